This design comes from an exercise in tuning for small area on the open sky130 flow, not from production work. Only simulation tests tie the RTL to the original design; equivalence was not proved. Runs are listed by start time; runs that overlapped did not see each other's results, and the first one shown may already differ from the original design. Some runs may be left out. An edit can pass the tests and still lose a function that they never use. No activity file was given, so power comes from the tool's default toggle rates.

`run.sh`:
```
#!/bin/bash
# synth_recipe.tcl (not shown) runs the flow's synth.tcl, then flattens the netlist and writes it again
# the make line also repeats each setting of config.mk as NAME=value (left out here)
make -C /OpenROAD-flow-scripts/flow DESIGN_CONFIG=/design/flow/config.mk WORK_HOME=/design/flow/orfs CLKGATE_MAP_FILE= SYNTH_SCRIPT=/design/flow/synth_recipe.tcl finish
```
`config.mk`:
```
export PLATFORM = sky130hd
export DESIGN_NAME = eth_ipv4_tcp_header_parser
export DESIGN_NICKNAME = eth_ipv4_tcp_header_parser
export VERILOG_FILES = /design/flow/design.v
export SDC_FILE = /design/flow/constraint.sdc
export NUM_CORES = 4
export LEC_CHECK = 0
export CAP_MARGIN = 20
export CORE_MARGIN = 2
export CORE_UTILIZATION = 40
export SLEW_MARGIN = 20
```
`constraint.sdc`:
```
create_clock -name core_clock -period 5.5 [get_ports {i_clk}]
set_input_delay 1.1000 -clock core_clock [delete_from_list [all_inputs] [get_ports {i_clk}]]
set_output_delay 1.1000 -clock core_clock [all_outputs]
set_load 0.01 [all_outputs]
```
`design.v`:
```
package ethp_pkg;
    localparam int IN_TDATA_W  = 8;
    localparam int OUT_TDATA_W = 248;
    localparam int OUT_TUSER_W = 2;
    localparam logic [1:0] ST_OK  = 2'd0;
    localparam logic [1:0] ST_ETH = 2'd1;
    localparam logic [1:0] ST_IP  = 2'd2;
    localparam logic [1:0] ST_TCP = 2'd3;
    localparam logic [15:0] POS_SRC_MAC  = 16'd6;
    localparam logic [15:0] POS_ETYPE    = 16'd12;
    localparam logic [15:0] POS_VER_IHL  = 16'd14;
    localparam logic [15:0] POS_PROTO    = 16'd23;
    localparam logic [15:0] POS_SRC_IP   = 16'd26;
    localparam logic [15:0] POS_DST_IP   = 16'd30;
    localparam logic [15:0] POS_IP_END   = 16'd34;
    localparam logic [7:0]  ETH_LEN      = 8'd14;
    localparam logic [15:0] IP_MIN_END   = 16'd34;
    localparam logic [15:0] TCP_MIN      = 16'd20;
    localparam logic [3:0]  HDR_MIN_WORDS = 4'd5;
    localparam logic [15:0] ETYPE_IPV4   = 16'h0800;
    localparam logic [3:0]  IP_VERSION4  = 4'd4;
    localparam logic [7:0]  PROTO_TCP    = 8'd6;
    localparam logic [7:0] TCP_DPORT    = 8'd2;
    localparam logic [7:0] TCP_DOFF     = 8'd12;
    localparam logic [7:0] TCP_FLAGS    = 8'd13;
    typedef struct packed {
        logic [15:0] len;
        logic [47:0] dst_mac;
        logic [47:0] src_mac;
        logic [15:0] ether_type;
        logic [7:0]  ver_ihl;
        logic [7:0]  protocol;
        logic [31:0] src_ip;
        logic [31:0] dst_ip;
        logic [15:0] tcp_sport;
        logic [15:0] tcp_dport;
        logic [3:0]  data_off;
        logic [3:0]  flags;
    } t_frame;
endpackage
import ethp_pkg::*;
module ethp_front #(
    parameter int MAX_FRAME_BYTES = 65535
) (
    input  logic            i_clk,
    input  logic            i_rst_n,
    input  logic            i_accept,
    input  logic [7:0]      i_byte,
    input  logic            i_last,
    output logic            o_push,
    output ethp_pkg::t_frame o_frame
);
    ethp_pkg::t_frame r_rec;
    ethp_pkg::t_frame n_rec;
    logic [15:0] idx;
    logic [3:0]  ihl;
    logic [7:0]  tcp_base;
    logic [15:0] tcp_rel;
    assign idx      = r_rec.len;
    assign ihl      = r_rec.ver_ihl[3:0];
    assign tcp_base = ETH_LEN + {2'b00, ihl, 2'b00};
    assign tcp_rel  = idx - {8'd0, tcp_base};
    always_comb begin
        n_rec = r_rec;
        if (idx < POS_SRC_MAC) begin
            n_rec.dst_mac = {r_rec.dst_mac[39:0], i_byte};
        end else if (idx < POS_ETYPE) begin
            n_rec.src_mac = {r_rec.src_mac[39:0], i_byte};
        end else if (idx < POS_VER_IHL) begin
            n_rec.ether_type = {r_rec.ether_type[7:0], i_byte};
        end else if (idx == POS_VER_IHL) begin
            n_rec.ver_ihl = i_byte;
        end else if (idx == POS_PROTO) begin
            n_rec.protocol = i_byte;
        end else if (idx >= POS_SRC_IP && idx < POS_DST_IP) begin
            n_rec.src_ip = {r_rec.src_ip[23:0], i_byte};
        end else if (idx >= POS_DST_IP && idx < POS_IP_END) begin
            n_rec.dst_ip = {r_rec.dst_ip[23:0], i_byte};
        end
        if (idx > POS_VER_IHL && ihl >= HDR_MIN_WORDS && idx >= {8'd0, tcp_base}) begin
            if (tcp_rel < {8'd0, TCP_DPORT}) begin
                n_rec.tcp_sport = {r_rec.tcp_sport[7:0], i_byte};
            end else if (tcp_rel < {8'd0, TCP_DPORT} + 16'd2) begin
                n_rec.tcp_dport = {r_rec.tcp_dport[7:0], i_byte};
            end else if (tcp_rel == {8'd0, TCP_DOFF}) begin
                n_rec.data_off = i_byte[7:4];
            end else if (tcp_rel == {8'd0, TCP_FLAGS}) begin
                n_rec.flags = {i_byte[4], i_byte[2:0]};
            end
        end
        if (idx < 16'(MAX_FRAME_BYTES)) begin
            n_rec.len = idx + 16'd1;
        end
    end
    assign o_push  = i_accept && i_last;
    assign o_frame = n_rec;
    always_ff @(posedge i_clk) begin
        if (!i_rst_n) begin
            r_rec <= '0;
        end else if (i_accept) begin
            if (i_last) begin
                r_rec <= '0;
            end else begin
                r_rec <= n_rec;
            end
        end
    end
endmodule
import ethp_pkg::*;
module ethp_fifo (
    input  logic             i_clk,
    input  logic             i_rst_n,
    input  logic             i_push,
    input  ethp_pkg::t_frame i_frame,
    input  logic             i_pop,
    output logic             o_valid,
    output logic             o_full,
    output ethp_pkg::t_frame o_frame
);
    logic [247:0] r_mem [2];   
    logic        r_wr;
    logic        r_rd;
    logic [1:0]  r_cnt;
    logic        do_push;
    logic        do_pop;
    assign o_valid = (r_cnt != 2'd0);
    assign o_full  = (r_cnt == 2'd2);
    assign do_push = i_push && !o_full;
    assign do_pop  = i_pop && o_valid;
    assign o_frame = r_mem[r_rd];
    always_ff @(posedge i_clk) begin
        if (do_push) begin
            r_mem[r_wr] <= i_frame;
        end
    end
    always_ff @(posedge i_clk) begin
        if (!i_rst_n) begin
            r_wr  <= 1'b0;
            r_rd  <= 1'b0;
            r_cnt <= 2'd0;
        end else begin
            if (do_push) begin
                r_wr <= ~r_wr;
            end
            if (do_pop) begin
                r_rd <= ~r_rd;
            end
            r_cnt <= r_cnt + {1'b0, do_push} - {1'b0, do_pop};
        end
    end
endmodule
import ethp_pkg::*;
module ethp_back (
    input  logic                                i_clk,
    input  logic                                i_rst_n,
    input  logic                                i_valid,
    input  ethp_pkg::t_frame                    i_frame,
    output logic                                o_pop,
    output logic                                o_tvalid,
    input  logic                                i_tready,
    output logic [ethp_pkg::OUT_TDATA_W-1:0]    o_tdata,
    output logic [ethp_pkg::OUT_TUSER_W-1:0]    o_tuser
);
    logic                    r_valid;
    logic [OUT_TDATA_W-1:0]  r_data;
    logic [OUT_TUSER_W-1:0]  r_status;
    logic [OUT_TDATA_W-1:0]  n_data;
    logic [1:0]              n_status;
    logic [15:0] len;
    logic [3:0]  ihl;
    logic [3:0]  dof;
    logic [7:0]  ip_end;
    logic [7:0]  poff;
    logic        eth_vis;
    logic        ip_vis;
    logic        tcp_vis;
    logic [7:0]  out_poff;
    logic [15:0] out_plen;
    assign len    = i_frame.len;
    assign ihl    = i_frame.ver_ihl[3:0];
    assign dof    = i_frame.data_off;
    assign ip_end = ETH_LEN + {2'b00, ihl, 2'b00};
    assign poff   = ip_end + {2'b00, dof, 2'b00};
    always_comb begin
        eth_vis  = (len >= {8'd0, ETH_LEN});
        ip_vis   = 1'b0;
        tcp_vis  = 1'b0;
        n_status = ST_ETH;
        out_poff = 8'd0;
        out_plen = 16'd0;
        if (eth_vis && i_frame.ether_type == ETYPE_IPV4) begin
            n_status = ST_IP;
            if (len >= IP_MIN_END && i_frame.ver_ihl[7:4] == IP_VERSION4) begin
                ip_vis = 1'b1;
                if (ihl >= HDR_MIN_WORDS && {8'd0, ip_end} <= len) begin
                    n_status = ST_TCP;
                    if (i_frame.protocol == PROTO_TCP &&
                        len >= {8'd0, ip_end} + TCP_MIN) begin
                        tcp_vis = 1'b1;
                        if (dof >= HDR_MIN_WORDS && {8'd0, poff} <= len) begin
                            n_status = ST_OK;
                            out_poff = poff;
                            out_plen = len - {8'd0, poff};
                        end
                    end
                end
            end
        end
        n_data = '0;
        n_data[243:220] = {out_plen, out_poff};
        if (eth_vis) begin
            n_data[111:0] = {i_frame.ether_type, i_frame.src_mac, i_frame.dst_mac};
        end
        if (ip_vis) begin
            n_data[183:112] = {i_frame.dst_ip, i_frame.src_ip, i_frame.protocol};
        end
        if (tcp_vis) begin
            n_data[219:184] = {i_frame.flags, i_frame.tcp_dport, i_frame.tcp_sport};
        end
    end
    assign o_pop = i_valid && (!r_valid || i_tready);
    always_ff @(posedge i_clk) begin
        if (!i_rst_n) begin
            r_valid <= 1'b0;
        end else if (!r_valid || i_tready) begin
            r_valid <= i_valid;
        end
    end
    always_ff @(posedge i_clk) begin
        if (o_pop) begin
            r_data   <= n_data;
            r_status <= n_status;
        end
    end
    assign o_tvalid = r_valid;
    assign o_tdata  = r_data;
    assign o_tuser  = r_status;
endmodule
import ethp_pkg::*;
module eth_ipv4_tcp_header_parser #(
    parameter int MAX_FRAME_BYTES = 65535
) (
    input  logic         i_clk,
    input  logic         i_rst_n,
    input  logic         s_axis_tvalid,
    output logic         s_axis_tready,
    input  logic [ethp_pkg::IN_TDATA_W-1:0]  s_axis_tdata,   
    input  logic         s_axis_tlast,   
    output logic         m_axis_tvalid,
    input  logic         m_axis_tready,
    output logic [ethp_pkg::OUT_TDATA_W-1:0] m_axis_tdata,
    output logic [1:0]   m_axis_tuser    
);
    logic   accept;
    logic   push;
    logic   q_full;
    logic   q_valid;
    logic   pop;
    ethp_pkg::t_frame front_frame;
    ethp_pkg::t_frame head_frame;
    assign s_axis_tready = !q_full;
    assign accept        = s_axis_tvalid && s_axis_tready;
    ethp_front #(
        .MAX_FRAME_BYTES(MAX_FRAME_BYTES)
    ) u_front (
        .i_clk    (i_clk),
        .i_rst_n  (i_rst_n),
        .i_accept (accept),
        .i_byte   (s_axis_tdata),
        .i_last   (s_axis_tlast),
        .o_push   (push),
        .o_frame  (front_frame)
    );
    ethp_fifo u_fifo (
        .i_clk   (i_clk),
        .i_rst_n (i_rst_n),
        .i_push  (push),
        .i_frame (front_frame),
        .i_pop   (pop),
        .o_valid (q_valid),
        .o_full  (q_full),
        .o_frame (head_frame)
    );
    ethp_back u_back (
        .i_clk    (i_clk),
        .i_rst_n  (i_rst_n),
        .i_valid  (q_valid),
        .i_frame  (head_frame),
        .o_pop    (pop),
        .o_tvalid (m_axis_tvalid),
        .i_tready (m_axis_tready),
        .o_tdata  (m_axis_tdata),
        .o_tuser  (m_axis_tuser)
    );
endmodule
```
==> impl_results.md, run 1 <==
- Placement-stage cell area: 44,800 um^2
- Worst slew margin: 0.250
- Largest net degree at the start of global routing: 165
- Period utilization: 0.873
- Reg2reg setup slack: 700 ps
- Post-cts sizing count: 0
- Vias: 24,100
- Clk_skew: 47.7 ps
- Pwr Total: 0.0208 W
- Internal power: 0.0151 W
- Crit. path cell count: 14
- Worst path bufs/invs: 2
- Critical path cell sequence: buf_4 > mux2_2 > ha_1 > a21o_1 > a21oi_1 > xor2_1 > ha_1 > and2_1 > a221o_1 > maj3_1 > a211oi_1 > or4_1 > buf_4 > nor3_1
- Gate Count Post-Synth: 2,896
- Worst Path Arrival: 5190 ps
- Final setup fails: 0
- CTS tree: built
- FP Rows: 117
- Worst-path clk slew: 60 ps
- Crit-path max cell delay: 510 ps
- Filler cell count in the final layout: 8,746
- Die W: 323 um
- Post-route ant nets: 0
- Gpl congestion: 0.841
- Top Ports: 265
- CP max FO: 39
- Post-synthesis sequential area ratio: 0.671
- P_leak: 16.5 nW
- NetSw: 0.00568 W
- Family with the most delay on the worst path: compound AO/OA/AOI/OAI gates
- Commonest non-fill, non-tap cell in the layout: edfxtp_1
- Slowest cell on crit path: buf_4
- Residual DRC count: 0
- Area delta synth->final: 18.5%
- Num CTS Buffers: 104
- CP endpoint kind: flip-flop
- Gate power share: 0.205
- Switch share: 0.273
- Fin crit period: 4800 ps
- CTS max path bufs: 3
- Setup ws final: 700 ps
- Clock latency on the worst-skew pair: 690 ps
- Synth warn: 3
- Die Area: 104,000 um^2
- FMAX: 0.208 GHz
- Number of buffers added on ports: 259
- Total grt overflow: 0
- Critical Path Start Type: flip-flop
- Slew Limit Fails: 0
- #FFs+latches synth: 995
- Drt wl/cell: 21.1 um
- Final Hold Viols: 0
- Postcts setup bufs: 0
- 1st-iter DRT viols: 1,974
- Storage cell area: 27,300 um^2
- VDD IR-drop max: 365 uV
- Detailed placement HPWL: 60.3 mm
- Mapped Area: 40,700 um^2
- Hold crit path type: flip-flop to flip-flop
- Top_reg_cell synth: edfxtp_1
- WP data required: 5890 ps
- Inserted Diodes: 0
- Clock power frac: 0.336
- Gr usage total: 0.182
- Kind of critical path: flip-flop to flip-flop
- Core footprint: 101,000 um^2
- Max-Cap Viols: 0
- Netlist cell types: 73
- RSZ-0062 raised after global routing: false
- Worst-Margin Slew: 1120 ps
- Placement Setup Slack: 725 ps
- CP endpoint: u_back.r_data[231]
- CTS root buf: clkbuf_16
- Detailed Routing Iterations Pass 1: 5
- Count of hold-fix buffers inserted at cts: 0
- Initial antenna violation count: 2
- Die Span Y: 323 um
- Commonest non-fill, non-tap cells in the layout: 741 x edfxtp_1, 270 x nor2_1, 258 x clkdlybuf4s50_1
- Vias in the first global route: 24,000
- Post-Route WL: 96.3 mm
- Syn_area_per_cell: 14.1 um^2
- Setup TNS Final: 0 ps
- # clock sinks: 995
- Multi-input gate area: 12,600 um^2
- Worst R2R Path Depth: 14
- Share of layout cells above drive strength 1: 0.149
- Post-synth EDFFs: 741
- Fraction of registers with async set/reset: 0
- Status: finished clean
- First-pass GRT wire length: 146 mm
- Flop pwr share: 0.459
- Post-route cell area: 48,300 um^2
- Nets@finish: 3,159
- Vias per cell: 5.28
- Initial core utilization: 0.402
- H-tree depth: 3
- RR Endpoint: u_back.r_data[231]
- Power Dens Cells: 431 nW/um^2
- Final hold slack: 514 ps
==> layout make-up <==
class	instances	area share
clock inverters	57	0.0118
inverters	23	0.00179
well taps	1368	0.0355
multi-input cells	1678	0.261
flip-flops and latches	995	0.566
repair buffers	307	0.0646
clock buffers	141	0.0595
==> cells by family (layout without fill, tap and decap cells) <==
family | count (synthesis) | after routing | synth area share
AOI/OAI and AO/OA | 363 | 363 | 0.0652
xor gates and xnor gates | 36 | 36 | 0.00808
adders and majority gates | 38 | 38 | 0.0122
buffers and inverters | 227 | 528 | 0.0231
DFF | 995 | 995 | 0.671
muxes | 477 | 477 | 0.125
other | 1 | 5 | 0.0000920
and+or+nand+nor | 759 | 759 | 0.0959
==> tightest hold or removal path: stages (launching register included) <==
cell,delay (ps)
dfxtp_1,320
nand3_1,70
o211ai_1,70
==> how the worst min path moves through the flow <==
stage	from	to	slack (ps)	cells past startpoint
4_1_cts	u_front.r_rec[0]	u_front.r_rec[0]	510	2
5_1_grt	u_front.r_rec[2]	u_front.r_rec[2]	540	2
6_report	u_front.r_rec[0]	u_front.r_rec[0]	510	2
2_1_floorplan	u_fifo.r_cnt[0]	u_back.r_valid	470	1
3_5_place_dp	u_front.r_rec[0]	u_front.r_rec[0]	500	2
3_3_place_gp	u_front.r_rec[0]	u_front.r_rec[0]	490	2
==> synth_stat cells, types with 4 or more instances <==
library cell / number / area share
a211oi_1: 6 / 0.0011
a21boi_0: 6 / 0.0011
a21o_1: 9 / 0.0017
a21oi_1: 19 / 0.0023
a22oi_1: 200 / 0.037
a31oi_1: 4 / 0.00061
and2_1: 12 / 0.0018
and3_1: 20 / 0.0031
buf_1: 17 / 0.0016
buf_2: 25 / 0.0031
buf_4: 7 / 0.0013
buf_6: 4 / 0.0011
clkbuf_1: 151 / 0.014
dfxtp_1: 254 / 0.12
edfxtp_1: 741 / 0.55
ha_1: 34 / 0.010
inv_1: 23 / 0.0021
mux2_2: 237 / 0.065
mux2i_1: 238 / 0.058
nand2_1: 30 / 0.0028
nand2b_1: 5 / 0.00077
nand3_1: 108 / 0.013
nand4_1: 11 / 0.0017
nor2_1: 276 / 0.025
nor2b_1: 218 / 0.033
nor3_1: 21 / 0.0026
nor3b_1: 4 / 0.00074
nor4_1: 17 / 0.0026
o2111ai_1: 16 / 0.0034
o211ai_1: 29 / 0.0053
o21a_1: 8 / 0.0015
o21ai_0: 28 / 0.0034
o311ai_0: 17 / 0.0037
or3_1: 7 / 0.0011
xnor2_1: 18 / 0.0039
xor2_1: 17 / 0.0037
==> routing by layer <==
layer,vias up,global-route usage,wire (um)
met5,-,0,0
met4,0,0.0488,1820
met3,127,0.0255,4540
met1,12100,0.253,43900
met2,569,0.298,46100
li1,11300,-,-
==> power groups by stage <==
| stage | registers [W] | logic (W) | clock network [W] |
|---|---|---|---|
| 6_report | 0.00954 | 0.00427 | 0.00700 |
| 2_1_floorplan | 0.0100 | 0.00190 | 0 |
| 3_3_place_gp | 0.00971 | 0.00431 | 0 |
| 5_1_grt | 0.00962 | 0.00460 | 0.00748 |
| 4_1_cts | 0.00957 | 0.00435 | 0.00717 |
| 3_5_place_dp | 0.00971 | 0.00433 | 0 |
==> flip-flops by register name, indices dropped and copies added (netlist names), named ones only <==
signal and count:
u_fifo.r_mem 496, u_front.r_rec 248, u_back.r_data 243, u_back.r_status 2, u_fifo.r_cnt 2, u_back.r_valid 1
u_fifo.r_rd 1, u_fifo.r_wr 1
==> per-stage QoR <==
step | util | instances
3_5_place_dp | 0.442 | 4370
6_report | 0.476 | 4569
5_1_grt | 0.476 | 4569
4_1_cts | 0.476 | 4568
3_3_place_gp | 0.442 | 4370
2_1_floorplan | - | 2900
==> inputs of run 2 (changes only) <==
==> design.v (replaced) <==
package ethp_pkg;
    localparam int IN_TDATA_W  = 8;
    localparam int OUT_TDATA_W = 248;
    localparam int OUT_TUSER_W = 2;
    localparam logic [1:0] ST_OK  = 2'd0;
    localparam logic [1:0] ST_ETH = 2'd1;
    localparam logic [1:0] ST_IP  = 2'd2;
    localparam logic [1:0] ST_TCP = 2'd3;
    localparam logic [15:0] POS_SRC_MAC  = 16'd6;
    localparam logic [15:0] POS_ETYPE    = 16'd12;
    localparam logic [15:0] POS_VER_IHL  = 16'd14;
    localparam logic [15:0] POS_PROTO    = 16'd23;
    localparam logic [15:0] POS_SRC_IP   = 16'd26;
    localparam logic [15:0] POS_DST_IP   = 16'd30;
    localparam logic [15:0] POS_IP_END   = 16'd34;
    localparam logic [7:0]  ETH_LEN      = 8'd14;
    localparam logic [15:0] IP_MIN_END   = 16'd34;
    localparam logic [15:0] TCP_MIN      = 16'd20;
    localparam logic [3:0]  HDR_MIN_WORDS = 4'd5;
    localparam logic [15:0] ETYPE_IPV4   = 16'h0800;
    localparam logic [3:0]  IP_VERSION4  = 4'd4;
    localparam logic [7:0]  PROTO_TCP    = 8'd6;
    localparam logic [7:0] TCP_DPORT    = 8'd2;
    localparam logic [7:0] TCP_DOFF     = 8'd12;
    localparam logic [7:0] TCP_FLAGS    = 8'd13;
    typedef struct packed {
        logic [15:0] len;
        logic [47:0] dst_mac;
        logic [47:0] src_mac;
        logic [15:0] ether_type;
        logic [7:0]  ver_ihl;
        logic [7:0]  protocol;
        logic [31:0] src_ip;
        logic [31:0] dst_ip;
        logic [15:0] tcp_sport;
        logic [15:0] tcp_dport;
        logic [3:0]  data_off;
        logic [3:0]  flags;
    } t_frame;
endpackage
import ethp_pkg::*;
module eth_ipv4_tcp_header_parser #(
    parameter int MAX_FRAME_BYTES = 65535
) (
    input  logic         i_clk,
    input  logic         i_rst_n,
    input  logic         s_axis_tvalid,
    output logic         s_axis_tready,
    input  logic [ethp_pkg::IN_TDATA_W-1:0]  s_axis_tdata,
    input  logic         s_axis_tlast,
    output logic         m_axis_tvalid,
    input  logic         m_axis_tready,
    output logic [ethp_pkg::OUT_TDATA_W-1:0] m_axis_tdata,
    output logic [1:0]   m_axis_tuser
);
    logic        r_full_a, r_full_b;    
    logic        r_wr;                  
    logic        r_rd;                  
    logic        r_ov;                  
    logic        accept, fin, ld;
    logic        rd_full;
    assign s_axis_tready = !(r_full_a && r_full_b);
    assign accept        = s_axis_tvalid && s_axis_tready;
    assign fin           = accept && s_axis_tlast;
    assign rd_full       = r_rd ? r_full_b : r_full_a;
    assign ld            = rd_full && (!r_ov || m_axis_tready);
    always_ff @(posedge i_clk) begin
        if (!i_rst_n) begin
            r_full_a <= 1'b0;
            r_full_b <= 1'b0;
            r_wr     <= 1'b0;
            r_rd     <= 1'b0;
            r_ov     <= 1'b0;
        end else begin
            if (fin) r_wr <= !r_wr;
            if (ld)  r_rd <= !r_rd;
            if ((fin && !r_wr) || (ld && !r_rd)) r_full_a <= fin && !r_wr;
            if ((fin &&  r_wr) || (ld &&  r_rd)) r_full_b <= fin &&  r_wr;
            if (!r_ov || m_axis_tready) r_ov <= rd_full;
        end
    end
    logic [15:0] r_cnt;          
    logic [3:0]  r_ihl;
    logic        r_ver4;
    logic        r_et8;          
    logic        r_et;           
    logic        r_tcp;          
    logic [3:0]  r_dof;
    logic        lo6, lo8;       
    logic [7:0]  pos;
    logic [5:0]  rel_hi;
    logic [7:0]  rel;            
    logic [7:0]  b;
    assign b      = s_axis_tdata;
    assign lo8    = (r_cnt[15:8] == 8'd0);
    assign lo6    = lo8 && (r_cnt[7:6] == 2'd0);
    assign pos    = r_cnt[7:0];
    assign rel_hi = pos[7:2] - {2'b00, r_ihl};
    assign rel    = {rel_hi, pos[1:0]};
    logic at12, at13, at14, at23, at_dof;
    assign at12   = lo6 && pos[5:0] == 6'd12;
    assign at13   = lo6 && pos[5:0] == 6'd13;
    assign at14   = lo6 && pos[5:0] == 6'd14;
    assign at23   = lo6 && pos[5:0] == 6'd23;
    assign at_dof = lo8 && rel == 8'd26;
    always_ff @(posedge i_clk) begin
        if (!i_rst_n) begin
            r_cnt <= 16'd0;
        end else if (accept) begin
            if (s_axis_tlast)           r_cnt <= 16'd0;
            else if (r_cnt != 16'hFFFF) r_cnt <= r_cnt + 16'd1;
        end
    end
    always_ff @(posedge i_clk) begin
        if (accept) begin
            if (at12) r_et8 <= (b == 8'h08);
            if (at13) r_et  <= r_et8 && (b == 8'h00);
            if (at14) begin
                r_ver4 <= (b[7:4] == 4'd4);
                r_ihl  <= b[3:0];
            end
            if (at23)   r_tcp <= (b == 8'd6);
            if (at_dof) r_dof <= b[7:4];
        end
    end
    logic        f_eth, f_et, f_ip, f_st3, f_tcp, f_ok;
    logic [1:0]  f_st;
    logic [5:0]  f_poff;         
    logic [15:0] f_len, f_plen;
    logic [7:0]  t_m1;           
    logic [7:0]  p_m1;           
    assign t_m1   = 8'd13 + {2'b00, r_ihl, 2'b00};
    assign f_poff = 6'd3 + {2'b00, r_ihl} + {2'b00, r_dof};
    assign p_m1   = {f_poff, 2'b01};
    assign f_eth  = !lo8 || pos >= 8'd13;
    assign f_et   = at13 ? (r_et8 && b == 8'h00) : r_et;
    assign f_ip   = f_eth && f_et && r_ver4 && (!lo8 || pos >= 8'd33);
    assign f_st3  = f_ip && r_ihl >= 4'd5 && (!lo8 || pos >= t_m1);
    assign f_tcp  = f_st3 && r_tcp && (!lo8 || pos >= t_m1 + 8'd20);
    assign f_ok   = f_tcp && r_dof >= 4'd5 && (!lo8 || pos >= p_m1);
    assign f_st   = (!f_eth || !f_et) ? ST_ETH : f_ok ? ST_OK : f_st3 ? ST_TCP : ST_IP;
    assign f_len  = (r_cnt == 16'hFFFF) ? 16'hFFFF : r_cnt + 16'd1;
    assign f_plen = f_len - {8'd0, f_poff, 2'b10};
    localparam int NL = 28;      
    logic [NL-1:0] lane_en;
    logic [219:0]  lane_d;
    always_comb begin
        lane_en = '0;
        for (int k = 0; k < 6; k++) lane_en[5-k]  = lo6 && pos[5:0] == 6'(k);
        for (int k = 0; k < 6; k++) lane_en[11-k] = lo6 && pos[5:0] == 6'(6 + k);
        lane_en[13] = at12;
        lane_en[12] = at13;
        lane_en[14] = at23;
        for (int k = 0; k < 4; k++) lane_en[18-k] = lo6 && pos[5:0] == 6'(26 + k);
        for (int k = 0; k < 4; k++) lane_en[22-k] = lo6 && pos[5:0] == 6'(30 + k);
        lane_en[24] = lo8 && rel == 8'd14;
        lane_en[23] = lo8 && rel == 8'd15;
        lane_en[26] = lo8 && rel == 8'd16;
        lane_en[25] = lo8 && rel == 8'd17;
        lane_en[27] = lo8 && rel == 8'd27;
        lane_d = {{b[4], b[2:0]}, {27{b}}};
    end
    logic [219:0] r_fa, r_fb;        
    logic [1:0]   r_sta, r_stb;      
    logic [2:0]   r_visa, r_visb;    
    logic [5:0]   r_pofa, r_pofb;
    logic [15:0]  r_plna, r_plnb;
    always_ff @(posedge i_clk) begin
        for (int k = 0; k < NL - 1; k++) begin
            if (accept && !r_wr && lane_en[k]) r_fa[8*k +: 8] <= lane_d[8*k +: 8];
            if (accept &&  r_wr && lane_en[k]) r_fb[8*k +: 8] <= lane_d[8*k +: 8];
        end
        if (accept && !r_wr && lane_en[NL-1]) r_fa[219:216] <= lane_d[219:216];
        if (accept &&  r_wr && lane_en[NL-1]) r_fb[219:216] <= lane_d[219:216];
        if (fin && !r_wr) begin
            r_sta  <= f_st;
            r_visa <= {f_tcp, f_ip, f_eth};
            r_pofa <= f_poff;
            r_plna <= f_plen;
        end
        if (fin && r_wr) begin
            r_stb  <= f_st;
            r_visb <= {f_tcp, f_ip, f_eth};
            r_pofb <= f_poff;
            r_plnb <= f_plen;
        end
    end
    logic         sa, sb, hold;
    logic [241:0] va, vb, ma, mb;
    logic [241:0] r_o;
    logic [1:0]   r_ost;
    logic         oka, okb;
    assign hold = !ld;
    assign sa   = ld && !r_rd;
    assign sb   = ld &&  r_rd;
    assign oka  = (r_sta == ST_OK);
    assign okb  = (r_stb == ST_OK);
    assign va   = {r_plna, r_pofa, r_fa};
    assign vb   = {r_plnb, r_pofb, r_fb};
    assign ma   = {{22{sa && oka}}, {36{sa && r_visa[2]}}, {72{sa && r_visa[1]}},
                   {112{sa && r_visa[0]}}};
    assign mb   = {{22{sb && okb}}, {36{sb && r_visb[2]}}, {72{sb && r_visb[1]}},
                   {112{sb && r_visb[0]}}};
    always_ff @(posedge i_clk) begin
        r_o   <= ({242{hold}} & r_o) | (ma & va) | (mb & vb);
        r_ost <= ({2{hold}} & r_ost) | ({2{sa}} & r_sta) | ({2{sb}} & r_stb);
    end
    assign m_axis_tvalid = r_ov;
    assign m_axis_tdata  = {4'd0, r_o[241:220], ~|r_ost, 1'b0, r_o[219:0]};
    assign m_axis_tuser  = r_ost;
endmodule
==> run 2 against run 1 <==
Compared with the run above:
- via count down 31%
- largest power group unchanged
- worst setup slack better by 590 ps
- global-route usage up 1.3 points
- hold slack worse by 68 ps
- still clean on timing, DRC and antenna
- clock power down 23%
- core utilization up 2.1 points
- sequential power down about 30%
- die area down 33%
- register-to-register slack better by 590 ps
- non-clock buffer count down 20
- count of clock-buffer cells in the layout down 34
- synthesized cell count down 36%
==> impl_results.md, run 2 <==
- Syn_area_per_cell: 14.9 um^2 (was 14.1 um^2)
- Critical Path Start Type: flip-flop (unchanged)
- CP max FO: 13 (was 39)
- Nets@finish: 2,160 (was 3,159)
- Final setup fails: 0 (unchanged)
- Max-Cap Viols: 0 (unchanged)
- Number of buffers added on ports: 259 (unchanged)
- Worst slew margin: 0.272 (was 0.250)
- CTS max path bufs: 3 (unchanged)
- Filler cell count in the final layout: 5,583 (was 8,746)
- Reg2reg setup slack: 1290 ps (was 700 ps)
- Dpl cells: 2,897 (was 4,370)
- Worst Path Arrival: 4530 ps (was 5190 ps)
- Top_reg_cell synth: edfxtp_1 (unchanged)
- Setup TNS Final: 0 ps (unchanged)
- Clock latency on the worst-skew pair: 620 ps (was 690 ps)
- Detailed Routing Iterations Pass 1: 10 (was 5)
- Slowest cell on crit path: dfxtp_1 (was buf_4)
- Biggest register: r_o (was u_fifo.r_mem)
- Post-Route WL: 69.6 mm (was 96.3 mm)
- Worst path bufs/invs: 0 (was 2)
- Die Area: 70,400 um^2 (was 104,000 um^2)
- Kind of critical path: flip-flop to flip-flop (unchanged)
- Power Dens Cells: 394 nW/um^2 (was 431 nW/um^2)
- H-tree depth: 3 (unchanged)
- Vias per cell: 5.46 (was 5.28)
- M3 GR Usage: 0.0376 (was 0.0255)
- Detailed placement HPWL: 43.3 mm (was 60.3 mm)
- Fin crit period: 4210 ps (was 4800 ps)
- Most common cell in the synthesized netlist: edfxtp_1 (unchanged)
- Family with the most delay on the worst path: simple AND/OR/NAND/NOR gates (was compound AO/OA/AOI/OAI gates)
- Status: finished clean (unchanged)
- Postcts setup bufs: 0 (unchanged)
- Yosys top cell by area: edfxtp_1 (unchanged)
- Vias in the first global route: 16,800 (was 24,000)
- Num CTS Buffers: 78 (was 104)
- Critical path cell sequence: and4_1 > nand2_2 > or3_1 > nand2_1 > ha_1 > nor2b_1 > o31a_1 > o31a_1 > a2111oi_4 > o21ai_1 > xnor2_1 > nand2_1 (was buf_4 > mux2_2 > ha_1 > a21o_1 > a21oi_1 > xor2_1 > ha_1 > and2_1 > a221o_1 > maj3_1 > a211oi_1 > or4_1 > buf_4 > nor3_1)
- FP Rows: 95 (was 117)
- Worst-Margin Slew: 1090 ps (was 1120 ps)
- Top Ports: 265 (unchanged)
- Commonest non-fill, non-tap cell in the layout: edfxtp_1 (unchanged)
- Post-synth EDFFs: 506 (was 741)
- Post-route ant nets: 0 (unchanged)
- WP data required: 5830 ps (was 5890 ps)
- Drt wl/cell: 22.9 um (was 21.1 um)
- Largest net degree at the start of global routing: 103 (was 165)
- Post-Layout Cell Count: 3,043 (was 4,569)
- First-pass GRT wire length: 104 mm (was 146 mm)
- Commonest non-fill, non-tap cells in the layout: 506 x edfxtp_1, 272 x inv_1, 265 x dfxtp_1 (was 741 x edfxtp_1, 270 x nor2_1, 258 x clkdlybuf4s50_1)
- Count of hold-fix buffers inserted at cts: 0 (unchanged)
- Met1 Use GR: 0.254 (was 0.253)
- Initial antenna violation count: 3 (was 2)
- Post-synthesis sequential area ratio: 0.750 (was 0.671)
- Synth warn: 1 (was 3)
- Layer with the highest usage: met2 (unchanged)
- Final hold slack: 447 ps (was 514 ps)
- Gate Count Post-Synth: 1,839 (was 2,896)
- Setup ws final: 1290 ps (was 700 ps)
- 1st-iter DRT viols: 2,130 (was 1,974)
- Top flop regs: r_o x242, r_fa x220, r_fb x220 (was u_fifo.r_mem x496, u_front.r_rec x248, u_back.r_data x243)
- CP endpoint kind: flip-flop (unchanged)
- Post-cts sizing count: 0 (unchanged)
- Fraction of registers with async set/reset: 0 (unchanged)
- Gr usage total: 0.195 (was 0.182)
- Crit-path max cell delay: 760 ps (was 510 ps)
- Placement Setup Slack: 1280 ps (was 725 ps)
- RSZ-0062 raised after global routing: false (unchanged)
- # clock sinks: 771 (was 995)
- #FFs+latches synth: 771 (was 995)
- P_leak: 13.0 nW (was 16.5 nW)
- Storage cell area: 20,500 um^2 (was 27,300 um^2)
- Share of the synthesized area in the top cell type: 0.556 (was 0.546)
- Die W: 265 um (was 323 um)
- Clk_skew: 18.2 ps (was 47.7 ps)
- Final Hold Viols: 0 (unchanged)
- CTS root buf: clkbuf_16 (unchanged)
- Inserted Diodes: 0 (unchanged)
- Met2 GRT Util: 0.332 (was 0.298)
- Area delta synth->final: 22.6% (was 18.5%)
- Hold crit path type: flip-flop to flip-flop (unchanged)
- Multi-input gate area: 5410 um^2 (was 12,600 um^2)
- CTS tree: built (unchanged)
- Gpl congestion: 0.823 (was 0.841)
- Worst-path clk slew: 60 ps (about the same)
- Share of layout cells above drive strength 1: 0.0857 (was 0.149)
- Synth area leaders: edfxtp_1 56%, dfxtp_1 19%, a222oi_1 8.9% (was edfxtp_1 55%, dfxtp_1 12%, mux2_2 6.5%)
- Core footprint: 67,400 um^2 (was 101,000 um^2)
- Die Span Y: 265 um (was 323 um)
- Mapped Area: 27,300 um^2 (was 40,700 um^2)
- Total grt overflow: 0 (unchanged)
- Residual DRC count: 0 (unchanged)
- Period utilization: 0.765 (was 0.873)
- Initial core utilization: 0.405 (was 0.402)
- Vias: 16,600 (was 24,100)
- Slew Limit Fails: 0 (unchanged)
- Top post-synthesis cells by count: 506 x edfxtp_1, 272 x inv_1, 265 x dfxtp_1, 242 x a222oi_1, 87 x nor2_1 (was 741 x edfxtp_1, 276 x nor2_1, 254 x dfxtp_1, 238 x mux2i_1, 237 x mux2_2)
- Pwr Total: 0.0132 W (was 0.0208 W)
- FMAX: 0.238 GHz (was 0.208 GHz)
- VDD IR-drop max: 248 uV (was 365 uV)
- Netlist cell types: 67 (was 73)
- Max reg flops: 242 (was 496)
==> run 2: cell count changes after synthesis, sizes merged, moves of 82 or more <==
cell | previous run | this run
a222oi | 0 | 242
a22oi | 200 | 4
edfxtp | 741 | 506
clkbuf | 151 | 69
mux2i | 240 | 3
mux2 | 237 | 1
nor2 | 278 | 87
nor2b | 218 | 20
inv | 23 | 272
nand3 | 108 | 17
==> run 2: cells by family after synthesis <==
group           share of synthesized area
flops                               0.750
buf+inv                            0.0542
compound gates                      0.114
simple gates                       0.0497
fa+ha+maj                          0.0205
xor+xnor                          0.00962
mux                               0.00151
other cells                      0.000137
==> run 2: metrics by stage <==
| stage | area [um^2] | util |
|---|---|---|
| finish | 33500 | 0.497 |
| global route | 33500 | 0.497 |
| CTS | 33500 | 0.497 |
| detailed placement | 30800 | 0.457 |
| global placement | 30800 | 0.457 |
| floorplan | 27300 | - |
==> run 2: worst min-delay path, stage by stage (launching register included) <==
cell and delay (ps):
edfxtp_1 320, a222oi_1 60, inv_1 50
==> run 2: path summary, 6_finish.rpt <==
path | start | end | depth (start not counted)
worst max-delay path | r_cnt[5] | r_plna[13] | 12
worst min-delay path | r_fb[205] | r_o[205] | 2
worst max register to register | r_cnt[5] | r_plna[13] | 12
worst min register to register | r_fb[205] | r_o[205] | 2
==> run 2: report_power, final <==
part / switching (W) / internal [W] / leakage, nW / total, W
clock: 0.00222 / 0.00317 / 1.31 / 0.00539
sequential: 0.000226 / 0.00644 / 6.68 / 0.00666
combinational: 0.000518 / 0.000636 / 5.03 / 0.00115
==> run 2: routing by layer <==
metal  vias to the layer above  share of wire
met5                         -        0.00070
met4                         6          0.018
met3                        86          0.067
met2                       605           0.50
met1                      8370           0.41
li1                       7560              -
==> run 2: area by class of cell <==
cell class                      instances  share of cell area
Tap cell                              873              0.0326
Timing Repair Buffer                  287              0.0837
Clock inverter                         39              0.0136
Inverter                              272              0.0305
Clock buffer                          107              0.0658
Sequential cell                       771               0.612
Multi-Input combinational cell        694               0.162
==> inputs of run 3 (changes only) <==
--- a/design.v
+++ b/design.v
@@ -126,7 +126,8 @@
     logic        f_eth, f_et, f_ip, f_st3, f_tcp, f_ok;
     logic [1:0]  f_st;
     logic [5:0]  f_poff;         
-    logic [15:0] f_len, f_plen;
+    logic [15:0] f_plen;
+    logic        f_sat;
     logic [7:0]  t_m1;           
     logic [7:0]  p_m1;           
     assign t_m1   = 8'd13 + {2'b00, r_ihl, 2'b00};
@@ -139,8 +140,8 @@
     assign f_tcp  = f_st3 && r_tcp && (!lo8 || pos >= t_m1 + 8'd20);
     assign f_ok   = f_tcp && r_dof >= 4'd5 && (!lo8 || pos >= p_m1);
     assign f_st   = (!f_eth || !f_et) ? ST_ETH : f_ok ? ST_OK : f_st3 ? ST_TCP : ST_IP;
-    assign f_len  = (r_cnt == 16'hFFFF) ? 16'hFFFF : r_cnt + 16'd1;
-    assign f_plen = f_len - {8'd0, f_poff, 2'b10};
+    assign f_sat  = &r_cnt;
+    assign f_plen = r_cnt - {8'd0, f_poff, f_sat, !f_sat};
     localparam int NL = 28;      
     logic [NL-1:0] lane_en;
     logic [219:0]  lane_d;
--- a/config.mk
+++ b/config.mk
@@ -8,4 +8,7 @@
 export CAP_MARGIN = 20
 export CORE_MARGIN = 2
 export CORE_UTILIZATION = 40
+export CTS_BUF_LIST = sky130_fd_sc_hd__clkbuf_8
+export CTS_CLUSTER_DIAMETER = 40
+export CTS_CLUSTER_SIZE = 12
 export SLEW_MARGIN = 20
==> run 3 against run 2 <==
Compared with the run above:
- final cell count fell by 0.33%
- largest cell class unchanged
- clock power fell by 14%
- sequential share of layout area rose by 1.3 points
- non-clock buffer count rose by 6
- highest routed layer unchanged
- sequential cell count did not move
- routed wire length rose by 1.9%
- largest power group unchanged
- core utilization fell by 0.77 points
- global-route usage rose by 0.39 points
- synthesized area fell by 1.1%
==> impl_results.md, run 3 <==
- Commonest non-fill, non-tap cell in the layout: edfxtp_1 (unchanged)
- Nets@finish: 2,125 (was 2,160)
- # clock sinks: 771 (unchanged)
- VDD IR-drop max: 198 uV (was 248 uV)
- Clock latency on the worst-skew pair: 700 ps (was 620 ps)
- Post-synthesis sequential area ratio: 0.759 (was 0.750)
- Initial core utilization: 0.403 (was 0.405)
- RSZ-0062 raised after global routing: false (unchanged)
- Mapped Area: 27,000 um^2 (was 27,300 um^2)
- Fraction of registers with async set/reset: 0 (unchanged)
- Final Hold Viols: 0 (unchanged)
- Yosys top cell by area: edfxtp_1 (unchanged)
- Worst-Margin Slew: 1080 ps (was 1090 ps)
- Post-Route WL: 71.0 mm (was 69.6 mm)
- H-tree depth: 3 (unchanged)
- Hold path start: r_fb[199] (was r_fb[205])
- CTS tree: built (unchanged)
- Top_reg_cell synth: edfxtp_1 (unchanged)
- Share of layout cells above drive strength 1: 0.110 (was 0.0857)
- CTS root buf: clkbuf_8 (was clkbuf_16)
- Worst slew margin: 0.281 (was 0.272)
- Residual DRC count: 0 (unchanged)
- Final core utilization: 0.489 (was 0.497)
- Share of the synthesized area in the top cell type: 0.563 (was 0.556)
- CP endpoint kind: flip-flop (unchanged)
- Netlist cell types: 65 (was 67)
- Gr usage total: 0.199 (was 0.195)
- Initial antenna violation count: 3 (unchanged)
- Postcts setup bufs: 0 (unchanged)
- 1st-iter DRT viols: 1,980 (was 2,130)
- Worst reg2reg startpoint: r_ihl[0] (was r_cnt[5])
- Post-route ant nets: 0 (unchanged)
- Slew Limit Fails: 0 (unchanged)
- CP startpoint: r_ihl[0] (was r_cnt[5])
- Post-route cell area: 32,800 um^2 (was 33,500 um^2)
- Synth area leaders: edfxtp_1 56%, dfxtp_1 20%, a222oi_1 9.0% (was edfxtp_1 56%, dfxtp_1 19%, a222oi_1 8.9%)
- WP data required: 5910 ps (was 5830 ps)
- Num CTS Buffers: 100 (was 78)
- Detailed placement HPWL: 43.6 mm (was 43.3 mm)
- Gate Count Post-Synth: 1,781 (was 1,839)
- Hold crit path type: flip-flop to flip-flop (unchanged)
- Post-synth EDFFs: 506 (unchanged)
- CP max FO: 12 (was 13)
- Crit-path max cell delay: 580 ps (was 760 ps)
- Final setup fails: 0 (unchanged)
- Fin crit period: 3740 ps (was 4210 ps)
- Count of hold-fix buffers inserted at cts: 0 (unchanged)
- Slowest cell on crit path: edfxtp_1 (was dfxtp_1)
- Setup TNS Final: 0 ps (unchanged)
- Gpl congestion: 0.840 (was 0.823)
- Vias in the first global route: 16,400 (was 16,800)
- Syn_area_per_cell: 15.2 um^2 (was 14.9 um^2)
- Top Ports: 265 (unchanged)
- Vias: 16,500 (was 16,600)
- Setup ws final: 1760 ps (was 1290 ps)
- Total grt overflow: 0 (unchanged)
- Placement Setup Slack: 1480 ps (was 1280 ps)
- Most common cell in the synthesized netlist: edfxtp_1 (unchanged)
- Critical Path Start Type: flip-flop (unchanged)
- Post-Layout Cell Count: 3,033 (was 3,043)
- Vias per cell: 5.45 (was 5.46)
- Die W: 264 um (was 265 um)
- Die Area: 69,600 um^2 (was 70,400 um^2)
- Core footprint: 67,000 um^2 (was 67,400 um^2)
- #FFs+latches synth: 771 (unchanged)
- FMAX: 0.268 GHz (was 0.238 GHz)
- Die Span Y: 264 um (was 265 um)
- Dpl cells: 2,843 (was 2,897)
- Multi-input gate area: 5100 um^2 (was 5410 um^2)
- Worst Path Arrival: 4150 ps (was 4530 ps)
- Storage cell area: 20,500 um^2 (unchanged)
- Status: finished clean (unchanged)
- Inserted Diodes: 0 (unchanged)
- Max reg flops: 242 (unchanged)
- Period utilization: 0.680 (was 0.765)
- Area delta synth->final: 21.4% (was 22.6%)
- Top flop regs: r_o x242, r_fa x220, r_fb x220 (unchanged)
- CTS max path bufs: 3 (unchanged)
- First-pass GRT wire length: 103 mm (was 104 mm)
- P_leak: 12.7 nW (was 13.0 nW)
- Top post-synthesis cells by count: 506 x edfxtp_1, 274 x inv_1, 265 x dfxtp_1, 242 x a222oi_1, 72 x nor2_1 (was 506 x edfxtp_1, 272 x inv_1, 265 x dfxtp_1, 242 x a222oi_1, 87 x nor2_1)
- Clk_skew: 33.4 ps (was 18.2 ps)
- Post-cts sizing count: 0 (unchanged)
- Commonest non-fill, non-tap cells in the layout: 506 x edfxtp_1, 296 x inv_1, 265 x dfxtp_1 (was 506 x edfxtp_1, 272 x inv_1, 265 x dfxtp_1)
- Detailed Routing Iterations Pass 1: 9 (was 10)
- FP Rows: 95 (unchanged)
- Placement-stage cell area: 30,500 um^2 (was 30,800 um^2)
- Drt wl/cell: 23.4 um (was 22.9 um)
- Critical path cell sequence: inv_1 > ha_1 > inv_1 > ha_1 > inv_1 > fa_1 > nor2b_1 > o21ai_0 > ha_1 > nand2_1 > o21ai_0 > a21oi_1 > a221oi_1 > a21oi_1 (was and4_1 > nand2_2 > or3_1 > nand2_1 > ha_1 > nor2b_1 > o31a_1 > o31a_1 > a2111oi_4 > o21ai_1 > xnor2_1 > nand2_1)
- Worst-path clk slew: 80 ps (was 60 ps)
- Filler cell count in the final layout: 5,679 (was 5,583)
- Synth warn: 1 (unchanged)
- Max-Cap Viols: 0 (unchanged)
- Largest net degree at the start of global routing: 111 (was 103)
- Kind of critical path: flip-flop to flip-flop (unchanged)
- Biggest register: r_o (unchanged)
- Number of buffers added on ports: 259 (unchanged)
- Power Dens Cells: 382 nW/um^2 (was 394 nW/um^2)
run 3: cell types whose count changed after synthesis, moves of 13 or more:
cell | before | now
buf_2 | 22 | 43
nand2_1 | 57 | 39
nor2_1 | 87 | 72
clkbuf_1 | 69 | 56
nor4_1 | 3 | 16
run 3: power breakdown:
group	switching [W]	leakage (nW)	internal (W)
clock network	0.00224	1.19	0.00237
registers	0.000218	6.70	0.00646
logic	0.000572	4.82	0.000691
total	0.00303	12.7	0.00951
run 3: metal layers:
layer,global-route usage,routed length [um]
met1,0.260,29500
met2,0.328,34300
met3,0.0393,5070
met4,0.0749,2050
met5,0,9
run 3: path summary, 6_finish.rpt:
check | endpoint | slack (ps) | cells past startpoint
worst min-delay path | r_o[199] | 440 | 2
worst min register to register | r_o[199] | 440 | 2
worst max-delay path | r_sta[1] | 1760 | 14
worst max register to register | r_sta[1] | 1760 | 14
run 3: area by class of cell:
cell class | count | share of cell area
inverter | 275 | 0.0315
clock inverter | 81 | 0.0228
clock buffer | 108 | 0.0453
timing repair buffer | 293 | 0.0864
sequential | 771 | 0.625
tap | 873 | 0.0333
multi-input combinational | 632 | 0.156
run 3: cell families (layout without fill, tap and decap cells):
| kind of cell | after synthesis | after routing | share of synthesized area |
|---|---|---|---|
| other | 1 | 5 | 0.000139 |
| AO/OA/AOI/OAI | 326 | 326 | 0.110 |
| multiplexers | 2 | 2 | 0.000741 |
| adder cells (fa/ha/maj) | 39 | 39 | 0.0189 |
| XOR/XNOR | 31 | 31 | 0.0101 |
| buffers and inverters | 382 | 757 | 0.0563 |
| flip-flops | 771 | 771 | 0.759 |
| AND/OR/NAND/NOR | 229 | 229 | 0.0448 |
run 3: critical path: cells and delay by family (launching register included):
family          cells  cell delay [ps]
compound gates      5             1100
fa+ha+maj           4             1230
buf+inv             3              300
flops               1              580
simple gates        2              270
run 3: stage by stage:
stage          hold WS (ps)  power [W]
2_1_floorplan           430    0.00724
3_3_place_gp            430    0.00805
3_5_place_dp            439    0.00808
4_1_cts                 441     0.0127
5_1_grt                 453     0.0130
6_report                442     0.0125
==> inputs of run 4 (changes only) <==
--- a/config.mk
+++ b/config.mk
@@ -8,7 +8,7 @@
 export CAP_MARGIN = 20
 export CORE_MARGIN = 2
 export CORE_UTILIZATION = 40
-export CTS_BUF_LIST = sky130_fd_sc_hd__clkbuf_8
-export CTS_CLUSTER_DIAMETER = 40
-export CTS_CLUSTER_SIZE = 12
+export CTS_BUF_LIST = sky130_fd_sc_hd__clkbuf_16
+export CTS_CLUSTER_DIAMETER = 60
+export CTS_CLUSTER_SIZE = 25
 export SLEW_MARGIN = 20
==> run 4 against run 3 <==
Compared with the run above:
- worst setup slack worse by 27 ps
- final area down 2.1%
- sequential share of layout area up 1.4 points
- first-iteration DRC count up 11%
- count of clock-buffer cells in the layout down 60
- non-clock buffer count unchanged
- critical endpoint is now r_plnb[14]
- highest routed layer is now met4
==> impl_results.md, run 4 <==
- Status: finished clean (unchanged)
- Vias in the first global route: 15,700 (was 16,400)
- Worst-Margin Slew: 1050 ps (was 1080 ps)
- Gpl congestion: 0.840 (unchanged)
- Power Dens Cells: 363 nW/um^2 (was 382 nW/um^2)
- Crit-path max cell delay: 590 ps (was 580 ps)
- First-pass GRT wire length: 102 mm (was 103 mm)
- Synth warn: 1 (unchanged)
- Worst reg2reg startpoint: r_ihl[0] (unchanged)
- Initial antenna violation count: 2 (was 3)
- Post-synthesis sequential area ratio: 0.759 (unchanged)
- Final setup fails: 0 (unchanged)
- Critical path cell sequence: inv_1 > ha_1 > inv_1 > ha_1 > inv_1 > fa_1 > xnor2_1 > inv_1 > ha_1 > a21oi_1 > o21ai_0 > a2111oi_2 > nand2_1 > xnor2_1 (was inv_1 > ha_1 > inv_1 > ha_1 > inv_1 > fa_1 > nor2b_1 > o21ai_0 > ha_1 > nand2_1 > o21ai_0 > a21oi_1 > a221oi_1 > a21oi_1)
- Final Hold Viols: 0 (unchanged)
- Gr usage total: 0.194 (was 0.199)
- Vias per cell: 5.53 (was 5.45)
- Drt wl/cell: 23.9 um (was 23.4 um)
- Die Area: 69,600 um^2 (unchanged)
- Residual DRC count: 0 (unchanged)
- Top_reg_cell synth: edfxtp_1 (unchanged)
- Netlist cell types: 65 (unchanged)
- Vias: 16,200 (was 16,500)
- FP Rows: 95 (unchanged)
- 1st-iter DRT viols: 2,203 (was 1,980)
- Critical Path Start Type: flip-flop (unchanged)
- Postcts setup bufs: 0 (unchanged)
- RSZ-0062 raised after global routing: false (unchanged)
- Gate Count Post-Synth: 1,781 (unchanged)
- RR Endpoint: r_plnb[14] (was r_sta[1])
- Slowest cell on crit path: edfxtp_1 (unchanged)
- Hold crit path type: flip-flop to flip-flop (unchanged)
- VDD IR-drop max: 234 uV (was 198 uV)
- Die Span Y: 264 um (unchanged)
- P_leak: 12.3 nW (was 12.7 nW)
- Worst R2R Path Depth: 14 (unchanged)
- Flop pwr share: 0.573 (was 0.532)
- Share of layout cells above drive strength 1: 0.0716 (was 0.110)
- CP endpoint kind: flip-flop (unchanged)
- Number of buffers added on ports: 259 (unchanged)
- Worst Path Arrival: 4100 ps (was 4150 ps)
- CTS tree: built (unchanged)
- Detailed placement HPWL: 43.6 mm (unchanged)
- Slew Limit Fails: 0 (unchanged)
- Final core utilization: 0.479 (was 0.489)
- Clock power frac: 0.318 (was 0.367)
- Share of the synthesized area in the top cell type: 0.563 (unchanged)
- Family with the most delay on the worst path: adder cells (unchanged)
- Internal power: 0.00883 W (was 0.00951 W)
- Core footprint: 67,000 um^2 (unchanged)
- CP max FO: 12 (unchanged)
- CP startpoint: r_ihl[0] (unchanged)
- Kind of critical path: flip-flop to flip-flop (unchanged)
- Syn_area_per_cell: 15.2 um^2 (unchanged)
- Commonest non-fill, non-tap cells in the layout: 506 x edfxtp_1, 278 x inv_1, 265 x dfxtp_1 (was 506 x edfxtp_1, 296 x inv_1, 265 x dfxtp_1)
- Largest net degree at the start of global routing: 111 (unchanged)
- Detailed Routing Iterations Pass 1: 10 (was 9)
- Num CTS Buffers: 46 (was 100)
- Post-route ant nets: 0 (unchanged)
- Clk_skew: 24.9 ps (was 33.4 ps)
- Post-cts sizing count: 0 (unchanged)
- Nets@finish: 2,071 (was 2,125)
- FMAX: 0.266 GHz (was 0.268 GHz)
- Area delta synth->final: 18.8% (was 21.4%)
- Worst path bufs/invs: 4 (was 3)
- NetSw: 0.00281 W (was 0.00303 W)
- Post-synth EDFFs: 506 (unchanged)
- #FFs+latches synth: 771 (unchanged)
- H-tree depth: 2 (was 3)
- Top Ports: 265 (unchanged)
- CTS max path bufs: 3 (unchanged)
- Mapped Area: 27,000 um^2 (unchanged)
- Filler cell count in the final layout: 5,730 (was 5,679)
- Worst-path clk slew: 90 ps (was 80 ps)
- Fin crit period: 3760 ps (was 3740 ps)
- Biggest register: r_o (unchanged)
- Max-Cap Viols: 0 (unchanged)
- Top flop regs: r_o x242, r_fa x220, r_fb x220 (unchanged)
- Crit. path cell count: 14 (unchanged)
- WP data required: 5840 ps (was 5910 ps)
- Pwr Total: 0.0116 W (was 0.0125 W)
- Period utilization: 0.684 (was 0.680)
- Setup TNS Final: 0 ps (unchanged)
- Initial core utilization: 0.403 (unchanged)
- Count of hold-fix buffers inserted at cts: 0 (unchanged)
- Synth area leaders: edfxtp_1 56%, dfxtp_1 20%, a222oi_1 9.0% (unchanged)
- Switch share: 0.241 (was 0.242)
- CP endpoint: r_plnb[14] (was r_sta[1])
- Commonest non-fill, non-tap cell in the layout: edfxtp_1 (unchanged)
- Crit path top cell by count: inv_1
- Final hold slack: 447 ps (was 442 ps)
- Clock latency on the worst-skew pair: 600 ps (was 700 ps)
- Post-Route WL: 69.9 mm (was 71.0 mm)
- Gate power share: 0.108 (was 0.101)
- Inserted Diodes: 0 (unchanged)
- # clock sinks: 771 (unchanged)
- Fraction of registers with async set/reset: 0 (unchanged)
- Most common cell in the synthesized netlist: edfxtp_1 (unchanged)
- Max reg flops: 242 (unchanged)
- Die W: 264 um (unchanged)
- Total grt overflow: 0 (unchanged)
- Yosys top cell by area: edfxtp_1 (unchanged)
- Reg2reg setup slack: 1740 ps (was 1760 ps)
- Worst slew margin: 0.297 (was 0.281)
- Top post-synthesis cells by count: 506 x edfxtp_1, 274 x inv_1, 265 x dfxtp_1, 242 x a222oi_1, 72 x nor2_1 (unchanged)
- CTS root buf: clkbuf_16 (was clkbuf_8)
[run 4: cell counts after synthesis]
No cell type changed its count.
[run 4: routing by layer]
| metal | wire length [um] | vias up | track usage | part of all wire |
|---|---|---|---|---|
| met2 | 34400 | 575 | 0.330 | 0.49 |
| met3 | 4390 | 85 | 0.0309 | 0.063 |
| met5 | 0 | - | 0 | 0 |
| li1 | - | 7295 | - | - |
| met1 | 29500 | 8227 | 0.262 | 0.42 |
| met4 | 1620 | 0 | 0.0498 | 0.023 |
[run 4: layout make-up]
cell class / count / area (um^2) / share of cell area
flip-flops and latches: 771 / 20500 / 0.639
multi-input cells: 632 / 5100 / 0.159
repair buffers: 293 / 2830 / 0.0883
clock buffers: 48 / 1200 / 0.0374
well taps: 873 / 1090 / 0.0340
inverters: 275 / 1030 / 0.0322
clock inverters: 35 / 328 / 0.0102
[run 4: tightest hold or removal path: stages (launching register included)]
cell      delay [ps]
edfxtp_1         330
a222oi_1          60
inv_1             50
[run 4: cells by family after synthesis]
family / count (synthesis) / synth area share
flip-flops: 771 / 0.759
buffers and inverters: 382 / 0.0563
AO/OA/AOI/OAI: 326 / 0.110
AND/OR/NAND/NOR: 229 / 0.0448
adder cells (fa/ha/maj): 39 / 0.0189
XOR/XNOR: 31 / 0.0101
multiplexers: 2 / 0.000741
other: 1 / 0.000139
[run 4: per-stage QoR]
step / std cells / area [um^2] / setup slack (ps)
after floorplan: 1785 / 27000 / 2040
after global routing: 2927 / 32100 / 1470
after global placement: 2843 / 30500 / 1610
after detailed placement: 2843 / 30500 / 1480
final: 2927 / 32100 / 1740
after CTS: 2926 / 32000 / 1740
[run 4: how the worst min path moves through the flow]
stage	start	to	slack [ps]	cells past startpoint
after global placement	r_fb[7]	r_o[7]	430	2
after global routing	r_fb[199]	r_o[199]	470	2
after detailed placement	r_fb[106]	r_o[106]	440	2
after floorplan	r_fb[0]	r_o[0]	430	2
after CTS	r_fb[173]	r_o[173]	450	2
final	r_fb[1]	r_o[1]	450	2
[run 4: power groups by stage]
| stage | clock (W) | combinational (W) | sequential (W) |
|---|---|---|---|
| after floorplan | 0 | 0.000392 | 0.00685 |
| after global routing | 0.00403 | 0.00135 | 0.00670 |
| final | 0.00371 | 0.00126 | 0.00667 |
| after CTS | 0.00381 | 0.00128 | 0.00667 |
| after detailed placement | 0 | 0.00128 | 0.00680 |
| after global placement | 0 | 0.00125 | 0.00680 |
==> inputs of run 5 (changes only) <==
--- a/config.mk
+++ b/config.mk
@@ -9,6 +9,6 @@
 export CORE_MARGIN = 2
 export CORE_UTILIZATION = 40
 export CTS_BUF_LIST = sky130_fd_sc_hd__clkbuf_16
-export CTS_CLUSTER_DIAMETER = 60
-export CTS_CLUSTER_SIZE = 25
+export CTS_CLUSTER_DIAMETER = 80
+export CTS_CLUSTER_SIZE = 35
 export SLEW_MARGIN = 20
==> run 5 against run 4 <==
Compared with the run above:
- global-route usage fell by 0.14 points
- sequential power barely moved
- maximum frequency rose by 0.10%
- die area did not move
- critical endpoint is now r_plna[12]
- count of clock-buffer cells in the layout fell by 10
- first-iteration DRC count fell by 2.7%
==> impl_results.md, run 5 <==
- Post-Route WL: 69.4 mm (was 69.9 mm)
- FMAX: 0.266 GHz (about the same)
- Vias per cell: 5.54 (was 5.53)
- Initial core utilization: 0.403 (unchanged)
- Power Dens Cells: 354 nW/um^2 (was 363 nW/um^2)
- WP data required: 5820 ps (was 5840 ps)
- Mapped Area: 27,000 um^2 (unchanged)
- Yosys top cell by area: edfxtp_1 (unchanged)
- Vias in the first global route: 15,600 (was 15,700)
- Kind of critical path: flip-flop to flip-flop (unchanged)
- CP endpoint kind: flip-flop (unchanged)
- Area delta synth->final: 17.8% (was 18.8%)
- Drt wl/cell: 23.9 um (about the same)
- Post-synthesis compound-gate area fraction: 0.110 (unchanged)
- First-pass GRT wire length: 101 mm (was 102 mm)
- Synth area leaders: edfxtp_1 56%, dfxtp_1 20%, a222oi_1 9.0% (unchanged)
- Pwr Total: 0.0113 W (was 0.0116 W)
- Post-synthesis sequential area ratio: 0.759 (unchanged)
- Max reg flops: 242 (unchanged)
- Worst-path clk slew: 120 ps (was 90 ps)
- Slew Limit Fails: 0 (unchanged)
- Status: finished clean (unchanged)
- Largest net degree at the start of global routing: 111 (unchanged)
- Worst-Margin Slew: 1030 ps (was 1050 ps)
- Top post-synthesis cells by count: 506 x edfxtp_1, 274 x inv_1, 265 x dfxtp_1, 242 x a222oi_1, 72 x nor2_1 (unchanged)
- Vias: 16,100 (was 16,200)
- Commonest non-fill, non-tap cells in the layout: 506 x edfxtp_1, 277 x inv_1, 265 x dfxtp_1 (was 506 x edfxtp_1, 278 x inv_1, 265 x dfxtp_1)
- CP max FO: 7 (was 12)
- Post-route cell area: 31,800 um^2 (was 32,100 um^2)
- Core footprint: 67,000 um^2 (unchanged)
- Residual DRC count: 0 (unchanged)
- Period utilization: 0.684 (about the same)
- Reg2reg setup slack: 1740 ps (about the same)
- Max-Cap Viols: 0 (unchanged)
- Worst Path Arrival: 4080 ps (was 4100 ps)
- Gr usage total: 0.193 (was 0.194)
- Post-synth EDFFs: 506 (unchanged)
- Post-route ant nets: 0 (unchanged)
- Filler cell count in the final layout: 5,748 (was 5,730)
- Detailed Routing Iterations Pass 1: 9 (was 10)
- Post-cts sizing count: 0 (unchanged)
- Die W: 264 um (unchanged)
- Worst slew margin: 0.311 (was 0.297)
- Share of layout cells above drive strength 1: 0.0639 (was 0.0716)
- Hold crit path type: flip-flop to flip-flop (unchanged)
- Initial antenna violation count: 2 (unchanged)
- # clock sinks: 771 (unchanged)
- Fin crit period: 3760 ps (about the same)
- Mux cell area share after synthesis: 0.000741 (unchanged)
- Top flop regs: r_o x242, r_fa x220, r_fb x220 (unchanged)
- Die Area: 69,600 um^2 (unchanged)
- Main combinational cell family by area after synthesis: compound AO/OA/AOI/OAI gates (unchanged)
- Syn_area_per_cell: 15.2 um^2 (unchanged)
- VDD IR-drop max: 202 uV (was 234 uV)
- Nets@finish: 2,060 (was 2,071)
- Adder-cell share of the synthesized area: 0.0189 (unchanged)
- Commonest non-fill, non-tap cell in the layout: edfxtp_1 (unchanged)
- Total grt overflow: 0 (unchanged)
- Number of buffers added on ports: 259 (unchanged)
- Netlist cell types: 65 (unchanged)
- Setup TNS Final: 0 ps (unchanged)
- Final setup fails: 0 (unchanged)
- H-tree depth: 2 (unchanged)
- RSZ-0062 raised after global routing: false (unchanged)
- Most common cell in the synthesized netlist: edfxtp_1 (unchanged)
- Top Ports: 265 (unchanged)
- Synth warn: 1 (unchanged)
- Fraction of registers with async set/reset: 0 (unchanged)
- Biggest register: r_o (unchanged)
- 1st-iter DRT viols: 2,143 (was 2,203)
- CTS max path bufs: 3 (unchanged)
- Clock latency on the worst-skew pair: 600 ps (about the same)
- Final core utilization: 0.475 (was 0.479)
- Top_reg_cell synth: edfxtp_1 (unchanged)
- Placement-stage cell area: 30,500 um^2 (unchanged)
- Critical Path Start Type: flip-flop (unchanged)
- Final Hold Viols: 0 (unchanged)
- Die Span Y: 264 um (unchanged)
- Share of the synthesized area in the top cell type: 0.563 (unchanged)
- Gate Count Post-Synth: 1,781 (unchanged)
- Detailed placement HPWL: 43.6 mm (unchanged)
- #FFs+latches synth: 771 (unchanged)
- Postcts setup bufs: 0 (unchanged)
- CTS tree: built (unchanged)
- Xor/xnor share of the synthesized area: 0.0101 (unchanged)
- Count of hold-fix buffers inserted at cts: 0 (unchanged)
- P_leak: 12.1 nW (was 12.3 nW)
- Inserted Diodes: 0 (unchanged)
- CTS root buf: clkbuf_16 (unchanged)
- Gpl congestion: 0.840 (unchanged)
- FP Rows: 95 (unchanged)
- Num CTS Buffers: 35 (was 46)
- Fraction of the mapped netlist area in simple logic gates: 0.0448 (unchanged)
- Clk_skew: 28.7 ps (was 24.9 ps)
## run 5: worst paths after layout
kind	from	end	depth (start not counted)
max	r_ihl[1]	r_plna[12]	14
min	r_fb[77]	r_o[77]	2
max reg2reg	r_ihl[1]	r_plna[12]	14
min reg2reg	r_fb[77]	r_o[77]	2
## run 5: cell type report
type / count / area (um^2) / area share
multi-input cells: 632 / 5100 / 0.160
flip-flops and latches: 771 / 20500 / 0.644
clock buffers: 38 / 951 / 0.0299
well taps: 873 / 1090 / 0.0343
clock inverters: 25 / 303 / 0.00952
repair buffers: 293 / 2830 / 0.0890
inverters: 275 / 1030 / 0.0324
## run 5: per-layer routing
metal	up-vias	global-route usage	routed length (um)
li1	7259	-	-
met4	0	0.0465	1570
met5	-	0	0
met1	8193	0.258	29200
met2	565	0.329	34200
met3	74	0.0320	4400
## run 5: cells by family after synthesis
| kind of cell | after synthesis |
|---|---|
| AO/OA/AOI/OAI | 326 |
| XOR/XNOR | 31 |
| adder cells (fa/ha/maj) | 39 |
| buffers and inverters | 382 |
| flip-flops | 771 |
| multiplexers | 2 |
| other | 1 |
| AND/OR/NAND/NOR | 229 |
## run 5: per-stage QoR
step | instances | setup slack (ps) | hold WS, ps
final | 2907 | 1740 | 451
after global routing | 2907 | 1480 | 469
after CTS | 2906 | 1760 | 452
after detailed placement | 2843 | 1480 | 439
after global placement | 2843 | 1610 | 430
after floorplan | 1785 | 2040 | 430
## run 5: report_power, final
group	leakage (nW)	internal, W	switching, W
registers	6.70	0.00645	0.000218
logic	4.82	0.000691	0.000572
clock network	0.621	0.00141	0.00191
## run 5: critical path: stages (launching register included)
cell and delay, ps:
edfxtp_1 500, inv_1 260, ha_1 270, inv_1 60, ha_1 160, inv_1 60, fa_1 450, xnor2_1 240
inv_1 80, ha_1 330, a21oi_1 220, o21ai_0 200, a2111oi_2 400, nand2_1 120, xnor2_1 160
==> inputs of run 6 (changes only) <==
==> flow/run.sh (new file) <==
#!/bin/bash
# The standard layout (standard.sh), with one change: the port buffers that placement
# puts on every input and output are buf_1 cells instead of the cell buffer_ports picks.
set -euo pipefail
cd "$(dirname "$0")/.."
export BUFFER_PORTS_ARGS="-buffer_cell sky130_fd_sc_hd__buf_1"
bash standard.sh > flow_standard.log 2>&1
==> standard.sh (new file) <==
#!/bin/bash
# synth_recipe.tcl (not shown) runs the flow's synth.tcl, then flattens the netlist and writes it again
# the make line also repeats each setting of config.mk as NAME=value (left out here)
make -C /OpenROAD-flow-scripts/flow DESIGN_CONFIG=/design/flow/config.mk WORK_HOME=/design/flow/orfs CLKGATE_MAP_FILE= SYNTH_SCRIPT=/design/flow/synth_recipe.tcl "${@:-finish}"
--- a/config.mk
+++ b/config.mk
@@ -9,6 +9,6 @@
 export CORE_MARGIN = 2
 export CORE_UTILIZATION = 40
 export CTS_BUF_LIST = sky130_fd_sc_hd__clkbuf_16
-export CTS_CLUSTER_DIAMETER = 80
-export CTS_CLUSTER_SIZE = 35
+export CTS_CLUSTER_DIAMETER = 60
+export CTS_CLUSTER_SIZE = 25
 export SLEW_MARGIN = 20
removed: run.sh
==> run 6 against run 5 <==
Compared with the run above:
- routed wire length down 0.91%
- final area down 3.4%
- highest routed layer unchanged
- sequential share of layout area up 2.2 points
- maximum frequency down 4.4%
- largest power group unchanged
- synthesized area unchanged
- still clean on timing, DRC and antenna
- critical path depth unchanged
- count of clock-buffer cells in the layout up 12
==> impl_results.md, run 6 <==
- Power Dens Cells: 383 nW/um^2 (was 354 nW/um^2)
- Initial core utilization: 0.403 (unchanged)
- Hold crit path type: flip-flop to flip-flop (unchanged)
- # clock sinks: 771 (unchanged)
- Die Span Y: 264 um (unchanged)
- Vias: 16,200 (was 16,100)
- Most common cell in the synthesized netlist: edfxtp_1 (unchanged)
- Final setup fails: 0 (unchanged)
- Clock latency on the worst-skew pair: 630 ps (was 600 ps)
- Post-synthesis sequential area ratio: 0.759 (unchanged)
- CTS root buf: clkbuf_16 (unchanged)
- Max-Cap Viols: 0 (unchanged)
- Synth warn: 1 (unchanged)
- Status: finished clean (unchanged)
- Num CTS Buffers: 50 (was 35)
- Gpl congestion: 0.851 (was 0.840)
- Met1 Use GR: 0.260 (was 0.258)
- Core footprint: 67,000 um^2 (unchanged)
- Reg2reg setup slack: 1570 ps (was 1740 ps)
- Yosys top cell by area: edfxtp_1 (unchanged)
- Top Ports: 265 (unchanged)
- CTS tree: built (unchanged)
- M3 GR Usage: 0.0349 (was 0.0320)
- Met2 GRT Util: 0.315 (was 0.329)
- Count of hold-fix buffers inserted at cts: 0 (unchanged)
- Number of buffers added on ports: 259 (unchanged)
- CP endpoint kind: flip-flop (unchanged)
- Syn_area_per_cell: 15.2 um^2 (unchanged)
- 1st-iter DRT viols: 2,111 (was 2,143)
- Fraction of registers with async set/reset: 0 (unchanged)
- Residual DRC count: 0 (unchanged)
- Setup ws final: 1570 ps (was 1740 ps)
- Top flop regs: r_o x242, r_fa x220, r_fb x220 (unchanged)
- Placement Setup Slack: 1640 ps (was 1480 ps)
- Period utilization: 0.715 (was 0.684)
- Slew Limit Fails: 0 (unchanged)
- Gate Count Post-Synth: 1,781 (unchanged)
- Worst Path Arrival: 4270 ps (was 4080 ps)
- Initial antenna violation count: 1 (was 2)
- Netlist cell types: 65 (unchanged)
- Critical path cell sequence: inv_1 > ha_1 > inv_1 > ha_1 > inv_1 > fa_1 > xnor2_1 > inv_1 > ha_1 > a21oi_1 > o21ai_0 > a2111oi_2 > nand2_1 > xnor2_1 (unchanged)
- Top post-synthesis cells by count: 506 x edfxtp_1, 274 x inv_1, 265 x dfxtp_1, 242 x a222oi_1, 72 x nor2_1 (unchanged)
- Final Hold Viols: 0 (unchanged)
- Kind of critical path: flip-flop to flip-flop (unchanged)
- FP Rows: 95 (unchanged)
- RSZ-0062 raised after global routing: false (unchanged)
- Crit-path max cell delay: 630 ps (was 500 ps)
- Biggest register: r_o (unchanged)
- Worst-path clk slew: 90 ps (was 120 ps)
- Total grt overflow: 0 (unchanged)
- Synth area leaders: edfxtp_1 56%, dfxtp_1 20%, a222oi_1 9.0% (unchanged)
- Area delta synth->final: 13.8% (was 17.8%)
- Detailed placement HPWL: 41.9 mm (was 43.6 mm)
- CTS max path bufs: 3 (unchanged)
- Share of the synthesized area in the top cell type: 0.563 (unchanged)
- Worst slew margin: 0.280 (was 0.311)
- Post-cts sizing count: 0 (unchanged)
- Mapped Area: 27,000 um^2 (unchanged)
- VDD IR-drop max: 233 uV (was 202 uV)
- Vias per cell: 5.52 (was 5.54)
- First-pass GRT wire length: 100 mm (was 101 mm)
- Crit path top cell by count: inv_1 (unchanged)
- CP max FO: 12 (was 7)
- H-tree depth: 2 (unchanged)
- Max reg flops: 242 (unchanged)
- #FFs+latches synth: 771 (unchanged)
- P_leak: 11.8 nW (was 12.1 nW)
- Commonest non-fill, non-tap cells in the layout: 506 x edfxtp_1, 278 x inv_1, 265 x dfxtp_1 (was 506 x edfxtp_1, 277 x inv_1, 265 x dfxtp_1)
- Vias in the first global route: 15,600 (about the same)
- Worst-Margin Slew: 1080 ps (was 1030 ps)
- Setup TNS Final: 0 ps (unchanged)
- WP data required: 5840 ps (was 5820 ps)
- Slowest cell on crit path: edfxtp_1 (unchanged)
- Critical Path Start Type: flip-flop (unchanged)
- Fin crit period: 3930 ps (was 3760 ps)
- Inserted Diodes: 0 (unchanged)
- Die Area: 69,600 um^2 (unchanged)
- Nets@finish: 2,068 (was 2,060)
- Post-synth EDFFs: 506 (unchanged)
- Postcts setup bufs: 0 (unchanged)
- Gr usage total: 0.191 (was 0.193)
- Commonest non-fill, non-tap cell in the layout: edfxtp_1 (unchanged)
- Post-Route WL: 68.8 mm (was 69.4 mm)
- Share of layout cells above drive strength 1: 0.0720 (was 0.0639)
- Detailed Routing Iterations Pass 1: 8 (was 9)
- Top_reg_cell synth: edfxtp_1 (unchanged)
- Drt wl/cell: 23.5 um (was 23.9 um)
- Die W: 264 um (unchanged)
- Post-route ant nets: 0 (unchanged)
- Largest net degree at the start of global routing: 93 (was 111)
- Layer with the highest usage: met2 (unchanged)
- Clk_skew: 39.9 ps (was 28.7 ps)
- FMAX: 0.254 GHz (was 0.266 GHz)
## run 6: cell types whose count changed in the layout (fill, tap and decap cells not counted), sizes merged
cell,previous run,this run
clkdlybuf4s50,251,0
inv,290,298
clkinvlp,1,4
clkbuf,38,58
clkinv,8,10
buf,42,278
bufinv,1,4
## run 6: cells by family after synthesis
kind of cell / Yosys count / share of synthesized area
muxes: 2 / 0.000741
buffers and inverters: 382 / 0.0563
adders and majority gates: 39 / 0.0189
DFF: 771 / 0.759
and+or+nand+nor: 229 / 0.0448
other: 1 / 0.000139
xor gates and xnor gates: 31 / 0.0101
AOI/OAI and AO/OA: 326 / 0.110
## run 6: critical path, delay by kind of cell (launching register included)
family	cells	cell delay [ps]
fa+ha+maj	4	1210
compound gates	3	820
flops	1	630
xor+xnor	2	480
buf+inv	4	410
simple gates	1	120
## run 6: power by group
part / internal [W] / switching (W)
clock: 0.00200 / 0.00217
combinational: 0.000356 / 0.000583
sequential: 0.00645 / 0.000201
total: 0.00881 / 0.00296
## run 6: stage by stage
step	hold WS [ps]	cells	cell area, um^2	utilization	power [W]
6_report	437	2928	30700	0.459	0.0118
5_1_grt	454	2928	30700	0.459	0.0122
4_1_cts	434	2927	30700	0.458	0.0119
3_5_place_dp	438	2836	28900	0.431	0.00774
3_3_place_gp	430	2836	28900	0.431	0.00770
2_1_floorplan	430	1785	27000	-	0.00724
## run 6: final cells by class
class | count | area (um^2)
fillers | 5895 | 36300
clock inverters | 41 | 559
repair buffers | 286 | 1220
well taps | 873 | 1090
flip-flops and latches | 771 | 20500
multi-input cells | 632 | 5090
inverters | 275 | 1030
clock buffers | 50 | 1250
## run 6: worst paths after layout
path	depth (start not counted)	endpoint	start
setup / recovery	14	r_plna[12]	r_ihl[0]
hold / removal	2	r_o[35]	r_fb[35]
setup reg to reg	14	r_plna[12]	r_ihl[0]
hold reg to reg	2	r_o[35]	r_fb[35]
## run 6: per-layer routing
layer	share of wire	vias up
li1	-	7286
met1	0.42	8181
met2	0.48	594
met3	0.070	107
met4	0.026	0
met5	0	-
==> inputs of run 7 (changes only) <==
==> flow/run.sh (replaced) <==
#!/bin/bash
# The standard layout (standard.sh), with one change: the port buffers that placement
# puts on every input and output are buf_1 cells instead of the cell buffer_ports picks, and
# clock tree synthesis adds no dummy loads to its leaf nets.
set -euo pipefail
cd "$(dirname "$0")/.."
export BUFFER_PORTS_ARGS="-buffer_cell sky130_fd_sc_hd__buf_1"
export CTS_ARGS="-sink_clustering_enable -repair_clock_nets -dont_use_dummy_load -sink_clustering_size 25 -sink_clustering_max_diameter 60 -buf_list sky130_fd_sc_hd__clkbuf_16"
bash standard.sh > flow_standard.log 2>&1
==> run 7 against run 6 <==
Compared with the run above:
- still clean on timing, DRC and antenna
- routed wire length hardly changed
- register-to-register slack worse by 30 ps
- clock power is 19% lower
- sequential share of layout area is 1.2 points higher
- maximum frequency is 0.73% lower
- via count is 0.17% lower
- core utilization is 0.82 points lower
- clock skew is 41 ps higher
- critical endpoint unchanged
- largest power group unchanged
==> impl_results.md, run 7 <==
- Status: finished clean (unchanged)
- Top_reg_cell synth: edfxtp_1 (unchanged)
- Synth area leaders: edfxtp_1 56%, dfxtp_1 20%, a222oi_1 9.0% (unchanged)
- Nets@finish: 2,068 (unchanged)
- Slowest cell on crit path: edfxtp_1 (unchanged)
- Initial core utilization: 0.403 (unchanged)
- VDD IR-drop max: 229 uV (was 233 uV)
- Commonest non-fill, non-tap cell in the layout: edfxtp_1 (unchanged)
- Total grt overflow: 0 (unchanged)
- Adder-cell share of the synthesized area: 0.0189 (unchanged)
- Period utilization: 0.720 (was 0.715)
- Worst-Margin Slew: 1070 ps (was 1080 ps)
- Mapped Area: 27,000 um^2 (unchanged)
- Top Ports: 265 (unchanged)
- P_leak: 11.5 nW (was 11.8 nW)
- Area delta synth->final: 11.8% (was 13.8%)
- Top post-synthesis cells by count: 506 x edfxtp_1, 274 x inv_1, 265 x dfxtp_1, 242 x a222oi_1, 72 x nor2_1 (unchanged)
- RSZ-0062 raised after global routing: false (unchanged)
- Worst-path clk slew: 80 ps (was 90 ps)
- Fraction of the mapped netlist area in simple logic gates: 0.0448 (unchanged)
- Critical path cell sequence: inv_1 > ha_1 > inv_1 > ha_1 > inv_1 > fa_1 > xnor2_1 > inv_1 > ha_1 > a21oi_1 > o21ai_0 > a2111oi_2 > nand2_1 > xnor2_1 (unchanged)
- WP data required: 5790 ps (was 5840 ps)
- Biggest register: r_o (unchanged)
- Worst Path Arrival: 4250 ps (was 4270 ps)
- Post-Route WL: 68.8 mm (about the same)
- Share of layout cells above drive strength 1: 0.0556 (was 0.0720)
- Max reg flops: 242 (unchanged)
- Clk_skew: 80.5 ps (was 39.9 ps)
- Gate Count Post-Synth: 1,781 (unchanged)
- Commonest non-fill, non-tap cells in the layout: 506 x edfxtp_1, 274 x inv_1, 265 x dfxtp_1 (was 506 x edfxtp_1, 278 x inv_1, 265 x dfxtp_1)
- Setup TNS Final: 0 ps (unchanged)
- Worst slew margin: 0.287 (was 0.280)
- Detailed Routing Iterations Pass 1: 10 (was 8)
- Kind of critical path: flip-flop to flip-flop (unchanged)
- Most common cell in the synthesized netlist: edfxtp_1 (unchanged)
- Vias in the first global route: 15,600 (about the same)
- Final hold slack: 390 ps (was 437 ps)
- Postcts setup bufs: 0 (unchanged)
- Final setup fails: 0 (unchanged)
- Share of the synthesized area in the top cell type: 0.563 (unchanged)
- Xor/xnor share of the synthesized area: 0.0101 (unchanged)
- Number of buffers added on ports: 259 (unchanged)
- Vias: 16,100 (was 16,200)
- Yosys top cell by area: edfxtp_1 (unchanged)
- Initial antenna violation count: 1 (unchanged)
- Filler cell count in the final layout: 5,924 (was 5,895)
- Hold path start: r_fb[189] (was r_fb[35])
- Count of hold-fix buffers inserted at cts: 0 (unchanged)
- Main combinational cell family by area after synthesis: compound AO/OA/AOI/OAI gates (unchanged)
- CP endpoint kind: flip-flop (unchanged)
- Hold crit path type: flip-flop to flip-flop (unchanged)
- Crit path top cell by count: inv_1 (unchanged)
- FMAX: 0.252 GHz (was 0.254 GHz)
- CTS root buf: clkbuf_16 (unchanged)
- Drt wl/cell: 23.8 um (was 23.5 um)
- Post-synthesis compound-gate area fraction: 0.110 (unchanged)
- Detailed placement HPWL: 41.9 mm (unchanged)
- CP startpoint: r_ihl[0] (unchanged)
- Crit-path max cell delay: 620 ps (was 630 ps)
- #FFs+latches synth: 771 (unchanged)
- Worst reg2reg startpoint: r_ihl[0] (unchanged)
- Critical Path Start Type: flip-flop (unchanged)
- Post-synth EDFFs: 506 (unchanged)
- Largest net degree at the start of global routing: 93 (unchanged)
- Post-route ant nets: 0 (unchanged)
- Residual DRC count: 0 (unchanged)
- Mux cell area share after synthesis: 0.000741 (unchanged)
- Top flop regs: r_o x242, r_fa x220, r_fb x220 (unchanged)
- Post-synthesis sequential area ratio: 0.759 (unchanged)
- H-tree depth: 2 (unchanged)
- Fin crit period: 3960 ps (was 3930 ps)
- Gr usage total: 0.191 (about the same)
- Vias per cell: 5.59 (was 5.52)
- 1st-iter DRT viols: 2,228 (was 2,111)
- CTS max path bufs: 3 (unchanged)
- First-pass GRT wire length: 100 mm (about the same)
- Num CTS Buffers: 50 (unchanged)
- Gpl congestion: 0.851 (unchanged)
- Die Area: 69,600 um^2 (unchanged)
- Clock latency on the worst-skew pair: 630 ps (about the same)
- Die Span Y: 264 um (unchanged)
- Netlist cell types: 65 (unchanged)
- CP max FO: 12 (unchanged)
- FP Rows: 95 (unchanged)
- Final Hold Viols: 0 (unchanged)
- Synth warn: 1 (unchanged)
- CTS tree: built (unchanged)
- Power Dens Cells: 364 nW/um^2 (was 383 nW/um^2)
- Max-Cap Viols: 0 (unchanged)
- Post-cts sizing count: 0 (unchanged)
- Syn_area_per_cell: 15.2 um^2 (unchanged)
- Core footprint: 67,000 um^2 (unchanged)
- Die W: 264 um (unchanged)
- # clock sinks: 771 (unchanged)
- Fraction of registers with async set/reset: 0 (unchanged)
- Slew Limit Fails: 0 (unchanged)
## run 7: layout make-up
type / instances / area (um^2) / area share
Inverter: 275 / 1030 / 0.0342
Tap cell: 873 / 1090 / 0.0362
Sequential cell: 771 / 20500 / 0.679
Antenna cell: 1 / 2.50 / 0.0000829
Multi-Input combinational cell: 632 / 5090 / 0.168
Timing Repair Buffer: 286 / 1230 / 0.0407
Clock buffer: 50 / 1250 / 0.0414
## run 7: final timing paths
| path | endpoint | slack, ps | depth (start not counted) |
|---|---|---|---|
| min | r_o[189] | 390 | 2 |
| max reg2reg | r_plna[12] | 1540 | 14 |
| min reg2reg | r_o[189] | 390 | 2 |
| max | r_plna[12] | 1540 | 14 |
## run 7: kinds of logic (layout without fill, tap and decap cells)
kind of cell | Yosys count | after routing
DFF | 771 | 771
buffers and inverters | 382 | 611
AOI/OAI and AO/OA | 326 | 326
and+or+nand+nor | 229 | 229
adders and majority gates | 39 | 39
xor gates and xnor gates | 31 | 31
muxes | 2 | 2
other | 1 | 6
## run 7: power by group
part	internal (W)	switching, W
sequential	0.00646	0.000201
clock	0.00160	0.00178
combinational	0.000357	0.000584
total	0.00842	0.00256
## run 7: layer usage
metal / global-route usage / share of wire / up-vias
li1: - / - / 7235
met1: 0.259 / 0.42 / 8169
met2: 0.315 / 0.48 / 628
met3: 0.0341 / 0.070 / 108
met4: 0.0550 / 0.026 / 0
met5: 0 / 0 / -
## run 7: through the flow
stage / std cells / setup WS [ps] / cell area, um^2 / utilization / total power (W)
6_report: 2888 / 1540 / 30200 / 0.450 / 0.0110
3_3_place_gp: 2836 / 1790 / 28900 / 0.431 / 0.00770
3_5_place_dp: 2836 / 1640 / 28900 / 0.431 / 0.00774
5_1_grt: 2887 / 1310 / 30200 / 0.450 / 0.0114
4_1_cts: 2886 / 1570 / 30200 / 0.450 / 0.0111
2_1_floorplan: 1785 / 2040 / 27000 / - / 0.00724
## run 7: critical path: cells and delay by family (launching register included)
kind | cells | cell delay, ps
AO/OA/AOI/OAI | 3 | 830
flip-flops | 1 | 620
buffers and inverters | 4 | 400
AND/OR/NAND/NOR | 1 | 120
adder cells (fa/ha/maj) | 4 | 1210
XOR/XNOR | 2 | 480
==> inputs of run 8 (changes only) <==
--- a/design.v
+++ b/design.v
@@ -166,13 +166,16 @@
     logic [2:0]   r_visa, r_visb;    
     logic [5:0]   r_pofa, r_pofb;
     logic [15:0]  r_plna, r_plnb;
+    logic wa, wb;
+    assign wa = s_axis_tvalid && !r_wr && !r_full_a;
+    assign wb = s_axis_tvalid &&  r_wr && !r_full_b;
     always_ff @(posedge i_clk) begin
         for (int k = 0; k < NL - 1; k++) begin
-            if (accept && !r_wr && lane_en[k]) r_fa[8*k +: 8] <= lane_d[8*k +: 8];
-            if (accept &&  r_wr && lane_en[k]) r_fb[8*k +: 8] <= lane_d[8*k +: 8];
-        end
-        if (accept && !r_wr && lane_en[NL-1]) r_fa[219:216] <= lane_d[219:216];
-        if (accept &&  r_wr && lane_en[NL-1]) r_fb[219:216] <= lane_d[219:216];
+            if (wa && lane_en[k]) r_fa[8*k +: 8] <= lane_d[8*k +: 8];
+            if (wb && lane_en[k]) r_fb[8*k +: 8] <= lane_d[8*k +: 8];
+        end
+        if (wa && lane_en[NL-1]) r_fa[219:216] <= lane_d[219:216];
+        if (wb && lane_en[NL-1]) r_fb[219:216] <= lane_d[219:216];
         if (fin && !r_wr) begin
             r_sta  <= f_st;
             r_visa <= {f_tcp, f_ip, f_eth};
--- a/flow/run.sh
+++ b/flow/run.sh
@@ -5,5 +5,5 @@
 set -euo pipefail
 cd "$(dirname "$0")/.."
 export BUFFER_PORTS_ARGS="-buffer_cell sky130_fd_sc_hd__buf_1"
-export CTS_ARGS="-sink_clustering_enable -repair_clock_nets -dont_use_dummy_load -sink_clustering_size 25 -sink_clustering_max_diameter 60 -buf_list sky130_fd_sc_hd__clkbuf_16"
+export CTS_ARGS="-sink_clustering_enable -repair_clock_nets -dont_use_dummy_load -sink_clustering_size 35 -sink_clustering_max_diameter 60 -buf_list sky130_fd_sc_hd__clkbuf_16"
 bash standard.sh > flow_standard.log 2>&1
--- a/config.mk
+++ b/config.mk
@@ -7,8 +7,5 @@
 export LEC_CHECK = 0
 export CAP_MARGIN = 20
 export CORE_MARGIN = 2
-export CORE_UTILIZATION = 40
-export CTS_BUF_LIST = sky130_fd_sc_hd__clkbuf_16
-export CTS_CLUSTER_DIAMETER = 60
-export CTS_CLUSTER_SIZE = 25
+export CORE_UTILIZATION = 65
 export SLEW_MARGIN = 20
==> run 8 against run 7 <==
Compared with the run above:
- routed wire length is 9.5% lower
- sequential share of layout area is 1.9 points higher
- non-clock buffer count is 3 lower
- global-route usage is 9.5 points higher
- highest routed layer unchanged
==> impl_results.md, run 8 <==
- Worst hold stages: 2 (unchanged)
- Top Ports: 265 (unchanged)
- Post-Route WL: 62.2 mm (was 68.8 mm)
- Post-route ant nets: 0 (unchanged)
- Gr usage total: 0.285 (was 0.191)
- Status: finished clean (unchanged)
- Synth area leaders: edfxtp_1 56%, dfxtp_1 20%, a222oi_1 9.0% (unchanged)
- Flop pwr share: 0.624 (was 0.606)
- Area delta synth->final: 8.86% (was 11.8%)
- Switch share: 0.235 (was 0.233)
- Worst R2R Path Depth: 10 (was 14)
- Post-synth EDFFs: 506 (unchanged)
- CTS tree: built (unchanged)
- Netlist cell types: 68 (was 65)
- Die Area: 43,200 um^2 (was 69,600 um^2)
- Storage cell area: 20,500 um^2 (unchanged)
- Fraction of registers with async set/reset: 0 (unchanged)
- Crit-path max cell delay: 750 ps (was 620 ps)
- RSZ-0062 raised after global routing: false (unchanged)
- Slew Limit Fails: 0 (unchanged)
- Residual DRC count: 0 (unchanged)
- Top flop regs: r_o x242, r_fa x220, r_fb x220 (unchanged)
- Initial core utilization: 0.660 (was 0.403)
- Count of hold-fix buffers inserted at cts: 0 (unchanged)
- Worst-path clk slew: 90 ps (was 80 ps)
- Final setup fails: 0 (unchanged)
- Syn_area_per_cell: 15.2 um^2 (about the same)
- Largest net degree at the start of global routing: 134 (was 93)
- Core footprint: 40,900 um^2 (was 67,000 um^2)
- Num CTS Buffers: 40 (was 50)
- Clock power frac: 0.274 (was 0.308)
- Post-cts sizing count: 0 (unchanged)
- Critical path cell sequence: ha_1 > nand3_1 > or4_1 > ha_1 > nor2b_1 > o21ai_0 > a21oi_1 > o41ai_1 > nand4b_1 > xnor2_1 (was inv_1 > ha_1 > inv_1 > ha_1 > inv_1 > fa_1 > xnor2_1 > inv_1 > ha_1 > a21oi_1 > o21ai_0 > a2111oi_2 > nand2_1 > xnor2_1)
- Die Span Y: 208 um (was 264 um)
- #FFs+latches synth: 771 (unchanged)
- Gate Count Post-Synth: 1,776 (was 1,781)
- Final Hold Viols: 0 (unchanged)
- Detailed placement HPWL: 38.4 mm (was 41.9 mm)
- Top post-synthesis cells by count: 506 x edfxtp_1, 272 x inv_1, 265 x dfxtp_1, 242 x a222oi_1, 80 x nor2_1 (was 506 x edfxtp_1, 274 x inv_1, 265 x dfxtp_1, 242 x a222oi_1, 72 x nor2_1)
- RR Endpoint: r_plnb[13] (was r_plna[12])
- CP startpoint: r_cnt[0] (was r_ihl[0])
- Worst-Margin Slew: 1030 ps (was 1070 ps)
- Post-Layout Cell Count: 2,528 (was 2,888)
- Commonest non-fill, non-tap cell in the layout: edfxtp_1 (unchanged)
- Postcts setup bufs: 0 (unchanged)
- Vias in the first global route: 15,600 (about the same)
- Final hold slack: 396 ps (was 390 ps)
- Total grt overflow: 0 (unchanged)
- Detailed Routing Iterations Pass 1: 10 (unchanged)
- CP endpoint: r_plnb[13] (was r_plna[12])
- VDD IR-drop max: 314 uV (was 229 uV)
- Most common cell in the synthesized netlist: edfxtp_1 (unchanged)
- Initial antenna violation count: 0 (was 1)
- # clock sinks: 771 (unchanged)
- Filler cell count in the final layout: 2,740 (was 5,924)
- Setup TNS Final: 0 ps (unchanged)
- Kind of critical path: flip-flop to flip-flop (unchanged)
- Drt wl/cell: 24.6 um (was 23.8 um)
- CP max FO: 9 (was 12)
- Internal power: 0.00818 W (was 0.00842 W)
- H-tree depth: 2 (unchanged)
- Synth warn: 1 (unchanged)
- Post-route cell area: 29,400 um^2 (was 30,200 um^2)
- Gate power share: 0.101 (was 0.086)
- Nets@finish: 2,049 (was 2,068)
- Vias per cell: 6.37 (was 5.59)
- Slowest cell on crit path: or4_1 (was edfxtp_1)
- Pwr Total: 0.0107 W (was 0.0110 W)
- Max reg flops: 242 (unchanged)
- Inserted Diodes: 0 (was 1)
- CTS root buf: clkbuf_16 (unchanged)
- Top_reg_cell synth: edfxtp_1 (unchanged)
- Reg2reg setup slack: 1340 ps (was 1540 ps)
- Share of layout cells above drive strength 1: 0.0466 (was 0.0556)
- Post-synthesis sequential area ratio: 0.760 (was 0.759)
- CP endpoint kind: flip-flop (unchanged)
- Clock latency on the worst-skew pair: 590 ps (was 630 ps)
- Share of the synthesized area in the top cell type: 0.563 (about the same)
- Crit path top cell by count: ha_1 (was inv_1)
- Fin crit period: 4160 ps (was 3960 ps)
- Multi-input gate area: 5010 um^2 (was 5090 um^2)
- Max-Cap Viols: 0 (unchanged)
- Die W: 208 um (was 264 um)
- Period utilization: 0.756 (was 0.720)
- Hold crit path type: flip-flop to flip-flop (unchanged)
- First-pass GRT wire length: 94.1 mm (was 100 mm)
- Worst Path Arrival: 4450 ps (was 4250 ps)
- Mapped Area: 27,000 um^2 (about the same)
- Number of buffers added on ports: 259 (unchanged)
- Biggest register: r_o (unchanged)
- WP data required: 5790 ps (about the same)
- CTS max path bufs: 3 (unchanged)
- Power Dens Cells: 364 nW/um^2 (about the same)
- 1st-iter DRT viols: 2,171 (was 2,228)
- Gpl congestion: 0.923 (was 0.851)
- Dpl cells: 2,488 (was 2,836)
- NetSw: 0.00251 W (was 0.00256 W)
- FMAX: 0.241 GHz (was 0.252 GHz)
- FP Rows: 74 (was 95)
- Critical Path Start Type: flip-flop (unchanged)
- Yosys top cell by area: edfxtp_1 (unchanged)
- Placement-stage cell area: 28,400 um^2 (was 28,900 um^2)
- Commonest non-fill, non-tap cells in the layout: 506 x edfxtp_1, 272 x inv_1, 265 x dfxtp_1 (was 506 x edfxtp_1, 274 x inv_1, 265 x dfxtp_1)
- Clk_skew: 74.2 ps (was 80.5 ps)
- Worst slew margin: 0.304 (was 0.287)
- P_leak: 11.4 nW (was 11.5 nW)
- Worst reg2reg startpoint: r_cnt[0] (was r_ihl[0])
- Vias: 16,100 (about the same)
## run 8: cell types whose count changed after synthesis, sizes merged, moves of 4 or more
cell / previous run / this run
nor4: 19 / 7
buf: 51 / 38
or3: 9 / 3
a211o: 0 / 5
clkbuf: 56 / 69
nor3: 6 / 14
and4: 3 / 9
o21a: 3 / 7
a21o: 7 / 3
nand3: 18 / 13
nor2: 74 / 80
o211ai: 5 / 0
## run 8: metal layers
| metal | vias to the layer above | track usage | share of wire |
|---|---|---|---|
| met5 | - | 0 | 0 |
| met4 | 0 | 0.0822 | 0.025 |
| met3 | 94 | 0.0561 | 0.090 |
| met2 | 740 | 0.451 | 0.48 |
| met1 | 8087 | 0.410 | 0.41 |
| li1 | 7180 | - | - |
## run 8: worst min-delay path by stage
stage / slack, ps / startpoint / endpoint
floorplan: 430 / r_fb[0] / r_o[0]
global placement: 430 / r_fb[112] / r_o[112]
detailed placement: 440 / r_fb[125] / r_o[125]
CTS: 400 / r_fb[103] / r_o[103]
global route: 400 / r_fb[103] / r_o[103]
finish: 400 / r_fb[103] / r_o[103]
## run 8: critical path, delay by kind of cell, from the launching register on
family / cells / cell delay [ps]
simple gates: 4 / 1440
compound gates: 3 / 1120
fa+ha+maj: 2 / 710
flops: 1 / 410
xor+xnor: 1 / 210
## run 8: cells by family after synthesis
group | count (synthesis) | share of synthesized area
flops | 771 | 0.760
buf+inv | 379 | 0.0568
compound gates | 325 | 0.110
simple gates | 231 | 0.0450
fa+ha+maj | 38 | 0.0185
xor+xnor | 30 | 0.00974
other cells | 1 | 0.000139
mux | 1 | 0.000371
## run 8: per-stage QoR
| step | setup slack, ps | utilization |
|---|---|---|
| finish | 1340 | 0.718 |
| global route | 880 | 0.718 |
| CTS | 1430 | 0.718 |
| detailed placement | 1420 | 0.693 |
| global placement | 1490 | 0.693 |
| floorplan | 2000 | - |
## run 8: layout make-up
class | instances | area share
sequential | 771 | 0.698
inverter | 272 | 0.0347
timing repair buffer | 283 | 0.0404
clock buffer | 40 | 0.0341
multi-input combinational | 630 | 0.170
tap | 532 | 0.0227
## run 8: power groups by stage
stage	clock network (W)	registers, W	logic [W]
after global routing	0.00317	0.00671	0.00118
after global placement	0	0.00679	0.00105
final	0.00294	0.00668	0.00108
after CTS	0.00299	0.00668	0.00109
after floorplan	0	0.00691	0.000449
after detailed placement	0	0.00681	0.00109
==> inputs of run 9 (changes only) <==
--- a/flow/run.sh
+++ b/flow/run.sh
@@ -5,5 +5,5 @@
 set -euo pipefail
 cd "$(dirname "$0")/.."
 export BUFFER_PORTS_ARGS="-buffer_cell sky130_fd_sc_hd__buf_1"
-export CTS_ARGS="-sink_clustering_enable -repair_clock_nets -dont_use_dummy_load -sink_clustering_size 35 -sink_clustering_max_diameter 60 -buf_list sky130_fd_sc_hd__clkbuf_16"
+export CTS_ARGS="-sink_clustering_enable -repair_clock_nets -dont_use_dummy_load -sink_clustering_size 25 -sink_clustering_max_diameter 60 -buf_list sky130_fd_sc_hd__clkbuf_16"
 bash standard.sh > flow_standard.log 2>&1
==> run 9 against run 8 <==
Compared with the run above:
- clock power up 2%
- routed wire length up 0.26%
- power up 0.72%
- sequential share of layout area is 0.12 points lower
- maximum frequency increased by 1.3%
- global-route usage up 0.13 points
- via count about the same
- count of clock-buffer cells in the layout is 2 higher
- hold slack gained 21 ps
- worst setup slack gained 53 ps
==> impl_results.md, run 9 <==
- CP startpoint: r_cnt[1] (was r_cnt[0])
- Share of the synthesized area in the top cell type: 0.563 (unchanged)
- Commonest non-fill, non-tap cell in the layout: edfxtp_1 (unchanged)
- CTS tree: built (unchanged)
- Die Span Y: 208 um (unchanged)
- RR Endpoint: r_plnb[13] (unchanged)
- Commonest non-fill, non-tap cells in the layout: 506 x edfxtp_1, 272 x inv_1, 265 x dfxtp_1 (unchanged)
- Drt wl/cell: 24.7 um (was 24.6 um)
- Worst R2R Path Depth: 10 (unchanged)
- Total grt overflow: 0 (unchanged)
- Yosys top cell by area: edfxtp_1 (unchanged)
- Hold path endpoint: r_o[103] (unchanged)
- Most common cell in the synthesized netlist: edfxtp_1 (unchanged)
- Nets@finish: 2,051 (was 2,049)
- FP Rows: 74 (unchanged)
- Kind of critical path: flip-flop to flip-flop (unchanged)
- Vias: 16,100 (about the same)
- FMAX: 0.244 GHz (was 0.241 GHz)
- Filler cell count in the final layout: 2,735 (was 2,740)
- CP max FO: 9 (unchanged)
- H-tree depth: 2 (unchanged)
- Synth area leaders: edfxtp_1 56%, dfxtp_1 20%, a222oi_1 9.0% (unchanged)
- Hold path start: r_fb[103] (unchanged)
- #FFs+latches synth: 771 (unchanged)
- Worst-path clk slew: 90 ps (about the same)
- Power Dens Cells: 366 nW/um^2 (was 364 nW/um^2)
- Post-route ant nets: 0 (unchanged)
- Max-Cap Viols: 0 (unchanged)
- Initial core utilization: 0.660 (unchanged)
- Worst reg2reg startpoint: r_cnt[1] (was r_cnt[0])
- Gpl congestion: 0.923 (unchanged)
- Clk_skew: 73.3 ps (was 74.2 ps)
- Number of buffers added on ports: 259 (unchanged)
- Critical Path Start Type: flip-flop (unchanged)
- Share of layout cells above drive strength 1: 0.0475 (was 0.0466)
- First-pass GRT wire length: 94.4 mm (was 94.1 mm)
- Synth warn: 1 (unchanged)
- Hold crit path type: flip-flop to flip-flop (unchanged)
- Fraction of registers with async set/reset: 0 (unchanged)
- Vias per cell: 6.36 (was 6.37)
- Period utilization: 0.746 (was 0.756)
- Worst slew margin: 0.342 (was 0.304)
- Post-Layout Cell Count: 2,530 (was 2,528)
- CTS max path bufs: 3 (unchanged)
- Mapped Area: 27,000 um^2 (unchanged)
- Top post-synthesis cells by count: 506 x edfxtp_1, 272 x inv_1, 265 x dfxtp_1, 242 x a222oi_1, 80 x nor2_1 (unchanged)
- Vias in the first global route: 15,800 (was 15,600)
- Worst-Margin Slew: 978 ps (was 1030 ps)
- Post-cts sizing count: 0 (unchanged)
- Residual DRC count: 0 (unchanged)
- 1st-iter DRT viols: 2,313 (was 2,171)
- Clock latency on the worst-skew pair: 590 ps (about the same)
- Status: finished clean (unchanged)
- # clock sinks: 771 (unchanged)
- Gate Count Post-Synth: 1,776 (unchanged)
- Final core utilization: 0.719 (was 0.718)
- P_leak: 11.4 nW (about the same)
- Top_reg_cell synth: edfxtp_1 (unchanged)
- Count of hold-fix buffers inserted at cts: 0 (unchanged)
- Postcts setup bufs: 0 (unchanged)
- Die W: 208 um (unchanged)
- Detailed Routing Iterations Pass 1: 10 (unchanged)
- CP endpoint kind: flip-flop (unchanged)
- VDD IR-drop max: 287 uV (was 314 uV)
- Dpl cells: 2,488 (unchanged)
- Netlist cell types: 68 (unchanged)
- Final Hold Viols: 0 (unchanged)
- Max reg flops: 242 (unchanged)
- Post-Route WL: 62.4 mm (was 62.2 mm)
- Core footprint: 40,900 um^2 (unchanged)
- RSZ-0062 raised after global routing: false (unchanged)
- Post-synthesis sequential area ratio: 0.760 (unchanged)
- Setup TNS Final: 0 ps (unchanged)
- Final setup fails: 0 (unchanged)
- Num CTS Buffers: 42 (was 40)
- Fin crit period: 4100 ps (was 4160 ps)
- Top flop regs: r_o x242, r_fa x220, r_fb x220 (unchanged)
- Post-synth EDFFs: 506 (unchanged)
- Die Area: 43,200 um^2 (unchanged)
- WP data required: 5800 ps (was 5790 ps)
- Largest net degree at the start of global routing: 134 (unchanged)
- Reg2reg setup slack: 1400 ps (was 1340 ps)
- Worst Path Arrival: 4410 ps (was 4450 ps)
- Detailed placement HPWL: 38.4 mm (unchanged)
- CTS root buf: clkbuf_16 (unchanged)
- Area delta synth->final: 9.05% (was 8.86%)
- Biggest register: r_o (unchanged)
- Inserted Diodes: 0 (unchanged)
- Initial antenna violation count: 0 (unchanged)
- Top Ports: 265 (unchanged)
- Slew Limit Fails: 0 (unchanged)
- Gr usage total: 0.287 (was 0.285)
- Worst hold stages: 2 (unchanged)
- Syn_area_per_cell: 15.2 um^2 (unchanged)
## run 9: cell counts after synthesis
Identical to the previous run, type by type.
## run 9: worst max-delay path by stage
stage | endpoint | slack [ps] | depth (start not counted)
after detailed placement | r_plnb[13] | 1420 | 10
after global routing | r_plnb[13] | 890 | 10
after global placement | r_plna[15] | 1490 | 10
final | r_plnb[13] | 1400 | 10
after CTS | r_plnb[13] | 1440 | 10
after floorplan | r_plna[14] | 2000 | 14
## run 9: report_power, final
part	switching (W)	leakage [nW]	internal, W
Combinational	0.000684	4.15	0.000397
Sequential	0.000193	6.71	0.00649
Clock	0.00165	0.518	0.00136
## run 9: cells by family (layout without fill, tap and decap cells)
group	Yosys count	count (layout)	synth area share
buf+inv	379	597	0.0568
xor+xnor	30	30	0.00974
flops	771	771	0.760
mux	1	1	0.000371
simple gates	231	231	0.0450
fa+ha+maj	38	38	0.0185
other cells	1	5	0.000139
compound gates	325	325	0.110
## run 9: routing by layer
layer  part of all wire  up-vias  global-route usage
met3              0.095       94              0.0631
met2               0.48      775               0.459
met5                  0        -                   0
met1               0.40     8027               0.408
met4              0.022        0              0.0697
li1                   -     7191                   -
## run 9: area by class of cell
class / count / area (um^2) / share of cell area
clock buffers: 42 / 1050 / 0.0357
flip-flops and latches: 771 / 20500 / 0.697
multi-input cells: 630 / 5010 / 0.170
repair buffers: 283 / 1190 / 0.0403
inverters: 272 / 1020 / 0.0347
well taps: 532 / 666 / 0.0226
## run 9: stage by stage
step / cell area, um^2 / hold slack (ps) / power, W / setup WS [ps]
2_1_floorplan: 27000 / 430 / 0.00736 / 2000
3_3_place_gp: 28400 / 430 / 0.00784 / 1490
3_5_place_dp: 28400 / 439 / 0.00789 / 1420
4_1_cts: 29400 / 414 / 0.0108 / 1440
5_1_grt: 29400 / 422 / 0.0111 / 890
6_report: 29400 / 417 / 0.0108 / 1400
## run 9: worst max-delay path, cell delays in order (launching register included)
cell      delay [ps]
dfxtp_1          430
ha_1             400
nand3_1          340
or4_1            750
ha_1             320
nor2b_1          120
o21ai_0          200
a21oi_1          160
o41ai_1          730
nand4b_1         220
xnor2_1          210
==> inputs of run 10 (changes only) <==
--- a/config.mk
+++ b/config.mk
@@ -7,5 +7,5 @@
 export LEC_CHECK = 0
 export CAP_MARGIN = 20
 export CORE_MARGIN = 2
-export CORE_UTILIZATION = 65
+export CORE_UTILIZATION = 80
 export SLEW_MARGIN = 20
==> run 10 against run 9 <==
Compared with the run above:
- via count rose by 5.6%
- clock skew is 3.0 ps lower
- still clean
- first-iteration DRC count grew 35%
- hold slack better by 7.1 ps
==> impl_results.md, run 10 <==
- FMAX: 0.237 GHz (was 0.244 GHz)
- Post-route ant nets: 0 (unchanged)
- Top flop regs: r_o x242, r_fa x220, r_fb x220 (unchanged)
- Total grt overflow: 0 (unchanged)
- Post-Route WL: 66.1 mm (was 62.4 mm)
- Critical path cell sequence: inv_1 > ha_1 > inv_1 > ha_1 > inv_1 > fa_1 > xnor2_1 > inv_1 > ha_1 > a21oi_1 > o21ai_0 > a2111oi_1 > nand2_1 > xnor2_1 (was ha_1 > nand3_1 > or4_1 > ha_1 > nor2b_1 > o21ai_0 > a21oi_1 > o41ai_1 > nand4b_1 > xnor2_1)
- Count of hold-fix buffers inserted at cts: 0 (unchanged)
- Worst-path clk slew: 90 ps (about the same)
- Crit-path max cell delay: 790 ps (was 750 ps)
- Clock latency on the worst-skew pair: 560 ps (was 590 ps)
- # clock sinks: 771 (unchanged)
- Drt wl/cell: 27.1 um (was 24.7 um)
- Kind of critical path: flip-flop to flip-flop (unchanged)
- Gate Count Post-Synth: 1,776 (unchanged)
- Fraction of registers with async set/reset: 0 (unchanged)
- Max reg flops: 242 (unchanged)
- Worst slew margin: 0.240 (was 0.342)
- Most common cell in the synthesized netlist: edfxtp_1 (unchanged)
- Setup ws final: 1290 ps (was 1400 ps)
- Worst Path Arrival: 4470 ps (was 4410 ps)
- CP endpoint kind: flip-flop (unchanged)
- Residual DRC count: 0 (unchanged)
- CTS max path bufs: 3 (unchanged)
- VDD IR-drop max: 345 uV (was 287 uV)
- Filler cell count in the final layout: 1,411 (was 2,735)
- Gpl congestion: 0.949 (was 0.923)
- Family with the most delay on the worst path: adder cells (was simple AND/OR/NAND/NOR gates)
- Period utilization: 0.766 (was 0.746)
- Power Dens Cells: 366 nW/um^2 (about the same)
- Detailed Routing Iterations Pass 1: 13 (was 10)
- Share of layout cells above drive strength 1: 0.0456 (was 0.0475)
- Post-synthesis sequential area ratio: 0.760 (unchanged)
- P_leak: 11.3 nW (was 11.4 nW)
- Synth warn: 1 (unchanged)
- Post-cts sizing count: 0 (unchanged)
- Initial antenna violation count: 1 (was 0)
- Die Area: 35,200 um^2 (was 43,200 um^2)
- Biggest register: r_o (unchanged)
- Area delta synth->final: 8.30% (was 9.05%)
- Vias per cell: 6.96 (was 6.36)
- Initial core utilization: 0.809 (was 0.660)
- Status: finished clean (unchanged)
- WP data required: 5750 ps (was 5800 ps)
- Placement-stage cell area: 28,300 um^2 (was 28,400 um^2)
- Final hold slack: 424 ps (was 417 ps)
- Inserted Diodes: 0 (unchanged)
- Post-synth EDFFs: 506 (unchanged)
- Post-route cell area: 29,200 um^2 (was 29,400 um^2)
- Core footprint: 33,400 um^2 (was 40,900 um^2)
- Top_reg_cell synth: edfxtp_1 (unchanged)
- Commonest non-fill, non-tap cell in the layout: edfxtp_1 (unchanged)
- Fin crit period: 4210 ps (was 4100 ps)
- Netlist cell types: 68 (unchanged)
- Slowest cell on crit path: a2111oi_1 (was or4_1)
- Top post-synthesis cells by count: 506 x edfxtp_1, 272 x inv_1, 265 x dfxtp_1, 242 x a222oi_1, 80 x nor2_1 (unchanged)
- Worst-Margin Slew: 1140 ps (was 978 ps)
- Crit path top cell by count: inv_1 (was ha_1)
- Number of buffers added on ports: 259 (unchanged)
- Detailed placement HPWL: 39.0 mm (was 38.4 mm)
- CTS root buf: clkbuf_16 (unchanged)
- Nets@finish: 2,047 (was 2,051)
- Num CTS Buffers: 38 (was 42)
- Die W: 188 um (was 208 um)
- Vias: 17,000 (was 16,100)
- CTS tree: built (unchanged)
- Max-Cap Viols: 0 (unchanged)
- FP Rows: 67 (was 74)
- CP max FO: 6 (was 9)
- Top Ports: 265 (unchanged)
- Clk_skew: 70.3 ps (was 73.3 ps)
- Hold crit path type: flip-flop to flip-flop (unchanged)
- Synth area leaders: edfxtp_1 56%, dfxtp_1 20%, a222oi_1 9.0% (unchanged)
- First-pass GRT wire length: 99.5 mm (was 94.4 mm)
- Final Hold Viols: 0 (unchanged)
- Pwr Total: 0.0107 W (was 0.0108 W)
- Worst path bufs/invs: 4 (was 0)
- Placement Setup Slack: 1370 ps (was 1420 ps)
- Critical Path Start Type: flip-flop (unchanged)
- Die Span Y: 188 um (was 208 um)
- Postcts setup bufs: 0 (unchanged)
- Syn_area_per_cell: 15.2 um^2 (unchanged)
- Yosys top cell by area: edfxtp_1 (unchanged)
- Largest net degree at the start of global routing: 96 (was 134)
- Slew Limit Fails: 0 (unchanged)
- Share of the synthesized area in the top cell type: 0.563 (unchanged)
- RSZ-0062 raised after global routing: false (unchanged)
- Setup TNS Final: 0 ps (unchanged)
- Final setup fails: 0 (unchanged)
- Vias in the first global route: 16,900 (was 15,800)
- Commonest non-fill, non-tap cells in the layout: 506 x edfxtp_1, 272 x inv_1, 265 x dfxtp_1 (unchanged)
- H-tree depth: 2 (unchanged)
- Mapped Area: 27,000 um^2 (unchanged)
- 1st-iter DRT viols: 3,131 (was 2,313)
- Gr usage total: 0.376 (was 0.287)
- #FFs+latches synth: 771 (unchanged)
run 10: cell types whose count changed in the layout (fill, tap and decap cells not counted), sizes merged:
cell and change:
clkbuf -4
run 10: metal layers:
metal,vias to the layer above,GRT usage,wire [um]
met2,1343,0.620,32500
met5,-,0,13
met3,204,0.0751,8000
met4,2,0.157,2930
li1,7173,-,-
met1,8273,0.498,22700
run 10: kinds of logic (layout without fill, tap and decap cells):
family                   after synthesis  in the layout  synth area share
XOR/XNOR                              30             30           0.00974
flip-flops                           771            771             0.760
buffers and inverters                379            593            0.0568
AND/OR/NAND/NOR                      231            231            0.0450
AO/OA/AOI/OAI                        325            325             0.110
other                                  1              5          0.000139
multiplexers                           1              1          0.000371
adder cells (fa/ha/maj)               38             38            0.0185
run 10: stage by stage:
step | util | std cells
final | 0.876 | 2442
after global routing | 0.876 | 2442
after CTS | 0.876 | 2442
after detailed placement | 0.848 | 2404
after global placement | 0.847 | 2404
after floorplan | - | 1780
run 10: final timing paths:
check	from	endpoint	slack (ps)	cells past startpoint
min reg2reg	r_fb[1]	r_o[1]	420	2
max reg2reg	r_ihl[1]	r_plna[12]	1290	14
max	r_ihl[1]	r_plna[12]	1290	14
min	r_fb[1]	r_o[1]	420	2
run 10: final cells by class:
| type | instances | area (um^2) | share of cell area |
|---|---|---|---|
| flip-flops and latches | 771 | 20500 | 0.701 |
| multi-input cells | 630 | 5010 | 0.171 |
| repair buffers | 283 | 1190 | 0.0406 |
| inverters | 272 | 1020 | 0.0349 |
| clock buffers | 38 | 951 | 0.0325 |
| well taps | 448 | 561 | 0.0192 |
run 10: where the power goes:
part	internal [W]	switching (W)	leakage [nW]	total [W]
clock network	0.00124	0.00163	0.468	0.00287
registers	0.00649	0.000216	6.71	0.00670
logic	0.000398	0.000710	4.15	0.00111
run 10: worst register-to-register path, delay by kind of cell (launching register included):
| family | cells | cell delay (ps) |
|---|---|---|
| buffers and inverters | 4 | 420 |
| adder cells (fa/ha/maj) | 4 | 1220 |
| flip-flops | 1 | 440 |
| AND/OR/NAND/NOR | 1 | 180 |
| AO/OA/AOI/OAI | 3 | 1220 |
| XOR/XNOR | 2 | 490 |
==> inputs of run 11 (changes only) <==
--- a/design.v
+++ b/design.v
@@ -79,7 +79,8 @@
             if (!r_ov || m_axis_tready) r_ov <= rd_full;
         end
     end
-    logic [15:0] r_cnt;          
+    logic [15:0] r_cnt;
+    logic        r_pay;
     logic [3:0]  r_ihl;
     logic        r_ver4;
     logic        r_et8;          
@@ -88,27 +89,47 @@
     logic [3:0]  r_dof;
     logic        lo6, lo8;       
     logic [7:0]  pos;
-    logic [5:0]  rel_hi;
+    logic [6:0]  rel_hi;
     logic [7:0]  rel;            
+    logic        rel_neg;        
     logic [7:0]  b;
     assign b      = s_axis_tdata;
-    assign lo8    = (r_cnt[15:8] == 8'd0);
+    assign lo8    = !r_pay && (r_cnt[15:8] == 8'd0);
     assign lo6    = lo8 && (r_cnt[7:6] == 2'd0);
     assign pos    = r_cnt[7:0];
-    assign rel_hi = pos[7:2] - {2'b00, r_ihl};
-    assign rel    = {rel_hi, pos[1:0]};
+    assign rel_hi  = {1'b0, pos[7:2]} - {3'b000, r_ihl};
+    assign rel     = {rel_hi[5:0], pos[1:0]};
+    assign rel_neg = rel_hi[6];
     logic at12, at13, at14, at23, at_dof;
     assign at12   = lo6 && pos[5:0] == 6'd12;
     assign at13   = lo6 && pos[5:0] == 6'd13;
     assign at14   = lo6 && pos[5:0] == 6'd14;
     assign at23   = lo6 && pos[5:0] == 6'd23;
     assign at_dof = lo8 && rel == 8'd26;
+    logic        c_sat, c_pay;
+    logic [15:0] c_inc;
+    logic [5:0]  f_poff;         
+    logic [7:0]  c_lim;          
+    assign f_poff = 6'd3 + {2'b00, r_ihl} + {2'b00, r_dof};
+    assign c_lim  = r_pay ? ~{f_poff, 2'b10} : 8'hFF;
+    assign c_sat  = (&r_cnt[15:8]) && (r_cnt[7:0] == c_lim);
+    assign c_inc  = c_sat ? r_cnt : r_cnt + 16'd1;
+    assign c_pay  = lo8 && !rel_neg && rel == {1'b0, r_dof + 5'd3, 2'b00} && r_et && r_ver4 && r_ihl >= 4'd5 &&
+                    r_tcp && r_dof >= 4'd5;
     always_ff @(posedge i_clk) begin
         if (!i_rst_n) begin
             r_cnt <= 16'd0;
+            r_pay <= 1'b0;
         end else if (accept) begin
-            if (s_axis_tlast)           r_cnt <= 16'd0;
-            else if (r_cnt != 16'hFFFF) r_cnt <= r_cnt + 16'd1;
+            if (s_axis_tlast) begin
+                r_cnt <= 16'd0;
+                r_pay <= 1'b0;
+            end else if (c_pay) begin
+                r_cnt <= 16'hFFFF;
+                r_pay <= 1'b1;
+            end else begin
+                r_cnt <= c_inc;
+            end
         end
     end
     always_ff @(posedge i_clk) begin
@@ -125,23 +146,15 @@
     end
     logic        f_eth, f_et, f_ip, f_st3, f_tcp, f_ok;
     logic [1:0]  f_st;
-    logic [5:0]  f_poff;         
     logic [15:0] f_plen;
-    logic        f_sat;
-    logic [7:0]  t_m1;           
-    logic [7:0]  p_m1;           
-    assign t_m1   = 8'd13 + {2'b00, r_ihl, 2'b00};
-    assign f_poff = 6'd3 + {2'b00, r_ihl} + {2'b00, r_dof};
-    assign p_m1   = {f_poff, 2'b01};
     assign f_eth  = !lo8 || pos >= 8'd13;
     assign f_et   = at13 ? (r_et8 && b == 8'h00) : r_et;
     assign f_ip   = f_eth && f_et && r_ver4 && (!lo8 || pos >= 8'd33);
-    assign f_st3  = f_ip && r_ihl >= 4'd5 && (!lo8 || pos >= t_m1);
-    assign f_tcp  = f_st3 && r_tcp && (!lo8 || pos >= t_m1 + 8'd20);
-    assign f_ok   = f_tcp && r_dof >= 4'd5 && (!lo8 || pos >= p_m1);
+    assign f_st3  = f_ip && r_ihl >= 4'd5 && (!lo8 || (!rel_neg && rel >= 8'd13));
+    assign f_tcp  = f_st3 && r_tcp && (!lo8 || (!rel_neg && rel >= 8'd33));
+    assign f_ok   = r_pay;
     assign f_st   = (!f_eth || !f_et) ? ST_ETH : f_ok ? ST_OK : f_st3 ? ST_TCP : ST_IP;
-    assign f_sat  = &r_cnt;
-    assign f_plen = r_cnt - {8'd0, f_poff, f_sat, !f_sat};
+    assign f_plen = c_inc;
     localparam int NL = 28;      
     logic [NL-1:0] lane_en;
     logic [219:0]  lane_d;
--- a/config.mk
+++ b/config.mk
@@ -7,5 +7,5 @@
 export LEC_CHECK = 0
 export CAP_MARGIN = 20
 export CORE_MARGIN = 2
-export CORE_UTILIZATION = 80
+export CORE_UTILIZATION = 65
 export SLEW_MARGIN = 20
==> run 11 against run 10 <==
Compared with the run above:
- still clean on timing, DRC and antenna
- sequential cell count increased by 1
- hold slack got worse by 6.1 ps
- first-iteration DRC count decreased by 17%
- maximum frequency increased by 12%
- power increased by 0.96%
- critical endpoint is now r_fb[190]
==> impl_results.md, run 11 <==
- Status: finished clean (unchanged)
- Drt wl/cell: 24.9 um (was 27.1 um)
- Final Hold Viols: 0 (unchanged)
- Vias in the first global route: 15,100 (was 16,900)
- Synth warn: 1 (unchanged)
- # clock sinks: 772 (was 771)
- Detailed placement HPWL: 37.8 mm (was 39.0 mm)
- RSZ-0062 raised after global routing: false (unchanged)
- Postcts setup bufs: 0 (unchanged)
- #FFs+latches synth: 772 (was 771)
- Die Span Y: 207 um (was 188 um)
- Worst Path Arrival: 3970 ps (was 4470 ps)
- Gr usage total: 0.288 (was 0.376)
- CTS root buf: clkbuf_16 (unchanged)
- Family with the most delay on the worst path: simple AND/OR/NAND/NOR gates (was adder cells)
- Nets@finish: 2,018 (was 2,047)
- 1st-iter DRT viols: 2,609 (was 3,131)
- Count of hold-fix buffers inserted at cts: 0 (unchanged)
- Total grt overflow: 0 (unchanged)
- First-pass GRT wire length: 91.4 mm (was 99.5 mm)
- Initial antenna violation count: 2 (was 1)
- Fraction of registers with async set/reset: 0 (unchanged)
- CTS max path bufs: 3 (unchanged)
- Slew Limit Fails: 0 (unchanged)
- WP data required: 5720 ps (was 5750 ps)
- Reg2reg setup slack: 1750 ps (was 1290 ps)
- Gpl congestion: 0.912 (was 0.949)
- Syn_area_per_cell: 15.2 um^2 (about the same)
- Worst R2R Path Depth: 10 (was 14)
- Die Area: 42,800 um^2 (was 35,200 um^2)
- Vias per cell: 6.42 (was 6.96)
- Post-synth EDFFs: 506 (unchanged)
- Max-Cap Viols: 0 (unchanged)
- Top_reg_cell synth: edfxtp_1 (unchanged)
- Yosys top cell by area: edfxtp_1 (unchanged)
- Crit. path cell count: 10 (was 14)
- Top post-synthesis cells by count: 506 x edfxtp_1, 266 x dfxtp_1, 263 x inv_1, 242 x a222oi_1, 88 x clkbuf_1 (was 506 x edfxtp_1, 272 x inv_1, 265 x dfxtp_1, 242 x a222oi_1, 80 x nor2_1)
- Worst hold stages: 2 (unchanged)
- Post-Route WL: 62.8 mm (was 66.1 mm)
- Period utilization: 0.682 (was 0.766)
- Max reg flops: 242 (unchanged)
- Area delta synth->final: 9.58% (was 8.30%)
- Power Dens Cells: 368 nW/um^2 (was 366 nW/um^2)
- Crit path top cell by count: inv_1 (unchanged)
- Share of layout cells above drive strength 1: 0.0479 (was 0.0456)
- Final setup fails: 0 (unchanged)
- Number of buffers added on ports: 259 (unchanged)
- CP max FO: 11 (was 6)
- Final hold slack: 418 ps (was 424 ps)
- Residual DRC count: 0 (unchanged)
- FMAX: 0.267 GHz (was 0.237 GHz)
- CTS tree: built (unchanged)
- Post-synthesis sequential area ratio: 0.767 (was 0.760)
- Worst-Margin Slew: 1120 ps (was 1140 ps)
- Worst path bufs/invs: 2 (was 4)
- Mapped Area: 26,700 um^2 (was 27,000 um^2)
- Netlist cell types: 68 (unchanged)
- CP endpoint kind: flip-flop (unchanged)
- Most common cell in the synthesized netlist: edfxtp_1 (unchanged)
- Share of the synthesized area in the top cell type: 0.568 (was 0.563)
- Synth area leaders: edfxtp_1 57%, dfxtp_1 20%, a222oi_1 9.1% (was edfxtp_1 56%, dfxtp_1 20%, a222oi_1 9.0%)
- Top flop regs: r_o x242, r_fa x220, r_fb x220 (unchanged)
- Post-route ant nets: 0 (unchanged)
- Initial core utilization: 0.656 (was 0.809)
- Clk_skew: 70.4 ps (was 70.3 ps)
- FP Rows: 74 (was 67)
- Slowest cell on crit path: nor3_1 (was a2111oi_1)
- Commonest non-fill, non-tap cells in the layout: 506 x edfxtp_1, 266 x dfxtp_1, 263 x inv_1 (was 506 x edfxtp_1, 272 x inv_1, 265 x dfxtp_1)
- VDD IR-drop max: 346 uV (was 345 uV)
- Hold crit path type: flip-flop to flip-flop (unchanged)
- Vias: 16,200 (was 17,000)
- Detailed Routing Iterations Pass 1: 12 (was 13)
- H-tree depth: 2 (unchanged)
- Post-cts sizing count: 0 (unchanged)
- Crit-path max cell delay: 900 ps (was 790 ps)
- Top Ports: 265 (unchanged)
- Die W: 207 um (was 188 um)
- Commonest non-fill, non-tap cell in the layout: edfxtp_1 (unchanged)
- Largest net degree at the start of global routing: 202 (was 96)
- Critical path cell sequence: inv_1 > ha_1 > inv_1 > fa_1 > a21o_1 > a21oi_1 > xnor2_1 > nor4_1 > nand3b_1 > nor3_1 (was inv_1 > ha_1 > inv_1 > ha_1 > inv_1 > fa_1 > xnor2_1 > inv_1 > ha_1 > a21oi_1 > o21ai_0 > a2111oi_1 > nand2_1 > xnor2_1)
- Clock latency on the worst-skew pair: 590 ps (was 560 ps)
- Gate Count Post-Synth: 1,761 (was 1,776)
- Critical Path Start Type: flip-flop (unchanged)
- Worst slew margin: 0.254 (was 0.240)
- Fin crit period: 3750 ps (was 4210 ps)
- Biggest register: r_o (unchanged)
- Worst-path clk slew: 90 ps (about the same)
- P_leak: 11.3 nW (about the same)
- Setup TNS Final: 0 ps (unchanged)
- Core footprint: 40,700 um^2 (was 33,400 um^2)
- Kind of critical path: flip-flop to flip-flop (unchanged)
- Num CTS Buffers: 42 (was 38)
[run 11: changes by cell type in the layout (fill, tap and decap cells not counted), sizes merged, moves of 5 or more]
cell / before / now
nand2: 43 / 56
nand3: 13 / 18
nor3: 14 / 24
nor2b: 12 / 4
a211o: 5 / 0
nor2: 80 / 75
ha: 35 / 18
and4: 9 / 2
o311ai: 0 / 7
inv: 272 / 264
[run 11: kinds of logic (layout without fill, tap and decap cells)]
logic type               count (synthesis)  in the layout  share of synthesized area
flip-flops                             772            772                      0.767
buffers and inverters                  369            587                     0.0527
AO/OA/AOI/OAI                          329            329                      0.115
AND/OR/NAND/NOR                        240            240                     0.0438
XOR/XNOR                                27             27                    0.00992
adder cells (fa/ha/maj)                 20             20                    0.00992
multiplexers                             3              3                    0.00117
other                                    1              7                   0.000140
[run 11: final timing paths]
| path | start | to |
|---|---|---|
| setup / recovery | r_cnt[2] | r_fb[190] |
| hold / removal | r_fb[217] | r_o[217] |
| setup reg to reg | r_cnt[2] | r_fb[190] |
| hold reg to reg | r_fb[217] | r_o[217] |
[run 11: power by group]
part           internal [W]  total [W]  switching, W
sequential          0.00649    0.00669      0.000195
combinational      0.000393    0.00106      0.000666
clock               0.00136    0.00304       0.00168
[run 11: metrics by stage]
step	cell area, um^2	power, W	util	std cells	setup slack, ps
finish	29300	0.0108	0.719	2517	1750
global route	29300	0.0112	0.719	2516	1410
CTS	29200	0.0108	0.718	2514	1800
detailed placement	28200	0.00788	0.692	2472	1790
global placement	28200	0.00783	0.692	2472	1910
floorplan	26800	0.00736	-	1765	2330
[run 11: worst register-to-register path: stages, from the launching register on]
cell and delay [ps]:
dfxtp_1 440, inv_1 170, ha_1 170, inv_1 50, fa_1 400, a21o_1 170
a21oi_1 300, xnor2_1 180, nor4_1 330, nand3b_1 300, nor3_1 900
[run 11: final cells by class]
class	count	area, um^2
Sequential cell	772	20500
Fill cell	2786	11400
Multi-Input combinational cell	624	4890
Timing Repair Buffer	280	1170
Clock buffer	42	1050
Inverter	265	995
Tap cell	532	666
Antenna cell	2	5.00
[run 11: routing by layer]
layer / up-vias / track usage / wire [um]
li1: 7158 / - / -
met1: 8138 / 0.404 / 25000
met2: 772 / 0.470 / 30800
met3: 82 / 0.0608 / 5720
met4: 0 / 0.0631 / 1180
met5: - / 0 / 0
==> inputs of run 12 (changes only) <==
--- a/flow/run.sh
+++ b/flow/run.sh
@@ -5,5 +5,5 @@
 set -euo pipefail
 cd "$(dirname "$0")/.."
 export BUFFER_PORTS_ARGS="-buffer_cell sky130_fd_sc_hd__buf_1"
-export CTS_ARGS="-sink_clustering_enable -repair_clock_nets -dont_use_dummy_load -sink_clustering_size 25 -sink_clustering_max_diameter 60 -buf_list sky130_fd_sc_hd__clkbuf_16"
+export CTS_ARGS="-sink_clustering_enable -repair_clock_nets -dont_use_dummy_load -sink_clustering_size 25 -sink_clustering_max_diameter 60 -buf_list \"sky130_fd_sc_hd__clkbuf_4 sky130_fd_sc_hd__clkbuf_8 sky130_fd_sc_hd__clkbuf_16\""
 bash standard.sh > flow_standard.log 2>&1
==> run 12 against run 11 <==
Compared with the run above:
- highest routed layer unchanged
- sequential share of layout area unchanged
- global-route usage unchanged
- core utilization unchanged
- clock power about the same
- hold slack unchanged
- largest power group unchanged
- register-to-register slack about the same
- maximum frequency unchanged
- synthesized area unchanged
- sequential cell count unchanged
- sequential power about the same
- first-iteration DRC count unchanged
==> impl_results.md, run 12 <==
- Clk_skew: 70.4 ps (unchanged)
- Status: finished clean (unchanged)
- Post-cts sizing count: 0 (unchanged)
- H-tree depth: 2 (unchanged)
- Gate Count Post-Synth: 1,761 (unchanged)
- Share of layout cells above drive strength 1: 0.0479 (unchanged)
- Number of buffers added on ports: 259 (unchanged)
- Post-synth EDFFs: 506 (unchanged)
- Netlist cell types: 68 (unchanged)
- CTS max path bufs: 3 (unchanged)
- Post-route ant nets: 0 (unchanged)
- Top_reg_cell synth: edfxtp_1 (unchanged)
- Commonest non-fill, non-tap cells in the layout: 506 x edfxtp_1, 266 x dfxtp_1, 263 x inv_1 (unchanged)
- Worst slew margin: 0.254 (unchanged)
- Fraction of registers with async set/reset: 0 (unchanged)
- RSZ-0062 raised after global routing: false (unchanged)
- Postcts setup bufs: 0 (unchanged)
- Area delta synth->final: 9.58% (unchanged)
- Worst-path clk slew: 90 ps (about the same)
- CP max FO: 11 (unchanged)
- Gr usage total: 0.288 (unchanged)
- Multi-input gate area: 4890 um^2 (unchanged)
- Setup TNS Final: 0 ps (unchanged)
- Largest net degree at the start of global routing: 202 (unchanged)
- CTS tree: built (unchanged)
- # clock sinks: 772 (unchanged)
- Top post-synthesis cells by count: 506 x edfxtp_1, 266 x dfxtp_1, 263 x inv_1, 242 x a222oi_1, 88 x clkbuf_1 (unchanged)
- Post-synthesis sequential area ratio: 0.767 (unchanged)
- Crit path top cell by count: inv_1 (unchanged)
- Placement-stage cell area: 28,200 um^2 (unchanged)
- Final setup fails: 0 (unchanged)
- Vias: 16,200 (unchanged)
- Post-route cell area: 29,300 um^2 (unchanged)
- Critical Path Start Type: flip-flop (unchanged)
- Hold crit path type: flip-flop to flip-flop (unchanged)
- Worst Path Arrival: 3970 ps (about the same)
- Vias per cell: 6.42 (unchanged)
- FP Rows: 74 (unchanged)
- WP data required: 5720 ps (about the same)
- Final Hold Viols: 0 (unchanged)
- Yosys top cell by area: edfxtp_1 (unchanged)
- Kind of critical path: flip-flop to flip-flop (unchanged)
- Core footprint: 40,700 um^2 (unchanged)
- Die Span Y: 207 um (unchanged)
- Vias in the first global route: 15,100 (unchanged)
- Slowest cell on crit path: nor3_1 (unchanged)
- Synth warn: 1 (unchanged)
- Nets@finish: 2,018 (unchanged)
- Biggest register: r_o (unchanged)
- Fin crit period: 3750 ps (unchanged)
- Critical path cell sequence: inv_1 > ha_1 > inv_1 > fa_1 > a21o_1 > a21oi_1 > xnor2_1 > nor4_1 > nand3b_1 > nor3_1 (unchanged)
- Die W: 207 um (unchanged)
- Worst-Margin Slew: 1120 ps (unchanged)
- Total grt overflow: 0 (unchanged)
- Mapped Area: 26,700 um^2 (unchanged)
- Period utilization: 0.682 (unchanged)
- First-pass GRT wire length: 91.4 mm (unchanged)
- Count of hold-fix buffers inserted at cts: 0 (unchanged)
- P_leak: 11.3 nW (unchanged)
- Gpl congestion: 0.912 (unchanged)
- Share of the synthesized area in the top cell type: 0.568 (unchanged)
- Power Dens Cells: 368 nW/um^2 (unchanged)
- VDD IR-drop max: 346 uV (unchanged)
- Die Area: 42,800 um^2 (unchanged)
- Top Ports: 265 (unchanged)
- Filler cell count in the final layout: 2,786 (unchanged)
- Most common cell in the synthesized netlist: edfxtp_1 (unchanged)
- CTS root buf: clkbuf_16 (unchanged)
- Max-Cap Viols: 0 (unchanged)
- #FFs+latches synth: 772 (unchanged)
- Slew Limit Fails: 0 (unchanged)
- Clock latency on the worst-skew pair: 590 ps (about the same)
- Detailed placement HPWL: 37.8 mm (unchanged)
- FMAX: 0.267 GHz (unchanged)
- Crit-path max cell delay: 900 ps (about the same)
- Detailed Routing Iterations Pass 1: 12 (unchanged)
- CP endpoint kind: flip-flop (unchanged)
- Storage cell area: 20,500 um^2 (unchanged)
- Top flop regs: r_o x242, r_fa x220, r_fb x220 (unchanged)
- Initial antenna violation count: 2 (unchanged)
- Max reg flops: 242 (unchanged)
- Num CTS Buffers: 42 (unchanged)
- 1st-iter DRT viols: 2,609 (unchanged)
- Post-Route WL: 62.8 mm (unchanged)
- Commonest non-fill, non-tap cell in the layout: edfxtp_1 (unchanged)
- Drt wl/cell: 24.9 um (unchanged)
- Residual DRC count: 0 (unchanged)
- Initial core utilization: 0.656 (unchanged)
- Syn_area_per_cell: 15.2 um^2 (unchanged)
- Synth area leaders: edfxtp_1 57%, dfxtp_1 20%, a222oi_1 9.1% (unchanged)
[run 12: routing by layer]
metal	part of all wire	vias to the layer above	global-route usage
met3	0.091	82	0.0608
met5	0	-	0
met2	0.49	772	0.470
met4	0.019	0	0.0631
li1	-	7158	-
met1	0.40	8138	0.404
[run 12: cell families after synthesis]
family,share of synthesized area
flops,0.767
buf+inv,0.0527
compound gates,0.115
simple gates,0.0438
xor+xnor,0.00992
fa+ha+maj,0.00992
mux,0.00117
other cells,0.000140
[run 12: power breakdown]
group / switching [W] / internal (W) / total (W)
sequential: 0.000195 / 0.00649 / 0.00669
combinational: 0.000666 / 0.000393 / 0.00106
clock: 0.00168 / 0.00136 / 0.00304
[run 12: worst max-delay path, delay by kind of cell (launching register included)]
family	cells	cell delay (ps)
buffers and inverters	2	220
AO/OA/AOI/OAI	2	470
flip-flops	1	440
XOR/XNOR	1	180
adder cells (fa/ha/maj)	2	560
AND/OR/NAND/NOR	3	1530
[run 12: area by class of cell]
cell class | count | area share
clock buffers | 42 | 0.0359
flip-flops and latches | 772 | 0.700
multi-input cells | 624 | 0.167
well taps | 532 | 0.0227
repair buffers | 280 | 0.0400
diodes | 2 | 0.000171
inverters | 265 | 0.0339
[run 12: final timing paths]
kind | start | endpoint | slack (ps) | cells after the start
setup / recovery | r_cnt[2] | r_fb[190] | 1750 | 10
hold / removal | r_fb[217] | r_o[217] | 420 | 2
setup reg to reg | r_cnt[2] | r_fb[190] | 1750 | 10
hold reg to reg | r_fb[217] | r_o[217] | 420 | 2
[run 12: through the flow]
stage	hold slack (ps)	power [W]	utilization	cells	worst slack, ps
after floorplan	430	0.00736	-	1765	2330
after global placement	431	0.00783	0.692	2472	1910
after detailed placement	439	0.00788	0.692	2472	1790
after CTS	416	0.0108	0.718	2514	1800
after global routing	429	0.0112	0.719	2516	1410
final	418	0.0108	0.719	2517	1750
==> inputs of run 13 (changes only) <==
==> flow/run.sh (replaced) <==
#!/bin/bash
# The standard layout (standard.sh), with one change: the port buffers that placement
# puts on every input and output are buf_1 cells instead of the cell buffer_ports picks, and
# clock tree synthesis adds no dummy loads to its leaf nets.
set -euo pipefail
cd "$(dirname "$0")/.."
export BUFFER_PORTS_ARGS="-buffer_cell sky130_fd_sc_hd__buf_1"
export CTS_ARGS="-sink_clustering_enable -repair_clock_nets -dont_use_dummy_load -sink_clustering_size 25 -sink_clustering_max_diameter 60 -buf_list sky130_fd_sc_hd__clkbuf_16"
bash standard.sh > flow_standard.log 2>&1
--- a/config.mk
+++ b/config.mk
@@ -5,7 +5,7 @@
 export SDC_FILE = /design/flow/constraint.sdc
 export NUM_CORES = 4
 export LEC_CHECK = 0
-export CAP_MARGIN = 20
+export CAP_MARGIN = 0
 export CORE_MARGIN = 2
 export CORE_UTILIZATION = 65
-export SLEW_MARGIN = 20
+export SLEW_MARGIN = 0
==> run 13 against run 12 <==
Compared with the run above:
- critical path depth unchanged
- non-clock buffer count decreased by 1
- final area decreased by 0.17%
- largest cell class unchanged
- power about the same
- synthesized cell count unchanged
- final cell count about the same
- core utilization decreased by 0.12 points
- clock power about the same
- sequential share of layout area increased by 0.12 points
- maximum frequency increased by 0.77%
- sequential cell count unchanged
- worst setup slack improved by 29 ps
==> impl_results.md, run 13 <==
- Top routing layer in use: met4 (unchanged)
- M1 WL: 24.8 mm (was 25.0 mm)
- Post-cts sizing count: 0 (unchanged)
- Die W: 207 um (unchanged)
- CP max FO: 11 (unchanged)
- Share of the synthesized area in the top cell type: 0.568 (unchanged)
- Slew Limit Fails: 0 (unchanged)
- Gr usage total: 0.288 (unchanged)
- Netlist cell types: 68 (unchanged)
- Final hold slack: 418 ps (about the same)
- Power Dens Cells: 369 nW/um^2 (was 368 nW/um^2)
- Final setup fails: 0 (unchanged)
- FMAX: 0.269 GHz (was 0.267 GHz)
- P_leak: 11.3 nW (about the same)
- Detailed placement HPWL: 37.8 mm (unchanged)
- Postcts setup bufs: 0 (unchanged)
- Post-synthesis sequential area ratio: 0.767 (unchanged)
- Vias per cell: 6.39 (was 6.42)
- CTS tree: built (unchanged)
- Hold crit path type: flip-flop to flip-flop (unchanged)
- Gpl congestion: 0.912 (unchanged)
- Post-Route WL: 62.4 mm (was 62.8 mm)
- Worst Path Arrival: 3930 ps (was 3970 ps)
- # clock sinks: 772 (unchanged)
- Top post-synthesis cells by count: 506 x edfxtp_1, 266 x dfxtp_1, 263 x inv_1, 242 x a222oi_1, 88 x clkbuf_1 (unchanged)
- Placement Setup Slack: 1790 ps (unchanged)
- #FFs+latches synth: 772 (unchanged)
- Residual DRC count: 0 (unchanged)
- Syn_area_per_cell: 15.2 um^2 (unchanged)
- Initial antenna violation count: 2 (unchanged)
- Nets@finish: 2,017 (was 2,018)
- Most common cell in the synthesized netlist: edfxtp_1 (unchanged)
- Die Area: 42,800 um^2 (unchanged)
- Mapped Area: 26,700 um^2 (unchanged)
- Drt wl/cell: 24.8 um (was 24.9 um)
- Crit path top cell by count: inv_1 (unchanged)
- Reg2reg setup slack: 1780 ps (was 1750 ps)
- CTS max path bufs: 3 (unchanged)
- Largest net degree at the start of global routing: 202 (unchanged)
- Detailed Routing Iterations Pass 1: 10 (was 12)
- Post-Layout Cell Count: 2,516 (was 2,517)
- WP data required: 5710 ps (was 5720 ps)
- Clk_skew: 70.8 ps (was 70.4 ps)
- Fin crit period: 3720 ps (was 3750 ps)
- CP endpoint kind: flip-flop (unchanged)
- Dpl cells: 2,472 (unchanged)
- Share of layout cells above drive strength 1: 0.0454 (was 0.0479)
- Commonest non-fill, non-tap cells in the layout: 506 x edfxtp_1, 266 x dfxtp_1, 263 x inv_1 (unchanged)
- Synth warn: 1 (unchanged)
- Top flop regs: r_o x242, r_fa x220, r_fb x220 (unchanged)
- First-pass GRT wire length: 91.4 mm (unchanged)
- Synth area leaders: edfxtp_1 57%, dfxtp_1 20%, a222oi_1 9.1% (unchanged)
- Area delta synth->final: 9.40% (was 9.58%)
- 1st-iter DRT viols: 2,644 (was 2,609)
- Slowest cell on crit path: nor3_1 (unchanged)
- Vias in the first global route: 15,100 (unchanged)
- Met3 routed WL: 5.57 mm (was 5.72 mm)
- Setup ws final: 1780 ps (was 1750 ps)
- Num CTS Buffers: 42 (unchanged)
- Final Hold Viols: 0 (unchanged)
- Critical Path Start Type: flip-flop (unchanged)
- Worst-path clk slew: 90 ps (about the same)
- Worst reg2reg startpoint: r_cnt[2] (unchanged)
- Crit-path max cell delay: 910 ps (was 900 ps)
- Status: finished clean (unchanged)
- Worst R2R Path Depth: 10 (unchanged)
- Post-synth EDFFs: 506 (unchanged)
- Hold path endpoint: r_o[217] (unchanged)
- Worst slew margin: 0.212 (was 0.254)
- Biggest register: r_o (unchanged)
- CTS root buf: clkbuf_16 (unchanged)
- Met2 Wirelength: 30.8 mm (about the same)
- Post-route ant nets: 0 (unchanged)
- Core footprint: 40,700 um^2 (unchanged)
- Commonest non-fill, non-tap cell in the layout: edfxtp_1 (unchanged)
- Die Span Y: 207 um (unchanged)
- Initial core utilization: 0.656 (unchanged)
- Max-Cap Viols: 0 (unchanged)
- Setup TNS Final: 0 ps (unchanged)
- H-tree depth: 2 (unchanged)
- Vias: 16,100 (was 16,200)
- Hold path start: r_fb[217] (unchanged)
- Critical path cell sequence: inv_1 > ha_1 > inv_1 > fa_1 > a21o_1 > a21oi_1 > xnor2_1 > nor4_1 > nand3b_1 > nor3_1 (unchanged)
- Period utilization: 0.676 (was 0.682)
- Yosys top cell by area: edfxtp_1 (unchanged)
- Count of hold-fix buffers inserted at cts: 0 (unchanged)
- Kind of critical path: flip-flop to flip-flop (unchanged)
- Top Ports: 265 (unchanged)
- Clock latency on the worst-skew pair: 590 ps (about the same)
- RSZ-0062 raised after global routing: false (unchanged)
- Top_reg_cell synth: edfxtp_1 (unchanged)
- FP Rows: 74 (unchanged)
- RR Endpoint: r_fa[198] (was r_fb[190])
- Worst hold stages: 2 (unchanged)
- Worst-Margin Slew: 1180 ps (was 1120 ps)
- Fraction of registers with async set/reset: 0 (unchanged)
- Max reg flops: 242 (unchanged)
- Total grt overflow: 0 (unchanged)
- VDD IR-drop max: 346 uV (about the same)
- Number of buffers added on ports: 259 (unchanged)
- Gate Count Post-Synth: 1,761 (unchanged)
## run 13: cell counts after synthesis
Identical to the previous run, type by type.
## run 13: worst max-delay path by stage
| stage | start | cells after the start | slack, ps | to |
|---|---|---|---|---|
| 6_report | r_cnt[2] | 10 | 1780 | r_fa[198] |
| 5_1_grt | r_cnt[2] | 10 | 1440 | r_fa[188] |
| 4_1_cts | r_cnt[2] | 10 | 1800 | r_fa[198] |
| 3_5_place_dp | r_cnt[2] | 10 | 1790 | r_fa[194] |
| 3_3_place_gp | r_cnt[2] | 10 | 1910 | r_fb[189] |
| 2_1_floorplan | r_cnt[2] | 11 | 2330 | r_fb[184] |
## run 13: critical path: cells and delay by family (launching register included)
family / cells / cell delay [ps]
adder cells (fa/ha/maj): 2 / 560
AO/OA/AOI/OAI: 2 / 470
XOR/XNOR: 1 / 170
AND/OR/NAND/NOR: 3 / 1500
flip-flops: 1 / 440
buffers and inverters: 2 / 220
## run 13: layout make-up
class                   instances  area, um^2
fillers                      2785       11500
multi-input cells             624        4870
repair buffers                279        1140
diodes                          2        5.00
inverters                     265         995
flip-flops and latches        772       20500
clock buffers                  42        1050
well taps                     532         666
## run 13: where the power goes
part           total, W  switching [W]  internal, W
logic           0.00105       0.000663     0.000392
clock network   0.00304        0.00168      0.00136
registers       0.00669       0.000195      0.00649
total            0.0108        0.00254      0.00825
## run 13: kinds of logic (layout without fill, tap and decap cells)
kind of cell	count (synthesis)	after routing	synth area share
buffers and inverters	369	586	0.0527
adder cells (fa/ha/maj)	20	20	0.00992
AO/OA/AOI/OAI	329	329	0.115
other	1	7	0.000140
flip-flops	772	772	0.767
AND/OR/NAND/NOR	240	240	0.0438
XOR/XNOR	27	27	0.00992
multiplexers	3	3	0.00117
## run 13: metal layers
layer  global-route usage  vias to the layer above
met3               0.0608                       79
met2                0.470                      734
li1                     -                     7175
met5                    0                        -
met4               0.0631                        0
met1                0.404                     8097
## run 13: stage by stage
step                power [W]  cell area [um^2]  utilization
finish                 0.0108             29300        0.718
global route           0.0112             29200        0.718
CTS                    0.0108             29200        0.718
detailed placement    0.00788             28200        0.692
global placement      0.00783             28200        0.692
floorplan             0.00736             26800            -
==> inputs of run 14 (changes only) <==
--- a/flow/run.sh
+++ b/flow/run.sh
@@ -5,5 +5,5 @@
 set -euo pipefail
 cd "$(dirname "$0")/.."
 export BUFFER_PORTS_ARGS="-buffer_cell sky130_fd_sc_hd__buf_1"
-export CTS_ARGS="-sink_clustering_enable -repair_clock_nets -dont_use_dummy_load -sink_clustering_size 25 -sink_clustering_max_diameter 60 -buf_list sky130_fd_sc_hd__clkbuf_16"
+export CTS_ARGS="-sink_clustering_enable -repair_clock_nets -dont_use_dummy_load -sink_clustering_size 40 -sink_clustering_max_diameter 45 -sink_buffer_max_cap_derate 1.0 -buf_list sky130_fd_sc_hd__clkbuf_16"
 bash standard.sh > flow_standard.log 2>&1
--- a/config.mk
+++ b/config.mk
@@ -5,7 +5,7 @@
 export SDC_FILE = /design/flow/constraint.sdc
 export NUM_CORES = 4
 export LEC_CHECK = 0
-export CAP_MARGIN = 0
+export CAP_MARGIN = 20
 export CORE_MARGIN = 2
 export CORE_UTILIZATION = 65
-export SLEW_MARGIN = 0
+export SLEW_MARGIN = 20
==> run 14 against run 13 <==
Compared with the run above:
- still clean
- register-to-register slack got worse by 30 ps
- hold slack improved by 3.8 ps
- worst setup slack got worse by 28 ps
- sequential power barely moved
- via count rose by 0.99%
- clock skew rose by 28 ps
- combinational power barely moved
- final area rose by 1.4%
- largest power group unchanged
- highest routed layer unchanged
==> impl_results.md, run 14 <==
- Synth area leaders: edfxtp_1 57%, dfxtp_1 20%, a222oi_1 9.1% (unchanged)
- Share of the synthesized area in the top cell type: 0.568 (unchanged)
- Core footprint: 40,700 um^2 (unchanged)
- Share of layout cells above drive strength 1: 0.0551 (was 0.0454)
- Gate power share: 0.093 (was 0.098)
- VDD IR-drop max: 293 uV (was 346 uV)
- Syn_area_per_cell: 15.2 um^2 (unchanged)
- WP data required: 5710 ps (about the same)
- Detailed placement HPWL: 37.8 mm (unchanged)
- First-pass GRT wire length: 91.9 mm (was 91.4 mm)
- 1st-iter DRT viols: 2,686 (was 2,644)
- CP endpoint kind: flip-flop (unchanged)
- Die W: 207 um (unchanged)
- Status: finished clean (unchanged)
- Hold crit path type: flip-flop to flip-flop (unchanged)
- H-tree depth: 2 (unchanged)
- Crit path top cell by count: inv_1 (unchanged)
- Top flop regs: r_o x242, r_fa x220, r_fb x220 (unchanged)
- CTS root buf: clkbuf_16 (unchanged)
- Largest net degree at the start of global routing: 202 (unchanged)
- CTS max path bufs: 3 (unchanged)
- Family with the most delay on the worst path: simple AND/OR/NAND/NOR gates (unchanged)
- Pwr Total: 0.0113 W (was 0.0108 W)
- Netlist cell types: 68 (unchanged)
- Post-route ant nets: 0 (unchanged)
- Commonest non-fill, non-tap cells in the layout: 506 x edfxtp_1, 266 x dfxtp_1, 263 x inv_1 (unchanged)
- NetSw: 0.00261 W (was 0.00254 W)
- Post-synthesis sequential area ratio: 0.767 (unchanged)
- Worst slew margin: 0.252 (was 0.212)
- Commonest non-fill, non-tap cell in the layout: edfxtp_1 (unchanged)
- Power Dens Cells: 382 nW/um^2 (was 369 nW/um^2)
- Initial core utilization: 0.656 (unchanged)
- Worst-path clk slew: 80 ps (was 90 ps)
- Top_reg_cell synth: edfxtp_1 (unchanged)
- Top post-synthesis cells by count: 506 x edfxtp_1, 266 x dfxtp_1, 263 x inv_1, 242 x a222oi_1, 88 x clkbuf_1 (unchanged)
- Worst path bufs/invs: 2 (unchanged)
- Placement Setup Slack: 1790 ps (unchanged)
- FP Rows: 74 (unchanged)
- Gpl congestion: 0.912 (unchanged)
- FMAX: 0.267 GHz (was 0.269 GHz)
- Multi-input gate area: 4890 um^2 (was 4870 um^2)
- Area delta synth->final: 11.0% (was 9.40%)
- Detailed Routing Iterations Pass 1: 9 (was 10)
- #FFs+latches synth: 772 (unchanged)
- Initial antenna violation count: 2 (unchanged)
- Post-synth EDFFs: 506 (unchanged)
- Top Ports: 265 (unchanged)
- Residual DRC count: 0 (unchanged)
- Die Area: 42,800 um^2 (unchanged)
- Period utilization: 0.681 (was 0.676)
- Crit-path max cell delay: 890 ps (was 910 ps)
- CTS tree: built (unchanged)
- Num CTS Buffers: 57 (was 42)
- Total grt overflow: 0 (unchanged)
- RSZ-0062 raised after global routing: false (unchanged)
- Vias: 16,200 (was 16,100)
- Count of hold-fix buffers inserted at cts: 0 (unchanged)
- Final setup fails: 0 (unchanged)
- Clk_skew: 99.0 ps (was 70.8 ps)
- Gate Count Post-Synth: 1,761 (unchanged)
- P_leak: 11.5 nW (was 11.3 nW)
- Die Span Y: 207 um (unchanged)
- Internal power: 0.00871 W (was 0.00825 W)
- Fraction of registers with async set/reset: 0 (unchanged)
- Gr usage total: 0.290 (was 0.288)
- Post-Route WL: 63.0 mm (was 62.4 mm)
- Vias in the first global route: 15,200 (was 15,100)
- Slowest cell on crit path: nor3_1 (unchanged)
- CP max FO: 11 (unchanged)
- Synth warn: 1 (unchanged)
- Storage cell area: 20,500 um^2 (unchanged)
- Worst Path Arrival: 3960 ps (was 3930 ps)
- Max reg flops: 242 (unchanged)
- Post-cts sizing count: 0 (unchanged)
- Max-Cap Viols: 0 (unchanged)
- Flop pwr share: 0.591 (was 0.620)
- Yosys top cell by area: edfxtp_1 (unchanged)
- Critical path cell sequence: inv_1 > ha_1 > inv_1 > fa_1 > a21o_1 > a21oi_1 > xnor2_1 > nor4_1 > nand3b_1 > nor3_1 (unchanged)
- Setup TNS Final: 0 ps (unchanged)
- Setup ws final: 1750 ps (was 1780 ps)
- Number of buffers added on ports: 259 (unchanged)
- Filler cell count in the final layout: 2,733 (was 2,785)
- Fin crit period: 3750 ps (was 3720 ps)
- # clock sinks: 772 (unchanged)
- Most common cell in the synthesized netlist: edfxtp_1 (unchanged)
- Kind of critical path: flip-flop to flip-flop (unchanged)
- Mapped Area: 26,700 um^2 (unchanged)
- Biggest register: r_o (unchanged)
- Critical Path Start Type: flip-flop (unchanged)
- Postcts setup bufs: 0 (unchanged)
- Final Hold Viols: 0 (unchanged)
- Switch share: 0.231 (was 0.235)
- Nets@finish: 2,033 (was 2,017)
- Drt wl/cell: 24.9 um (was 24.8 um)
- Clock latency on the worst-skew pair: 640 ps (was 590 ps)
- Slew Limit Fails: 0 (unchanged)
- Clock power frac: 0.315 (was 0.282)
- Worst-Margin Slew: 1120 ps (was 1180 ps)
- Vias per cell: 6.42 (was 6.39)
run 14: cell counts after synthesis:
Identical to the previous run, type by type.
run 14: layout make-up:
cell class	count	share of cell area
Antenna cell	2	0.000169
Sequential cell	772	0.691
Inverter	265	0.0335
Timing Repair Buffer	280	0.0395
Clock buffer	57	0.0481
Multi-Input combinational cell	624	0.165
Tap cell	532	0.0224
run 14: worst reg2reg max path: stages, from the launching register on:
cell	delay, ps
dfxtp_1	430
inv_1	170
ha_1	170
inv_1	50
fa_1	390
a21o_1	170
a21oi_1	300
xnor2_1	170
nor4_1	330
nand3b_1	300
nor3_1	890
run 14: metrics by stage:
| step | hold WS [ps] | cells | utilization | area, um^2 |
|---|---|---|---|---|
| 2_1_floorplan | 430 | 1765 | - | 26800 |
| 3_3_place_gp | 431 | 2472 | 0.692 | 28200 |
| 3_5_place_dp | 439 | 2472 | 0.692 | 28200 |
| 4_1_cts | 427 | 2529 | 0.727 | 29600 |
| 5_1_grt | 423 | 2531 | 0.728 | 29700 |
| 6_report | 422 | 2532 | 0.728 | 29700 |
run 14: final timing paths:
path | cells after the start | slack, ps | startpoint | endpoint
setup / recovery | 10 | 1750 | r_cnt[2] | r_fb[187]
hold / removal | 2 | 420 | r_fb[82] | r_o[82]
setup reg to reg | 10 | 1750 | r_cnt[2] | r_fb[187]
hold reg to reg | 2 | 420 | r_fb[82] | r_o[82]
run 14: power by group through the flow:
stage / Clock [W] / Combinational (W) / Sequential (W)
after floorplan: 0 / 0.000444 / 0.00692
after global placement: 0 / 0.00103 / 0.00680
after global routing: 0.00382 / 0.00116 / 0.00673
after CTS: 0.00362 / 0.00106 / 0.00669
final: 0.00357 / 0.00106 / 0.00670
after detailed placement: 0 / 0.00106 / 0.00682
run 14: metal layers:
metal / global-route usage / part of all wire / up-vias / wire length, um
met5: 0 / 0 / - / 0
met4: 0.0676 / 0.018 / 0 / 1160
met3: 0.0584 / 0.087 / 85 / 5450
met2: 0.475 / 0.50 / 796 / 31300
met1: 0.407 / 0.40 / 8151 / 25000
li1: - / - / 7213 / -
run 14: logic make-up after synthesis:
logic type,Yosys count,share of synthesized area
XOR/XNOR,27,0.00992
AO/OA/AOI/OAI,329,0.115
AND/OR/NAND/NOR,240,0.0438
other,1,0.000140
buffers and inverters,369,0.0527
multiplexers,3,0.00117
adder cells (fa/ha/maj),20,0.00992
flip-flops,772,0.767
==> inputs of run 15 (changes only) <==
==> flow/run.sh (replaced) <==
#!/bin/bash
# The standard layout (standard.sh), with one change: the port buffers that placement
# puts on every input and output are buf_1 cells instead of the cell buffer_ports picks, and
# clock tree synthesis adds no dummy loads to its leaf nets.
set -euo pipefail
cd "$(dirname "$0")/.."
export BUFFER_PORTS_ARGS="-buffer_cell sky130_fd_sc_hd__buf_1"
export CTS_ARGS="-sink_clustering_enable -repair_clock_nets -dont_use_dummy_load -sink_clustering_size 30 -sink_clustering_max_diameter 70 -buf_list sky130_fd_sc_hd__clkbuf_16"
bash standard.sh > flow_standard.log 2>&1
--- a/config.mk
+++ b/config.mk
@@ -5,7 +5,7 @@
 export SDC_FILE = /design/flow/constraint.sdc
 export NUM_CORES = 4
 export LEC_CHECK = 0
-export CAP_MARGIN = 20
+export CAP_MARGIN = 0
 export CORE_MARGIN = 2
 export CORE_UTILIZATION = 65
-export SLEW_MARGIN = 20
+export SLEW_MARGIN = 0
==> run 15 against run 14 <==
Compared with the run above:
- still clean
- routed wire length down 1.0%
- clock power is 21% lower
- critical path depth stayed put
- worst setup slack better by 27 ps
- critical path type unchanged
==> impl_results.md, run 15 <==
- #FFs+latches synth: 772 (unchanged)
- Setup ws final: 1780 ps (was 1750 ps)
- P_leak: 11.2 nW (was 11.5 nW)
- Num CTS Buffers: 36 (was 57)
- Share of layout cells above drive strength 1: 0.0425 (was 0.0551)
- Die W: 207 um (unchanged)
- Mapped Area: 26,700 um^2 (unchanged)
- Commonest non-fill, non-tap cells in the layout: 506 x edfxtp_1, 266 x dfxtp_1, 263 x inv_1 (unchanged)
- Worst Path Arrival: 3920 ps (was 3960 ps)
- NetSw: 0.00249 W (was 0.00261 W)
- Max reg flops: 242 (unchanged)
- CTS max path bufs: 3 (unchanged)
- Worst R2R Path Depth: 10 (unchanged)
- Vias in the first global route: 15,100 (was 15,200)
- Storage cell area: 20,500 um^2 (unchanged)
- Residual DRC count: 0 (unchanged)
- Worst-Margin Slew: 1190 ps (was 1120 ps)
- H-tree depth: 2 (unchanged)
- Biggest register: r_o (unchanged)
- Top Ports: 265 (unchanged)
- Initial core utilization: 0.656 (unchanged)
- Clk_skew: 72.9 ps (was 99.0 ps)
- Gate power share: 0.100 (was 0.093)
- CTS tree: built (unchanged)
- Hold path endpoint: r_o[231] (was r_o[82])
- # clock sinks: 772 (unchanged)
- Top_reg_cell synth: edfxtp_1 (unchanged)
- Switch share: 0.236 (was 0.231)
- Final Hold Viols: 0 (unchanged)
- Largest net degree at the start of global routing: 202 (unchanged)
- Final hold slack: 437 ps (was 422 ps)
- Vias: 16,000 (was 16,200)
- Syn_area_per_cell: 15.2 um^2 (unchanged)
- Worst-path clk slew: 100 ps (was 80 ps)
- Reg2reg setup slack: 1780 ps (was 1750 ps)
- Kind of critical path: flip-flop to flip-flop (unchanged)
- FMAX: 0.269 GHz (was 0.267 GHz)
- Clock latency on the worst-skew pair: 590 ps (was 640 ps)
- Slew Limit Fails: 0 (unchanged)
- CP endpoint kind: flip-flop (unchanged)
- Die Span Y: 207 um (unchanged)
- Critical Path Start Type: flip-flop (unchanged)
- Vias per cell: 6.38 (was 6.42)
- Detailed Routing Iterations Pass 1: 12 (was 9)
- Hold path start: r_plna[5] (was r_fb[82])
- Detailed placement HPWL: 37.8 mm (unchanged)
- Post-Route WL: 62.3 mm (was 63.0 mm)
- Area delta synth->final: 8.83% (was 11.0%)
- Top flop regs: r_o x242, r_fa x220, r_fb x220 (unchanged)
- Power Dens Cells: 363 nW/um^2 (was 382 nW/um^2)
- Gpl congestion: 0.912 (unchanged)
- Drt wl/cell: 24.8 um (was 24.9 um)
- Nets@finish: 2,011 (was 2,033)
- Multi-input gate area: 4870 um^2 (was 4890 um^2)
- Netlist cell types: 68 (unchanged)
- Filler cell count in the final layout: 2,780 (was 2,733)
- Die Area: 42,800 um^2 (unchanged)
- Final core utilization: 0.714 (was 0.728)
- Gate Count Post-Synth: 1,761 (unchanged)
- Period utilization: 0.676 (was 0.681)
- FP Rows: 74 (unchanged)
- RR Endpoint: r_fa[197] (was r_fb[187])
- Share of the synthesized area in the top cell type: 0.568 (unchanged)
- WP data required: 5700 ps (was 5710 ps)
- CTS root buf: clkbuf_16 (unchanged)
- Post-cts sizing count: 0 (unchanged)
- Clock power frac: 0.266 (was 0.315)
- Worst hold stages: 2 (unchanged)
- Fin crit period: 3720 ps (was 3750 ps)
- Final setup fails: 0 (unchanged)
- Synth area leaders: edfxtp_1 57%, dfxtp_1 20%, a222oi_1 9.1% (unchanged)
- Max-Cap Viols: 0 (unchanged)
- Top post-synthesis cells by count: 506 x edfxtp_1, 266 x dfxtp_1, 263 x inv_1, 242 x a222oi_1, 88 x clkbuf_1 (unchanged)
- Total grt overflow: 0 (unchanged)
- Count of hold-fix buffers inserted at cts: 0 (unchanged)
- Fraction of registers with async set/reset: 0 (unchanged)
- Hold crit path type: flip-flop to flip-flop (unchanged)
- Number of buffers added on ports: 259 (unchanged)
- Initial antenna violation count: 2 (unchanged)
- Post-route ant nets: 0 (unchanged)
- VDD IR-drop max: 316 uV (was 293 uV)
- Worst reg2reg startpoint: r_cnt[2] (unchanged)
- Commonest non-fill, non-tap cell in the layout: edfxtp_1 (unchanged)
- Flop pwr share: 0.634 (was 0.591)
- First-pass GRT wire length: 91.1 mm (was 91.9 mm)
- CP max FO: 11 (unchanged)
- Gr usage total: 0.287 (was 0.290)
- Status: finished clean (unchanged)
- Post-synth EDFFs: 506 (unchanged)
- Core footprint: 40,700 um^2 (unchanged)
- Most common cell in the synthesized netlist: edfxtp_1 (unchanged)
- RSZ-0062 raised after global routing: false (unchanged)
- Synth warn: 1 (unchanged)
- Worst slew margin: 0.209 (was 0.252)
- Internal power: 0.00806 W (was 0.00871 W)
- 1st-iter DRT viols: 2,601 (was 2,686)
- Postcts setup bufs: 0 (unchanged)
- Post-synthesis sequential area ratio: 0.767 (unchanged)
- Placement Setup Slack: 1790 ps (unchanged)
- Setup TNS Final: 0 ps (unchanged)
- Yosys top cell by area: edfxtp_1 (unchanged)
[run 15: changes by cell type in the layout (fill, tap and decap cells not counted)]
cell	change
and2_4	-1
clkbuf_16	-21
buf_16	-1
nor3_2	-4
and2_2	+1
nor3_1	+4
[run 15: layer usage]
| layer | wire, um | track usage | vias up | share of wire |
|---|---|---|---|---|
| met2 | 31000 | 0.471 | 740 | 0.50 |
| met4 | 1300 | 0.0767 | 0 | 0.021 |
| met3 | 5480 | 0.0502 | 81 | 0.088 |
| met1 | 24600 | 0.403 | 8047 | 0.39 |
| met5 | 0 | 0 | - | 0 |
| li1 | - | - | 7146 | - |
[run 15: final cells by class]
| cell class | instances | area share |
|---|---|---|
| Sequential cell | 772 | 0.705 |
| Multi-Input combinational cell | 624 | 0.167 |
| Timing Repair Buffer | 279 | 0.0393 |
| Inverter | 265 | 0.0342 |
| Clock buffer | 36 | 0.0310 |
| Tap cell | 532 | 0.0229 |
| Antenna cell | 2 | 0.000172 |
[run 15: metrics by stage]
stage / total power [W] / instances / area, um^2
after floorplan: 0.00736 / 1765 / 26800
after global placement: 0.00783 / 2472 / 28200
after detailed placement: 0.00788 / 2472 / 28200
after CTS: 0.0106 / 2508 / 29100
after global routing: 0.0109 / 2509 / 29100
final: 0.0105 / 2510 / 29100
[run 15: worst max path at each step]
| stage | endpoint | slack (ps) | start | depth (start not counted) |
|---|---|---|---|---|
| after floorplan | r_fb[184] | 2330 | r_cnt[2] | 11 |
| after global placement | r_fb[189] | 1910 | r_cnt[2] | 10 |
| after detailed placement | r_fa[194] | 1790 | r_cnt[2] | 10 |
| after CTS | r_fa[197] | 1780 | r_cnt[2] | 10 |
| after global routing | r_fa[186] | 1400 | r_cnt[2] | 10 |
| final | r_fa[197] | 1780 | r_cnt[2] | 10 |
[run 15: kinds of logic after synthesis]
family	Yosys count	share of synthesized area
flops	772	0.767
buf+inv	369	0.0527
compound gates	329	0.115
simple gates	240	0.0438
xor+xnor	27	0.00992
fa+ha+maj	20	0.00992
mux	3	0.00117
other cells	1	0.000140
[run 15: worst max-delay path, cell delays in order, from the launching register on]
cell      delay (ps)
dfxtp_1          430
inv_1            160
ha_1             170
inv_1             50
fa_1             390
a21o_1           170
a21oi_1          300
xnor2_1          170
nor4_1           330
nand3b_1         260
nor3_1           900
[run 15: power groups by stage]
stage | combinational [W] | sequential (W) | clock (W)
after floorplan | 0.000444 | 0.00692 | 0
after global placement | 0.00103 | 0.00680 | 0
after detailed placement | 0.00106 | 0.00682 | 0
after CTS | 0.00106 | 0.00669 | 0.00285
after global routing | 0.00116 | 0.00672 | 0.00304
final | 0.00105 | 0.00669 | 0.00281
==> inputs of run 16 (changes only) <==
--- a/flow/run.sh
+++ b/flow/run.sh
@@ -5,5 +5,5 @@
 set -euo pipefail
 cd "$(dirname "$0")/.."
 export BUFFER_PORTS_ARGS="-buffer_cell sky130_fd_sc_hd__buf_1"
-export CTS_ARGS="-sink_clustering_enable -repair_clock_nets -dont_use_dummy_load -sink_clustering_size 30 -sink_clustering_max_diameter 70 -buf_list sky130_fd_sc_hd__clkbuf_16"
+export CTS_ARGS="-sink_clustering_enable -repair_clock_nets -dont_use_dummy_load -sink_clustering_size 36 -sink_clustering_max_diameter 80 -buf_list sky130_fd_sc_hd__clkbuf_16"
 bash standard.sh > flow_standard.log 2>&1
==> run 16 against run 15 <==
Compared with the run above:
- register-to-register slack about the same
- first-iteration DRC count down 5.4%
- maximum frequency up 0.25%
- final area down 0.43%
- global-route usage down 0.39 points
- count of clock-buffer cells in the layout down 5
- combinational power about the same
- sequential cell count unchanged
- critical endpoint is now r_fa[186]
==> impl_results.md, run 16 <==
- Final setup fails: 0 (unchanged)
- H-tree depth: 1 (was 2)
- Syn_area_per_cell: 15.2 um^2 (unchanged)
- Total grt overflow: 0 (unchanged)
- Final Hold Viols: 0 (unchanged)
- Setup ws final: 1790 ps (was 1780 ps)
- FMAX: 0.269 GHz (about the same)
- FP Rows: 74 (unchanged)
- Setup TNS Final: 0 ps (unchanged)
- Initial core utilization: 0.656 (unchanged)
- Max-Cap Viols: 0 (unchanged)
- Largest net degree at the start of global routing: 202 (unchanged)
- Vias in the first global route: 15,000 (was 15,100)
- Vias per cell: 6.38 (about the same)
- Share of layout cells above drive strength 1: 0.0401 (was 0.0425)
- Post-synth EDFFs: 506 (unchanged)
- Worst slew margin: 0.203 (was 0.209)
- Detailed Routing Iterations Pass 1: 13 (was 12)
- Fraction of registers with async set/reset: 0 (unchanged)
- Top Ports: 265 (unchanged)
- Nets@finish: 2,006 (was 2,011)
- Status: finished clean (unchanged)
- Post-route ant nets: 0 (unchanged)
- P_leak: 11.2 nW (about the same)
- Drt wl/cell: 24.8 um (about the same)
- Top flop regs: r_o x242, r_fa x220, r_fb x220 (unchanged)
- Netlist cell types: 68 (unchanged)
- Worst Path Arrival: 3930 ps (was 3920 ps)
- Initial antenna violation count: 2 (unchanged)
- Vias: 16,000 (about the same)
- Gr usage total: 0.283 (was 0.287)
- Max reg flops: 242 (unchanged)
- Power Dens Cells: 356 nW/um^2 (was 363 nW/um^2)
- 1st-iter DRT viols: 2,460 (was 2,601)
- Synth warn: 1 (unchanged)
- Yosys top cell by area: edfxtp_1 (unchanged)
- Worst-Margin Slew: 1190 ps (about the same)
- Critical Path Start Type: flip-flop (unchanged)
- CP endpoint kind: flip-flop (unchanged)
- Slew Limit Fails: 0 (unchanged)
- Postcts setup bufs: 0 (unchanged)
- Residual DRC count: 0 (unchanged)
- CTS root buf: clkbuf_16 (unchanged)
- Multi-input gate area: 4870 um^2 (unchanged)
- Die Area: 42,800 um^2 (unchanged)
- WP data required: 5720 ps (was 5700 ps)
- #FFs+latches synth: 772 (unchanged)
- Placement Setup Slack: 1790 ps (unchanged)
- Fin crit period: 3710 ps (was 3720 ps)
- Filler cell count in the final layout: 2,807 (was 2,780)
- Commonest non-fill, non-tap cell in the layout: edfxtp_1 (unchanged)
- Kind of critical path: flip-flop to flip-flop (unchanged)
- # clock sinks: 772 (unchanged)
- Mapped Area: 26,700 um^2 (unchanged)
- Top post-synthesis cells by count: 506 x edfxtp_1, 266 x dfxtp_1, 263 x inv_1, 242 x a222oi_1, 88 x clkbuf_1 (unchanged)
- Gate Count Post-Synth: 1,761 (unchanged)
- Core footprint: 40,700 um^2 (unchanged)
- Post-cts sizing count: 0 (unchanged)
- Biggest register: r_o (unchanged)
- VDD IR-drop max: 321 uV (was 316 uV)
- Clk_skew: 78.1 ps (was 72.9 ps)
- Most common cell in the synthesized netlist: edfxtp_1 (unchanged)
- Number of buffers added on ports: 259 (unchanged)
- Detailed placement HPWL: 37.8 mm (unchanged)
- Final core utilization: 0.711 (was 0.714)
- Post-synthesis sequential area ratio: 0.767 (unchanged)
- First-pass GRT wire length: 90.5 mm (was 91.1 mm)
- Synth area leaders: edfxtp_1 57%, dfxtp_1 20%, a222oi_1 9.1% (unchanged)
- Die W: 207 um (unchanged)
- Count of hold-fix buffers inserted at cts: 0 (unchanged)
- Top_reg_cell synth: edfxtp_1 (unchanged)
- Worst-path clk slew: 120 ps (was 100 ps)
- Storage cell area: 20,500 um^2 (unchanged)
- Post-Route WL: 62.1 mm (was 62.3 mm)
- Commonest non-fill, non-tap cells in the layout: 506 x edfxtp_1, 266 x dfxtp_1, 263 x inv_1 (unchanged)
- Num CTS Buffers: 31 (was 36)
- Gpl congestion: 0.912 (unchanged)
- Final hold slack: 426 ps (was 437 ps)
- Hold crit path type: flip-flop to flip-flop (unchanged)
- CTS tree: built (unchanged)
- CP max FO: 11 (unchanged)
- Share of the synthesized area in the top cell type: 0.568 (unchanged)
- Post-route cell area: 29,000 um^2 (was 29,100 um^2)
- Area delta synth->final: 8.37% (was 8.83%)
- RSZ-0062 raised after global routing: false (unchanged)
- Period utilization: 0.675 (was 0.676)
- CTS max path bufs: 3 (unchanged)
- Die Span Y: 207 um (unchanged)
- Placement-stage cell area: 28,200 um^2 (unchanged)
- Clock latency on the worst-skew pair: 620 ps (was 590 ps)
## run 16: metal layers
metal / vias up / GRT usage / routed length [um]
met1: 8011 / 0.402 / 24700
met3: 58 / 0.0504 / 5540
met4: 0 / 0.0491 / 956
met5: - / 0 / 0
li1: 7139 / - / -
met2: 785 / 0.471 / 30900
## run 16: cell families after synthesis
logic type / after synthesis / share of synthesized area
compound gates: 329 / 0.115
flops: 772 / 0.767
xor+xnor: 27 / 0.00992
fa+ha+maj: 20 / 0.00992
other cells: 1 / 0.000140
mux: 3 / 0.00117
buf+inv: 369 / 0.0527
simple gates: 240 / 0.0438
## run 16: final timing paths
path / cells after the start / slack [ps] / from / endpoint
worst min register to register: 2 / 430 / r_fb[9] / r_o[9]
worst max-delay path: 10 / 1790 / r_cnt[2] / r_fa[186]
worst min-delay path: 2 / 430 / r_fb[9] / r_o[9]
worst max register to register: 10 / 1790 / r_cnt[2] / r_fa[186]
## run 16: cell type report
type | count | share of cell area
clock buffer | 31 | 0.0268
tap | 532 | 0.0230
sequential | 772 | 0.708
inverter | 265 | 0.0343
timing repair buffer | 279 | 0.0395
antenna | 2 | 0.000173
multi-input combinational | 624 | 0.168
## run 16: where the power goes
| group | total (W) | internal [W] | switching (W) |
|---|---|---|---|
| sequential | 0.00669 | 0.00649 | 0.000194 |
| combinational | 0.00105 | 0.000392 | 0.000663 |
| clock | 0.00259 | 0.00101 | 0.00158 |
| total | 0.0103 | 0.00789 | 0.00243 |
## run 16: stage by stage
stage | power (W) | instances
detailed placement | 0.00788 | 2472
CTS | 0.0104 | 2503
global route | 0.0107 | 2504
finish | 0.0103 | 2505
global placement | 0.00783 | 2472
floorplan | 0.00736 | 1765
## run 16: critical path, cell delays in order, from the launching register on
cell and delay, ps:
dfxtp_1 430, inv_1 160, ha_1 180, inv_1 60
fa_1 400, a21o_1 170, a21oi_1 300, xnor2_1 180
nor4_1 330, nand3b_1 270, nor3_1 870
==> inputs of run 17 (changes only) <==
--- a/design.v
+++ b/design.v
@@ -54,29 +54,22 @@
     output logic [1:0]   m_axis_tuser
 );
     logic        r_full_a, r_full_b;    
-    logic        r_wr;                  
-    logic        r_rd;                  
     logic        r_ov;                  
-    logic        accept, fin, ld;
-    logic        rd_full;
-    assign s_axis_tready = !(r_full_a && r_full_b);
+    logic        accept, fin, ld, mv;
+    assign s_axis_tready = !(r_full_a && r_full_b && r_ov);
     assign accept        = s_axis_tvalid && s_axis_tready;
     assign fin           = accept && s_axis_tlast;
-    assign rd_full       = r_rd ? r_full_b : r_full_a;
-    assign ld            = rd_full && (!r_ov || m_axis_tready);
+    assign ld            = r_full_a && (!r_ov || m_axis_tready);    
+    assign mv            = r_full_b && (!r_full_a || ld);           
     always_ff @(posedge i_clk) begin
         if (!i_rst_n) begin
             r_full_a <= 1'b0;
             r_full_b <= 1'b0;
-            r_wr     <= 1'b0;
-            r_rd     <= 1'b0;
             r_ov     <= 1'b0;
         end else begin
-            if (fin) r_wr <= !r_wr;
-            if (ld)  r_rd <= !r_rd;
-            if ((fin && !r_wr) || (ld && !r_rd)) r_full_a <= fin && !r_wr;
-            if ((fin &&  r_wr) || (ld &&  r_rd)) r_full_b <= fin &&  r_wr;
-            if (!r_ov || m_axis_tready) r_ov <= rd_full;
+            if (fin || mv)             r_full_b <= fin;
+            if (mv || ld)              r_full_a <= mv;
+            if (!r_ov || m_axis_tready) r_ov    <= r_full_a;
         end
     end
     logic [15:0] r_cnt;
@@ -179,48 +172,38 @@
     logic [2:0]   r_visa, r_visb;    
     logic [5:0]   r_pofa, r_pofb;
     logic [15:0]  r_plna, r_plnb;
-    logic wa, wb;
-    assign wa = s_axis_tvalid && !r_wr && !r_full_a;
-    assign wb = s_axis_tvalid &&  r_wr && !r_full_b;
     always_ff @(posedge i_clk) begin
         for (int k = 0; k < NL - 1; k++) begin
-            if (wa && lane_en[k]) r_fa[8*k +: 8] <= lane_d[8*k +: 8];
-            if (wb && lane_en[k]) r_fb[8*k +: 8] <= lane_d[8*k +: 8];
-        end
-        if (wa && lane_en[NL-1]) r_fa[219:216] <= lane_d[219:216];
-        if (wb && lane_en[NL-1]) r_fb[219:216] <= lane_d[219:216];
-        if (fin && !r_wr) begin
-            r_sta  <= f_st;
-            r_visa <= {f_tcp, f_ip, f_eth};
-            r_pofa <= f_poff;
-            r_plna <= f_plen;
-        end
-        if (fin && r_wr) begin
+            if (accept && lane_en[k]) r_fb[8*k +: 8] <= lane_d[8*k +: 8];
+        end
+        if (accept && lane_en[NL-1]) r_fb[219:216] <= lane_d[219:216];
+        if (fin) begin
             r_stb  <= f_st;
             r_visb <= {f_tcp, f_ip, f_eth};
             r_pofb <= f_poff;
             r_plnb <= f_plen;
         end
-    end
-    logic         sa, sb, hold;
-    logic [241:0] va, vb, ma, mb;
+        if (mv) begin
+            r_fa   <= r_fb;
+            r_sta  <= r_stb;
+            r_visa <= r_visb;
+            r_pofa <= r_pofb;
+            r_plna <= r_plnb;
+        end
+    end
+    logic         hold;
+    logic [241:0] va, ma;
     logic [241:0] r_o;
     logic [1:0]   r_ost;
-    logic         oka, okb;
+    logic         oka;
     assign hold = !ld;
-    assign sa   = ld && !r_rd;
-    assign sb   = ld &&  r_rd;
     assign oka  = (r_sta == ST_OK);
-    assign okb  = (r_stb == ST_OK);
     assign va   = {r_plna, r_pofa, r_fa};
-    assign vb   = {r_plnb, r_pofb, r_fb};
-    assign ma   = {{22{sa && oka}}, {36{sa && r_visa[2]}}, {72{sa && r_visa[1]}},
-                   {112{sa && r_visa[0]}}};
-    assign mb   = {{22{sb && okb}}, {36{sb && r_visb[2]}}, {72{sb && r_visb[1]}},
-                   {112{sb && r_visb[0]}}};
-    always_ff @(posedge i_clk) begin
-        r_o   <= ({242{hold}} & r_o) | (ma & va) | (mb & vb);
-        r_ost <= ({2{hold}} & r_ost) | ({2{sa}} & r_sta) | ({2{sb}} & r_stb);
+    assign ma   = {{22{ld && oka}}, {36{ld && r_visa[2]}}, {72{ld && r_visa[1]}},
+                   {112{ld && r_visa[0]}}};
+    always_ff @(posedge i_clk) begin
+        r_o   <= ({242{hold}} & r_o) | (ma & va);
+        r_ost <= ({2{hold}} & r_ost) | ({2{ld}} & r_sta);
     end
     assign m_axis_tvalid = r_ov;
     assign m_axis_tdata  = {4'd0, r_o[241:220], ~|r_ost, 1'b0, r_o[219:0]};
--- a/flow/run.sh
+++ b/flow/run.sh
@@ -5,5 +5,5 @@
 set -euo pipefail
 cd "$(dirname "$0")/.."
 export BUFFER_PORTS_ARGS="-buffer_cell sky130_fd_sc_hd__buf_1"
-export CTS_ARGS="-sink_clustering_enable -repair_clock_nets -dont_use_dummy_load -sink_clustering_size 36 -sink_clustering_max_diameter 80 -buf_list sky130_fd_sc_hd__clkbuf_16"
+export CTS_ARGS="-sink_clustering_enable -repair_clock_nets -dont_use_dummy_load -sink_clustering_size 30 -sink_clustering_max_diameter 70 -buf_list sky130_fd_sc_hd__clkbuf_16"
 bash standard.sh > flow_standard.log 2>&1
==> run 17 against run 16 <==
Compared with the run above:
- maximum frequency shrank 0.92%
- first-iteration DRC count shrank 45%
- sequential share of layout area grew 1.2 points
- non-clock buffer count shrank 1
- worst setup slack lost 35 ps
- hold slack lost 71 ps
- final cell count grew 5.5%
- clock skew shrank 14 ps
- sequential power shrank 2%
- count of clock-buffer cells in the layout grew 5
- core utilization grew 0.64 points
- register-to-register slack lost 30 ps
- critical path type unchanged
- largest cell class unchanged
==> impl_results.md, run 17 <==
- Gr usage total: 0.257 (was 0.283)
- Main combinational cell family by area after synthesis: simple AND/OR/NAND/NOR gates (was compound AO/OA/AOI/OAI gates)
- Hold crit path type: flip-flop to flip-flop (unchanged)
- Commonest non-fill, non-tap cell in the layout: edfxtp_1 (unchanged)
- CP max FO: 10 (was 11)
- FMAX: 0.267 GHz (was 0.269 GHz)
- H-tree depth: 2 (was 1)
- Layer with the highest usage: met2 (unchanged)
- Drt wl/cell: 20.3 um (was 24.8 um)
- Worst Path Arrival: 4160 ps (was 3930 ps)
- Critical Path Start Type: flip-flop (unchanged)
- FP Rows: 73 (was 74)
- CTS root buf: clkbuf_16 (unchanged)
- Top Ports: 265 (unchanged)
- Detailed Routing Iterations Pass 1: 6 (was 13)
- Final setup fails: 0 (unchanged)
- Critical path cell sequence: inv_1 > ha_1 > inv_1 > ha_1 > fa_1 > xor2_2 > o41ai_1 > o311ai_4 > a21o_1 > nand4_1 > and3_1 > or4b_1 (was inv_1 > ha_1 > inv_1 > fa_1 > a21o_1 > a21oi_1 > xnor2_1 > nor4_1 > nand3b_1 > nor3_1)
- Postcts setup bufs: 0 (unchanged)
- Share of layout cells above drive strength 1: 0.0397 (was 0.0401)
- Inserted Diodes: 0 (was 2)
- Placement-stage cell area: 27,500 um^2 (was 28,200 um^2)
- 1st-iter DRT viols: 1,364 (was 2,460)
- Number of buffers added on ports: 259 (unchanged)
- Post-cts sizing count: 0 (unchanged)
- Kind of critical path: flip-flop to flip-flop (unchanged)
- Vias per cell: 5.67 (was 6.38)
- Slew Limit Fails: 0 (unchanged)
- VDD IR-drop max: 256 uV (was 321 uV)
- # clock sinks: 770 (was 772)
- Initial antenna violation count: 0 (was 2)
- Die Area: 41,700 um^2 (was 42,800 um^2)
- Top_reg_cell synth: edfxtp_1 (unchanged)
- Share of the synthesized area in the top cell type: 0.585 (was 0.568)
- Clock latency on the worst-skew pair: 560 ps (was 620 ps)
- Core footprint: 39,600 um^2 (was 40,700 um^2)
- CTS tree: built (unchanged)
- Gate Count Post-Synth: 1,900 (was 1,761)
- Worst slew margin: 0.121 (was 0.203)
- Post-route cell area: 28,400 um^2 (was 29,000 um^2)
- Gpl congestion: 0.869 (was 0.912)
- Final Hold Viols: 0 (unchanged)
- Synth area leaders: edfxtp_1 58%, dfxtp_1 20%, nand2_1 7.1% (was edfxtp_1 57%, dfxtp_1 20%, a222oi_1 9.1%)
- Max reg flops: 242 (unchanged)
- Count of hold-fix buffers inserted at cts: 0 (unchanged)
- Crit-path max cell delay: 510 ps (was 870 ps)
- Xor/xnor share of the synthesized area: 0.00921 (was 0.00992)
- Met2 GRT Util: 0.418 (was 0.471)
- Netlist cell types: 71 (was 68)
- Met1 Use GR: 0.365 (was 0.402)
- Max-Cap Viols: 0 (unchanged)
- Largest net degree at the start of global routing: 164 (was 202)
- Vias: 15,000 (was 16,000)
- Residual DRC count: 0 (unchanged)
- First-pass GRT wire length: 80.9 mm (was 90.5 mm)
- M3 GR Usage: 0.0387 (was 0.0504)
- P_leak: 10.5 nW (was 11.2 nW)
- CTS max path bufs: 3 (unchanged)
- Power Dens Cells: 351 nW/um^2 (was 356 nW/um^2)
- Post-Layout Cell Count: 2,643 (was 2,505)
- Placement Setup Slack: 1810 ps (was 1790 ps)
- Nets@finish: 2,153 (was 2,006)
- Mux cell area share after synthesis: 0.00125 (was 0.00117)
- WP data required: 5920 ps (was 5720 ps)
- Post-synth EDFFs: 508 (was 506)
- Fin crit period: 3750 ps (was 3710 ps)
- RSZ-0062 raised after global routing: false (unchanged)
- Post-synthesis compound-gate area fraction: 0.0285 (was 0.115)
- Top post-synthesis cells by count: 508 x edfxtp_1, 491 x nand2_1, 262 x dfxtp_1, 230 x nand3_1, 74 x clkbuf_1 (was 506 x edfxtp_1, 266 x dfxtp_1, 263 x inv_1, 242 x a222oi_1, 88 x clkbuf_1)
- Filler cell count in the final layout: 2,707 (was 2,807)
- Yosys top cell by area: edfxtp_1 (unchanged)
- Most common cell in the synthesized netlist: edfxtp_1 (unchanged)
- Setup ws final: 1750 ps (was 1790 ps)
- Adder-cell share of the synthesized area: 0.0102 (was 0.00992)
- Initial core utilization: 0.658 (was 0.656)
- Die Span Y: 204 um (was 207 um)
- Clk_skew: 63.9 ps (was 78.1 ps)
- #FFs+latches synth: 770 (was 772)
- Worst-path clk slew: 90 ps (was 120 ps)
- Die W: 204 um (was 207 um)
- Status: finished clean (unchanged)
- Fraction of the mapped netlist area in simple logic gates: 0.146 (was 0.0438)
- Detailed placement HPWL: 33.3 mm (was 37.8 mm)
- Syn_area_per_cell: 13.7 um^2 (was 15.2 um^2)
- Num CTS Buffers: 36 (was 31)
- Worst-Margin Slew: 1310 ps (was 1190 ps)
- Post-route ant nets: 0 (unchanged)
- CP endpoint kind: flip-flop (unchanged)
- Post-Route WL: 53.8 mm (was 62.1 mm)
- Slowest cell on crit path: fa_1 (was nor3_1)
- Mapped Area: 26,100 um^2 (was 26,700 um^2)
- Biggest register: r_o (unchanged)
- Top flop regs: r_o x242, r_fa x220, r_fb x220 (unchanged)
- Commonest non-fill, non-tap cells in the layout: 508 x edfxtp_1, 491 x nand2_1, 262 x dfxtp_1 (was 506 x edfxtp_1, 266 x dfxtp_1, 263 x inv_1)
- Fraction of registers with async set/reset: 0 (unchanged)
- Area delta synth->final: 9.06% (was 8.37%)
- Total grt overflow: 0 (unchanged)
- Period utilization: 0.681 (was 0.675)
- Post-synthesis sequential area ratio: 0.786 (was 0.767)
- Vias in the first global route: 14,200 (was 15,000)
- Synth warn: 1 (unchanged)
- Dpl cells: 2,607 (was 2,472)
## run 17: changes by cell type after synthesis, sizes merged, moves of 5 or more
| cell | previous run | this run |
|---|---|---|
| and2 | 16 | 5 |
| nor2 | 75 | 52 |
| nand3 | 18 | 230 |
| o21ai | 25 | 15 |
| a22o | 1 | 24 |
| nor3 | 24 | 14 |
| inv | 264 | 20 |
| buf | 16 | 26 |
| clkbuf | 88 | 74 |
| xnor2 | 16 | 11 |
| nand2 | 56 | 491 |
| a222oi | 242 | 0 |
| o311ai | 7 | 2 |
| nand3b | 1 | 9 |
## run 17: area by class of cell
cell class	count	area [um^2]	area share
Multi-Input combinational cell	1012	5150	0.181
Timing Repair Buffer	278	1150	0.0404
Clock buffer	36	901	0.0317
Sequential cell	770	20500	0.721
Tap cell	525	657	0.0231
Inverter	22	87.6	0.00308
## run 17: final timing paths
kind | endpoint | startpoint | depth (start not counted) | slack (ps)
setup / recovery | r_cnt[11] | r_dof[0] | 12 | 1750
hold / removal | r_fa[197] | r_fb[197] | 0 | 350
setup reg to reg | r_cnt[11] | r_dof[0] | 12 | 1750
hold reg to reg | r_fa[197] | r_fb[197] | 0 | 350
## run 17: worst max-delay path, delay by kind of cell, from the launching register on
family	cells	cell delay, ps
xor gates and xnor gates	1	250
and+or+nand+nor	3	980
AOI/OAI and AO/OA	3	850
DFF	1	440
adders and majority gates	3	910
buffers and inverters	2	160
## run 17: report_power, final
group          internal, W  switching, W  total (W)
Clock              0.00118       0.00160    0.00278
Sequential         0.00642      0.000163    0.00658
Combinational     0.000174      0.000438   0.000612
## run 17: per-stage QoR
step	setup TNS [ps]	total power, W	utilization	hold slack, ps
floorplan	-35540	0.00700	-	400
global placement	0	0.00731	0.695	401
detailed placement	0	0.00734	0.695	405
CTS	0	0.0100	0.718	351
global route	0	0.0103	0.718	373
finish	0	0.00997	0.718	355
## run 17: routing by layer
metal  part of all wire  routed length [um]
met2               0.48               26000
met4              0.024                1310
met1               0.43               23000
met3              0.064                3430
met5                  0                   0
## run 17: logic make-up (layout without fill, tap and decap cells)
| kind of cell | after synthesis | in the layout |
|---|---|---|
| buffers and inverters | 122 | 336 |
| flip-flops | 770 | 770 |
| other | 1 | 5 |
| adder cells (fa/ha/maj) | 20 | 20 |
| AND/OR/NAND/NOR | 865 | 865 |
| multiplexers | 2 | 2 |
| AO/OA/AOI/OAI | 95 | 95 |
| XOR/XNOR | 25 | 25 |
==> inputs of run 18 (changes only) <==
--- a/design.v
+++ b/design.v
@@ -38,6 +38,16 @@
         logic [3:0]  flags;
     } t_frame;
 endpackage
+module ethp_omux (
+    input  logic         i_hold,
+    input  logic [3:0]   i_sel,     
+    input  logic [241:0] i_q,
+    input  logic [241:0] i_a,
+    output logic [241:0] o_d
+);
+    assign o_d = ({242{i_hold}} & i_q) |
+                 ({{22{i_sel[3]}}, {36{i_sel[2]}}, {72{i_sel[1]}}, {112{i_sel[0]}}} & i_a);
+endmodule
 import ethp_pkg::*;
 module eth_ipv4_tcp_header_parser #(
     parameter int MAX_FRAME_BYTES = 65535
@@ -192,17 +202,22 @@
         end
     end
     logic         hold;
-    logic [241:0] va, ma;
+    logic [241:0] va, r_o_d;
     logic [241:0] r_o;
     logic [1:0]   r_ost;
     logic         oka;
     assign hold = !ld;
     assign oka  = (r_sta == ST_OK);
     assign va   = {r_plna, r_pofa, r_fa};
-    assign ma   = {{22{ld && oka}}, {36{ld && r_visa[2]}}, {72{ld && r_visa[1]}},
-                   {112{ld && r_visa[0]}}};
-    always_ff @(posedge i_clk) begin
-        r_o   <= ({242{hold}} & r_o) | (ma & va);
+    ethp_omux u_omux (
+        .i_hold (hold),
+        .i_sel  ({ld && oka, ld && r_visa[2], ld && r_visa[1], ld && r_visa[0]}),
+        .i_q    (r_o),
+        .i_a    (va),
+        .o_d    (r_o_d)
+    );
+    always_ff @(posedge i_clk) begin
+        r_o   <= r_o_d;
         r_ost <= ({2{hold}} & r_ost) | ({2{ld}} & r_sta);
     end
     assign m_axis_tvalid = r_ov;
--- a/config.mk
+++ b/config.mk
@@ -9,3 +9,5 @@
 export CORE_MARGIN = 2
 export CORE_UTILIZATION = 65
 export SLEW_MARGIN = 0
+export SYNTH_HIERARCHICAL = 1
+export SYNTH_MINIMUM_KEEP_SIZE = 0
==> run 18 against run 17 <==
Compared with the run above:
- synthesized area is 2.9% lower
- maximum frequency is 9.1% lower
- routed wire length is 7.3% lower
- core utilization hardly changed
- sequential power is 0.6% higher
- worst setup slack worse by 370 ps
- clock skew is 0.97 ps higher
- hold slack better by 40 ps
- sequential cell count stayed put
==> impl_results.md, run 18 <==
- Main combinational cell family by area after synthesis: compound AO/OA/AOI/OAI gates (was simple AND/OR/NAND/NOR gates)
- Fraction of registers with async set/reset: 0 (unchanged)
- FMAX: 0.243 GHz (was 0.267 GHz)
- Fin crit period: 4120 ps (was 3750 ps)
- Residual DRC count: 0 (unchanged)
- Num CTS Buffers: 36 (unchanged)
- Worst-Margin Slew: 1090 ps (was 1310 ps)
- Slew Limit Fails: 0 (unchanged)
- Dpl cells: 2,165 (was 2,607)
- Xor/xnor share of the synthesized area: 0.0100 (was 0.00921)
- Pwr Total: 0.0101 W (was 0.00997 W)
- Post-cts sizing count: 0 (unchanged)
- Number of buffers added on ports: 259 (unchanged)
- Placement Setup Slack: 1380 ps (was 1810 ps)
- VDD IR-drop max: 326 uV (was 256 uV)
- CTS root buf: clkbuf_16 (unchanged)
- Hold crit path type: flip-flop to flip-flop (unchanged)
- Final Hold Viols: 0 (unchanged)
- Max reg flops: 242 (unchanged)
- RSZ-0062 raised after global routing: false (unchanged)
- Netlist cell types: 67 (was 71)
- Top_reg_cell synth: edfxtp_1 (unchanged)
- Power Dens Cells: 364 nW/um^2 (was 351 nW/um^2)
- Detailed Routing Iterations Pass 1: 5 (was 6)
- Top Ports: 265 (unchanged)
- Initial antenna violation count: 0 (unchanged)
- Hold path start: r_fb[203] (was r_fb[197])
- Fraction of the mapped netlist area in simple logic gates: 0.0408 (was 0.146)
- Drt wl/cell: 22.6 um (was 20.3 um)
- Top post-synthesis cells by count: 508 x edfxtp_1, 262 x dfxtp_1, 243 x a22o_1, 42 x nand2_1, 42 x nor2_1 (was 508 x edfxtp_1, 491 x nand2_1, 262 x dfxtp_1, 230 x nand3_1, 74 x clkbuf_1)
- Biggest register: r_o (unchanged)
- 1st-iter DRT viols: 1,334 (was 1,364)
- Setup ws final: 1380 ps (was 1750 ps)
- Critical Path Start Type: flip-flop (unchanged)
- Largest net degree at the start of global routing: 105 (was 164)
- #FFs+latches synth: 770 (unchanged)
- Commonest non-fill, non-tap cells in the layout: 508 x edfxtp_1, 262 x dfxtp_1, 251 x buf_1 (was 508 x edfxtp_1, 491 x nand2_1, 262 x dfxtp_1)
- Crit-path max cell delay: 720 ps (was 510 ps)
- CP endpoint kind: flip-flop (unchanged)
- Initial core utilization: 0.657 (was 0.658)
- Crit path top cell by count: inv_1
- Synth area leaders: edfxtp_1 60%, dfxtp_1 21%, a22o_1 8.4% (was edfxtp_1 58%, dfxtp_1 20%, nand2_1 7.1%)
- Final setup fails: 0 (unchanged)
- P_leak: 9.41 nW (was 10.5 nW)
- Postcts setup bufs: 0 (unchanged)
- Vias per cell: 5.95 (was 5.67)
- Critical path cell sequence: inv_1 > ha_1 > inv_1 > fa_1 > nand3_1 > and2_1 > xnor2_1 > o311ai_0 > or4_1 > or2_2 > nor4_2 (was inv_1 > ha_1 > inv_1 > ha_1 > fa_1 > xor2_2 > o41ai_1 > o311ai_4 > a21o_1 > nand4_1 > and3_1 > or4b_1)
- Status: finished clean (unchanged)
- Count of hold-fix buffers inserted at cts: 0 (unchanged)
- M1 WL: 22.3 mm (was 23.0 mm)
- Yosys top cell by area: edfxtp_1 (unchanged)
- First-pass GRT wire length: 76.0 mm (was 80.9 mm)
- Period utilization: 0.749 (was 0.681)
- H-tree depth: 2 (unchanged)
- Mapped Area: 25,300 um^2 (was 26,100 um^2)
- Worst-path clk slew: 90 ps (about the same)
- Gr usage total: 0.247 (was 0.257)
- CP max FO: 14 (was 10)
- Worst R2R Path Depth: 11 (was 12)
- Worst Path Arrival: 4290 ps (was 4160 ps)
- Share of the synthesized area in the top cell type: 0.602 (was 0.585)
- Post-route ant nets: 0 (unchanged)
- Vias: 13,100 (was 15,000)
- Gate Count Post-Synth: 1,435 (was 1,900)
- Synth warn: 7 (was 1)
- WP data required: 5670 ps (was 5920 ps)
- Met2 Wirelength: 23.8 mm (was 26.0 mm)
- CTS tree: built (unchanged)
- Share of layout cells above drive strength 1: 0.0523 (was 0.0397)
- Top flop regs: r_o x242, r_fa x220, r_fb x220 (unchanged)
- Worst slew margin: 0.274 (was 0.121)
- Post-synthesis sequential area ratio: 0.810 (was 0.786)
- Worst reg2reg startpoint: r_cnt[2] (was r_dof[0])
- Die W: 201 um (was 204 um)
- Gpl congestion: 0.906 (was 0.869)
- Total grt overflow: 0 (unchanged)
- Max-Cap Viols: 0 (unchanged)
- Post-Layout Cell Count: 2,201 (was 2,643)
- Most common cell in the synthesized netlist: edfxtp_1 (unchanged)
- Post-synth EDFFs: 508 (unchanged)
- # clock sinks: 770 (unchanged)
- Core footprint: 38,600 um^2 (was 39,600 um^2)
- Die Span Y: 201 um (was 204 um)
- Detailed placement HPWL: 30.3 mm (was 33.3 mm)
- Mux cell area share after synthesis: 0.000791 (was 0.00125)
- Top routing layer in use: met4 (unchanged)
- Syn_area_per_cell: 17.6 um^2 (was 13.7 um^2)
- CTS max path bufs: 3 (unchanged)
- Inserted Diodes: 0 (unchanged)
- Adder-cell share of the synthesized area: 0.0105 (was 0.0102)
- Hold path endpoint: r_fa[203] (was r_fa[197])
- FP Rows: 72 (was 73)
- Setup TNS Final: 0 ps (unchanged)
- Slowest cell on crit path: nor4_2 (was fa_1)
- RR Endpoint: r_fb[186] (was r_cnt[11])
- Commonest non-fill, non-tap cell in the layout: edfxtp_1 (unchanged)
- Reg2reg setup slack: 1380 ps (was 1750 ps)
- Die Area: 40,600 um^2 (was 41,700 um^2)
- Clk_skew: 64.9 ps (was 63.9 ps)
- Vias in the first global route: 12,700 (was 14,200)
- Nets@finish: 1,718 (was 2,153)
- Worst hold stages: 0 (unchanged)
- Kind of critical path: flip-flop to flip-flop (unchanged)
- Post-Route WL: 49.8 mm (was 53.8 mm)
- Clock latency on the worst-skew pair: 570 ps (was 560 ps)
- Post-synthesis compound-gate area fraction: 0.105 (was 0.0285)
- Met3 routed WL: 2.74 mm (was 3.43 mm)
- Area delta synth->final: 9.27% (was 9.06%)
==> run 18: cell count changes in the layout (fill, tap and decap cells not counted), sizes merged, moves of 4 or more <==
cell    change
nor3        +8
a22o      +219
o311ai      +5
xnor2       +7
nand3     -214
buf         +5
nor2       -10
nand4       -5
nand2     -449
and2        +6
and3        -4
==> run 18: layer usage <==
| metal | track usage | vias up |
|---|---|---|
| li1 | - | 6006 |
| met1 | 0.366 | 6587 |
| met2 | 0.396 | 445 |
| met3 | 0.0329 | 60 |
| met4 | 0.0614 | 0 |
| met5 | 0 | - |
==> run 18: layout make-up <==
type | instances | area (um^2)
well taps | 518 | 648
clock buffers | 36 | 901
repair buffers | 283 | 1210
multi-input cells | 572 | 4320
fillers | 2539 | 10900
inverters | 22 | 87.6
flip-flops and latches | 770 | 20500
==> run 18: per-module statistics from Yosys, one instance, submodules excluded <==
module | cell area [um^2] | times used | flops+latches
eth_ipv4_tcp_header_parser | 22800 | 1 | 770
ethp_omux | 2510 | 1 | 0
==> run 18: power by group <==
part	switching (W)	internal (W)	total [W]
clock	0.00158	0.00118	0.00275
combinational	0.000398	0.000302	0.000700
sequential	0.000182	0.00643	0.00662
total	0.00216	0.00791	0.0101
==> run 18: cell families after synthesis <==
family,Yosys count
flip-flops,770
AO/OA/AOI/OAI,320
AND/OR/NAND/NOR,196
buffers and inverters,97
XOR/XNOR,29
adder cells (fa/ha/maj),20
multiplexers,2
other,1
==> run 18: worst max path at each step <==
stage               depth (start not counted)        end  slack, ps           from
floorplan                                   2    r_fa[0]       -150  m_axis_tready
global placement                           11  r_fb[189]       1690       r_cnt[2]
detailed placement                         11  r_fb[184]       1380       r_cnt[2]
CTS                                        11  r_fb[189]       1410       r_cnt[2]
global route                               11  r_fb[186]       1060       r_cnt[2]
finish                                     11  r_fb[186]       1380       r_cnt[2]
==> run 18: worst max-delay path, delay by kind of cell, from the launching register on <==
kind | cells | cell delay, ps
DFF | 1 | 660
xor gates and xnor gates | 1 | 200
and+or+nand+nor | 5 | 1920
AOI/OAI and AO/OA | 1 | 210
adders and majority gates | 2 | 460
buffers and inverters | 2 | 320
==> run 18: metrics by stage <==
stage                util  area, um^2  hold WS, ps
global route        0.718       27700          401
global placement    0.694       26800          400
detailed placement  0.694       26800          405
CTS                 0.718       27700          397
finish              0.718       27700          395
floorplan               -       25400          400
==> inputs of run 19 (changes only) <==
--- a/flow/run.sh
+++ b/flow/run.sh
@@ -5,5 +5,5 @@
 set -euo pipefail
 cd "$(dirname "$0")/.."
 export BUFFER_PORTS_ARGS="-buffer_cell sky130_fd_sc_hd__buf_1"
-export CTS_ARGS="-sink_clustering_enable -repair_clock_nets -dont_use_dummy_load -sink_clustering_size 30 -sink_clustering_max_diameter 70 -buf_list sky130_fd_sc_hd__clkbuf_16"
+export CTS_ARGS="-sink_clustering_enable -repair_clock_nets -dont_use_dummy_load -sink_clustering_size 33 -sink_clustering_max_diameter 75 -buf_list sky130_fd_sc_hd__clkbuf_16"
 bash standard.sh > flow_standard.log 2>&1
==> run 19 against run 18 <==
Compared with the run above:
- still clean
- count of clock-buffer cells in the layout decreased by 2
- sequential share of layout area up 0.13 points
- clock power decreased by 3%
- critical endpoint unchanged
==> impl_results.md, run 19 <==
- Status: finished clean (unchanged)
- Gr usage total: 0.243 (was 0.247)
- Fraction of the mapped netlist area in simple logic gates: 0.0408 (unchanged)
- Top_reg_cell synth: edfxtp_1 (unchanged)
- VDD IR-drop max: 267 uV (was 326 uV)
- RR Endpoint: r_fb[186] (unchanged)
- Syn_area_per_cell: 17.6 um^2 (unchanged)
- Top post-synthesis cells by count: 508 x edfxtp_1, 262 x dfxtp_1, 243 x a22o_1, 42 x nand2_1, 42 x nor2_1 (unchanged)
- CP endpoint: r_fb[186] (unchanged)
- Die Span Y: 201 um (unchanged)
- CTS tree: built (unchanged)
- Worst R2R Path Depth: 11 (unchanged)
- Critical Path Start Type: flip-flop (unchanged)
- Mapped Area: 25,300 um^2 (unchanged)
- Die Area: 40,600 um^2 (unchanged)
- Period utilization: 0.764 (was 0.749)
- H-tree depth: 2 (unchanged)
- Largest net degree at the start of global routing: 105 (unchanged)
- Worst-Margin Slew: 1090 ps (about the same)
- Power Dens Cells: 361 nW/um^2 (was 364 nW/um^2)
- CP startpoint: r_cnt[2] (unchanged)
- Max-Cap Viols: 0 (unchanged)
- Post-synth EDFFs: 508 (unchanged)
- Final Hold Viols: 0 (unchanged)
- Hold crit path type: flip-flop to flip-flop (unchanged)
- Mux cell area share after synthesis: 0.000791 (unchanged)
- Detailed placement HPWL: 30.3 mm (unchanged)
- Pwr Total: 0.00997 W (was 0.0101 W)
- Post-synthesis sequential area ratio: 0.810 (unchanged)
- FP Rows: 72 (unchanged)
- Drt wl/cell: 22.4 um (was 22.6 um)
- Setup ws final: 1300 ps (was 1380 ps)
- Filler cell count in the final layout: 2,551 (was 2,539)
- Share of the synthesized area in the top cell type: 0.602 (unchanged)
- Post-synthesis compound-gate area fraction: 0.105 (unchanged)
- First-pass GRT wire length: 75.3 mm (was 76.0 mm)
- Count of hold-fix buffers inserted at cts: 0 (unchanged)
- Final hold slack: 386 ps (was 395 ps)
- Top flop regs: r_o x242, r_fa x220, r_fb x220 (unchanged)
- Commonest non-fill, non-tap cell in the layout: edfxtp_1 (unchanged)
- Synth area leaders: edfxtp_1 60%, dfxtp_1 21%, a22o_1 8.4% (unchanged)
- Fraction of registers with async set/reset: 0 (unchanged)
- Kind of critical path: flip-flop to flip-flop (unchanged)
- 1st-iter DRT viols: 1,241 (was 1,334)
- Final setup fails: 0 (unchanged)
- Vias per cell: 5.92 (was 5.95)
- CP max FO: 14 (unchanged)
- Postcts setup bufs: 0 (unchanged)
- Num CTS Buffers: 34 (was 36)
- Total grt overflow: 0 (unchanged)
- WP data required: 5650 ps (was 5670 ps)
- Reg2reg setup slack: 1300 ps (was 1380 ps)
- Commonest non-fill, non-tap cells in the layout: 508 x edfxtp_1, 262 x dfxtp_1, 251 x buf_1 (unchanged)
- Share of layout cells above drive strength 1: 0.0512 (was 0.0523)
- Slew Limit Fails: 0 (unchanged)
- Initial antenna violation count: 0 (unchanged)
- Main combinational cell family by area after synthesis: compound AO/OA/AOI/OAI gates (unchanged)
- CTS root buf: clkbuf_16 (unchanged)
- Post-Route WL: 49.2 mm (was 49.8 mm)
- Number of buffers added on ports: 259 (unchanged)
- Initial core utilization: 0.657 (unchanged)
- Clock latency on the worst-skew pair: 550 ps (was 570 ps)
- RSZ-0062 raised after global routing: false (unchanged)
- Worst Path Arrival: 4350 ps (was 4290 ps)
- Vias: 13,000 (was 13,100)
- Post-route ant nets: 0 (unchanged)
- P_leak: 9.39 nW (was 9.41 nW)
- Biggest register: r_o (unchanged)
- Worst slew margin: 0.273 (was 0.274)
- CP endpoint kind: flip-flop (unchanged)
- Clk_skew: 46.0 ps (was 64.9 ps)
- Yosys top cell by area: edfxtp_1 (unchanged)
- Area delta synth->final: 9.08% (was 9.27%)
- Max reg flops: 242 (unchanged)
- #FFs+latches synth: 770 (unchanged)
- Fin crit period: 4200 ps (was 4120 ps)
- Gate Count Post-Synth: 1,435 (unchanged)
- Netlist cell types: 67 (unchanged)
- Worst-path clk slew: 100 ps (was 90 ps)
- Xor/xnor share of the synthesized area: 0.0100 (unchanged)
- FMAX: 0.238 GHz (was 0.243 GHz)
- Core footprint: 38,600 um^2 (unchanged)
- Vias in the first global route: 12,600 (was 12,700)
- Placement Setup Slack: 1380 ps (unchanged)
- Worst reg2reg startpoint: r_cnt[2] (unchanged)
- Post-cts sizing count: 0 (unchanged)
- Nets@finish: 1,716 (was 1,718)
- Detailed Routing Iterations Pass 1: 5 (unchanged)
- Residual DRC count: 0 (unchanged)
- CTS max path bufs: 3 (unchanged)
- Adder-cell share of the synthesized area: 0.0105 (unchanged)
- # clock sinks: 770 (unchanged)
- Die W: 201 um (unchanged)
- Top Ports: 265 (unchanged)
- Gpl congestion: 0.906 (unchanged)
- Synth warn: 7 (unchanged)
- Most common cell in the synthesized netlist: edfxtp_1 (unchanged)
-- run 19: report_power, final --
group	leakage (nW)	total, W	internal [W]	switching (W)
sequential	6.80	0.00661	0.00643	0.000179
clock	0.419	0.00266	0.00112	0.00155
combinational	2.16	0.000699	0.000302	0.000396
-- run 19: area by class of cell --
type                       count  area, um^2  area share
clock buffer                  34         851      0.0308
inverter                      22        87.6     0.00317
timing repair buffer         283        1210      0.0439
antenna                        1        2.50   0.0000906
multi-input combinational    572        4320       0.156
sequential                   770       20500       0.742
tap                          518         648      0.0235
-- run 19: stage by stage --
stage / utilization / setup TNS (ps) / instances / area (um^2)
2_1_floorplan: - / -35870 / 1439 / 25400
3_3_place_gp: 0.694 / 0 / 2165 / 26800
3_5_place_dp: 0.694 / 0 / 2165 / 26800
4_1_cts: 0.716 / 0 / 2199 / 27600
5_1_grt: 0.716 / 0 / 2199 / 27600
6_report: 0.716 / 0 / 2200 / 27600
-- run 19: critical path: stages, from the launching register on --
cell,delay (ps)
dfxtp_1,680
inv_1,250
ha_1,260
inv_1,70
fa_1,200
nand3_1,100
and2_1,210
xnor2_1,210
o311ai_0,210
or4_1,530
or2_2,360
nor4_2,720
-- run 19: metal layers --
layer,wire [um],vias up,part of all wire,GRT usage
met4,748,0,0.015,0.0536
li1,-,6003,-,-
met1,22100,6559,0.45,0.364
met2,23700,409,0.48,0.393
met5,0,-,0,0
met3,2650,54,0.054,0.0293
-- run 19: worst min path at each step --
stage                          from         to  slack (ps)  cells past startpoint
after floorplan             r_fb[0]    r_fa[0]         400                      0
after global placement    r_fb[182]  r_fa[182]         400                      0
after detailed placement  r_fb[115]  r_fa[115]         400                      0
after CTS                 r_plnb[6]  r_plna[6]         390                      0
after global routing      r_plnb[6]  r_plna[6]         400                      0
final                     r_plnb[6]  r_plna[6]         390                      0
-- run 19: cells by family (layout without fill, tap and decap cells) --
| group | Yosys count | count (layout) |
|---|---|---|
| other | 1 | 6 |
| buffers and inverters | 97 | 339 |
| DFF | 770 | 770 |
| adders and majority gates | 20 | 20 |
| xor gates and xnor gates | 29 | 29 |
| AOI/OAI and AO/OA | 320 | 320 |
| and+or+nand+nor | 196 | 196 |
| muxes | 2 | 2 |
-- run 19: Yosys stat by module (local to each module, per instance) --
module	flops+latches	area (um^2)	copies in the design
eth_ipv4_tcp_header_parser	770	22800	1
ethp_omux	0	2510	1
==> inputs of run 20 (changes only) <==
--- a/flow/run.sh
+++ b/flow/run.sh
@@ -5,5 +5,5 @@
 set -euo pipefail
 cd "$(dirname "$0")/.."
 export BUFFER_PORTS_ARGS="-buffer_cell sky130_fd_sc_hd__buf_1"
-export CTS_ARGS="-sink_clustering_enable -repair_clock_nets -dont_use_dummy_load -sink_clustering_size 33 -sink_clustering_max_diameter 75 -buf_list sky130_fd_sc_hd__clkbuf_16"
+export CTS_ARGS="-sink_clustering_enable -repair_clock_nets -dont_use_dummy_load -sink_clustering_size 30 -sink_clustering_max_diameter 70 -buf_list sky130_fd_sc_hd__clkbuf_16"
 bash standard.sh > flow_standard.log 2>&1
--- a/config.mk
+++ b/config.mk
@@ -7,7 +7,7 @@
 export LEC_CHECK = 0
 export CAP_MARGIN = 0
 export CORE_MARGIN = 2
-export CORE_UTILIZATION = 65
+export CORE_UTILIZATION = 72
 export SLEW_MARGIN = 0
 export SYNTH_HIERARCHICAL = 1
 export SYNTH_MINIMUM_KEEP_SIZE = 0
==> run 20 against run 19 <==
Compared with the run above:
- power is 0.43% higher
- hold slack worse by 26 ps
- routed wire length increased by 0.94%
- die area is 9.5% lower
- critical endpoint is now r_fb[191]
- highest routed layer unchanged
- still clean
- combinational power is 0.6% higher
- critical path type unchanged
- largest power group unchanged
==> impl_results.md, run 20 <==
- H-tree depth: 2 (unchanged)
- Clock latency on the worst-skew pair: 550 ps (about the same)
- Top post-synthesis cells by count: 508 x edfxtp_1, 262 x dfxtp_1, 243 x a22o_1, 42 x nand2_1, 42 x nor2_1 (unchanged)
- Power Dens Cells: 364 nW/um^2 (was 361 nW/um^2)
- Die W: 192 um (was 201 um)
- Post-route cell area: 27,500 um^2 (was 27,600 um^2)
- Slowest cell on crit path: nor4_2 (unchanged)
- Gate power share: 0.070 (about the same)
- Vias in the first global route: 12,500 (was 12,600)
- Switch share: 0.213 (about the same)
- Post-route ant nets: 0 (unchanged)
- Count of hold-fix buffers inserted at cts: 0 (unchanged)
- Synth area leaders: edfxtp_1 60%, dfxtp_1 21%, a22o_1 8.4% (unchanged)
- Filler cell count in the final layout: 1,890 (was 2,551)
- Placement-stage cell area: 26,600 um^2 (was 26,800 um^2)
- Slew Limit Fails: 0 (unchanged)
- Mapped Area: 25,300 um^2 (unchanged)
- Detailed Routing Iterations Pass 1: 5 (unchanged)
- Gpl congestion: 0.879 (was 0.906)
- Crit path top cell by count: inv_1 (unchanged)
- Post-Route WL: 49.7 mm (was 49.2 mm)
- Vias per cell: 6.19 (was 5.92)
- Postcts setup bufs: 0 (unchanged)
- Clk_skew: 57.1 ps (was 46.0 ps)
- 1st-iter DRT viols: 1,175 (was 1,241)
- Core footprint: 34,600 um^2 (was 38,600 um^2)
- Worst Path Arrival: 4250 ps (was 4350 ps)
- Drt wl/cell: 23.2 um (was 22.4 um)
- Kind of critical path: flip-flop to flip-flop (unchanged)
- Area delta synth->final: 8.70% (was 9.08%)
- First-pass GRT wire length: 73.5 mm (was 75.3 mm)
- Commonest non-fill, non-tap cells in the layout: 508 x edfxtp_1, 262 x dfxtp_1, 251 x buf_1 (unchanged)
- CP endpoint kind: flip-flop (unchanged)
- # clock sinks: 770 (unchanged)
- Largest net degree at the start of global routing: 144 (was 105)
- CTS tree: built (unchanged)
- Top Ports: 265 (unchanged)
- Clock power frac: 0.269 (was 0.267)
- Worst-path clk slew: 100 ps (about the same)
- CP max FO: 14 (unchanged)
- Worst slew margin: 0.172 (was 0.273)
- Fraction of registers with async set/reset: 0 (unchanged)
- Yosys top cell by area: edfxtp_1 (unchanged)
- FMAX: 0.242 GHz (was 0.238 GHz)
- Post-synthesis sequential area ratio: 0.810 (unchanged)
- Syn_area_per_cell: 17.6 um^2 (unchanged)
- Xor/xnor share of the synthesized area: 0.0100 (unchanged)
- Critical path cell sequence: inv_1 > ha_1 > inv_1 > fa_1 > nand3_1 > and2_1 > xnor2_1 > o311ai_0 > or4_1 > or2_2 > nor4_2 (unchanged)
- Crit-path max cell delay: 690 ps (was 720 ps)
- Fin crit period: 4130 ps (was 4200 ps)
- Post-synth EDFFs: 508 (unchanged)
- Num CTS Buffers: 35 (was 34)
- Residual DRC count: 0 (unchanged)
- Total grt overflow: 0 (unchanged)
- Hold crit path type: flip-flop to flip-flop (unchanged)
- Number of buffers added on ports: 259 (unchanged)
- Die Area: 36,700 um^2 (was 40,600 um^2)
- Top_reg_cell synth: edfxtp_1 (unchanged)
- Top flop regs: r_o x242, r_fa x220, r_fb x220 (unchanged)
- Final Hold Viols: 0 (unchanged)
- Fraction of the mapped netlist area in simple logic gates: 0.0408 (unchanged)
- CTS max path bufs: 3 (unchanged)
- Status: finished clean (unchanged)
- Storage cell area: 20,500 um^2 (unchanged)
- Max reg flops: 242 (unchanged)
- Die Span Y: 192 um (was 201 um)
- Gr usage total: 0.269 (was 0.243)
- VDD IR-drop max: 313 uV (was 267 uV)
- Post-synthesis compound-gate area fraction: 0.105 (unchanged)
- Period utilization: 0.751 (was 0.764)
- Final core utilization: 0.795 (was 0.716)
- Vias: 13,200 (was 13,000)
- Biggest register: r_o (unchanged)
- Initial antenna violation count: 0 (unchanged)
- Final setup fails: 0 (unchanged)
- Most common cell in the synthesized netlist: edfxtp_1 (unchanged)
- Worst path bufs/invs: 2 (unchanged)
- Gate Count Post-Synth: 1,435 (unchanged)
- Mux cell area share after synthesis: 0.000791 (unchanged)
- Initial core utilization: 0.731 (was 0.657)
- RSZ-0062 raised after global routing: false (unchanged)
- Inserted Diodes: 0 (was 1)
- P_leak: 9.39 nW (about the same)
- Share of layout cells above drive strength 1: 0.0511 (was 0.0512)
- Adder-cell share of the synthesized area: 0.0105 (unchanged)
- Synth warn: 7 (unchanged)
- Flop pwr share: 0.661 (was 0.663)
- Commonest non-fill, non-tap cell in the layout: edfxtp_1 (unchanged)
- Detailed placement HPWL: 30.5 mm (was 30.3 mm)
- CTS root buf: clkbuf_16 (unchanged)
- NetSw: 0.00213 W (was 0.00212 W)
- Multi-input gate area: 4310 um^2 (was 4320 um^2)
- WP data required: 5620 ps (was 5650 ps)
- FP Rows: 68 (was 72)
- Netlist cell types: 67 (unchanged)
- Post-cts sizing count: 0 (unchanged)
- Nets@finish: 1,718 (was 1,716)
- Critical Path Start Type: flip-flop (unchanged)
- Share of the synthesized area in the top cell type: 0.602 (unchanged)
- Family with the most delay on the worst path: simple AND/OR/NAND/NOR gates (unchanged)
- Internal power: 0.00788 W (was 0.00785 W)
- Worst-Margin Slew: 1240 ps (was 1090 ps)
- Max-Cap Viols: 0 (unchanged)
- #FFs+latches synth: 770 (unchanged)
- Main combinational cell family by area after synthesis: compound AO/OA/AOI/OAI gates (unchanged)
-- run 20: power groups by stage --
stage / clock [W] / sequential [W] / combinational (W)
3_5_place_dp: 0 / 0.00675 / 0.000705
5_1_grt: 0.00291 / 0.00665 / 0.000759
6_report: 0.00269 / 0.00662 / 0.000703
2_1_floorplan: 0 / 0.00681 / 0.000296
3_3_place_gp: 0 / 0.00674 / 0.000678
4_1_cts: 0.00273 / 0.00662 / 0.000709
-- run 20: final timing paths --
kind                                  end  cells after the start  startpoint  slack, ps
worst max-delay path            r_fb[191]                     11    r_cnt[2]       1370
worst min-delay path            r_fa[180]                      0   r_fb[180]        360
worst max register to register  r_fb[191]                     11    r_cnt[2]       1370
worst min register to register  r_fa[180]                      0   r_fb[180]        360
-- run 20: modules after synthesis (local to each module, per instance) --
| module | area [um^2] | flops+latches |
|---|---|---|
| eth_ipv4_tcp_header_parser | 22800 | 770 |
| ethp_omux | 2510 | 0 |
-- run 20: metal layers --
metal | GRT usage | part of all wire | routed length, um
met1 | 0.402 | 0.43 | 21500
met2 | 0.433 | 0.48 | 24000
met3 | 0.0354 | 0.064 | 3180
met4 | 0.0577 | 0.019 | 938
met5 | 0 | 0 | 0
-- run 20: cell type report --
class,count,share of cell area
sequential,770,0.745
clock buffer,35,0.0318
tap,455,0.0207
timing repair buffer,284,0.0430
multi-input combinational,572,0.157
inverter,22,0.00318
-- run 20: logic make-up after synthesis --
kind of cell / count (synthesis)
other: 1
AOI/OAI and AO/OA: 320
xor gates and xnor gates: 29
buffers and inverters: 97
and+or+nand+nor: 196
DFF: 770
muxes: 2
adders and majority gates: 20
-- run 20: worst reg2reg max path, delay by kind of cell, from the launching register on --
| kind | cells | cell delay [ps] |
|---|---|---|
| AOI/OAI and AO/OA | 1 | 210 |
| xor gates and xnor gates | 1 | 210 |
| adders and majority gates | 2 | 450 |
| buffers and inverters | 2 | 290 |
| DFF | 1 | 660 |
| and+or+nand+nor | 5 | 1890 |
-- run 20: per-stage QoR --
| step | instances | hold slack (ps) | power, W | setup slack, ps | TNS [ps] |
|---|---|---|---|---|---|
| final | 2138 | 360 | 0.0100 | 1370 | 0 |
| after global routing | 2138 | 363 | 0.0103 | 1150 | 0 |
| after detailed placement | 2103 | 405 | 0.00745 | 1480 | 0 |
| after CTS | 2138 | 357 | 0.0101 | 1400 | 0 |
| after floorplan | 1439 | 400 | 0.00711 | -145 | -35870 |
| after global placement | 2103 | 400 | 0.00741 | 1750 | 0 |

-- port drivers added, routing unchanged --
Ports are ideal in the flow. The routed layouts listed here were re-timed in OpenROAD. Step 1 (the two cells are an assumption about what drives the block):
set clk [get_ports {i_clk}]
set_driving_cell -lib_cell sky130_fd_sc_hd__clkbuf_16 $clk
set_driving_cell -lib_cell sky130_fd_sc_hd__buf_2 [delete_from_list [all_inputs] $clk]
Step 2 also shifts input and output timing later by t, the mid clock arrival at the registers, as if the neighbouring blocks saw the same clock. a / b / c = no drivers / after step 1 / after step 2; a / b = the first two.
| run | t, ns | slack for setup (ns) | clock arrival spread, ns | worst slew at a driven data input, ns |
|---|---|---|---|---|
| run 1 | 0.730 | 0.700 / 0.700 / 0.700 | 0.049 / 0.049 | 0.04 |
| run 2 | 0.680 | 1.295 / 1.295 / 1.295 | 0.023 / 0.023 | 0.08 |
| run 3 | 0.742 | 1.763 / 1.763 / 1.441 | 0.034 / 0.034 | 0.07 |
| run 4 | 0.659 | 1.736 / 1.736 / 1.453 | 0.033 / 0.034 | 0.07 |
| run 5 | 0.642 | 1.740 / 1.740 / 1.480 | 0.034 / 0.034 | 0.07 |
| run 6 | 0.670 | 1.568 / 1.568 / 1.568 | 0.045 / 0.045 | 0.09 |
| run 7 | 0.645 | 1.539 / 1.539 / 1.539 | 0.097 / 0.096 | 0.09 |
| run 8 | 0.613 | 1.343 / 1.343 / 1.343 | 0.074 / 0.075 | 0.05 |
| run 9 | 0.619 | 1.395 / 1.395 / 1.395 | 0.073 / 0.073 | 0.05 |
| run 10 | 0.581 | 1.287 / 1.287 / 1.287 | 0.070 / 0.071 | 0.06 |
| run 11 | 0.616 | 1.751 / 1.751 / 1.751 | 0.073 / 0.072 | 0.11 |
| run 12 | 0.616 | 1.751 / 1.751 / 1.751 | 0.073 / 0.072 | 0.11 |
| run 13 | 0.618 | 1.780 / 1.780 / 1.780 | 0.078 / 0.078 | 0.11 |
| run 14 | 0.651 | 1.752 / 1.752 / 1.752 | 0.099 / 0.099 | 0.12 |
| run 15 | 0.617 | 1.780 / 1.780 / 1.780 | 0.073 / 0.073 | 0.11 |
| run 16 | 0.643 | 1.789 / 1.789 / 1.789 | 0.083 / 0.083 | 0.12 |
| run 17 | 0.591 | 1.754 / 1.754 / 1.754 | 0.077 / 0.077 | 0.03 |
| run 18 | 0.595 | 1.380 / 1.380 / 1.380 | 0.065 / 0.065 | 0.04 |
| run 19 | 0.587 | 1.299 / 1.299 / 1.299 | 0.047 / 0.046 | 0.04 |
| run 20 | 0.578 | 1.367 / 1.367 / 1.367 | 0.058 / 0.057 | 0.03 |
After both steps setup and hold are still met in every run listed. For run 3, which loses most, drivers alone change the setup slack by 0.000 ns; drivers and shift together by -0.322 ns.
